This is an optimization exercise on Yosys and OpenROAD, whose aim is small area, not a production implementation. The RTL was checked by simulation tests, not by an equivalence proof against the original design. The runs stand in the order in which they began. Some may have run side by side, so a run need not build on the results above it, and the first need not be the original design. The series may have gaps, and a smaller design here may also do less where the tests do not look. Power is estimated from default activity; no workload was simulated.

`flow/config.mk`:
```
export PLATFORM = sky130hd
export DESIGN_NAME = m68kCacheTop
export DESIGN_NICKNAME = m68kCacheTop
export VERILOG_FILES = /design/flow/design.v
export SDC_FILE = /design/flow/constraint.sdc
export NUM_CORES = 4
export LEC_CHECK = 0
export CAP_MARGIN = 20
export CORE_MARGIN = 2
export CORE_UTILIZATION = 40
export SLEW_MARGIN = 50
```
`flow/constraint.sdc`:
```
create_clock -name core_clock -period 12.0 [get_ports {Clock}]
set_input_delay 2.4000 -clock core_clock [delete_from_list [all_inputs] [get_ports {Clock}]]
set_output_delay 2.4000 -clock core_clock [all_outputs]
set_load 0.01 [all_outputs]
```
`flow/design.v`:
```
`timescale 1ns/1ps
package cacheGeomPkg;
	localparam int NumWays   = 4;		 
	localparam int NumSets   = 8;
	localparam int LineWords = 8;		 
	localparam int TagWidth  = 25;		 
	typedef logic [1:0] wayIdx_t;
	typedef logic [NumWays-1:0] wayMask_t;	 
	typedef logic [2:0] setIdx_t;
	typedef logic [2:0] wordIdx_t;
	typedef logic [2:0] lruBits_t;		 
	typedef struct packed {
		logic [TagWidth-1:0] tag;
		setIdx_t set;
		wordIdx_t word;
		logic byteSel;			 
	} cacheAddr_t;
	typedef struct packed {
		logic valid;
		logic [TagWidth-1:0] tag;
	} tagEntry_t;
endpackage
`timescale 1ns/1ps
package busPkg;
	typedef logic [15:0] word_t;
	typedef struct packed {
		logic AS_L;			 
		logic UDS_L;			 
		logic LDS_L;			 
		logic WE_L;			 
		logic DramSelect_H;		 
		logic [31:0] address;
		word_t wrData;
	} cpuBus_t;
	typedef struct packed {
		logic select_L;			 
		logic AS_L;
		logic UDS_L;
		logic LDS_L;
		logic WE_L;
		logic [31:0] address;		 
		word_t wrData;
	} dramReq_t;
	typedef struct packed {
		logic Dtack_L;
		logic CAS_L;			 
		logic RAS_L;			 
	} dramStat_t;
endpackage
`timescale 1ns/1ps
module burstCounter #(
	parameter int CountWidth = 3
) (
	input logic Clock,
	input logic Reset_L,
	input logic countClear,
	output logic [CountWidth-1:0] count
);
	always_ff @(posedge Clock or negedge Reset_L) begin
		if (!Reset_L)
			count <= '0;
		else if (countClear)
			count <= '0;			 
		else
			count <= count + 1'b1;		 
	end
endmodule
`timescale 1ns/1ps
module plruPolicy
(
	input logic Clock,
	input logic Reset_L,
	input cacheGeomPkg::setIdx_t setIdx,
	input logic loadLru,
	input logic pickVictim,
	input logic touchHit,
	input logic clearAll,
	input cacheGeomPkg::wayMask_t hitMask,
	input cacheGeomPkg::wayMask_t validMask,
	output cacheGeomPkg::wayIdx_t victimWay,
	output logic setFull
);
	cacheGeomPkg::lruBits_t lruStore [cacheGeomPkg::NumSets];	 
	cacheGeomPkg::lruBits_t lruWork;		 
	cacheGeomPkg::lruBits_t lruNext;
	cacheGeomPkg::wayIdx_t treeWay;		 
	cacheGeomPkg::wayIdx_t firstFree;		 
	cacheGeomPkg::wayIdx_t chosenWay;
	cacheGeomPkg::wayIdx_t hitWay;
	cacheGeomPkg::wayIdx_t usedWay;
	assign setFull   = &validMask;
	assign chosenWay = setFull ? treeWay : firstFree;
	assign usedWay   = (|hitMask) ? hitWay : chosenWay;	 
	always_comb begin
		if (!lruWork[0])
			treeWay = lruWork[1] ? 2'd1 : 2'd0;	 
		else
			treeWay = lruWork[2] ? 2'd3 : 2'd2;	 
		firstFree = 2'd0;
		hitWay    = 2'd0;
		for (int w = cacheGeomPkg::NumWays - 1; w >= 0; w--) begin
			if (!validMask[w])
				firstFree = cacheGeomPkg::wayIdx_t'(w);	 
			if (hitMask[w])
				hitWay = cacheGeomPkg::wayIdx_t'(w);
		end
	end
	always_comb begin
		case (usedWay)
			2'd0: lruNext = {lruWork[2], 2'b11};
			2'd1: lruNext = {lruWork[2], 2'b01};
			2'd2: lruNext = {1'b1, lruWork[1], 1'b0};
			default: lruNext = {1'b0, lruWork[1], 1'b0};
		endcase
	end
	always_ff @(posedge Clock) begin
		begin
			if (clearAll) begin
				for (int s = 0; s < cacheGeomPkg::NumSets; s++)
					lruStore[s] <= '0;
			end else if (touchHit) begin
				lruStore[setIdx] <= lruNext;
			end
			if (loadLru)
				lruWork <= lruStore[setIdx];
			if (pickVictim)
				victimWay <= chosenWay;		 
		end
	end
endmodule
`timescale 1ns/1ps
`timescale 1ns/1ps
module cacheArrays
#(
	parameter int TagDepth = 8,
	parameter int DataDepth = 64
) (
	input logic Clock,
	input logic Reset_L,
	input cacheGeomPkg::setIdx_t setIdx,		 
	input cacheGeomPkg::wordIdx_t wordIdx,		 
	input cacheGeomPkg::setIdx_t rdSet,		 
	input cacheGeomPkg::wordIdx_t rdWord,		 
	input logic [cacheGeomPkg::TagWidth-1:0] reqTag,
	input cacheGeomPkg::wayMask_t tagWe,
	input cacheGeomPkg::wayMask_t dataWe,
	input logic validOut,
	input busPkg::word_t fillData,
	output cacheGeomPkg::wayMask_t hitMask,
	output cacheGeomPkg::wayMask_t validMask,
	output busPkg::word_t cpuData
);
	localparam int NW = cacheGeomPkg::NumWays;
	localparam int NS = cacheGeomPkg::NumSets;
	localparam int TW = cacheGeomPkg::TagWidth;
	logic [2:0] ringT;
	always_ff @(posedge Clock or negedge Reset_L) begin
		if (!Reset_L)
			ringT <= '0;
		else
			ringT <= ringT + 3'd1;
	end
	logic [NW-1:0][NS-1:0] valid;
	always_ff @(posedge Clock) begin
		for (int w = 0; w < NW; w++)
			for (int s = 0; s < NS; s++)
				if (tagWe[w] && setIdx == 3'(s))
					valid[w][s] <= validOut;
	end
	logic [2:0] wrSlot7;
	logic [2:0] newPhase;
	logic [2:0] rdSlot;
	logic [NS-1:0] rdSlotDec;
	logic [NW-1:0][TW+2:0] tagRd;		 
	assign wrSlot7  = setIdx + ringT;		 
	assign newPhase = ringT - wordIdx + 3'd1;
	assign rdSlot   = rdSet + ringT;
	always_comb
		for (int r = 0; r < NS; r++)
			rdSlotDec[r] = (rdSlot == 3'(r));
	logic [NW-1:0][NS-1:0][TW+2:0] tRing;
	always_ff @(posedge Clock) begin
		for (int w = 0; w < NW; w++) begin
			tRing[w][0] <= (dataWe[w] && wrSlot7 == 3'd7) ? {reqTag, newPhase} : tRing[w][NS-1];
			for (int r = 1; r < NS; r++)
				tRing[w][r] <= tRing[w][r-1];
		end
	end
	always_comb
		for (int w = 0; w < NW; w++) begin
			tagRd[w] = '0;
			for (int r = 0; r < NS; r++)
				tagRd[w] = tagRd[w] | ({(TW+3){rdSlotDec[r]}} & tRing[w][r]);
		end
	logic [NS-1:0] rdSetDec;
	always_comb begin
		for (int s = 0; s < NS; s++)
			rdSetDec[s] = (rdSet == 3'(s));
		for (int w = 0; w < NW; w++) begin
			validMask[w] = |(valid[w] & rdSetDec);
			hitMask[w]   = validMask[w] && (tagRd[w][TW+2:3] == reqTag);
		end
	end
	logic [NW-1:0][7:0] posDec;
	always_comb begin
		for (int w = 0; w < NW; w++) begin
			logic [2:0] pos;
			pos = ringT - tagRd[w][2:0] - rdWord;
			for (int p = 0; p < 8; p++)
				posDec[w][p] = (pos == 3'(p));
		end
	end
	logic [NW-1:0][NS-1:0][7:0][15:0] dRing;
	always_ff @(posedge Clock) begin
		for (int w = 0; w < NW; w++)
			for (int s = 0; s < NS; s++) begin
				dRing[w][s][0] <= (dataWe[w] && setIdx == 3'(s)) ? fillData : dRing[w][s][7];
				for (int p = 1; p < 8; p++)
					dRing[w][s][p] <= dRing[w][s][p-1];
			end
	end
	always_comb begin
		cpuData = '0;
		for (int w = 0; w < NW; w++)
			for (int s = 0; s < NS; s++)
				for (int p = 0; p < 8; p++)
					cpuData = cpuData |
						({16{hitMask[w] & rdSetDec[s] & posDec[w][p]}} & dRing[w][s][p]);
	end
endmodule
`timescale 1ns/1ps
module cacheSequencer
#(
	parameter int CountWidth = 3
) (
	input logic Clock,
	input logic Reset_L,
	input busPkg::cpuBus_t cpuReq,
	output logic DtackTo68k_L,
	output busPkg::dramReq_t dramReq,
	input busPkg::dramStat_t dramStat,
	input logic [CountWidth-1:0] count,
	output logic countClear,
	output logic loadLru,
	output logic pickVictim,
	output logic touchHit,
	output logic clearAll,
	input logic setFull,
	input cacheGeomPkg::wayIdx_t victimWay,
	output cacheGeomPkg::setIdx_t setIdx,
	output cacheGeomPkg::wordIdx_t wordIdx,
	output cacheGeomPkg::wayMask_t tagWe,
	output cacheGeomPkg::wayMask_t dataWe,
	output logic validOut,
	input cacheGeomPkg::wayMask_t hitMask,
	input cacheGeomPkg::wayMask_t validMask
);
	typedef enum logic [3:0] {
		Reset,
		Invalidate,
		Idle,
		CheckHit,
		FillRequest,
		CasWait1,
		CasWait2,
		BurstFill,
		EndFill,
		WriteThrough,
		HoldHit
	} seqState_t;
	localparam logic [CountWidth-1:0] LastSet  = CountWidth'(cacheGeomPkg::NumSets - 1);
	localparam logic [CountWidth-1:0] LastWord = CountWidth'(cacheGeomPkg::LineWords - 1);
	seqState_t state;
	seqState_t nextState;
	cacheGeomPkg::cacheAddr_t cpuAddr;		 
	cacheGeomPkg::wayMask_t victimMask;		 
	logic anyHit;
	logic cpuRequest;
	logic cycleDone;
	logic casStart;
	assign cpuAddr    = cacheGeomPkg::cacheAddr_t'(cpuReq.address);
	assign victimMask = cacheGeomPkg::wayMask_t'(4'b0001 << victimWay);
	assign anyHit     = |hitMask;			 
	assign cpuRequest = !cpuReq.AS_L && cpuReq.DramSelect_H;
	assign cycleDone  = cpuReq.AS_L || !cpuReq.DramSelect_H;	 
	assign casStart   = !dramStat.CAS_L && dramStat.RAS_L;	 
	always_ff @(posedge Clock or negedge Reset_L) begin
		if (!Reset_L)
			state <= Reset;
		else
			state <= nextState;
	end
	always_comb begin
		nextState        = state;
		DtackTo68k_L     = 1'b1;			 
		dramReq.select_L = 1'b1;			 
		dramReq.AS_L     = cpuReq.AS_L;		 
		dramReq.UDS_L    = cpuReq.UDS_L;
		dramReq.LDS_L    = cpuReq.LDS_L;
		dramReq.WE_L     = cpuReq.WE_L;
		dramReq.address  = {cpuAddr.tag, cpuAddr.set, 4'b0000};	 
		dramReq.wrData   = cpuReq.wrData;
		countClear       = 1'b0;
		loadLru          = 1'b0;
		pickVictim       = 1'b0;
		touchHit         = 1'b0;
		clearAll         = 1'b0;
		setIdx           = cpuAddr.set;
		wordIdx          = cpuAddr.word;
		tagWe            = '0;
		dataWe           = '0;
		validOut         = 1'b0;
		case (state)
			Reset: begin
				countClear = 1'b1;			 
				nextState  = Invalidate;
			end
			Invalidate: begin
				setIdx   = cacheGeomPkg::setIdx_t'(count);
				tagWe    = '1;
				validOut = 1'b0;
				clearAll = 1'b1;			 
				if (count == LastSet)
					nextState = Idle;
			end
			Idle: begin
				if (cpuRequest) begin
					loadLru = 1'b1;			 
					if (cpuReq.WE_L) begin
						dramReq.UDS_L = 1'b0;	 
						dramReq.LDS_L = 1'b0;
						nextState     = CheckHit;
					end else begin
						dramReq.select_L = 1'b0;
						tagWe     = hitMask;	 
						validOut  = 1'b0;
						nextState = WriteThrough;
					end
				end
			end
			CheckHit: begin
				dramReq.UDS_L = 1'b0;
				dramReq.LDS_L = 1'b0;
				if (anyHit) begin
					DtackTo68k_L = 1'b0;		 
					touchHit     = 1'b1;
					nextState    = HoldHit;
				end else begin
					dramReq.select_L = 1'b0;	 
					pickVictim = 1'b1;
					touchHit   = setFull;		 
					nextState  = FillRequest;
				end
			end
			HoldHit: begin
				dramReq.UDS_L = 1'b0;
				dramReq.LDS_L = 1'b0;
				DtackTo68k_L  = 1'b0;
				if (cycleDone)
					nextState = Idle;
			end
			FillRequest: begin
				dramReq.UDS_L    = 1'b0;
				dramReq.LDS_L    = 1'b0;
				dramReq.select_L = 1'b0;
				tagWe    = victimMask;		 
				validOut = 1'b1;
				if (casStart)
					nextState = CasWait1;
			end
			CasWait1: begin				 
				dramReq.UDS_L    = 1'b0;
				dramReq.LDS_L    = 1'b0;
				dramReq.select_L = 1'b0;
				nextState        = CasWait2;
			end
			CasWait2: begin				 
				dramReq.UDS_L    = 1'b0;
				dramReq.LDS_L    = 1'b0;
				dramReq.select_L = 1'b0;
				countClear       = 1'b1;		 
				nextState        = BurstFill;
			end
			BurstFill: begin
				dramReq.UDS_L    = 1'b0;
				dramReq.LDS_L    = 1'b0;
				dramReq.select_L = 1'b0;
				wordIdx = cacheGeomPkg::wordIdx_t'(count);	 
				dataWe  = victimMask;
				if (count == LastWord)
					nextState = EndFill;
			end
			EndFill: begin
				dramReq.UDS_L = 1'b0;
				dramReq.LDS_L = 1'b0;
				DtackTo68k_L  = 1'b0;
				if (cycleDone)
					nextState = Idle;
			end
			WriteThrough: begin
				dramReq.address  = cpuReq.address;	 
				dramReq.select_L = 1'b0;
				DtackTo68k_L     = dramStat.Dtack_L;	 
				if (cycleDone)
					nextState = Idle;
			end
			default: nextState = Reset;
		endcase
	end
endmodule
`timescale 1ns/1ps
module m68kCacheTop (
	input logic Clock,
	input logic Reset_L,
	input logic cpuAS_L,			 
	input logic cpuUDS_L,			 
	input logic cpuLDS_L,			 
	input logic cpuWE_L,			 
	input logic cpuDramSelect_H,		 
	input logic [31:0] cpuAddress,
	input logic [15:0] cpuWrData,
	output logic [15:0] cpuData,
	output logic DtackTo68k_L,
	output logic dramSelect_L,		 
	output logic dramAS_L,
	output logic dramUDS_L,
	output logic dramLDS_L,
	output logic dramWE_L,
	output logic [31:0] dramAddress,	 
	output logic [15:0] dramWrData,
	input logic dramDtack_L,
	input logic dramCAS_L,			 
	input logic dramRAS_L,			 
	input logic [15:0] dramData
);
	localparam int CountWidth = $clog2(cacheGeomPkg::LineWords);	 
	localparam int TagDepth   = cacheGeomPkg::NumSets;
	localparam int DataDepth  = cacheGeomPkg::NumSets * cacheGeomPkg::LineWords;
	busPkg::cpuBus_t cpuReq;
	busPkg::dramReq_t dramReq;
	busPkg::dramStat_t dramStat;
	assign cpuReq   = {cpuAS_L, cpuUDS_L, cpuLDS_L, cpuWE_L, cpuDramSelect_H,
		cpuAddress, cpuWrData};
	assign {dramSelect_L, dramAS_L, dramUDS_L, dramLDS_L, dramWE_L,
		dramAddress, dramWrData} = dramReq;
	assign dramStat = {dramDtack_L, dramCAS_L, dramRAS_L};
	logic [CountWidth-1:0] count;
	logic countClear;
	logic loadLru;
	logic pickVictim;
	logic touchHit;
	logic clearAll;
	logic setFull;
	logic validOut;
	cacheGeomPkg::wayIdx_t victimWay;
	cacheGeomPkg::setIdx_t setIdx;
	cacheGeomPkg::wordIdx_t wordIdx;
	cacheGeomPkg::wayMask_t tagWe;
	cacheGeomPkg::wayMask_t dataWe;
	cacheGeomPkg::wayMask_t hitMask;
	cacheGeomPkg::wayMask_t validMask;
	cacheSequencer #(.CountWidth(CountWidth)) sequencer (
		.Clock(Clock), .Reset_L(Reset_L),
		.cpuReq(cpuReq), .DtackTo68k_L(DtackTo68k_L),
		.dramReq(dramReq), .dramStat(dramStat),
		.count(count), .countClear(countClear),
		.loadLru(loadLru), .pickVictim(pickVictim),
		.touchHit(touchHit), .clearAll(clearAll),
		.setFull(setFull), .victimWay(victimWay),
		.setIdx(setIdx), .wordIdx(wordIdx),
		.tagWe(tagWe), .dataWe(dataWe), .validOut(validOut),
		.hitMask(hitMask), .validMask(validMask)
	);
	burstCounter #(.CountWidth(CountWidth)) counter (
		.Clock(Clock), .Reset_L(Reset_L),
		.countClear(countClear), .count(count)
	);
	plruPolicy policy (
		.Clock(Clock), .Reset_L(Reset_L),
		.setIdx(setIdx), .loadLru(loadLru),
		.pickVictim(pickVictim), .touchHit(touchHit), .clearAll(clearAll),
		.hitMask(hitMask), .validMask(validMask),
		.victimWay(victimWay), .setFull(setFull)
	);
	cacheArrays #(.TagDepth(TagDepth), .DataDepth(DataDepth)) arrays (
		.Clock(Clock), .Reset_L(Reset_L),
		.setIdx(setIdx), .wordIdx(wordIdx),
		.rdSet(cpuReq.address[6:4]), .rdWord(cpuReq.address[3:1]),
		.reqTag(cpuReq.address[31 -: cacheGeomPkg::TagWidth]),	 
		.tagWe(tagWe), .dataWe(dataWe), .validOut(validOut),
		.fillData(dramData),
		.hitMask(hitMask), .validMask(validMask),
		.cpuData(cpuData)
	);
endmodule
```
`flow/run.sh`:
```
#!/bin/bash
# synth_recipe.tcl (not shown) runs the flow's synth.tcl, then flattens the netlist and writes it again
# the make line also repeats each setting of config.mk as NAME=value (left out here)
make -C /OpenROAD-flow-scripts/flow DESIGN_CONFIG=/design/flow/config.mk WORK_HOME=/design/flow/orfs CLKGATE_MAP_FILE= SYNTH_SCRIPT=/design/flow/synth_recipe.tcl finish
```
==> flow_summary.yaml, run 1 <==
status:
  status: "finished with violations"
  so.violations: "setup timing"
timing:
  setup_viol: 2
  rsz0062_at_grt: "true"
  finClkSkew_ns: 0.124
  fin_crit_ns: 12.08
  period_share: 1.01
  slew_viol_final: 0
  fmax_ghz: 0.0828
  tns_ns: -0.116
  tightest_slew_ns: 0.994
  hold_viol: 0
  relSlewSlack: 0.331
  setup_ws_ns: -0.0755
detailed_routing:
  avgRoutedWirePerCell_um: 38.9
  initialDrtViolationCount: 19400
  antenna_left: 0
  drc: 0
  first_pass_iters: 15
  avgViaCountPerCell: 6.40
  wirelength_mm: 734
  routed-via-count: 121000
cells_and_area:
  utilization: 0.484
  nets: 13300
  num-fill-cells: 34600
  final_cells: 18900
  layout-drive-gt1-share: 0.215
  area_growth_pct: 20.4
critical_path:
  worst_ep_required_time_ns: 9.60
  start_kind: "input pin"
  rr_startpoint: "arrays.ringT[0]"
  worstRegToRegCells: 20
  cp-end-kind: "output pin"
  worstPathMaxFanout: 11
  rrSetupSlack_ns: 5.27
  reg2reg_to: "policy.lruStore[4][0]"
  path_class: "input pin to output pin"
  cp_data_arrival_time_ns: 9.68
pwr:
  p_int_mw: 27.8
  p_comb_frac: 0.081
  leakagePower_nw: 69.8
  worst_ir_drop_vdd_uv: 156
  p_per_area_nw_per_um2: 198
  sw_frac_of_total: 0.255
  seqPwrFrac: 0.484
  pwr-share-clk: 0.435
  power_mw: 37.3
  switchingPower_mw: 9.50
cts:
  clk_pin_slew_ns: 0.07
  cts_buffers: 481
  clk_path_buf_depth: 4
  cts.root.buffer_cell: "clkbuf_16"
  cts_sinks: 5063
  ctsHoldBuffers: 0
  insertion_delay_ns: 1.06
  htreeDepth: 5
  cts_tree: "built"
hold_path:
  holdCritStartpoint: "arrays.dRing[2048]"
  hp-class: "flip-flop to flip-flop"
  holdPathEnd: "arrays.dRing[2064]"
  whs_path_depth: 0
floorplan:
  die_w_um: 630
  rows: 229
  start_util: 0.402
  core_um2: 389000
  io_pins: 144
  fp.dieH_um: 630
  die-area_um2: 397000
synthesis:
  synth_xor_area_frac: 0.00689
  ys_seq_area_frac: 0.651
  synthTopCellsByArea: "dfxtp_1 (64%), mux2_2 (4.9%), a22oi_1 (3.8%), mux4_2 (2.5%), mux2i_1 (2.3%)"
  async_flop_share: 0.00198
  syn_area_per_cell_um2: 12.3
  synthFlopType: "dfxtp_1"
  yosys_warnings: 4
  synth_area_um2: 157000
  synthSimpleGateAreaFrac: 0.0821
  yosysTopAreaCellShare: 0.638
  synth_area_leader_cell: "dfxtp_1"
  synth_compound_area_frac: 0.130
  netlist_instances: 12700
  ys_types: 104
  synth_edf_count: 61
  synth_fa_ha_area_frac: 0.00288
  synth_comb_area_leader: "compound AO/OA/AOI/OAI gates"
  ys_ff_latch: 5063
  synthMuxAreaShare: 0.0971
  syn_nets: 12800
global_route:
  groute.layer.met3.usage: 0.128
  grt_first_pass_wirelength_mm: 979
  met2_usage: 0.492
  met1_usage: 0.454
  grt.busiest_layer: "met2"
  grt_overflow: 0
  grt_max_degree: 118
  antenna_found_initial: 89
  grt_util_all_layers: 0.357
  grt_pass1_vias: 115000
place:
  placedCellCount: 17900
  hpwl_mm: 498
  gp_congestion: 1.07
  numPortBuffers: 111
job:
  timing.max_cap.violations: 0
==> layout make-up <==
cell class / count / area [um2] / share of cell area
clock buffer: 667 / 13800 / 0.0732
tap: 5197 / 6500 / 0.0345
inverter: 42 / 158 / 0.000836
clock inverter: 216 / 3110 / 0.0165
antenna: 72 / 180 / 0.000956
sequential: 5063 / 102000 / 0.541
multi-input combinational: 6564 / 51800 / 0.275
timing repair buffer: 1046 / 11000 / 0.0582
==> per-stage QoR <==
| step | hold WS, ns | setup slack, ns | instance area [um2] |
|---|---|---|---|
| 6_report | 0.272 | -0.0755 | 189000 |
| 2_1_floorplan | 0.323 | 0.353 | 157000 |
| 3_5_place_dp | 0.328 | -0.637 | 170000 |
| 3_3_place_gp | 0.327 | -1.18 | 170000 |
| 4_1_cts | 0.245 | -0.0128 | 188000 |
| 5_1_grt | 0.258 | -0.0415 | 188000 |
==> registers in the layout, summed over array words and instances (netlist names) <==
register / cells
arrays.dRing: 4096
arrays.tRing: 896
arrays.valid: 32
policy.lruStore: 24
sequencer.state: 4
arrays.ringT: 3
counter.count: 3
policy.lruWork: 3
policy.victimWay: 2
==> worst max-delay path, stage by stage <==
cell and delay (ns):
buf_6 0.12, ha_4 0.15, fa_4 0.48, xnor3_4 0.32, mux4_2 0.51, mux2i_2 0.18, fa_1 0.49, ha_2 0.19
or2_4 0.23, fa_2 0.41, xnor2_2 0.15, buf_6 0.14, xnor2_4 0.14, nor3_4 0.34, buf_4 0.19, nor4_4 0.07
buf_12 0.18, a32oi_1 0.17, nand4_1 0.33, a221o_1 0.42, or4_1 0.55, nor4_2 0.36, nand4_1 0.49, buf_4 0.33
dlygate4sd2_1 0.29
==> synthesized netlist by cell type (all sizes together) (260+ instances only) <==
cell type / instances
nor2: 362
mux2: 682
nor4: 285
a21oi: 336
clkbuf: 746
a22oi: 788
nand2: 724
a22o: 260
mux2i: 362
nand3: 389
buf: 320
dfxtp: 4992
==> routing by layer <==
layer  share of wire  vias to the layer above
li1                -                    48500
met1            0.38                    60100
met2            0.40                     9544
met3            0.13                     2547
met4           0.092                       31
met5          0.0010                        -
==> worst max-delay path by stage <==
stage / from / end / slack [ns] / cells after the start
floorplan: cpuAddress[4] / cpuData[10] / 0.35 / 27
global placement: cpuAddress[4] / cpuData[14] / -1.18 / 26
detailed placement: cpuAddress[4] / cpuData[5] / -0.64 / 25
CTS: cpuAddress[4] / cpuData[5] / -0.01 / 25
global route: cpuAddress[4] / cpuData[10] / -0.04 / 27
finish: cpuAddress[4] / cpuData[9] / -0.08 / 25
==> what timing repair did <==
item,in CTS,in global routing
gates resized for setup,66,51
pin swaps,47,38
setup buffers,19,32
endpoints found under the setup margin,15,16
cloned,1,2
==> power groups by stage <==
stage	Combinational [mW]	Sequential (mW)	Clock, mW
global placement	2.71	18.4	0
detailed placement	2.76	18.4	0
global route	2.99	18.1	16.9
floorplan	1.26	18.2	0
finish	3.03	18.0	16.2
CTS	2.83	18.0	16.2
==> cells by family (layout without fill, tap and decap cells) <==
| logic type | after synthesis | count (layout) |
|---|---|---|
| DFF | 5063 | 5063 |
| adders and majority gates | 30 | 30 |
| xor gates and xnor gates | 119 | 119 |
| other | 0 | 72 |
| buffers and inverters | 1108 | 1971 |
| and+or+nand+nor | 2549 | 2549 |
| AOI/OAI and AO/OA | 2650 | 2650 |
| muxes | 1216 | 1216 |
==> placed cells by master (no fill, tap or decap), types with 43 or more instances in the layout <==
cell type | Yosys | routed
a221oi_1 | 140 | 135
xnor2_1 | 64 | 49
xor2_1 | 52 | 44
a22o_1 | 260 | 259
buf_6 | 17 | 43
dfxtp_1 | 4992 | 4992
a222oi_1 | 95 | 95
nand3_1 | 389 | 382
or4_1 | 66 | 62
nand2_1 | 724 | 688
a2111oi_0 | 71 | 51
nor2_4 | 0 | 48
clkbuf_1 | 746 | 86
a32oi_1 | 173 | 171
clkdlybuf4s50_1 | 0 | 85
a31oi_1 | 44 | 43
edfxtp_1 | 61 | 61
nor2_1 | 362 | 304
nor3_1 | 224 | 206
bufinv_16 | 0 | 58
nor4_1 | 275 | 242
and3_1 | 84 | 81
buf_12 | 0 | 195
a21oi_1 | 335 | 327
mux2i_1 | 360 | 357
clkinv_2 | 0 | 89
nand4_1 | 222 | 222
clkbuf_8 | 0 | 94
o21ai_0 | 108 | 108
a22oi_1 | 788 | 788
buf_4 | 71 | 679
mux4_2 | 172 | 172
diode_2 | 0 | 72
o22ai_1 | 154 | 151
mux2_2 | 681 | 681
clkbuf_16 | 0 | 489
==> run 2: too many edits to list; what changed since run 1 <==
flow/design.v: 495 -> 4834 lines; modules unchanged: 4
  ringEntry: new, 11 lines
  aoi222: new, 3 lines
  aoi22: new, 3 lines
  nand4g: new, 3 lines
  nand3g: new, 3 lines
  nand2g: new, 3 lines
  nor4g: new, 3 lines
  nor3g: new, 3 lines
  nor2g: new, 3 lines
  or4g: new, 3 lines
  or3g: new, 3 lines
  or2g: new, 3 lines
  invg: new, 3 lines
  dataSelect: new, 3958 lines, shown in part
  tagSelect: new, 314 lines
  cacheArrays: edited, 98 -> 118 lines
==> module ringEntry as of run 2 <==
module ringEntry #(
	parameter int Width = 16
) (
	input logic ins,
	input logic hold,
	input logic [Width-1:0] newData,
	input logic [Width-1:0] roundData,
	output logic [Width-1:0] d
);
	assign d = ({Width{ins}} & newData) | ({Width{hold}} & roundData);
endmodule
==> module aoi222 as of run 2 <==
module aoi222 (input logic a0, input logic b0, input logic a1, input logic b1, input logic a2, input logic b2, output logic y);
	assign y = !((a0 & b0) | (a1 & b1) | (a2 & b2));
endmodule
==> module aoi22 as of run 2 <==
module aoi22 (input logic a0, input logic b0, input logic a1, input logic b1, output logic y);
	assign y = !((a0 & b0) | (a1 & b1));
endmodule
==> module nand4g as of run 2 <==
module nand4g (input logic a, input logic b, input logic c, input logic d, output logic y);
	assign y = !(a & b & c & d);
endmodule
==> module nand3g as of run 2 <==
module nand3g (input logic a, input logic b, input logic c, output logic y);
	assign y = !(a & b & c);
endmodule
==> module nand2g as of run 2 <==
module nand2g (input logic a, input logic b, output logic y);
	assign y = !(a & b);
endmodule
==> module nor4g as of run 2 <==
module nor4g (input logic a, input logic b, input logic c, input logic d, output logic y);
	assign y = !(a | b | c | d);
endmodule
==> module nor3g as of run 2 <==
module nor3g (input logic a, input logic b, input logic c, output logic y);
	assign y = !(a | b | c);
endmodule
==> module nor2g as of run 2 <==
module nor2g (input logic a, input logic b, output logic y);
	assign y = !(a | b);
endmodule
==> module or4g as of run 2 <==
module or4g (input logic a, input logic b, input logic c, input logic d, output logic y);
	assign y = a | b | c | d;
endmodule
==> module or3g as of run 2 <==
module or3g (input logic a, input logic b, input logic c, output logic y);
	assign y = a | b | c;
endmodule
==> module or2g as of run 2 <==
module or2g (input logic a, input logic b, output logic y);
	assign y = a | b;
endmodule
==> module invg as of run 2 <==
module invg (input logic a, output logic y);
	assign y = !a;
endmodule
==> module dataSelect as of run 2, first 30 of 3958 lines <==
module dataSelect (
	input logic [255:0] sel,
	input logic [255:0][15:0] data,
	output logic [15:0] y
);
	logic b0_1;
	aoi222 u_b0_1 (.a0(sel[0]), .b0(data[0][0]), .a1(sel[1]), .b1(data[1][0]), .a2(sel[2]), .b2(data[2][0]), .y(b0_1));
	logic b0_2;
	aoi222 u_b0_2 (.a0(sel[3]), .b0(data[3][0]), .a1(sel[4]), .b1(data[4][0]), .a2(sel[5]), .b2(data[5][0]), .y(b0_2));
	logic b0_3;
	aoi222 u_b0_3 (.a0(sel[6]), .b0(data[6][0]), .a1(sel[7]), .b1(data[7][0]), .a2(sel[8]), .b2(data[8][0]), .y(b0_3));
	logic b0_4;
	aoi222 u_b0_4 (.a0(sel[9]), .b0(data[9][0]), .a1(sel[10]), .b1(data[10][0]), .a2(sel[11]), .b2(data[11][0]), .y(b0_4));
	logic b0_5;
	aoi222 u_b0_5 (.a0(sel[12]), .b0(data[12][0]), .a1(sel[13]), .b1(data[13][0]), .a2(sel[14]), .b2(data[14][0]), .y(b0_5));
	logic b0_6;
	aoi222 u_b0_6 (.a0(sel[15]), .b0(data[15][0]), .a1(sel[16]), .b1(data[16][0]), .a2(sel[17]), .b2(data[17][0]), .y(b0_6));
	logic b0_7;
	aoi222 u_b0_7 (.a0(sel[18]), .b0(data[18][0]), .a1(sel[19]), .b1(data[19][0]), .a2(sel[20]), .b2(data[20][0]), .y(b0_7));
	logic b0_8;
	aoi222 u_b0_8 (.a0(sel[21]), .b0(data[21][0]), .a1(sel[22]), .b1(data[22][0]), .a2(sel[23]), .b2(data[23][0]), .y(b0_8));
	logic b0_9;
	aoi222 u_b0_9 (.a0(sel[24]), .b0(data[24][0]), .a1(sel[25]), .b1(data[25][0]), .a2(sel[26]), .b2(data[26][0]), .y(b0_9));
	logic b0_10;
	aoi222 u_b0_10 (.a0(sel[27]), .b0(data[27][0]), .a1(sel[28]), .b1(data[28][0]), .a2(sel[29]), .b2(data[29][0]), .y(b0_10));
	logic b0_11;
	aoi222 u_b0_11 (.a0(sel[30]), .b0(data[30][0]), .a1(sel[31]), .b1(data[31][0]), .a2(sel[32]), .b2(data[32][0]), .y(b0_11));
	logic b0_12;
	aoi222 u_b0_12 (.a0(sel[33]), .b0(data[33][0]), .a1(sel[34]), .b1(data[34][0]), .a2(sel[35]), .b2(data[35][0]), .y(b0_12));
	logic b0_13;
==> module tagSelect as of run 2 <==
module tagSelect (
	input logic [7:0] sel,
	input logic [7:0][27:0] data,
	output logic [27:0] y
);
	logic b0_1;
	aoi222 u_b0_1 (.a0(sel[0]), .b0(data[0][0]), .a1(sel[1]), .b1(data[1][0]), .a2(sel[2]), .b2(data[2][0]), .y(b0_1));
	logic b0_2;
	aoi222 u_b0_2 (.a0(sel[3]), .b0(data[3][0]), .a1(sel[4]), .b1(data[4][0]), .a2(sel[5]), .b2(data[5][0]), .y(b0_2));
	logic b0_3;
	nand2g u_b0_3 (.a(sel[6]), .b(data[6][0]), .y(b0_3));
	logic b0_4;
	nand2g u_b0_4 (.a(sel[7]), .b(data[7][0]), .y(b0_4));
	logic b0_5;
	nand4g u_b0_5 (.a(b0_1), .b(b0_2), .c(b0_3), .d(b0_4), .y(b0_5));
	assign y[0] = b0_5;
	logic b1_6;
	aoi222 u_b1_6 (.a0(sel[0]), .b0(data[0][1]), .a1(sel[1]), .b1(data[1][1]), .a2(sel[2]), .b2(data[2][1]), .y(b1_6));
	logic b1_7;
	aoi222 u_b1_7 (.a0(sel[3]), .b0(data[3][1]), .a1(sel[4]), .b1(data[4][1]), .a2(sel[5]), .b2(data[5][1]), .y(b1_7));
	logic b1_8;
	nand2g u_b1_8 (.a(sel[6]), .b(data[6][1]), .y(b1_8));
	logic b1_9;
	nand2g u_b1_9 (.a(sel[7]), .b(data[7][1]), .y(b1_9));
	logic b1_10;
	nand4g u_b1_10 (.a(b1_6), .b(b1_7), .c(b1_8), .d(b1_9), .y(b1_10));
	assign y[1] = b1_10;
	logic b2_11;
	aoi222 u_b2_11 (.a0(sel[0]), .b0(data[0][2]), .a1(sel[1]), .b1(data[1][2]), .a2(sel[2]), .b2(data[2][2]), .y(b2_11));
	logic b2_12;
	aoi222 u_b2_12 (.a0(sel[3]), .b0(data[3][2]), .a1(sel[4]), .b1(data[4][2]), .a2(sel[5]), .b2(data[5][2]), .y(b2_12));
	logic b2_13;
	nand2g u_b2_13 (.a(sel[6]), .b(data[6][2]), .y(b2_13));
	logic b2_14;
	nand2g u_b2_14 (.a(sel[7]), .b(data[7][2]), .y(b2_14));
	logic b2_15;
	nand4g u_b2_15 (.a(b2_11), .b(b2_12), .c(b2_13), .d(b2_14), .y(b2_15));
	assign y[2] = b2_15;
	logic b3_16;
	aoi222 u_b3_16 (.a0(sel[0]), .b0(data[0][3]), .a1(sel[1]), .b1(data[1][3]), .a2(sel[2]), .b2(data[2][3]), .y(b3_16));
	logic b3_17;
	aoi222 u_b3_17 (.a0(sel[3]), .b0(data[3][3]), .a1(sel[4]), .b1(data[4][3]), .a2(sel[5]), .b2(data[5][3]), .y(b3_17));
	logic b3_18;
	nand2g u_b3_18 (.a(sel[6]), .b(data[6][3]), .y(b3_18));
	logic b3_19;
	nand2g u_b3_19 (.a(sel[7]), .b(data[7][3]), .y(b3_19));
	logic b3_20;
	nand4g u_b3_20 (.a(b3_16), .b(b3_17), .c(b3_18), .d(b3_19), .y(b3_20));
	assign y[3] = b3_20;
	logic b4_21;
	aoi222 u_b4_21 (.a0(sel[0]), .b0(data[0][4]), .a1(sel[1]), .b1(data[1][4]), .a2(sel[2]), .b2(data[2][4]), .y(b4_21));
	logic b4_22;
	aoi222 u_b4_22 (.a0(sel[3]), .b0(data[3][4]), .a1(sel[4]), .b1(data[4][4]), .a2(sel[5]), .b2(data[5][4]), .y(b4_22));
	logic b4_23;
	nand2g u_b4_23 (.a(sel[6]), .b(data[6][4]), .y(b4_23));
	logic b4_24;
	nand2g u_b4_24 (.a(sel[7]), .b(data[7][4]), .y(b4_24));
	logic b4_25;
	nand4g u_b4_25 (.a(b4_21), .b(b4_22), .c(b4_23), .d(b4_24), .y(b4_25));
	assign y[4] = b4_25;
	logic b5_26;
	aoi222 u_b5_26 (.a0(sel[0]), .b0(data[0][5]), .a1(sel[1]), .b1(data[1][5]), .a2(sel[2]), .b2(data[2][5]), .y(b5_26));
	logic b5_27;
	aoi222 u_b5_27 (.a0(sel[3]), .b0(data[3][5]), .a1(sel[4]), .b1(data[4][5]), .a2(sel[5]), .b2(data[5][5]), .y(b5_27));
	logic b5_28;
	nand2g u_b5_28 (.a(sel[6]), .b(data[6][5]), .y(b5_28));
	logic b5_29;
	nand2g u_b5_29 (.a(sel[7]), .b(data[7][5]), .y(b5_29));
	logic b5_30;
	nand4g u_b5_30 (.a(b5_26), .b(b5_27), .c(b5_28), .d(b5_29), .y(b5_30));
	assign y[5] = b5_30;
	logic b6_31;
	aoi222 u_b6_31 (.a0(sel[0]), .b0(data[0][6]), .a1(sel[1]), .b1(data[1][6]), .a2(sel[2]), .b2(data[2][6]), .y(b6_31));
	logic b6_32;
	aoi222 u_b6_32 (.a0(sel[3]), .b0(data[3][6]), .a1(sel[4]), .b1(data[4][6]), .a2(sel[5]), .b2(data[5][6]), .y(b6_32));
	logic b6_33;
	nand2g u_b6_33 (.a(sel[6]), .b(data[6][6]), .y(b6_33));
	logic b6_34;
	nand2g u_b6_34 (.a(sel[7]), .b(data[7][6]), .y(b6_34));
	logic b6_35;
	nand4g u_b6_35 (.a(b6_31), .b(b6_32), .c(b6_33), .d(b6_34), .y(b6_35));
	assign y[6] = b6_35;
	logic b7_36;
	aoi222 u_b7_36 (.a0(sel[0]), .b0(data[0][7]), .a1(sel[1]), .b1(data[1][7]), .a2(sel[2]), .b2(data[2][7]), .y(b7_36));
	logic b7_37;
	aoi222 u_b7_37 (.a0(sel[3]), .b0(data[3][7]), .a1(sel[4]), .b1(data[4][7]), .a2(sel[5]), .b2(data[5][7]), .y(b7_37));
	logic b7_38;
	nand2g u_b7_38 (.a(sel[6]), .b(data[6][7]), .y(b7_38));
	logic b7_39;
	nand2g u_b7_39 (.a(sel[7]), .b(data[7][7]), .y(b7_39));
	logic b7_40;
	nand4g u_b7_40 (.a(b7_36), .b(b7_37), .c(b7_38), .d(b7_39), .y(b7_40));
	assign y[7] = b7_40;
	logic b8_41;
	aoi222 u_b8_41 (.a0(sel[0]), .b0(data[0][8]), .a1(sel[1]), .b1(data[1][8]), .a2(sel[2]), .b2(data[2][8]), .y(b8_41));
	logic b8_42;
	aoi222 u_b8_42 (.a0(sel[3]), .b0(data[3][8]), .a1(sel[4]), .b1(data[4][8]), .a2(sel[5]), .b2(data[5][8]), .y(b8_42));
	logic b8_43;
	nand2g u_b8_43 (.a(sel[6]), .b(data[6][8]), .y(b8_43));
	logic b8_44;
	nand2g u_b8_44 (.a(sel[7]), .b(data[7][8]), .y(b8_44));
	logic b8_45;
	nand4g u_b8_45 (.a(b8_41), .b(b8_42), .c(b8_43), .d(b8_44), .y(b8_45));
	assign y[8] = b8_45;
	logic b9_46;
	aoi222 u_b9_46 (.a0(sel[0]), .b0(data[0][9]), .a1(sel[1]), .b1(data[1][9]), .a2(sel[2]), .b2(data[2][9]), .y(b9_46));
	logic b9_47;
	aoi222 u_b9_47 (.a0(sel[3]), .b0(data[3][9]), .a1(sel[4]), .b1(data[4][9]), .a2(sel[5]), .b2(data[5][9]), .y(b9_47));
	logic b9_48;
	nand2g u_b9_48 (.a(sel[6]), .b(data[6][9]), .y(b9_48));
	logic b9_49;
	nand2g u_b9_49 (.a(sel[7]), .b(data[7][9]), .y(b9_49));
	logic b9_50;
	nand4g u_b9_50 (.a(b9_46), .b(b9_47), .c(b9_48), .d(b9_49), .y(b9_50));
	assign y[9] = b9_50;
	logic b10_51;
	aoi222 u_b10_51 (.a0(sel[0]), .b0(data[0][10]), .a1(sel[1]), .b1(data[1][10]), .a2(sel[2]), .b2(data[2][10]), .y(b10_51));
	logic b10_52;
	aoi222 u_b10_52 (.a0(sel[3]), .b0(data[3][10]), .a1(sel[4]), .b1(data[4][10]), .a2(sel[5]), .b2(data[5][10]), .y(b10_52));
	logic b10_53;
	nand2g u_b10_53 (.a(sel[6]), .b(data[6][10]), .y(b10_53));
	logic b10_54;
	nand2g u_b10_54 (.a(sel[7]), .b(data[7][10]), .y(b10_54));
	logic b10_55;
	nand4g u_b10_55 (.a(b10_51), .b(b10_52), .c(b10_53), .d(b10_54), .y(b10_55));
	assign y[10] = b10_55;
	logic b11_56;
	aoi222 u_b11_56 (.a0(sel[0]), .b0(data[0][11]), .a1(sel[1]), .b1(data[1][11]), .a2(sel[2]), .b2(data[2][11]), .y(b11_56));
	logic b11_57;
	aoi222 u_b11_57 (.a0(sel[3]), .b0(data[3][11]), .a1(sel[4]), .b1(data[4][11]), .a2(sel[5]), .b2(data[5][11]), .y(b11_57));
	logic b11_58;
	nand2g u_b11_58 (.a(sel[6]), .b(data[6][11]), .y(b11_58));
	logic b11_59;
	nand2g u_b11_59 (.a(sel[7]), .b(data[7][11]), .y(b11_59));
	logic b11_60;
	nand4g u_b11_60 (.a(b11_56), .b(b11_57), .c(b11_58), .d(b11_59), .y(b11_60));
	assign y[11] = b11_60;
	logic b12_61;
	aoi222 u_b12_61 (.a0(sel[0]), .b0(data[0][12]), .a1(sel[1]), .b1(data[1][12]), .a2(sel[2]), .b2(data[2][12]), .y(b12_61));
	logic b12_62;
	aoi222 u_b12_62 (.a0(sel[3]), .b0(data[3][12]), .a1(sel[4]), .b1(data[4][12]), .a2(sel[5]), .b2(data[5][12]), .y(b12_62));
	logic b12_63;
	nand2g u_b12_63 (.a(sel[6]), .b(data[6][12]), .y(b12_63));
	logic b12_64;
	nand2g u_b12_64 (.a(sel[7]), .b(data[7][12]), .y(b12_64));
	logic b12_65;
	nand4g u_b12_65 (.a(b12_61), .b(b12_62), .c(b12_63), .d(b12_64), .y(b12_65));
	assign y[12] = b12_65;
	logic b13_66;
	aoi222 u_b13_66 (.a0(sel[0]), .b0(data[0][13]), .a1(sel[1]), .b1(data[1][13]), .a2(sel[2]), .b2(data[2][13]), .y(b13_66));
	logic b13_67;
	aoi222 u_b13_67 (.a0(sel[3]), .b0(data[3][13]), .a1(sel[4]), .b1(data[4][13]), .a2(sel[5]), .b2(data[5][13]), .y(b13_67));
	logic b13_68;
	nand2g u_b13_68 (.a(sel[6]), .b(data[6][13]), .y(b13_68));
	logic b13_69;
	nand2g u_b13_69 (.a(sel[7]), .b(data[7][13]), .y(b13_69));
	logic b13_70;
	nand4g u_b13_70 (.a(b13_66), .b(b13_67), .c(b13_68), .d(b13_69), .y(b13_70));
	assign y[13] = b13_70;
	logic b14_71;
	aoi222 u_b14_71 (.a0(sel[0]), .b0(data[0][14]), .a1(sel[1]), .b1(data[1][14]), .a2(sel[2]), .b2(data[2][14]), .y(b14_71));
	logic b14_72;
	aoi222 u_b14_72 (.a0(sel[3]), .b0(data[3][14]), .a1(sel[4]), .b1(data[4][14]), .a2(sel[5]), .b2(data[5][14]), .y(b14_72));
	logic b14_73;
	nand2g u_b14_73 (.a(sel[6]), .b(data[6][14]), .y(b14_73));
	logic b14_74;
	nand2g u_b14_74 (.a(sel[7]), .b(data[7][14]), .y(b14_74));
	logic b14_75;
	nand4g u_b14_75 (.a(b14_71), .b(b14_72), .c(b14_73), .d(b14_74), .y(b14_75));
	assign y[14] = b14_75;
	logic b15_76;
	aoi222 u_b15_76 (.a0(sel[0]), .b0(data[0][15]), .a1(sel[1]), .b1(data[1][15]), .a2(sel[2]), .b2(data[2][15]), .y(b15_76));
	logic b15_77;
	aoi222 u_b15_77 (.a0(sel[3]), .b0(data[3][15]), .a1(sel[4]), .b1(data[4][15]), .a2(sel[5]), .b2(data[5][15]), .y(b15_77));
	logic b15_78;
	nand2g u_b15_78 (.a(sel[6]), .b(data[6][15]), .y(b15_78));
	logic b15_79;
	nand2g u_b15_79 (.a(sel[7]), .b(data[7][15]), .y(b15_79));
	logic b15_80;
	nand4g u_b15_80 (.a(b15_76), .b(b15_77), .c(b15_78), .d(b15_79), .y(b15_80));
	assign y[15] = b15_80;
	logic b16_81;
	aoi222 u_b16_81 (.a0(sel[0]), .b0(data[0][16]), .a1(sel[1]), .b1(data[1][16]), .a2(sel[2]), .b2(data[2][16]), .y(b16_81));
	logic b16_82;
	aoi222 u_b16_82 (.a0(sel[3]), .b0(data[3][16]), .a1(sel[4]), .b1(data[4][16]), .a2(sel[5]), .b2(data[5][16]), .y(b16_82));
	logic b16_83;
	nand2g u_b16_83 (.a(sel[6]), .b(data[6][16]), .y(b16_83));
	logic b16_84;
	nand2g u_b16_84 (.a(sel[7]), .b(data[7][16]), .y(b16_84));
	logic b16_85;
	nand4g u_b16_85 (.a(b16_81), .b(b16_82), .c(b16_83), .d(b16_84), .y(b16_85));
	assign y[16] = b16_85;
	logic b17_86;
	aoi222 u_b17_86 (.a0(sel[0]), .b0(data[0][17]), .a1(sel[1]), .b1(data[1][17]), .a2(sel[2]), .b2(data[2][17]), .y(b17_86));
	logic b17_87;
	aoi222 u_b17_87 (.a0(sel[3]), .b0(data[3][17]), .a1(sel[4]), .b1(data[4][17]), .a2(sel[5]), .b2(data[5][17]), .y(b17_87));
	logic b17_88;
	nand2g u_b17_88 (.a(sel[6]), .b(data[6][17]), .y(b17_88));
	logic b17_89;
	nand2g u_b17_89 (.a(sel[7]), .b(data[7][17]), .y(b17_89));
	logic b17_90;
	nand4g u_b17_90 (.a(b17_86), .b(b17_87), .c(b17_88), .d(b17_89), .y(b17_90));
	assign y[17] = b17_90;
	logic b18_91;
	aoi222 u_b18_91 (.a0(sel[0]), .b0(data[0][18]), .a1(sel[1]), .b1(data[1][18]), .a2(sel[2]), .b2(data[2][18]), .y(b18_91));
	logic b18_92;
	aoi222 u_b18_92 (.a0(sel[3]), .b0(data[3][18]), .a1(sel[4]), .b1(data[4][18]), .a2(sel[5]), .b2(data[5][18]), .y(b18_92));
	logic b18_93;
	nand2g u_b18_93 (.a(sel[6]), .b(data[6][18]), .y(b18_93));
	logic b18_94;
	nand2g u_b18_94 (.a(sel[7]), .b(data[7][18]), .y(b18_94));
	logic b18_95;
	nand4g u_b18_95 (.a(b18_91), .b(b18_92), .c(b18_93), .d(b18_94), .y(b18_95));
	assign y[18] = b18_95;
	logic b19_96;
	aoi222 u_b19_96 (.a0(sel[0]), .b0(data[0][19]), .a1(sel[1]), .b1(data[1][19]), .a2(sel[2]), .b2(data[2][19]), .y(b19_96));
	logic b19_97;
	aoi222 u_b19_97 (.a0(sel[3]), .b0(data[3][19]), .a1(sel[4]), .b1(data[4][19]), .a2(sel[5]), .b2(data[5][19]), .y(b19_97));
	logic b19_98;
	nand2g u_b19_98 (.a(sel[6]), .b(data[6][19]), .y(b19_98));
	logic b19_99;
	nand2g u_b19_99 (.a(sel[7]), .b(data[7][19]), .y(b19_99));
	logic b19_100;
	nand4g u_b19_100 (.a(b19_96), .b(b19_97), .c(b19_98), .d(b19_99), .y(b19_100));
	assign y[19] = b19_100;
	logic b20_101;
	aoi222 u_b20_101 (.a0(sel[0]), .b0(data[0][20]), .a1(sel[1]), .b1(data[1][20]), .a2(sel[2]), .b2(data[2][20]), .y(b20_101));
	logic b20_102;
	aoi222 u_b20_102 (.a0(sel[3]), .b0(data[3][20]), .a1(sel[4]), .b1(data[4][20]), .a2(sel[5]), .b2(data[5][20]), .y(b20_102));
	logic b20_103;
	nand2g u_b20_103 (.a(sel[6]), .b(data[6][20]), .y(b20_103));
	logic b20_104;
	nand2g u_b20_104 (.a(sel[7]), .b(data[7][20]), .y(b20_104));
	logic b20_105;
	nand4g u_b20_105 (.a(b20_101), .b(b20_102), .c(b20_103), .d(b20_104), .y(b20_105));
	assign y[20] = b20_105;
	logic b21_106;
	aoi222 u_b21_106 (.a0(sel[0]), .b0(data[0][21]), .a1(sel[1]), .b1(data[1][21]), .a2(sel[2]), .b2(data[2][21]), .y(b21_106));
	logic b21_107;
	aoi222 u_b21_107 (.a0(sel[3]), .b0(data[3][21]), .a1(sel[4]), .b1(data[4][21]), .a2(sel[5]), .b2(data[5][21]), .y(b21_107));
	logic b21_108;
	nand2g u_b21_108 (.a(sel[6]), .b(data[6][21]), .y(b21_108));
	logic b21_109;
	nand2g u_b21_109 (.a(sel[7]), .b(data[7][21]), .y(b21_109));
	logic b21_110;
	nand4g u_b21_110 (.a(b21_106), .b(b21_107), .c(b21_108), .d(b21_109), .y(b21_110));
	assign y[21] = b21_110;
	logic b22_111;
	aoi222 u_b22_111 (.a0(sel[0]), .b0(data[0][22]), .a1(sel[1]), .b1(data[1][22]), .a2(sel[2]), .b2(data[2][22]), .y(b22_111));
	logic b22_112;
	aoi222 u_b22_112 (.a0(sel[3]), .b0(data[3][22]), .a1(sel[4]), .b1(data[4][22]), .a2(sel[5]), .b2(data[5][22]), .y(b22_112));
	logic b22_113;
	nand2g u_b22_113 (.a(sel[6]), .b(data[6][22]), .y(b22_113));
	logic b22_114;
	nand2g u_b22_114 (.a(sel[7]), .b(data[7][22]), .y(b22_114));
	logic b22_115;
	nand4g u_b22_115 (.a(b22_111), .b(b22_112), .c(b22_113), .d(b22_114), .y(b22_115));
	assign y[22] = b22_115;
	logic b23_116;
	aoi222 u_b23_116 (.a0(sel[0]), .b0(data[0][23]), .a1(sel[1]), .b1(data[1][23]), .a2(sel[2]), .b2(data[2][23]), .y(b23_116));
	logic b23_117;
	aoi222 u_b23_117 (.a0(sel[3]), .b0(data[3][23]), .a1(sel[4]), .b1(data[4][23]), .a2(sel[5]), .b2(data[5][23]), .y(b23_117));
	logic b23_118;
	nand2g u_b23_118 (.a(sel[6]), .b(data[6][23]), .y(b23_118));
	logic b23_119;
	nand2g u_b23_119 (.a(sel[7]), .b(data[7][23]), .y(b23_119));
	logic b23_120;
	nand4g u_b23_120 (.a(b23_116), .b(b23_117), .c(b23_118), .d(b23_119), .y(b23_120));
	assign y[23] = b23_120;
	logic b24_121;
	aoi222 u_b24_121 (.a0(sel[0]), .b0(data[0][24]), .a1(sel[1]), .b1(data[1][24]), .a2(sel[2]), .b2(data[2][24]), .y(b24_121));
	logic b24_122;
	aoi222 u_b24_122 (.a0(sel[3]), .b0(data[3][24]), .a1(sel[4]), .b1(data[4][24]), .a2(sel[5]), .b2(data[5][24]), .y(b24_122));
	logic b24_123;
	nand2g u_b24_123 (.a(sel[6]), .b(data[6][24]), .y(b24_123));
	logic b24_124;
	nand2g u_b24_124 (.a(sel[7]), .b(data[7][24]), .y(b24_124));
	logic b24_125;
	nand4g u_b24_125 (.a(b24_121), .b(b24_122), .c(b24_123), .d(b24_124), .y(b24_125));
	assign y[24] = b24_125;
	logic b25_126;
	aoi222 u_b25_126 (.a0(sel[0]), .b0(data[0][25]), .a1(sel[1]), .b1(data[1][25]), .a2(sel[2]), .b2(data[2][25]), .y(b25_126));
	logic b25_127;
	aoi222 u_b25_127 (.a0(sel[3]), .b0(data[3][25]), .a1(sel[4]), .b1(data[4][25]), .a2(sel[5]), .b2(data[5][25]), .y(b25_127));
	logic b25_128;
	nand2g u_b25_128 (.a(sel[6]), .b(data[6][25]), .y(b25_128));
	logic b25_129;
	nand2g u_b25_129 (.a(sel[7]), .b(data[7][25]), .y(b25_129));
	logic b25_130;
	nand4g u_b25_130 (.a(b25_126), .b(b25_127), .c(b25_128), .d(b25_129), .y(b25_130));
	assign y[25] = b25_130;
	logic b26_131;
	aoi222 u_b26_131 (.a0(sel[0]), .b0(data[0][26]), .a1(sel[1]), .b1(data[1][26]), .a2(sel[2]), .b2(data[2][26]), .y(b26_131));
	logic b26_132;
	aoi222 u_b26_132 (.a0(sel[3]), .b0(data[3][26]), .a1(sel[4]), .b1(data[4][26]), .a2(sel[5]), .b2(data[5][26]), .y(b26_132));
	logic b26_133;
	nand2g u_b26_133 (.a(sel[6]), .b(data[6][26]), .y(b26_133));
	logic b26_134;
	nand2g u_b26_134 (.a(sel[7]), .b(data[7][26]), .y(b26_134));
	logic b26_135;
	nand4g u_b26_135 (.a(b26_131), .b(b26_132), .c(b26_133), .d(b26_134), .y(b26_135));
	assign y[26] = b26_135;
	logic b27_136;
	aoi222 u_b27_136 (.a0(sel[0]), .b0(data[0][27]), .a1(sel[1]), .b1(data[1][27]), .a2(sel[2]), .b2(data[2][27]), .y(b27_136));
	logic b27_137;
	aoi222 u_b27_137 (.a0(sel[3]), .b0(data[3][27]), .a1(sel[4]), .b1(data[4][27]), .a2(sel[5]), .b2(data[5][27]), .y(b27_137));
	logic b27_138;
	nand2g u_b27_138 (.a(sel[6]), .b(data[6][27]), .y(b27_138));
	logic b27_139;
	nand2g u_b27_139 (.a(sel[7]), .b(data[7][27]), .y(b27_139));
	logic b27_140;
	nand4g u_b27_140 (.a(b27_136), .b(b27_137), .c(b27_138), .d(b27_139), .y(b27_140));
	assign y[27] = b27_140;
endmodule
==> module cacheArrays, changes in run 2 <==
@@ -49,5 +49,18 @@
 	logic [NW-1:0][NS-1:0][TW+2:0] tRing;
+	logic [NW-1:0][TW+2:0] tEntry;
+	for (genvar w = 0; w < NW; w++) begin : tagWay
+		logic ins;
+		assign ins = dataWe[w] && wrSlot7 == 3'd7;
+		ringEntry #(.Width(TW+3)) entry (
+			.ins(ins), .hold(!ins),
+			.newData({reqTag, newPhase}), .roundData(tRing[w][NS-1]),
+			.d(tEntry[w])
+		);
+		tagSelect rd (
+			.sel(rdSlotDec), .data(tRing[w]), .y(tagRd[w])
+		);
+	end
 	always_ff @(posedge Clock) begin
 		for (int w = 0; w < NW; w++) begin
-			tRing[w][0] <= (dataWe[w] && wrSlot7 == 3'd7) ? {reqTag, newPhase} : tRing[w][NS-1];
+			tRing[w][0] <= tEntry[w];
 			for (int r = 1; r < NS; r++)
@@ -56,8 +69,2 @@
 	end
-	always_comb
-		for (int w = 0; w < NW; w++) begin
-			tagRd[w] = '0;
-			for (int r = 0; r < NS; r++)
-				tagRd[w] = tagRd[w] | ({(TW+3){rdSlotDec[r]}} & tRing[w][r]);
-		end
 	logic [NS-1:0] rdSetDec;
@@ -81,2 +88,14 @@
 	logic [NW-1:0][NS-1:0][7:0][15:0] dRing;
+	logic [NW-1:0][NS-1:0][15:0] dEntry;
+	for (genvar w = 0; w < NW; w++) begin : dataWay
+		for (genvar s = 0; s < NS; s++) begin : dataSet
+			logic ins;
+			assign ins = dataWe[w] && setIdx == 3'(s);
+			ringEntry #(.Width(16)) entry (
+				.ins(ins), .hold(!ins),
+				.newData(fillData), .roundData(dRing[w][s][7]),
+				.d(dEntry[w][s])
+			);
+		end
+	end
 	always_ff @(posedge Clock) begin
@@ -84,3 +103,3 @@
 			for (int s = 0; s < NS; s++) begin
-				dRing[w][s][0] <= (dataWe[w] && setIdx == 3'(s)) ? fillData : dRing[w][s][7];
+				dRing[w][s][0] <= dEntry[w][s];
 				for (int p = 1; p < 8; p++)
@@ -89,4 +108,4 @@
 	end
-	always_comb begin
-		cpuData = '0;
+	logic [NW-1:0][NS-1:0][7:0] rdSel;
+	always_comb
 		for (int w = 0; w < NW; w++)
@@ -94,5 +113,6 @@
 				for (int p = 0; p < 8; p++)
-					cpuData = cpuData |
-						({16{hitMask[w] & rdSetDec[s] & posDec[w][p]}} & dRing[w][s][p]);
-	end
+					rdSel[w][s][p] = hitMask[w] & rdSetDec[s] & posDec[w][p];
+	dataSelect dataRd (
+		.sel(rdSel), .data(dRing), .y(cpuData)
+	);
 endmodule
--- a/flow/config.mk
+++ b/flow/config.mk
@@ -9,3 +9,6 @@
 export CORE_MARGIN = 2
-export CORE_UTILIZATION = 40
+export CORE_UTILIZATION = 60
+export CTS_BUF_LIST = sky130_fd_sc_hd__clkbuf_8
 export SLEW_MARGIN = 50
+export SYNTH_HIERARCHICAL = 1
+export SYNTH_MINIMUM_KEEP_SIZE = 0
==> flow_summary.yaml, run 2 <==
global_route:
  grt_overflow: 0
  antenna_found_initial: 14
  grt_max_degree: 65
  grt_first_pass_wirelength_mm: 610
  grt_pass1_vias: 94300
  met2_usage: 0.507
  groute.layer.met3.usage: 0.0717
  met1_usage: 0.494
  grt.busiest_layer: "met2"
  grt_util_all_layers: 0.342
pwr:
  p_per_area_nw_per_um2: 198
  power_mw: 33.2
  worst_ir_drop_vdd_uv: 138
  seqPwrFrac: 0.551
  pwr-share-clk: 0.411
  p_comb_frac: 0.038
  switchingPower_mw: 7.67
  p_int_mw: 25.5
  leakagePower_nw: 65.6
  sw_frac_of_total: 0.231
timing:
  hold_viol: 0
  relSlewSlack: 0.453
  setup_ws_ns: 0.157
  fmax_ghz: 0.0844
  slew_viol_final: 0
  finClkSkew_ns: 0.0940
  whs_ns: 0.292
  tightest_slew_ns: 0.821
  fin_crit_ns: 11.84
  tns_ns: 0
  rsz0062_at_grt: "false"
  setup_viol: 0
  period_share: 0.987
place:
  hpwl_mm: 275
  gp_congestion: 0.932
  placed_area_um2: 152000
  placedCellCount: 13300
  numPortBuffers: 111
  place_ws_ns: -1.21
synthesis:
  synthFlopType: "dfxtp_1"
  yosys_warnings: 10
  ys_types: 72
  ys_ff_latch: 5063
  yosysTopAreaCellShare: 0.725
  synth_edf_count: 61
  yosysMostFrequentCell: "dfxtp_1"
  synthTopCellsByArea: "dfxtp_1 (72%), a222oi_1 (12%), a22o_1 (2.6%), nand4_1 (2.3%), a22o_2 (1.6%)"
  async_flop_share: 0.00198
  synth_area_um2: 138000
  synth_area_leader_cell: "dfxtp_1"
  ys_seq_area_frac: 0.740
  netlist_instances: 9553
  syn_nets: 9656
  syn_area_per_cell_um2: 14.4
  synth_common_cells: "dfxtp_1 (4992), a222oi_1 (1585), nand4_1 (505)"
floorplan:
  io_pins: 144
  die_w_um: 483
  fp.dieH_um: 483
  die-area_um2: 234000
  rows: 175
  start_util: 0.605
  core_um2: 228000
cells_and_area:
  area_growth_pct: 21.6
  layout-drive-gt1-share: 0.239
  num-fill-cells: 15200
  largest_register_ffs: 4096
  mostFrequentLayoutCell: "dfxtp_1"
  utilization: 0.736
  ff_latch_area_um2: 102000
  nets: 11200
  fin_area_um2: 168000
  top_regs: "arrays.dRing (4096), arrays.tRing (896), arrays.valid (32)"
  multi_input_area_um2: 34100
  final_cells: 14700
  largest-register: "arrays.dRing"
  final_cell_mix: "dfxtp_1 (4992), a222oi_1 (1585), clkbuf_8 (964)"
detailed_routing:
  initialDrtViolationCount: 15800
  antenna_left: 0
  avgViaCountPerCell: 6.41
  avgRoutedWirePerCell_um: 28.1
  wirelength_mm: 412
  drc: 0
  routed-via-count: 94000
  first_pass_iters: 13
cts:
  clk_pin_slew_ns: 0.06
  insertion_delay_ns: 1.14
  htreeDepth: 6
  cts_buffers: 744
  ctsHoldBuffers: 0
  cts_tree: "built"
  cts_sinks: 5063
  clk_path_buf_depth: 4
  cts.root.buffer_cell: "clkbuf_8"
critical_path:
  slowest_stage: "fa_1"
  slowest_delay_ns: 0.56
  worst_ep_required_time_ns: 9.60
  cp_data_arrival_time_ns: 9.44
  cpMostUsedCell: "buf_6"
  worstPathMaxFanout: 8
  path_class: "input pin to output pin"
  cp-end-kind: "output pin"
  start_kind: "input pin"
status:
  status: "complete, no violations"
hold_path:
  hp-class: "flip-flop to flip-flop"
job:
  timing.max_cap.violations: 0
==> run 2: cell types whose count changed in the layout (fill, tap and decap cells not counted), sizes merged, moves of 351 or more <==
cell,previous run,this run
mux2,682,11
mux2i,362,11
a22o,260,627
nand2,724,371
a222oi,95,1585
a22oi,788,2
==> run 2: Yosys stat by module (local to each module, per instance), excerpt <==
module,cells inside,cell area (um2),copies in the design,flip-flops and latches
nor2g,1,3.75,176,0
aoi222,1,10.0,1584,0
plruPolicy,125,1520,1,29
dataSelect,16,120,1,0
nand2g,1,3.75,256,0
tagSelect,28,210,4,0
nand3g,1,5.00,16,0
or3g,1,6.26,16,0
nand4g,1,6.26,480,0
==> run 2: layout make-up <==
| cell class | instances | area share |
|---|---|---|
| well taps | 3009 | 0.0224 |
| flip-flops and latches | 5063 | 0.608 |
| clock inverters | 331 | 0.00992 |
| multi-input cells | 4033 | 0.203 |
| diodes | 19 | 0.000284 |
| repair buffers | 1191 | 0.0750 |
| inverters | 63 | 0.00143 |
| clock buffers | 964 | 0.0791 |
==> run 2: cells by family (layout without fill, tap and decap cells) <==
group,after synthesis,after routing,synth area share
buffers and inverters,457,2549,0.0270
and+or+nand+nor,1591,1591,0.0595
xor gates and xnor gates,131,131,0.00858
adders and majority gates,29,29,0.00318
DFF,5063,5063,0.740
muxes,27,27,0.00254
AOI/OAI and AO/OA,2255,2255,0.159
other,0,19,0
==> run 2: final timing paths <==
path | depth (start not counted) | to | from | slack (ns)
worst max-delay path | 33 | cpuData[13] | cpuAddress[5] | 0.16
worst min-delay path | 0 | arrays.tRing[669] | arrays.tRing[641] | 0.29
worst max register to register | 30 | policy.lruStore[0][2] | arrays.ringT[0] | 4.18
worst min register to register | 0 | arrays.tRing[669] | arrays.tRing[641] | 0.29
max in group asynchronous | 1 | sequencer.state[2] | Reset_L | 10.47
min in group asynchronous | 1 | arrays.ringT[0] | Reset_L | 1.23
==> run 2: layer usage <==
layer,vias up,routed length [um]
li1,41400,-
met1,46900,179000
met2,4987,179000
met3,714,39500
met4,8,14300
met5,-,103
==> run 2: what timing repair did <==
action                     CTS  global route
setup endpoints to repair   16            16
pin swaps                  120            28
setup buffers               20             5
gates resized for setup    158            15
cloned                       1             0
==> run 2: worst max-delay path: cells and delay by family <==
kind            cells  cell delay [ns]
compound gates      1             0.42
xor+xnor            4             0.73
fa+ha+maj           4             1.54
buf+inv            13             1.88
simple gates       11             2.41
==> run 2: power groups by stage <==
stage,clock network [mW],logic [mW],registers [mW]
floorplan,0,0.708,18.4
finish,13.7,1.25,18.3
detailed placement,0,1.20,18.6
global placement,0,1.18,18.6
global route,14.5,1.30,18.4
CTS,13.8,1.23,18.3
==> run 3: too many edits to list; what changed since run 2 <==
flow/design.v: 4834 -> 2058 lines; modules unchanged: 16
  waySelect: new, 1046 lines, shown in part
  hitSelect: new, 118 lines
  cacheArrays: edited, 118 -> 132 lines
  cacheSequencer: edited, 179 -> 180 lines
  m68kCacheTop: edited, 84 -> 87 lines
  removed: dataSelect
==> module waySelect as of run 3, first 30 of 1046 lines <==
module waySelect (
	input logic [63:0] sel,
	input logic [63:0][15:0] data,
	output logic [15:0] y
);
	logic b0_1;
	aoi222 u_b0_1 (.a0(sel[0]), .b0(data[0][0]), .a1(sel[1]), .b1(data[1][0]), .a2(sel[2]), .b2(data[2][0]), .y(b0_1));
	logic b0_2;
	aoi222 u_b0_2 (.a0(sel[3]), .b0(data[3][0]), .a1(sel[4]), .b1(data[4][0]), .a2(sel[5]), .b2(data[5][0]), .y(b0_2));
	logic b0_3;
	aoi222 u_b0_3 (.a0(sel[6]), .b0(data[6][0]), .a1(sel[7]), .b1(data[7][0]), .a2(sel[8]), .b2(data[8][0]), .y(b0_3));
	logic b0_4;
	aoi222 u_b0_4 (.a0(sel[9]), .b0(data[9][0]), .a1(sel[10]), .b1(data[10][0]), .a2(sel[11]), .b2(data[11][0]), .y(b0_4));
	logic b0_5;
	aoi222 u_b0_5 (.a0(sel[12]), .b0(data[12][0]), .a1(sel[13]), .b1(data[13][0]), .a2(sel[14]), .b2(data[14][0]), .y(b0_5));
	logic b0_6;
	aoi222 u_b0_6 (.a0(sel[15]), .b0(data[15][0]), .a1(sel[16]), .b1(data[16][0]), .a2(sel[17]), .b2(data[17][0]), .y(b0_6));
	logic b0_7;
	aoi222 u_b0_7 (.a0(sel[18]), .b0(data[18][0]), .a1(sel[19]), .b1(data[19][0]), .a2(sel[20]), .b2(data[20][0]), .y(b0_7));
	logic b0_8;
	aoi222 u_b0_8 (.a0(sel[21]), .b0(data[21][0]), .a1(sel[22]), .b1(data[22][0]), .a2(sel[23]), .b2(data[23][0]), .y(b0_8));
	logic b0_9;
	aoi222 u_b0_9 (.a0(sel[24]), .b0(data[24][0]), .a1(sel[25]), .b1(data[25][0]), .a2(sel[26]), .b2(data[26][0]), .y(b0_9));
	logic b0_10;
	aoi222 u_b0_10 (.a0(sel[27]), .b0(data[27][0]), .a1(sel[28]), .b1(data[28][0]), .a2(sel[29]), .b2(data[29][0]), .y(b0_10));
	logic b0_11;
	aoi222 u_b0_11 (.a0(sel[30]), .b0(data[30][0]), .a1(sel[31]), .b1(data[31][0]), .a2(sel[32]), .b2(data[32][0]), .y(b0_11));
	logic b0_12;
	aoi222 u_b0_12 (.a0(sel[33]), .b0(data[33][0]), .a1(sel[34]), .b1(data[34][0]), .a2(sel[35]), .b2(data[35][0]), .y(b0_12));
	logic b0_13;
==> module hitSelect as of run 3 <==
module hitSelect (
	input logic [3:0] sel,
	input logic [3:0][15:0] data,
	output logic [15:0] y
);
	logic b0_1;
	aoi222 u_b0_1 (.a0(sel[0]), .b0(data[0][0]), .a1(sel[1]), .b1(data[1][0]), .a2(sel[2]), .b2(data[2][0]), .y(b0_1));
	logic b0_2;
	nand2g u_b0_2 (.a(sel[3]), .b(data[3][0]), .y(b0_2));
	logic b0_3;
	nand2g u_b0_3 (.a(b0_1), .b(b0_2), .y(b0_3));
	assign y[0] = b0_3;
	logic b1_4;
	aoi222 u_b1_4 (.a0(sel[0]), .b0(data[0][1]), .a1(sel[1]), .b1(data[1][1]), .a2(sel[2]), .b2(data[2][1]), .y(b1_4));
	logic b1_5;
	nand2g u_b1_5 (.a(sel[3]), .b(data[3][1]), .y(b1_5));
	logic b1_6;
	nand2g u_b1_6 (.a(b1_4), .b(b1_5), .y(b1_6));
	assign y[1] = b1_6;
	logic b2_7;
	aoi222 u_b2_7 (.a0(sel[0]), .b0(data[0][2]), .a1(sel[1]), .b1(data[1][2]), .a2(sel[2]), .b2(data[2][2]), .y(b2_7));
	logic b2_8;
	nand2g u_b2_8 (.a(sel[3]), .b(data[3][2]), .y(b2_8));
	logic b2_9;
	nand2g u_b2_9 (.a(b2_7), .b(b2_8), .y(b2_9));
	assign y[2] = b2_9;
	logic b3_10;
	aoi222 u_b3_10 (.a0(sel[0]), .b0(data[0][3]), .a1(sel[1]), .b1(data[1][3]), .a2(sel[2]), .b2(data[2][3]), .y(b3_10));
	logic b3_11;
	nand2g u_b3_11 (.a(sel[3]), .b(data[3][3]), .y(b3_11));
	logic b3_12;
	nand2g u_b3_12 (.a(b3_10), .b(b3_11), .y(b3_12));
	assign y[3] = b3_12;
	logic b4_13;
	aoi222 u_b4_13 (.a0(sel[0]), .b0(data[0][4]), .a1(sel[1]), .b1(data[1][4]), .a2(sel[2]), .b2(data[2][4]), .y(b4_13));
	logic b4_14;
	nand2g u_b4_14 (.a(sel[3]), .b(data[3][4]), .y(b4_14));
	logic b4_15;
	nand2g u_b4_15 (.a(b4_13), .b(b4_14), .y(b4_15));
	assign y[4] = b4_15;
	logic b5_16;
	aoi222 u_b5_16 (.a0(sel[0]), .b0(data[0][5]), .a1(sel[1]), .b1(data[1][5]), .a2(sel[2]), .b2(data[2][5]), .y(b5_16));
	logic b5_17;
	nand2g u_b5_17 (.a(sel[3]), .b(data[3][5]), .y(b5_17));
	logic b5_18;
	nand2g u_b5_18 (.a(b5_16), .b(b5_17), .y(b5_18));
	assign y[5] = b5_18;
	logic b6_19;
	aoi222 u_b6_19 (.a0(sel[0]), .b0(data[0][6]), .a1(sel[1]), .b1(data[1][6]), .a2(sel[2]), .b2(data[2][6]), .y(b6_19));
	logic b6_20;
	nand2g u_b6_20 (.a(sel[3]), .b(data[3][6]), .y(b6_20));
	logic b6_21;
	nand2g u_b6_21 (.a(b6_19), .b(b6_20), .y(b6_21));
	assign y[6] = b6_21;
	logic b7_22;
	aoi222 u_b7_22 (.a0(sel[0]), .b0(data[0][7]), .a1(sel[1]), .b1(data[1][7]), .a2(sel[2]), .b2(data[2][7]), .y(b7_22));
	logic b7_23;
	nand2g u_b7_23 (.a(sel[3]), .b(data[3][7]), .y(b7_23));
	logic b7_24;
	nand2g u_b7_24 (.a(b7_22), .b(b7_23), .y(b7_24));
	assign y[7] = b7_24;
	logic b8_25;
	aoi222 u_b8_25 (.a0(sel[0]), .b0(data[0][8]), .a1(sel[1]), .b1(data[1][8]), .a2(sel[2]), .b2(data[2][8]), .y(b8_25));
	logic b8_26;
	nand2g u_b8_26 (.a(sel[3]), .b(data[3][8]), .y(b8_26));
	logic b8_27;
	nand2g u_b8_27 (.a(b8_25), .b(b8_26), .y(b8_27));
	assign y[8] = b8_27;
	logic b9_28;
	aoi222 u_b9_28 (.a0(sel[0]), .b0(data[0][9]), .a1(sel[1]), .b1(data[1][9]), .a2(sel[2]), .b2(data[2][9]), .y(b9_28));
	logic b9_29;
	nand2g u_b9_29 (.a(sel[3]), .b(data[3][9]), .y(b9_29));
	logic b9_30;
	nand2g u_b9_30 (.a(b9_28), .b(b9_29), .y(b9_30));
	assign y[9] = b9_30;
	logic b10_31;
	aoi222 u_b10_31 (.a0(sel[0]), .b0(data[0][10]), .a1(sel[1]), .b1(data[1][10]), .a2(sel[2]), .b2(data[2][10]), .y(b10_31));
	logic b10_32;
	nand2g u_b10_32 (.a(sel[3]), .b(data[3][10]), .y(b10_32));
	logic b10_33;
	nand2g u_b10_33 (.a(b10_31), .b(b10_32), .y(b10_33));
	assign y[10] = b10_33;
	logic b11_34;
	aoi222 u_b11_34 (.a0(sel[0]), .b0(data[0][11]), .a1(sel[1]), .b1(data[1][11]), .a2(sel[2]), .b2(data[2][11]), .y(b11_34));
	logic b11_35;
	nand2g u_b11_35 (.a(sel[3]), .b(data[3][11]), .y(b11_35));
	logic b11_36;
	nand2g u_b11_36 (.a(b11_34), .b(b11_35), .y(b11_36));
	assign y[11] = b11_36;
	logic b12_37;
	aoi222 u_b12_37 (.a0(sel[0]), .b0(data[0][12]), .a1(sel[1]), .b1(data[1][12]), .a2(sel[2]), .b2(data[2][12]), .y(b12_37));
	logic b12_38;
	nand2g u_b12_38 (.a(sel[3]), .b(data[3][12]), .y(b12_38));
	logic b12_39;
	nand2g u_b12_39 (.a(b12_37), .b(b12_38), .y(b12_39));
	assign y[12] = b12_39;
	logic b13_40;
	aoi222 u_b13_40 (.a0(sel[0]), .b0(data[0][13]), .a1(sel[1]), .b1(data[1][13]), .a2(sel[2]), .b2(data[2][13]), .y(b13_40));
	logic b13_41;
	nand2g u_b13_41 (.a(sel[3]), .b(data[3][13]), .y(b13_41));
	logic b13_42;
	nand2g u_b13_42 (.a(b13_40), .b(b13_41), .y(b13_42));
	assign y[13] = b13_42;
	logic b14_43;
	aoi222 u_b14_43 (.a0(sel[0]), .b0(data[0][14]), .a1(sel[1]), .b1(data[1][14]), .a2(sel[2]), .b2(data[2][14]), .y(b14_43));
	logic b14_44;
	nand2g u_b14_44 (.a(sel[3]), .b(data[3][14]), .y(b14_44));
	logic b14_45;
	nand2g u_b14_45 (.a(b14_43), .b(b14_44), .y(b14_45));
	assign y[14] = b14_45;
	logic b15_46;
	aoi222 u_b15_46 (.a0(sel[0]), .b0(data[0][15]), .a1(sel[1]), .b1(data[1][15]), .a2(sel[2]), .b2(data[2][15]), .y(b15_46));
	logic b15_47;
	nand2g u_b15_47 (.a(sel[3]), .b(data[3][15]), .y(b15_47));
	logic b15_48;
	nand2g u_b15_48 (.a(b15_46), .b(b15_47), .y(b15_48));
	assign y[15] = b15_48;
endmodule
==> module cacheArrays, changes in run 3 <==
@@ -18,3 +18,5 @@
 	output cacheGeomPkg::wayMask_t validMask,
-	output busPkg::word_t cpuData
+	output cacheGeomPkg::wayMask_t hitMaskQ,	 
+	output cacheGeomPkg::wayMask_t validMaskQ,
+	output busPkg::word_t cpuData			 
 );
@@ -108,3 +110,5 @@
 	end
-	logic [NW-1:0][NS-1:0][7:0] rdSel;
+	busPkg::word_t lookData;
+	logic [NW-1:0][15:0] wayData;
+	logic [NW-1:0][NS-1:0][7:0] waySel;
 	always_comb
@@ -113,6 +117,16 @@
 				for (int p = 0; p < 8; p++)
-					rdSel[w][s][p] = hitMask[w] & rdSetDec[s] & posDec[w][p];
-	dataSelect dataRd (
-		.sel(rdSel), .data(dRing), .y(cpuData)
-	);
+					waySel[w][s][p] = rdSetDec[s] & posDec[w][p];
+	for (genvar w = 0; w < NW; w++) begin : wayRd
+		waySelect rd (.sel(waySel[w]), .data(dRing[w]), .y(wayData[w]));
+	end
+	hitSelect dataRd (.sel(hitMask), .data(wayData), .y(lookData));
+	always_ff @(posedge Clock) begin
+		hitMaskQ   <= hitMask;
+		validMaskQ <= validMask;
+		if (|dataWe) begin
+			if (wordIdx == rdWord)
+				cpuData <= fillData;
+		end else
+			cpuData <= lookData;
+	end
 endmodule
==> module cacheSequencer, changes in run 3 <==
@@ -24,2 +24,3 @@
 	input cacheGeomPkg::wayMask_t hitMask,
+	input cacheGeomPkg::wayMask_t hitMaskQ,		 
 	input cacheGeomPkg::wayMask_t validMask
@@ -51,3 +52,3 @@
 	assign victimMask = cacheGeomPkg::wayMask_t'(4'b0001 << victimWay);
-	assign anyHit     = |hitMask;			 
+	assign anyHit     = |hitMaskQ;			 
 	assign cpuRequest = !cpuReq.AS_L && cpuReq.DramSelect_H;
==> module m68kCacheTop, changes in run 3 <==
@@ -50,2 +50,4 @@
 	cacheGeomPkg::wayMask_t validMask;
+	cacheGeomPkg::wayMask_t hitMaskQ;
+	cacheGeomPkg::wayMask_t validMaskQ;
 	cacheSequencer #(.CountWidth(CountWidth)) sequencer (
@@ -60,3 +62,3 @@
 		.tagWe(tagWe), .dataWe(dataWe), .validOut(validOut),
-		.hitMask(hitMask), .validMask(validMask)
+		.hitMask(hitMask), .hitMaskQ(hitMaskQ), .validMask(validMask)
 	);
@@ -70,3 +72,3 @@
 		.pickVictim(pickVictim), .touchHit(touchHit), .clearAll(clearAll),
-		.hitMask(hitMask), .validMask(validMask),
+		.hitMask(hitMaskQ), .validMask(validMaskQ),
 		.victimWay(victimWay), .setFull(setFull)
@@ -81,2 +83,3 @@
 		.hitMask(hitMask), .validMask(validMask),
+		.hitMaskQ(hitMaskQ), .validMaskQ(validMaskQ),
 		.cpuData(cpuData)
--- a/flow/config.mk
+++ b/flow/config.mk
@@ -10,4 +10,3 @@
 export CORE_UTILIZATION = 60
-export CTS_BUF_LIST = sky130_fd_sc_hd__clkbuf_8
-export SLEW_MARGIN = 50
+export SLEW_MARGIN = 20
 export SYNTH_HIERARCHICAL = 1
==> flow_summary.yaml, run 3 <==
global_route:
  grt_util_all_layers: 0.340
  grt_pass1_vias: 90200
  grt_overflow: 0
  grt_first_pass_wirelength_mm: 602
  grt_max_degree: 97
  antenna_found_initial: 20
timing:
  hold_viol: 0
  tns_ns: 0
  finClkSkew_ns: 0.0558
  rsz0062_at_grt: "false"
  setup_viol: 0
  slew_viol_final: 0
  fin_crit_ns: 10.09
  tightest_slew_ns: 1.22
  fmax_ghz: 0.0991
  period_share: 0.841
  relSlewSlack: 0.187
  whs_ns: 0.317
cells_and_area:
  final_cell_mix: "dfxtp_1 (5000), a222oi_1 (1585), clkbuf_16 (485)"
  multi_input_area_um2: 32500
  ff_latch_area_um2: 103000
  layout-drive-gt1-share: 0.143
  final_cells: 13500
  largest-register: "arrays.dRing"
  largest_register_ffs: 4096
  num-fill-cells: 16200
  mostFrequentLayoutCell: "dfxtp_1"
  nets: 10200
  top_regs: "arrays.dRing (4096), arrays.tRing (896), arrays.valid (32)"
  area_growth_pct: 14.5
  utilization: 0.691
detailed_routing:
  avgViaCountPerCell: 6.67
  antenna_left: 0
  routed-via-count: 90300
  avgRoutedWirePerCell_um: 30.6
  drc: 0
  first_pass_iters: 12
  wirelength_mm: 414
  initialDrtViolationCount: 15800
synthesis:
  synthFlopType: "dfxtp_1"
  netlist_instances: 9692
  yosysTopAreaCellShare: 0.721
  yosysMostFrequentCell: "dfxtp_1"
  synth_common_cells: "dfxtp_1 (5000), a222oi_1 (1585), nor2_1 (495)"
  synth_area_leader_cell: "dfxtp_1"
  ys_seq_area_frac: 0.740
  yosys_warnings: 10
  synth_area_um2: 139000
  ys_types: 66
  syn_nets: 9795
  async_flop_share: 0.00197
  synthTopCellsByArea: "dfxtp_1 (72%), a222oi_1 (11%), a22o_1 (2.5%), nand4_1 (2.0%), edfxtp_1 (1.7%)"
  syn_area_per_cell_um2: 14.3
  synth_edf_count: 77
  ys_ff_latch: 5087
floorplan:
  core_um2: 230000
  start_util: 0.604
  die-area_um2: 235000
  fp.dieH_um: 485
  rows: 176
  die_w_um: 485
  io_pins: 144
critical_path:
  cp_data_arrival_time_ns: 10.81
  worstPathMaxFanout: 17
  cp-end-kind: "flip-flop"
  worst_ep_required_time_ns: 12.72
  start_kind: "input pin"
  rrSetupSlack_ns: 3.14
  path_class: "input pin to flip-flop"
pwr:
  p_per_area_nw_per_um2: 224
  leakagePower_nw: 60.3
  worst_ir_drop_vdd_uv: 167
cts:
  ctsHoldBuffers: 0
  insertion_delay_ns: 0.99
  cts_buffers: 473
  cts.root.buffer_cell: "clkbuf_16"
  clk_path_buf_depth: 4
  cts_sinks: 5087
  cts_tree: "built"
  postCtsSetupBuffers: 0
  clk_pin_slew_ns: 0.06
  htreeDepth: 5
  post_cts_resize_count: 0
place:
  hpwl_mm: 246
  numPortBuffers: 111
  gp_congestion: 0.900
  placedCellCount: 12700
job:
  timing.max_cap.violations: 0
hold_path:
  hp-class: "flip-flop to flip-flop"
status:
  status: "complete, no violations"
[run 3: changes by cell type after synthesis, moves of 37 or more]
cell     delta
buf_4      +63
nand2_1   +100
nand3_1    +38
nand4_1    -57
nor2_1    +116
nor3_1     -37
nor4_1     -48
[run 3: metal layers]
layer  up-vias  wire (um)  share of wire  global-route usage
met5         -         77        0.00019             0.00122
met4        10      18500          0.045               0.143
met3       918      42600           0.10              0.0678
met2      5047     183000           0.44               0.522
met1     45200     169000           0.41               0.471
li1      39100          -              -                   -
[run 3: path summary, 6_finish.rpt]
check                                        from  cells past startpoint            endpoint
worst max register to register    arrays.ringT[0]                     25  arrays.cpuData[14]
min in group asynchronous                 Reset_L                      1  sequencer.state[1]
worst min register to register  arrays.tRing[453]                      0   arrays.tRing[481]
worst max-delay path                cpuAddress[5]                     25  arrays.cpuData[14]
max in group asynchronous                 Reset_L                      1     arrays.ringT[1]
worst min-delay path            arrays.tRing[453]                      0   arrays.tRing[481]
[run 3: per-module statistics from Yosys (local to each module, per instance), a selection]
module      cell area [um2]  copies in the design  cells  flip-flops and latches
plruPolicy             1520                     1    125                      29
tagSelect               210                     4     28                       0
hitSelect               120                     1     16                       0
waySelect               120                     4     16                       0
aoi222                 10.0                  1584      1                       0
nand4g                 6.26                   432      1                       0
nand3g                 5.00                    64      1                       0
nand2g                 3.75                   384      1                       0
nor2g                  3.75                   192      1                       0
[run 3: critical path, stage by stage]
cell,delay (ns)
clkdlybuf4s50_1,0.59
inv_1,0.20
fa_1,0.46
xnor2_1,0.28
xor2_1,0.69
nor2_4,0.25
a222oi_1,0.40
nand4_1,0.18
inv_1,0.11
fa_1,0.49
ha_1,0.21
or2_2,0.28
fa_1,0.37
xor3_1,0.24
xnor2_1,0.20
nand2_1,0.54
nor2_1,0.34
buf_4,0.28
a222oi_1,0.35
nand4_1,0.13
nor2_1,0.44
nand3_1,0.53
a222oi_1,0.48
nand2_1,0.08
mux2_2,0.26
[run 3: power breakdown]
group | internal, mW | leakage [nW] | switching [mW]
sequential | 18.0 | 41.2 | 0.576
combinational | 0.424 | 11.0 | 0.965
clock | 9.33 | 8.14 | 6.28
total | 27.7 | 60.3 | 7.82
[run 3: kinds of logic after synthesis]
family	synth area share
xor gates and xnor gates	0.00902
DFF	0.740
AOI/OAI and AO/OA	0.158
buffers and inverters	0.0295
muxes	0.00396
and+or+nand+nor	0.0563
adders and majority gates	0.00316
[run 3: layout make-up]
cell class / count / share of cell area
Sequential cell: 5087 / 0.646
Multi-Input combinational cell: 4103 / 0.204
Clock inverter: 179 / 0.0153
Timing Repair Buffer: 392 / 0.0202
Inverter: 59 / 0.00139
Antenna cell: 5 / 0.0000788
Tap cell: 3026 / 0.0238
Clock buffer: 681 / 0.0885
[run 3: stage by stage]
step / power, mW / worst slack [ns] / area, um2
floorplan: 19.4 / 0.270 / 139000
global placement: 20.2 / 1.02 / 142000
detailed placement: 20.2 / 0.989 / 142000
CTS: 35.6 / 2.03 / 159000
global route: 36.5 / 1.69 / 159000
finish: 35.5 / 1.91 / 159000
==> run 4, diff against run 3 <==
--- a/flow/design.v
+++ b/flow/design.v
@@ -1737,9 +1737,18 @@
 	end
+	logic [2:0] uIdx;
+	logic [7:0] uDec;
+	logic [NW-1:0][7:0] cDec;
 	logic [NW-1:0][7:0] posDec;
+	assign uIdx = ringT - rdWord;
 	always_comb begin
+		for (int i = 0; i < 8; i++)
+			uDec[i] = (uIdx == 3'(i));
 		for (int w = 0; w < NW; w++) begin
-			logic [2:0] pos;
-			pos = ringT - tagRd[w][2:0] - rdWord;
-			for (int p = 0; p < 8; p++)
-				posDec[w][p] = (pos == 3'(p));
+			for (int j = 0; j < 8; j++)
+				cDec[w][j] = (tagRd[w][2:0] == 3'(j));
+			for (int p = 0; p < 8; p++) begin
+				posDec[w][p] = 1'b0;
+				for (int j = 0; j < 8; j++)
+					posDec[w][p] = posDec[w][p] | (cDec[w][j] & uDec[(j + p) % 8]);
+			end
 		end
--- a/flow/config.mk
+++ b/flow/config.mk
@@ -7,6 +7,8 @@
 export LEC_CHECK = 0
-export CAP_MARGIN = 20
+export CAP_MARGIN = 10
 export CORE_MARGIN = 2
 export CORE_UTILIZATION = 60
-export SLEW_MARGIN = 20
+export CTS_CLUSTER_DIAMETER = 80
+export CTS_CLUSTER_SIZE = 30
+export SLEW_MARGIN = 10
 export SYNTH_HIERARCHICAL = 1
==> flow_summary.yaml, run 4 <==
status:
  status: "complete, no violations"
global_route:
  grt_pass1_vias: 87000
  grt_util_all_layers: 0.336
  antenna_found_initial: 27
  grt_max_degree: 112
  grt_overflow: 0
  grt_first_pass_wirelength_mm: 594
timing:
  fmax_ghz: 0.0994
  tns_ns: 0
  finClkSkew_ns: 0.0336
  relSlewSlack: 0.118
  tightest_slew_ns: 1.32
  slew_viol_final: 0
  fin_crit_ns: 10.06
  rsz0062_at_grt: "false"
  period_share: 0.839
  hold_viol: 0
  setup_viol: 0
synthesis:
  synth_xor_area_frac: 0.00859
  synth_common_cells: "dfxtp_1 (5000), a222oi_1 (1584), nand2_1 (503)"
  synth_compound_area_frac: 0.165
  synth_area_leader_cell: "dfxtp_1"
  syn_area_per_cell_um2: 14.2
  synthTopCellsByArea: "dfxtp_1 (72%), a222oi_1 (11%), a22o_1 (2.5%), nand4_1 (2.0%), edfxtp_1 (1.7%)"
  netlist_instances: 9797
  syn_nets: 9882
  ys_types: 81
  synthMuxAreaShare: 0.00431
  yosysMostFrequentCell: "dfxtp_1"
  synth_area_um2: 140000
  ys_seq_area_frac: 0.736
  yosys_warnings: 10
  synth_edf_count: 77
  yosysTopAreaCellShare: 0.717
  synth_fa_ha_area_frac: 0.00115
  synthSimpleGateAreaFrac: 0.0558
  synth_comb_area_leader: "compound AO/OA/AOI/OAI gates"
  synthFlopType: "dfxtp_1"
  ys_ff_latch: 5087
  async_flop_share: 0.00197
place:
  gp_congestion: 0.924
  numPortBuffers: 111
  hpwl_mm: 254
hold_path:
  hp-class: "flip-flop to flip-flop"
  holdCritStartpoint: "arrays.dRing[2437]"
cells_and_area:
  top_regs: "arrays.dRing (4096), arrays.tRing (896), arrays.valid (32)"
  area_growth_pct: 6.58
  layout-drive-gt1-share: 0.0997
  mostFrequentLayoutCell: "dfxtp_1"
  largest-register: "arrays.dRing"
  utilization: 0.641
  final_cell_mix: "dfxtp_1 (5000), a222oi_1 (1584), nand2_1 (496)"
  largest_register_ffs: 4096
  nets: 10000
critical_path:
  rr_startpoint: "arrays.ringT[0]"
  cp-end-kind: "flip-flop"
  slowest_delay_ns: 0.85
  worstPathMaxFanout: 111
  worstPathCellList: "clkdlybuf4s50_1 > ha_1 > fa_1 > xnor2_1 > xnor2_1 > nor3_4 > buf_12 > a222oi_1 > nand4_1 > xor2_1 > mux2i_1 > nor2_1 > buf_4 > a222oi_1 > nand4_1 > nor2_1 > nand3_1 > a222oi_1 > nand2_1 > mux2_2"
  cp_data_arrival_time_ns: 10.74
  path_buf_inv: 3
  path_class: "input pin to flip-flop"
  cpMostUsedCell: "a222oi_1"
  startpoint: "cpuAddress[4]"
  slowest_stage: "mux2i_1"
  worst_ep_required_time_ns: 12.67
  cp_top_family: "simple AND/OR/NAND/NOR gates"
  start_kind: "input pin"
cts:
  cts_sinks: 5087
  cts.root.buffer_cell: "clkbuf_16"
  cts_buffers: 190
  cts_tree: "built"
  htreeDepth: 4
  post_cts_resize_count: 0
  postCtsSetupBuffers: 0
  clk_path_buf_depth: 3
  insertion_delay_ns: 0.93
  ctsHoldBuffers: 0
  clk_pin_slew_ns: 0.11
floorplan:
  start_util: 0.602
  die-area_um2: 236000
  io_pins: 144
  core_um2: 232000
  fp.dieH_um: 486
  die_w_um: 486
  rows: 177
pwr:
  p_per_area_nw_per_um2: 187
  worst_ir_drop_vdd_uv: 171
  leakagePower_nw: 55.0
detailed_routing:
  routed-via-count: 88900
  top_layer: "met5"
  first_pass_iters: 10
  antenna_left: 0
  wl_met1_mm: 170
  wl_met2_mm: 181
  route.met3.wl_mm: 43.3
  wirelength_mm: 411
  initialDrtViolationCount: 15500
  avgViaCountPerCell: 6.81
  avgRoutedWirePerCell_um: 31.5
  drc: 0
job:
  timing.max_cap.violations: 0
[run 4: routing by layer]
layer  vias to the layer above  global-route usage
li1                      38800                   -
met1                     44600               0.471
met2                      4737               0.513
met3                       743              0.0755
met4                        20               0.120
met5                         -                   0
[run 4: Yosys stat by module (local to each module, per instance), a selection]
module	cell area, um2	flip-flops and latches	copies in the design	cells inside
nand2g	3.75	0	384	1
hitSelect	120	0	1	16
plruPolicy	1520	29	1	129
nor2g	3.75	0	192	1
nand3g	5.00	0	64	1
nand4g	6.26	0	432	1
aoi222	10.0	0	1584	1
waySelect	120	0	4	16
tagSelect	210	0	4	28
[run 4: area by class of cell]
type                       instances  area (um2)
fill                           17300       83100
sequential                      5087      103000
tap                             3043        3810
clock buffer                     211        4930
multi-input combinational       4208       33400
antenna                            4        10.0
timing repair buffer             417        3430
clock inverter                    28         337
inverter                          48         180
[run 4: path summary, 6_finish.rpt]
kind	end	slack (ns)	cells past startpoint
max	arrays.cpuData[9]	1.94	20
min	arrays.dRing[2453]	0.33	0
max reg2reg	arrays.cpuData[9]	3.74	19
min reg2reg	arrays.dRing[2453]	0.33	0
max in group asynchronous	counter.count[1]	9.66	1
min in group asynchronous	arrays.ringT[0]	1.89	1
[run 4: power breakdown]
part / switching, mW / internal, mW / leakage [nW] / total [mW]
clock network: 4.95 / 3.03 / 2.58 / 7.98
logic: 0.949 / 0.434 / 11.2 / 1.38
registers: 0.559 / 18.0 / 41.2 / 18.5
total: 6.46 / 21.4 / 55.0 / 27.9
[run 4: cell families (layout without fill, tap and decap cells)]
group	count (synthesis)	in the layout
flops	5087	5087
compound gates	2429	2429
simple gates	1584	1584
buf+inv	502	704
xor+xnor	133	133
mux	51	51
fa+ha+maj	11	11
other cells	0	4
[run 4: through the flow]
| step | setup WS, ns | power, mW | hold slack [ns] | instances | area, um2 |
|---|---|---|---|---|---|
| finish | 1.94 | 27.9 | 0.330 | 13000 | 149000 |
| global route | 1.60 | 28.7 | 0.338 | 13000 | 149000 |
| CTS | 1.98 | 27.9 | 0.339 | 13000 | 149000 |
| detailed placement | 1.03 | 20.2 | 0.335 | 12800 | 143000 |
| global placement | 1.10 | 20.2 | 0.331 | 12800 | 143000 |
| floorplan | 0.892 | 19.4 | 0.330 | 9797 | 140000 |
==> run 5, diff against run 4 <==
--- a/flow/design.v
+++ b/flow/design.v
@@ -140,3 +140,8 @@
 );
-	assign d = ({Width{ins}} & newData) | ({Width{hold}} & roundData);
+	for (genvar i = 0; i < Width; i++) begin : bitEntry
+		ao22g u (.a0(ins), .b0(newData[i]), .a1(hold), .b1(roundData[i]), .y(d[i]));
+	end
+endmodule
+module ao22g (input logic a0, input logic b0, input logic a1, input logic b1, output logic y);
+	assign y = (a0 & b0) | (a1 & b1);
 endmodule
==> flow_summary.yaml, run 5 <==
global_route:
  grt_util_all_layers: 0.337
  grt_max_degree: 86
  antenna_found_initial: 14
  grt_first_pass_wirelength_mm: 587
  grt_overflow: 0
  grt_pass1_vias: 87100
detailed_routing:
  wirelength_mm: 405
  antenna_left: 0
  avgRoutedWirePerCell_um: 31.1
  avgViaCountPerCell: 6.84
  first_pass_iters: 11
  initialDrtViolationCount: 15400
  routed-via-count: 88900
  drc: 0
synthesis:
  synth_common_cells: "dfxtp_1 (5000), a222oi_1 (1585), a22o_1 (625)"
  netlist_instances: 9639
  synth_edf_count: 77
  synth_area_um2: 137000
  yosys_warnings: 10
  synthTopCellsByArea: "dfxtp_1 (73%), a222oi_1 (12%), a22o_1 (4.0%), nand4_1 (2.1%), edfxtp_1 (1.7%)"
  yosysTopAreaCellShare: 0.728
  synth_compound_area_frac: 0.165
  ys_ff_latch: 5087
  synthFlopType: "dfxtp_1"
  synth_fa_ha_area_frac: 0.00117
  syn_area_per_cell_um2: 14.3
  ys_types: 82
  synthSimpleGateAreaFrac: 0.0558
  syn_nets: 9724
  synth_comb_area_leader: "compound AO/OA/AOI/OAI gates"
  synth_xor_area_frac: 0.00878
  async_flop_share: 0.00197
  synth_area_leader_cell: "dfxtp_1"
  synthMuxAreaShare: 0.00533
  ys_seq_area_frac: 0.747
  yosysMostFrequentCell: "dfxtp_1"
job:
  timing.max_cap.violations: 0
cells_and_area:
  nets: 10000
  mostFrequentLayoutCell: "dfxtp_1"
  layout-drive-gt1-share: 0.0828
  top_regs: "arrays.dRing (4096), arrays.tRing (896), arrays.valid (32)"
  area_growth_pct: 8.03
  largest-register: "arrays.dRing"
  largest_register_ffs: 4096
  final_cell_mix: "dfxtp_1 (5000), a222oi_1 (1585), a22o_1 (625)"
pwr:
  worst_ir_drop_vdd_uv: 154
  p_per_area_nw_per_um2: 188
  leakagePower_nw: 54.8
timing:
  tightest_slew_ns: 1.31
  fin_crit_ns: 9.64
  period_share: 0.803
  fmax_ghz: 0.104
  finClkSkew_ns: 0.0330
  tns_ns: 0
  relSlewSlack: 0.104
  hold_viol: 0
  rsz0062_at_grt: "false"
  setup_viol: 0
  slew_viol_final: 0
  setup_ws_ns: 2.36
cts:
  cts_buffers: 190
  cts_sinks: 5087
  cts_tree: "built"
  clk_path_buf_depth: 3
  insertion_delay_ns: 0.91
  ctsHoldBuffers: 0
  htreeDepth: 4
  clk_pin_slew_ns: 0.11
  post_cts_resize_count: 0
  cts.root.buffer_cell: "clkbuf_16"
  postCtsSetupBuffers: 0
floorplan:
  start_util: 0.604
  rows: 175
  io_pins: 144
  die-area_um2: 233000
  fp.dieH_um: 483
  die_w_um: 483
  core_um2: 227000
hold_path:
  hp-class: "flip-flop to flip-flop"
critical_path:
  path_class: "input pin to flip-flop"
  start_kind: "input pin"
  cp_data_arrival_time_ns: 10.30
  worst_ep_required_time_ns: 12.66
  worstPathMaxFanout: 46
  cp-end-kind: "flip-flop"
status:
  status: "complete, no violations"
place:
  numPortBuffers: 111
  place_ws_ns: 1.50
  hpwl_mm: 252
  gp_congestion: 0.902
==> run 5: cell count changes after synthesis, moves of 24 or more <==
cell	previous run	this run
a22o_2	224	0
xor2_1	36	12
a22o_1	402	625
xnor2_1	95	120
buf_6	123	4
buf_8	32	0
==> run 5: path summary, 6_finish.rpt <==
check	start	end	slack [ns]	depth (start not counted)
worst max-delay path	cpuAddress[4]	arrays.cpuData[1]	2.36	19
worst min-delay path	arrays.tRing[32]	arrays.tRing[60]	0.33	0
worst max register to register	arrays.ringT[0]	arrays.cpuData[1]	3.92	18
worst min register to register	arrays.tRing[32]	arrays.tRing[60]	0.33	0
max in group asynchronous	Reset_L	sequencer.state[2]	9.70	1
min in group asynchronous	Reset_L	counter.count[0]	1.88	1
==> run 5: where the power goes <==
part | switching (mW) | leakage, nW | total (mW) | internal [mW]
registers | 0.588 | 41.2 | 18.5 | 18.0
clock network | 4.92 | 2.56 | 7.97 | 3.05
logic | 0.924 | 11.1 | 1.36 | 0.434
total | 6.43 | 54.8 | 27.9 | 21.4
==> run 5: metrics by stage <==
step / hold WS [ns] / instances / total power, mW / utilization / instance area (um2)
after floorplan: 0.330 / 9639 / 19.4 / - / 137000
after global placement: 0.331 / 12800 / 20.2 / 0.630 / 143000
after detailed placement: 0.335 / 12800 / 20.2 / 0.630 / 143000
after CTS: 0.334 / 13000 / 27.9 / 0.653 / 148000
after global routing: 0.331 / 13000 / 28.7 / 0.653 / 148000
final: 0.331 / 13000 / 27.9 / 0.653 / 148000
==> run 5: per-module statistics from Yosys, one instance, submodules excluded, excerpt <==
module | times used | cells inside | area, um2
hitSelect | 1 | 16 | 120
aoi222 | 1584 | 1 | 10.0
nand4g | 432 | 1 | 6.26
nand3g | 64 | 1 | 5.00
nor2g | 192 | 1 | 3.75
nand2g | 384 | 1 | 3.75
==> run 5: per-layer routing <==
| layer | part of all wire | wire length, um | GRT usage |
|---|---|---|---|
| met1 | 0.41 | 166000 | 0.460 |
| met5 | 0.000096 | 39 | 0 |
| met2 | 0.45 | 183000 | 0.527 |
| met4 | 0.044 | 18000 | 0.138 |
| met3 | 0.095 | 38400 | 0.0685 |
==> run 5: cell type report <==
class	instances	area (um2)
tap	3009	3760
multi-input combinational	4178	33100
antenna	8	20.0
clock inverter	16	230
clock buffer	217	4990
sequential	5087	103000
fill	16600	79000
timing repair buffer	439	3540
inverter	44	165
==> run 5: cell families (layout without fill, tap and decap cells) <==
group                    count (synthesis)  in the layout
AO/OA/AOI/OAI                         2410           2410
XOR/XNOR                               134            134
adder cells (fa/ha/maj)                 11             11
buffers and inverters                  374            716
flip-flops                            5087           5087
multiplexers                            57             57
other                                    0              8
AND/OR/NAND/NOR                       1566           1566
==> run 5: critical path: stages <==
cell and delay (ns):
clkdlybuf4s50_1 0.50, ha_1 0.26, fa_1 0.38, xnor2_1 0.20, xnor2_1 0.71, nor2_4 0.31, buf_4 0.43, a222oi_1 0.46
nand4_1 0.64, and2_1 0.43, mux2i_1 0.95, nor2_2 0.52, a222oi_1 0.47, nand4_1 0.14, nor2_1 0.47, nand3_1 0.24
nand2_1 0.39, nand2_1 0.09, mux2_2 0.27
==> run 6, diff against run 5 <==
--- a/flow/config.mk
+++ b/flow/config.mk
@@ -9,5 +9,6 @@
 export CORE_MARGIN = 2
-export CORE_UTILIZATION = 60
-export CTS_CLUSTER_DIAMETER = 80
+export CORE_UTILIZATION = 65
+export CTS_CLUSTER_DIAMETER = 70
 export CTS_CLUSTER_SIZE = 30
+export PLACE_DENSITY = 0.75
 export SLEW_MARGIN = 10
==> flow_summary.yaml, run 6 <==
status:
  status: "complete, no violations"
timing:
  tightest_slew_ns: 1.30
  hold_viol: 0
  setup_ws_ns: 2.57
  finClkSkew_ns: 0.0476
  fin_crit_ns: 9.43
  whs_ns: 0.330
  rsz0062_at_grt: "false"
  period_share: 0.785
  slew_viol_final: 0
  relSlewSlack: 0.132
  tns_ns: 0
  setup_viol: 0
  fmax_ghz: 0.106
cts:
  post_cts_resize_count: 0
  ctsHoldBuffers: 0
  cts.root.buffer_cell: "clkbuf_16"
  postCtsSetupBuffers: 0
  cts_sinks: 5087
  htreeDepth: 4
  clk_pin_slew_ns: 0.12
  cts_tree: "built"
  insertion_delay_ns: 0.92
  clk_path_buf_depth: 3
  cts_buffers: 194
cells_and_area:
  nets: 10000
  final_cell_mix: "dfxtp_1 (5000), a222oi_1 (1585), a22o_1 (625)"
  ff_latch_area_um2: 103000
  final_cells: 12800
  mostFrequentLayoutCell: "dfxtp_1"
  layout-drive-gt1-share: 0.0809
  num-fill-cells: 14200
  largest_register_ffs: 4096
  area_growth_pct: 7.95
  top_regs: "arrays.dRing (4096), arrays.tRing (896), arrays.valid (32)"
  multi_input_area_um2: 33000
  largest-register: "arrays.dRing"
  utilization: 0.707
global_route:
  antenna_found_initial: 13
  grt_util_all_layers: 0.348
  grt_first_pass_wirelength_mm: 572
  grt_pass1_vias: 89000
  grt_overflow: 0
  grt_max_degree: 104
critical_path:
  worstPathMaxFanout: 31
  path_class: "input pin to flip-flop"
  cp_data_arrival_time_ns: 10.09
  worst_ep_required_time_ns: 12.66
  start_kind: "input pin"
  cp-end-kind: "flip-flop"
pwr:
  leakagePower_nw: 54.9
  worst_ir_drop_vdd_uv: 217
  p_per_area_nw_per_um2: 189
detailed_routing:
  drc: 0
  initialDrtViolationCount: 17400
  wirelength_mm: 389
  avgViaCountPerCell: 7.04
  antenna_left: 0
  routed-via-count: 90100
  first_pass_iters: 13
  avgRoutedWirePerCell_um: 30.4
synthesis:
  syn_nets: 9724
  synth_edf_count: 77
  yosysTopAreaCellShare: 0.728
  synth_compound_area_frac: 0.165
  synth_comb_area_leader: "compound AO/OA/AOI/OAI gates"
  synthTopCellsByArea: "dfxtp_1 (73%), a222oi_1 (12%), a22o_1 (4.0%), nand4_1 (2.1%), edfxtp_1 (1.7%)"
  synth_area_um2: 137000
  yosysMostFrequentCell: "dfxtp_1"
  synth_common_cells: "dfxtp_1 (5000), a222oi_1 (1585), a22o_1 (625)"
  synth_fa_ha_area_frac: 0.00117
  synth_xor_area_frac: 0.00878
  syn_area_per_cell_um2: 14.3
  synthMuxAreaShare: 0.00533
  netlist_instances: 9639
  async_flop_share: 0.00197
  ys_ff_latch: 5087
  ys_seq_area_frac: 0.747
  synthSimpleGateAreaFrac: 0.0558
  synthFlopType: "dfxtp_1"
  synth_area_leader_cell: "dfxtp_1"
  yosys_warnings: 10
  ys_types: 82
place:
  gp_congestion: 0.954
  place_ws_ns: 1.84
  numPortBuffers: 111
  placedCellCount: 12500
  hpwl_mm: 237
floorplan:
  core_um2: 210000
  fp.dieH_um: 464
  io_pins: 144
  die_w_um: 464
  rows: 168
  die-area_um2: 215000
  start_util: 0.655
job:
  timing.max_cap.violations: 0
hold_path:
  hp-class: "flip-flop to flip-flop"
## run 6: critical path, cell delays in order
cell and delay (ns):
clkdlybuf4s50_1 0.43, ha_1 0.22, fa_1 0.46, xnor2_1 0.21, xnor2_1 0.72, nor3_4 0.10
buf_4 0.32, a222oi_1 0.39, nand4_1 0.47, xor2_1 0.37, a32oi_1 1.06, a21oi_1 0.17
buf_4 0.28, a222oi_1 0.39, nand4_1 0.14, nor2_1 0.38, nand3_1 0.50, a222oi_1 0.67
nand2_1 0.10, mux2_2 0.28
## run 6: per-layer routing
| layer | wire length, um | vias up | share of wire | GRT usage |
|---|---|---|---|---|
| li1 | - | 38700 | - | - |
| met1 | 150000 | 44600 | 0.39 | 0.467 |
| met2 | 171000 | 5796 | 0.44 | 0.525 |
| met3 | 46600 | 1048 | 0.12 | 0.0876 |
| met4 | 21900 | 8 | 0.056 | 0.178 |
| met5 | 50 | - | 0.00013 | 0 |
## run 6: where the power goes
group / total [mW] / switching, mW / internal (mW)
clock: 8.13 / 4.95 / 3.18
sequential: 18.6 / 0.599 / 18.0
combinational: 1.33 / 0.897 / 0.431
## run 6: path summary, 6_finish.rpt
check,start,slack [ns],to,cells past startpoint
max in group asynchronous,Reset_L,9.78,counter.count[2],1
min in group asynchronous,Reset_L,1.84,arrays.ringT[0],1
worst min-delay path,arrays.dRing[3913],0.33,arrays.dRing[3929],0
worst min register to register,arrays.dRing[3913],0.33,arrays.dRing[3929],0
worst max-delay path,cpuAddress[4],2.57,arrays.cpuData[1],20
worst max register to register,arrays.ringT[0],3.97,arrays.cpuData[1],19
## run 6: area by class of cell
| cell class | instances | area share |
|---|---|---|
| Sequential cell | 5087 | 0.692 |
| Tap cell | 2805 | 0.0237 |
| Clock buffer | 222 | 0.0348 |
| Antenna cell | 9 | 0.000152 |
| Timing Repair Buffer | 425 | 0.0234 |
| Clock inverter | 29 | 0.00248 |
| Inverter | 44 | 0.00111 |
| Multi-Input combinational cell | 4178 | 0.223 |
## run 6: per-module statistics from Yosys (local to each module, per instance), a selection
| module | copies in the design | flops+latches |
|---|---|---|
| waySelect | 4 | 0 |
| aoi222 | 1584 | 0 |
| nand2g | 384 | 0 |
| hitSelect | 1 | 0 |
| plruPolicy | 1 | 29 |
| ao22g | 624 | 0 |
| tagSelect | 4 | 0 |
| nand3g | 64 | 0 |
| nand4g | 432 | 0 |
| nor2g | 192 | 0 |
## run 6: cells by family after synthesis
group / Yosys count
buffers and inverters: 374
AO/OA/AOI/OAI: 2410
multiplexers: 57
XOR/XNOR: 134
AND/OR/NAND/NOR: 1566
flip-flops: 5087
adder cells (fa/ha/maj): 11
## run 6: per-stage QoR
stage,area [um2],total power [mW]
after floorplan,137000,19.4
after global placement,143000,20.1
after detailed placement,143000,20.2
after CTS,148000,28.0
after global routing,148000,28.7
final,148000,28.0
==> run 7, diff against run 6 <==
--- a/flow/design.v
+++ b/flow/design.v
@@ -184,3 +184,3 @@
 module waySelect (
-	input logic [63:0] sel,
+	input logic [127:0] sel,
 	input logic [63:0][15:0] data,
@@ -709,45 +709,45 @@
 	logic b8_257;
-	aoi222 u_b8_257 (.a0(sel[0]), .b0(data[0][8]), .a1(sel[1]), .b1(data[1][8]), .a2(sel[2]), .b2(data[2][8]), .y(b8_257));
+	aoi222 u_b8_257 (.a0(sel[64]), .b0(data[0][8]), .a1(sel[65]), .b1(data[1][8]), .a2(sel[66]), .b2(data[2][8]), .y(b8_257));
 	logic b8_258;
-	aoi222 u_b8_258 (.a0(sel[3]), .b0(data[3][8]), .a1(sel[4]), .b1(data[4][8]), .a2(sel[5]), .b2(data[5][8]), .y(b8_258));
+	aoi222 u_b8_258 (.a0(sel[67]), .b0(data[3][8]), .a1(sel[68]), .b1(data[4][8]), .a2(sel[69]), .b2(data[5][8]), .y(b8_258));
 	logic b8_259;
-	aoi222 u_b8_259 (.a0(sel[6]), .b0(data[6][8]), .a1(sel[7]), .b1(data[7][8]), .a2(sel[8]), .b2(data[8][8]), .y(b8_259));
+	aoi222 u_b8_259 (.a0(sel[70]), .b0(data[6][8]), .a1(sel[71]), .b1(data[7][8]), .a2(sel[72]), .b2(data[8][8]), .y(b8_259));
 	logic b8_260;
-	aoi222 u_b8_260 (.a0(sel[9]), .b0(data[9][8]), .a1(sel[10]), .b1(data[10][8]), .a2(sel[11]), .b2(data[11][8]), .y(b8_260));
+	aoi222 u_b8_260 (.a0(sel[73]), .b0(data[9][8]), .a1(sel[74]), .b1(data[10][8]), .a2(sel[75]), .b2(data[11][8]), .y(b8_260));
 	logic b8_261;
-	aoi222 u_b8_261 (.a0(sel[12]), .b0(data[12][8]), .a1(sel[13]), .b1(data[13][8]), .a2(sel[14]), .b2(data[14][8]), .y(b8_261));
+	aoi222 u_b8_261 (.a0(sel[76]), .b0(data[12][8]), .a1(sel[77]), .b1(data[13][8]), .a2(sel[78]), .b2(data[14][8]), .y(b8_261));
 	logic b8_262;
-	aoi222 u_b8_262 (.a0(sel[15]), .b0(data[15][8]), .a1(sel[16]), .b1(data[16][8]), .a2(sel[17]), .b2(data[17][8]), .y(b8_262));
+	aoi222 u_b8_262 (.a0(sel[79]), .b0(data[15][8]), .a1(sel[80]), .b1(data[16][8]), .a2(sel[81]), .b2(data[17][8]), .y(b8_262));
 	logic b8_263;
-	aoi222 u_b8_263 (.a0(sel[18]), .b0(data[18][8]), .a1(sel[19]), .b1(data[19][8]), .a2(sel[20]), .b2(data[20][8]), .y(b8_263));
+	aoi222 u_b8_263 (.a0(sel[82]), .b0(data[18][8]), .a1(sel[83]), .b1(data[19][8]), .a2(sel[84]), .b2(data[20][8]), .y(b8_263));
 	logic b8_264;
-	aoi222 u_b8_264 (.a0(sel[21]), .b0(data[21][8]), .a1(sel[22]), .b1(data[22][8]), .a2(sel[23]), .b2(data[23][8]), .y(b8_264));
+	aoi222 u_b8_264 (.a0(sel[85]), .b0(data[21][8]), .a1(sel[86]), .b1(data[22][8]), .a2(sel[87]), .b2(data[23][8]), .y(b8_264));
 	logic b8_265;
-	aoi222 u_b8_265 (.a0(sel[24]), .b0(data[24][8]), .a1(sel[25]), .b1(data[25][8]), .a2(sel[26]), .b2(data[26][8]), .y(b8_265));
+	aoi222 u_b8_265 (.a0(sel[88]), .b0(data[24][8]), .a1(sel[89]), .b1(data[25][8]), .a2(sel[90]), .b2(data[26][8]), .y(b8_265));
 	logic b8_266;
-	aoi222 u_b8_266 (.a0(sel[27]), .b0(data[27][8]), .a1(sel[28]), .b1(data[28][8]), .a2(sel[29]), .b2(data[29][8]), .y(b8_266));
+	aoi222 u_b8_266 (.a0(sel[91]), .b0(data[27][8]), .a1(sel[92]), .b1(data[28][8]), .a2(sel[93]), .b2(data[29][8]), .y(b8_266));
 	logic b8_267;
-	aoi222 u_b8_267 (.a0(sel[30]), .b0(data[30][8]), .a1(sel[31]), .b1(data[31][8]), .a2(sel[32]), .b2(data[32][8]), .y(b8_267));
+	aoi222 u_b8_267 (.a0(sel[94]), .b0(data[30][8]), .a1(sel[95]), .b1(data[31][8]), .a2(sel[96]), .b2(data[32][8]), .y(b8_267));
 	logic b8_268;
-	aoi222 u_b8_268 (.a0(sel[33]), .b0(data[33][8]), .a1(sel[34]), .b1(data[34][8]), .a2(sel[35]), .b2(data[35][8]), .y(b8_268));
+	aoi222 u_b8_268 (.a0(sel[97]), .b0(data[33][8]), .a1(sel[98]), .b1(data[34][8]), .a2(sel[99]), .b2(data[35][8]), .y(b8_268));
 	logic b8_269;
-	aoi222 u_b8_269 (.a0(sel[36]), .b0(data[36][8]), .a1(sel[37]), .b1(data[37][8]), .a2(sel[38]), .b2(data[38][8]), .y(b8_269));
+	aoi222 u_b8_269 (.a0(sel[100]), .b0(data[36][8]), .a1(sel[101]), .b1(data[37][8]), .a2(sel[102]), .b2(data[38][8]), .y(b8_269));
 	logic b8_270;
-	aoi222 u_b8_270 (.a0(sel[39]), .b0(data[39][8]), .a1(sel[40]), .b1(data[40][8]), .a2(sel[41]), .b2(data[41][8]), .y(b8_270));
+	aoi222 u_b8_270 (.a0(sel[103]), .b0(data[39][8]), .a1(sel[104]), .b1(data[40][8]), .a2(sel[105]), .b2(data[41][8]), .y(b8_270));
 	logic b8_271;
-	aoi222 u_b8_271 (.a0(sel[42]), .b0(data[42][8]), .a1(sel[43]), .b1(data[43][8]), .a2(sel[44]), .b2(data[44][8]), .y(b8_271));
+	aoi222 u_b8_271 (.a0(sel[106]), .b0(data[42][8]), .a1(sel[107]), .b1(data[43][8]), .a2(sel[108]), .b2(data[44][8]), .y(b8_271));
 	logic b8_272;
-	aoi222 u_b8_272 (.a0(sel[45]), .b0(data[45][8]), .a1(sel[46]), .b1(data[46][8]), .a2(sel[47]), .b2(data[47][8]), .y(b8_272));
+	aoi222 u_b8_272 (.a0(sel[109]), .b0(data[45][8]), .a1(sel[110]), .b1(data[46][8]), .a2(sel[111]), .b2(data[47][8]), .y(b8_272));
 	logic b8_273;
-	aoi222 u_b8_273 (.a0(sel[48]), .b0(data[48][8]), .a1(sel[49]), .b1(data[49][8]), .a2(sel[50]), .b2(data[50][8]), .y(b8_273));
+	aoi222 u_b8_273 (.a0(sel[112]), .b0(data[48][8]), .a1(sel[113]), .b1(data[49][8]), .a2(sel[114]), .b2(data[50][8]), .y(b8_273));
 	logic b8_274;
-	aoi222 u_b8_274 (.a0(sel[51]), .b0(data[51][8]), .a1(sel[52]), .b1(data[52][8]), .a2(sel[53]), .b2(data[53][8]), .y(b8_274));
+	aoi222 u_b8_274 (.a0(sel[115]), .b0(data[51][8]), .a1(sel[116]), .b1(data[52][8]), .a2(sel[117]), .b2(data[53][8]), .y(b8_274));
 	logic b8_275;
-	aoi222 u_b8_275 (.a0(sel[54]), .b0(data[54][8]), .a1(sel[55]), .b1(data[55][8]), .a2(sel[56]), .b2(data[56][8]), .y(b8_275));
+	aoi222 u_b8_275 (.a0(sel[118]), .b0(data[54][8]), .a1(sel[119]), .b1(data[55][8]), .a2(sel[120]), .b2(data[56][8]), .y(b8_275));
 	logic b8_276;
-	aoi222 u_b8_276 (.a0(sel[57]), .b0(data[57][8]), .a1(sel[58]), .b1(data[58][8]), .a2(sel[59]), .b2(data[59][8]), .y(b8_276));
+	aoi222 u_b8_276 (.a0(sel[121]), .b0(data[57][8]), .a1(sel[122]), .b1(data[58][8]), .a2(sel[123]), .b2(data[59][8]), .y(b8_276));
 	logic b8_277;
-	aoi222 u_b8_277 (.a0(sel[60]), .b0(data[60][8]), .a1(sel[61]), .b1(data[61][8]), .a2(sel[62]), .b2(data[62][8]), .y(b8_277));
+	aoi222 u_b8_277 (.a0(sel[124]), .b0(data[60][8]), .a1(sel[125]), .b1(data[61][8]), .a2(sel[126]), .b2(data[62][8]), .y(b8_277));
 	logic b8_278;
-	nand2g u_b8_278 (.a(sel[63]), .b(data[63][8]), .y(b8_278));
+	nand2g u_b8_278 (.a(sel[127]), .b(data[63][8]), .y(b8_278));
 	logic b8_279;
@@ -774,45 +774,45 @@
 	logic b9_289;
-	aoi222 u_b9_289 (.a0(sel[0]), .b0(data[0][9]), .a1(sel[1]), .b1(data[1][9]), .a2(sel[2]), .b2(data[2][9]), .y(b9_289));
+	aoi222 u_b9_289 (.a0(sel[64]), .b0(data[0][9]), .a1(sel[65]), .b1(data[1][9]), .a2(sel[66]), .b2(data[2][9]), .y(b9_289));
 	logic b9_290;
-	aoi222 u_b9_290 (.a0(sel[3]), .b0(data[3][9]), .a1(sel[4]), .b1(data[4][9]), .a2(sel[5]), .b2(data[5][9]), .y(b9_290));
+	aoi222 u_b9_290 (.a0(sel[67]), .b0(data[3][9]), .a1(sel[68]), .b1(data[4][9]), .a2(sel[69]), .b2(data[5][9]), .y(b9_290));
 	logic b9_291;
-	aoi222 u_b9_291 (.a0(sel[6]), .b0(data[6][9]), .a1(sel[7]), .b1(data[7][9]), .a2(sel[8]), .b2(data[8][9]), .y(b9_291));
+	aoi222 u_b9_291 (.a0(sel[70]), .b0(data[6][9]), .a1(sel[71]), .b1(data[7][9]), .a2(sel[72]), .b2(data[8][9]), .y(b9_291));
 	logic b9_292;
-	aoi222 u_b9_292 (.a0(sel[9]), .b0(data[9][9]), .a1(sel[10]), .b1(data[10][9]), .a2(sel[11]), .b2(data[11][9]), .y(b9_292));
+	aoi222 u_b9_292 (.a0(sel[73]), .b0(data[9][9]), .a1(sel[74]), .b1(data[10][9]), .a2(sel[75]), .b2(data[11][9]), .y(b9_292));
 	logic b9_293;
-	aoi222 u_b9_293 (.a0(sel[12]), .b0(data[12][9]), .a1(sel[13]), .b1(data[13][9]), .a2(sel[14]), .b2(data[14][9]), .y(b9_293));
+	aoi222 u_b9_293 (.a0(sel[76]), .b0(data[12][9]), .a1(sel[77]), .b1(data[13][9]), .a2(sel[78]), .b2(data[14][9]), .y(b9_293));
 	logic b9_294;
-	aoi222 u_b9_294 (.a0(sel[15]), .b0(data[15][9]), .a1(sel[16]), .b1(data[16][9]), .a2(sel[17]), .b2(data[17][9]), .y(b9_294));
+	aoi222 u_b9_294 (.a0(sel[79]), .b0(data[15][9]), .a1(sel[80]), .b1(data[16][9]), .a2(sel[81]), .b2(data[17][9]), .y(b9_294));
 	logic b9_295;
-	aoi222 u_b9_295 (.a0(sel[18]), .b0(data[18][9]), .a1(sel[19]), .b1(data[19][9]), .a2(sel[20]), .b2(data[20][9]), .y(b9_295));
+	aoi222 u_b9_295 (.a0(sel[82]), .b0(data[18][9]), .a1(sel[83]), .b1(data[19][9]), .a2(sel[84]), .b2(data[20][9]), .y(b9_295));
 	logic b9_296;
-	aoi222 u_b9_296 (.a0(sel[21]), .b0(data[21][9]), .a1(sel[22]), .b1(data[22][9]), .a2(sel[23]), .b2(data[23][9]), .y(b9_296));
+	aoi222 u_b9_296 (.a0(sel[85]), .b0(data[21][9]), .a1(sel[86]), .b1(data[22][9]), .a2(sel[87]), .b2(data[23][9]), .y(b9_296));
 	logic b9_297;
-	aoi222 u_b9_297 (.a0(sel[24]), .b0(data[24][9]), .a1(sel[25]), .b1(data[25][9]), .a2(sel[26]), .b2(data[26][9]), .y(b9_297));
+	aoi222 u_b9_297 (.a0(sel[88]), .b0(data[24][9]), .a1(sel[89]), .b1(data[25][9]), .a2(sel[90]), .b2(data[26][9]), .y(b9_297));
 	logic b9_298;
-	aoi222 u_b9_298 (.a0(sel[27]), .b0(data[27][9]), .a1(sel[28]), .b1(data[28][9]), .a2(sel[29]), .b2(data[29][9]), .y(b9_298));
+	aoi222 u_b9_298 (.a0(sel[91]), .b0(data[27][9]), .a1(sel[92]), .b1(data[28][9]), .a2(sel[93]), .b2(data[29][9]), .y(b9_298));
 	logic b9_299;
-	aoi222 u_b9_299 (.a0(sel[30]), .b0(data[30][9]), .a1(sel[31]), .b1(data[31][9]), .a2(sel[32]), .b2(data[32][9]), .y(b9_299));
+	aoi222 u_b9_299 (.a0(sel[94]), .b0(data[30][9]), .a1(sel[95]), .b1(data[31][9]), .a2(sel[96]), .b2(data[32][9]), .y(b9_299));
 	logic b9_300;
-	aoi222 u_b9_300 (.a0(sel[33]), .b0(data[33][9]), .a1(sel[34]), .b1(data[34][9]), .a2(sel[35]), .b2(data[35][9]), .y(b9_300));
+	aoi222 u_b9_300 (.a0(sel[97]), .b0(data[33][9]), .a1(sel[98]), .b1(data[34][9]), .a2(sel[99]), .b2(data[35][9]), .y(b9_300));
 	logic b9_301;
-	aoi222 u_b9_301 (.a0(sel[36]), .b0(data[36][9]), .a1(sel[37]), .b1(data[37][9]), .a2(sel[38]), .b2(data[38][9]), .y(b9_301));
+	aoi222 u_b9_301 (.a0(sel[100]), .b0(data[36][9]), .a1(sel[101]), .b1(data[37][9]), .a2(sel[102]), .b2(data[38][9]), .y(b9_301));
 	logic b9_302;
-	aoi222 u_b9_302 (.a0(sel[39]), .b0(data[39][9]), .a1(sel[40]), .b1(data[40][9]), .a2(sel[41]), .b2(data[41][9]), .y(b9_302));
+	aoi222 u_b9_302 (.a0(sel[103]), .b0(data[39][9]), .a1(sel[104]), .b1(data[40][9]), .a2(sel[105]), .b2(data[41][9]), .y(b9_302));
 	logic b9_303;
-	aoi222 u_b9_303 (.a0(sel[42]), .b0(data[42][9]), .a1(sel[43]), .b1(data[43][9]), .a2(sel[44]), .b2(data[44][9]), .y(b9_303));
+	aoi222 u_b9_303 (.a0(sel[106]), .b0(data[42][9]), .a1(sel[107]), .b1(data[43][9]), .a2(sel[108]), .b2(data[44][9]), .y(b9_303));
 	logic b9_304;
-	aoi222 u_b9_304 (.a0(sel[45]), .b0(data[45][9]), .a1(sel[46]), .b1(data[46][9]), .a2(sel[47]), .b2(data[47][9]), .y(b9_304));
+	aoi222 u_b9_304 (.a0(sel[109]), .b0(data[45][9]), .a1(sel[110]), .b1(data[46][9]), .a2(sel[111]), .b2(data[47][9]), .y(b9_304));
 	logic b9_305;
-	aoi222 u_b9_305 (.a0(sel[48]), .b0(data[48][9]), .a1(sel[49]), .b1(data[49][9]), .a2(sel[50]), .b2(data[50][9]), .y(b9_305));
+	aoi222 u_b9_305 (.a0(sel[112]), .b0(data[48][9]), .a1(sel[113]), .b1(data[49][9]), .a2(sel[114]), .b2(data[50][9]), .y(b9_305));
 	logic b9_306;
-	aoi222 u_b9_306 (.a0(sel[51]), .b0(data[51][9]), .a1(sel[52]), .b1(data[52][9]), .a2(sel[53]), .b2(data[53][9]), .y(b9_306));
+	aoi222 u_b9_306 (.a0(sel[115]), .b0(data[51][9]), .a1(sel[116]), .b1(data[52][9]), .a2(sel[117]), .b2(data[53][9]), .y(b9_306));
 	logic b9_307;
-	aoi222 u_b9_307 (.a0(sel[54]), .b0(data[54][9]), .a1(sel[55]), .b1(data[55][9]), .a2(sel[56]), .b2(data[56][9]), .y(b9_307));
+	aoi222 u_b9_307 (.a0(sel[118]), .b0(data[54][9]), .a1(sel[119]), .b1(data[55][9]), .a2(sel[120]), .b2(data[56][9]), .y(b9_307));
 	logic b9_308;
-	aoi222 u_b9_308 (.a0(sel[57]), .b0(data[57][9]), .a1(sel[58]), .b1(data[58][9]), .a2(sel[59]), .b2(data[59][9]), .y(b9_308));
+	aoi222 u_b9_308 (.a0(sel[121]), .b0(data[57][9]), .a1(sel[122]), .b1(data[58][9]), .a2(sel[123]), .b2(data[59][9]), .y(b9_308));
 	logic b9_309;
-	aoi222 u_b9_309 (.a0(sel[60]), .b0(data[60][9]), .a1(sel[61]), .b1(data[61][9]), .a2(sel[62]), .b2(data[62][9]), .y(b9_309));
+	aoi222 u_b9_309 (.a0(sel[124]), .b0(data[60][9]), .a1(sel[125]), .b1(data[61][9]), .a2(sel[126]), .b2(data[62][9]), .y(b9_309));
 	logic b9_310;
-	nand2g u_b9_310 (.a(sel[63]), .b(data[63][9]), .y(b9_310));
+	nand2g u_b9_310 (.a(sel[127]), .b(data[63][9]), .y(b9_310));
 	logic b9_311;
@@ -839,45 +839,45 @@
 	logic b10_321;
-	aoi222 u_b10_321 (.a0(sel[0]), .b0(data[0][10]), .a1(sel[1]), .b1(data[1][10]), .a2(sel[2]), .b2(data[2][10]), .y(b10_321));
+	aoi222 u_b10_321 (.a0(sel[64]), .b0(data[0][10]), .a1(sel[65]), .b1(data[1][10]), .a2(sel[66]), .b2(data[2][10]), .y(b10_321));
 	logic b10_322;
-	aoi222 u_b10_322 (.a0(sel[3]), .b0(data[3][10]), .a1(sel[4]), .b1(data[4][10]), .a2(sel[5]), .b2(data[5][10]), .y(b10_322));
+	aoi222 u_b10_322 (.a0(sel[67]), .b0(data[3][10]), .a1(sel[68]), .b1(data[4][10]), .a2(sel[69]), .b2(data[5][10]), .y(b10_322));
 	logic b10_323;
-	aoi222 u_b10_323 (.a0(sel[6]), .b0(data[6][10]), .a1(sel[7]), .b1(data[7][10]), .a2(sel[8]), .b2(data[8][10]), .y(b10_323));
+	aoi222 u_b10_323 (.a0(sel[70]), .b0(data[6][10]), .a1(sel[71]), .b1(data[7][10]), .a2(sel[72]), .b2(data[8][10]), .y(b10_323));
 	logic b10_324;
-	aoi222 u_b10_324 (.a0(sel[9]), .b0(data[9][10]), .a1(sel[10]), .b1(data[10][10]), .a2(sel[11]), .b2(data[11][10]), .y(b10_324));
+	aoi222 u_b10_324 (.a0(sel[73]), .b0(data[9][10]), .a1(sel[74]), .b1(data[10][10]), .a2(sel[75]), .b2(data[11][10]), .y(b10_324));
 	logic b10_325;
-	aoi222 u_b10_325 (.a0(sel[12]), .b0(data[12][10]), .a1(sel[13]), .b1(data[13][10]), .a2(sel[14]), .b2(data[14][10]), .y(b10_325));
+	aoi222 u_b10_325 (.a0(sel[76]), .b0(data[12][10]), .a1(sel[77]), .b1(data[13][10]), .a2(sel[78]), .b2(data[14][10]), .y(b10_325));
 	logic b10_326;
-	aoi222 u_b10_326 (.a0(sel[15]), .b0(data[15][10]), .a1(sel[16]), .b1(data[16][10]), .a2(sel[17]), .b2(data[17][10]), .y(b10_326));
+	aoi222 u_b10_326 (.a0(sel[79]), .b0(data[15][10]), .a1(sel[80]), .b1(data[16][10]), .a2(sel[81]), .b2(data[17][10]), .y(b10_326));
 	logic b10_327;
-	aoi222 u_b10_327 (.a0(sel[18]), .b0(data[18][10]), .a1(sel[19]), .b1(data[19][10]), .a2(sel[20]), .b2(data[20][10]), .y(b10_327));
+	aoi222 u_b10_327 (.a0(sel[82]), .b0(data[18][10]), .a1(sel[83]), .b1(data[19][10]), .a2(sel[84]), .b2(data[20][10]), .y(b10_327));
 	logic b10_328;
-	aoi222 u_b10_328 (.a0(sel[21]), .b0(data[21][10]), .a1(sel[22]), .b1(data[22][10]), .a2(sel[23]), .b2(data[23][10]), .y(b10_328));
+	aoi222 u_b10_328 (.a0(sel[85]), .b0(data[21][10]), .a1(sel[86]), .b1(data[22][10]), .a2(sel[87]), .b2(data[23][10]), .y(b10_328));
 	logic b10_329;
-	aoi222 u_b10_329 (.a0(sel[24]), .b0(data[24][10]), .a1(sel[25]), .b1(data[25][10]), .a2(sel[26]), .b2(data[26][10]), .y(b10_329));
+	aoi222 u_b10_329 (.a0(sel[88]), .b0(data[24][10]), .a1(sel[89]), .b1(data[25][10]), .a2(sel[90]), .b2(data[26][10]), .y(b10_329));
 	logic b10_330;
-	aoi222 u_b10_330 (.a0(sel[27]), .b0(data[27][10]), .a1(sel[28]), .b1(data[28][10]), .a2(sel[29]), .b2(data[29][10]), .y(b10_330));
+	aoi222 u_b10_330 (.a0(sel[91]), .b0(data[27][10]), .a1(sel[92]), .b1(data[28][10]), .a2(sel[93]), .b2(data[29][10]), .y(b10_330));
 	logic b10_331;
-	aoi222 u_b10_331 (.a0(sel[30]), .b0(data[30][10]), .a1(sel[31]), .b1(data[31][10]), .a2(sel[32]), .b2(data[32][10]), .y(b10_331));
+	aoi222 u_b10_331 (.a0(sel[94]), .b0(data[30][10]), .a1(sel[95]), .b1(data[31][10]), .a2(sel[96]), .b2(data[32][10]), .y(b10_331));
 	logic b10_332;
-	aoi222 u_b10_332 (.a0(sel[33]), .b0(data[33][10]), .a1(sel[34]), .b1(data[34][10]), .a2(sel[35]), .b2(data[35][10]), .y(b10_332));
+	aoi222 u_b10_332 (.a0(sel[97]), .b0(data[33][10]), .a1(sel[98]), .b1(data[34][10]), .a2(sel[99]), .b2(data[35][10]), .y(b10_332));
 	logic b10_333;
-	aoi222 u_b10_333 (.a0(sel[36]), .b0(data[36][10]), .a1(sel[37]), .b1(data[37][10]), .a2(sel[38]), .b2(data[38][10]), .y(b10_333));
+	aoi222 u_b10_333 (.a0(sel[100]), .b0(data[36][10]), .a1(sel[101]), .b1(data[37][10]), .a2(sel[102]), .b2(data[38][10]), .y(b10_333));
 	logic b10_334;
-	aoi222 u_b10_334 (.a0(sel[39]), .b0(data[39][10]), .a1(sel[40]), .b1(data[40][10]), .a2(sel[41]), .b2(data[41][10]), .y(b10_334));
+	aoi222 u_b10_334 (.a0(sel[103]), .b0(data[39][10]), .a1(sel[104]), .b1(data[40][10]), .a2(sel[105]), .b2(data[41][10]), .y(b10_334));
 	logic b10_335;
-	aoi222 u_b10_335 (.a0(sel[42]), .b0(data[42][10]), .a1(sel[43]), .b1(data[43][10]), .a2(sel[44]), .b2(data[44][10]), .y(b10_335));
+	aoi222 u_b10_335 (.a0(sel[106]), .b0(data[42][10]), .a1(sel[107]), .b1(data[43][10]), .a2(sel[108]), .b2(data[44][10]), .y(b10_335));
 	logic b10_336;
-	aoi222 u_b10_336 (.a0(sel[45]), .b0(data[45][10]), .a1(sel[46]), .b1(data[46][10]), .a2(sel[47]), .b2(data[47][10]), .y(b10_336));
+	aoi222 u_b10_336 (.a0(sel[109]), .b0(data[45][10]), .a1(sel[110]), .b1(data[46][10]), .a2(sel[111]), .b2(data[47][10]), .y(b10_336));
 	logic b10_337;
-	aoi222 u_b10_337 (.a0(sel[48]), .b0(data[48][10]), .a1(sel[49]), .b1(data[49][10]), .a2(sel[50]), .b2(data[50][10]), .y(b10_337));
+	aoi222 u_b10_337 (.a0(sel[112]), .b0(data[48][10]), .a1(sel[113]), .b1(data[49][10]), .a2(sel[114]), .b2(data[50][10]), .y(b10_337));
 	logic b10_338;
-	aoi222 u_b10_338 (.a0(sel[51]), .b0(data[51][10]), .a1(sel[52]), .b1(data[52][10]), .a2(sel[53]), .b2(data[53][10]), .y(b10_338));
+	aoi222 u_b10_338 (.a0(sel[115]), .b0(data[51][10]), .a1(sel[116]), .b1(data[52][10]), .a2(sel[117]), .b2(data[53][10]), .y(b10_338));
 	logic b10_339;
-	aoi222 u_b10_339 (.a0(sel[54]), .b0(data[54][10]), .a1(sel[55]), .b1(data[55][10]), .a2(sel[56]), .b2(data[56][10]), .y(b10_339));
+	aoi222 u_b10_339 (.a0(sel[118]), .b0(data[54][10]), .a1(sel[119]), .b1(data[55][10]), .a2(sel[120]), .b2(data[56][10]), .y(b10_339));
 	logic b10_340;
-	aoi222 u_b10_340 (.a0(sel[57]), .b0(data[57][10]), .a1(sel[58]), .b1(data[58][10]), .a2(sel[59]), .b2(data[59][10]), .y(b10_340));
+	aoi222 u_b10_340 (.a0(sel[121]), .b0(data[57][10]), .a1(sel[122]), .b1(data[58][10]), .a2(sel[123]), .b2(data[59][10]), .y(b10_340));
 	logic b10_341;
-	aoi222 u_b10_341 (.a0(sel[60]), .b0(data[60][10]), .a1(sel[61]), .b1(data[61][10]), .a2(sel[62]), .b2(data[62][10]), .y(b10_341));
+	aoi222 u_b10_341 (.a0(sel[124]), .b0(data[60][10]), .a1(sel[125]), .b1(data[61][10]), .a2(sel[126]), .b2(data[62][10]), .y(b10_341));
 	logic b10_342;
-	nand2g u_b10_342 (.a(sel[63]), .b(data[63][10]), .y(b10_342));
+	nand2g u_b10_342 (.a(sel[127]), .b(data[63][10]), .y(b10_342));
 	logic b10_343;
@@ -904,45 +904,45 @@
 	logic b11_353;
-	aoi222 u_b11_353 (.a0(sel[0]), .b0(data[0][11]), .a1(sel[1]), .b1(data[1][11]), .a2(sel[2]), .b2(data[2][11]), .y(b11_353));
+	aoi222 u_b11_353 (.a0(sel[64]), .b0(data[0][11]), .a1(sel[65]), .b1(data[1][11]), .a2(sel[66]), .b2(data[2][11]), .y(b11_353));
 	logic b11_354;
-	aoi222 u_b11_354 (.a0(sel[3]), .b0(data[3][11]), .a1(sel[4]), .b1(data[4][11]), .a2(sel[5]), .b2(data[5][11]), .y(b11_354));
+	aoi222 u_b11_354 (.a0(sel[67]), .b0(data[3][11]), .a1(sel[68]), .b1(data[4][11]), .a2(sel[69]), .b2(data[5][11]), .y(b11_354));
 	logic b11_355;
-	aoi222 u_b11_355 (.a0(sel[6]), .b0(data[6][11]), .a1(sel[7]), .b1(data[7][11]), .a2(sel[8]), .b2(data[8][11]), .y(b11_355));
+	aoi222 u_b11_355 (.a0(sel[70]), .b0(data[6][11]), .a1(sel[71]), .b1(data[7][11]), .a2(sel[72]), .b2(data[8][11]), .y(b11_355));
 	logic b11_356;
-	aoi222 u_b11_356 (.a0(sel[9]), .b0(data[9][11]), .a1(sel[10]), .b1(data[10][11]), .a2(sel[11]), .b2(data[11][11]), .y(b11_356));
+	aoi222 u_b11_356 (.a0(sel[73]), .b0(data[9][11]), .a1(sel[74]), .b1(data[10][11]), .a2(sel[75]), .b2(data[11][11]), .y(b11_356));
 	logic b11_357;
-	aoi222 u_b11_357 (.a0(sel[12]), .b0(data[12][11]), .a1(sel[13]), .b1(data[13][11]), .a2(sel[14]), .b2(data[14][11]), .y(b11_357));
+	aoi222 u_b11_357 (.a0(sel[76]), .b0(data[12][11]), .a1(sel[77]), .b1(data[13][11]), .a2(sel[78]), .b2(data[14][11]), .y(b11_357));
 	logic b11_358;
-	aoi222 u_b11_358 (.a0(sel[15]), .b0(data[15][11]), .a1(sel[16]), .b1(data[16][11]), .a2(sel[17]), .b2(data[17][11]), .y(b11_358));
+	aoi222 u_b11_358 (.a0(sel[79]), .b0(data[15][11]), .a1(sel[80]), .b1(data[16][11]), .a2(sel[81]), .b2(data[17][11]), .y(b11_358));
 	logic b11_359;
-	aoi222 u_b11_359 (.a0(sel[18]), .b0(data[18][11]), .a1(sel[19]), .b1(data[19][11]), .a2(sel[20]), .b2(data[20][11]), .y(b11_359));
+	aoi222 u_b11_359 (.a0(sel[82]), .b0(data[18][11]), .a1(sel[83]), .b1(data[19][11]), .a2(sel[84]), .b2(data[20][11]), .y(b11_359));
 	logic b11_360;
-	aoi222 u_b11_360 (.a0(sel[21]), .b0(data[21][11]), .a1(sel[22]), .b1(data[22][11]), .a2(sel[23]), .b2(data[23][11]), .y(b11_360));
+	aoi222 u_b11_360 (.a0(sel[85]), .b0(data[21][11]), .a1(sel[86]), .b1(data[22][11]), .a2(sel[87]), .b2(data[23][11]), .y(b11_360));
 	logic b11_361;
-	aoi222 u_b11_361 (.a0(sel[24]), .b0(data[24][11]), .a1(sel[25]), .b1(data[25][11]), .a2(sel[26]), .b2(data[26][11]), .y(b11_361));
+	aoi222 u_b11_361 (.a0(sel[88]), .b0(data[24][11]), .a1(sel[89]), .b1(data[25][11]), .a2(sel[90]), .b2(data[26][11]), .y(b11_361));
 	logic b11_362;
-	aoi222 u_b11_362 (.a0(sel[27]), .b0(data[27][11]), .a1(sel[28]), .b1(data[28][11]), .a2(sel[29]), .b2(data[29][11]), .y(b11_362));
+	aoi222 u_b11_362 (.a0(sel[91]), .b0(data[27][11]), .a1(sel[92]), .b1(data[28][11]), .a2(sel[93]), .b2(data[29][11]), .y(b11_362));
 	logic b11_363;
-	aoi222 u_b11_363 (.a0(sel[30]), .b0(data[30][11]), .a1(sel[31]), .b1(data[31][11]), .a2(sel[32]), .b2(data[32][11]), .y(b11_363));
+	aoi222 u_b11_363 (.a0(sel[94]), .b0(data[30][11]), .a1(sel[95]), .b1(data[31][11]), .a2(sel[96]), .b2(data[32][11]), .y(b11_363));
 	logic b11_364;
-	aoi222 u_b11_364 (.a0(sel[33]), .b0(data[33][11]), .a1(sel[34]), .b1(data[34][11]), .a2(sel[35]), .b2(data[35][11]), .y(b11_364));
+	aoi222 u_b11_364 (.a0(sel[97]), .b0(data[33][11]), .a1(sel[98]), .b1(data[34][11]), .a2(sel[99]), .b2(data[35][11]), .y(b11_364));
 	logic b11_365;
-	aoi222 u_b11_365 (.a0(sel[36]), .b0(data[36][11]), .a1(sel[37]), .b1(data[37][11]), .a2(sel[38]), .b2(data[38][11]), .y(b11_365));
+	aoi222 u_b11_365 (.a0(sel[100]), .b0(data[36][11]), .a1(sel[101]), .b1(data[37][11]), .a2(sel[102]), .b2(data[38][11]), .y(b11_365));
 	logic b11_366;
-	aoi222 u_b11_366 (.a0(sel[39]), .b0(data[39][11]), .a1(sel[40]), .b1(data[40][11]), .a2(sel[41]), .b2(data[41][11]), .y(b11_366));
+	aoi222 u_b11_366 (.a0(sel[103]), .b0(data[39][11]), .a1(sel[104]), .b1(data[40][11]), .a2(sel[105]), .b2(data[41][11]), .y(b11_366));
 	logic b11_367;
-	aoi222 u_b11_367 (.a0(sel[42]), .b0(data[42][11]), .a1(sel[43]), .b1(data[43][11]), .a2(sel[44]), .b2(data[44][11]), .y(b11_367));
+	aoi222 u_b11_367 (.a0(sel[106]), .b0(data[42][11]), .a1(sel[107]), .b1(data[43][11]), .a2(sel[108]), .b2(data[44][11]), .y(b11_367));
 	logic b11_368;
-	aoi222 u_b11_368 (.a0(sel[45]), .b0(data[45][11]), .a1(sel[46]), .b1(data[46][11]), .a2(sel[47]), .b2(data[47][11]), .y(b11_368));
+	aoi222 u_b11_368 (.a0(sel[109]), .b0(data[45][11]), .a1(sel[110]), .b1(data[46][11]), .a2(sel[111]), .b2(data[47][11]), .y(b11_368));
 	logic b11_369;
-	aoi222 u_b11_369 (.a0(sel[48]), .b0(data[48][11]), .a1(sel[49]), .b1(data[49][11]), .a2(sel[50]), .b2(data[50][11]), .y(b11_369));
+	aoi222 u_b11_369 (.a0(sel[112]), .b0(data[48][11]), .a1(sel[113]), .b1(data[49][11]), .a2(sel[114]), .b2(data[50][11]), .y(b11_369));
 	logic b11_370;
-	aoi222 u_b11_370 (.a0(sel[51]), .b0(data[51][11]), .a1(sel[52]), .b1(data[52][11]), .a2(sel[53]), .b2(data[53][11]), .y(b11_370));
+	aoi222 u_b11_370 (.a0(sel[115]), .b0(data[51][11]), .a1(sel[116]), .b1(data[52][11]), .a2(sel[117]), .b2(data[53][11]), .y(b11_370));
 	logic b11_371;
-	aoi222 u_b11_371 (.a0(sel[54]), .b0(data[54][11]), .a1(sel[55]), .b1(data[55][11]), .a2(sel[56]), .b2(data[56][11]), .y(b11_371));
+	aoi222 u_b11_371 (.a0(sel[118]), .b0(data[54][11]), .a1(sel[119]), .b1(data[55][11]), .a2(sel[120]), .b2(data[56][11]), .y(b11_371));
 	logic b11_372;
-	aoi222 u_b11_372 (.a0(sel[57]), .b0(data[57][11]), .a1(sel[58]), .b1(data[58][11]), .a2(sel[59]), .b2(data[59][11]), .y(b11_372));
+	aoi222 u_b11_372 (.a0(sel[121]), .b0(data[57][11]), .a1(sel[122]), .b1(data[58][11]), .a2(sel[123]), .b2(data[59][11]), .y(b11_372));
 	logic b11_373;
-	aoi222 u_b11_373 (.a0(sel[60]), .b0(data[60][11]), .a1(sel[61]), .b1(data[61][11]), .a2(sel[62]), .b2(data[62][11]), .y(b11_373));
+	aoi222 u_b11_373 (.a0(sel[124]), .b0(data[60][11]), .a1(sel[125]), .b1(data[61][11]), .a2(sel[126]), .b2(data[62][11]), .y(b11_373));
 	logic b11_374;
-	nand2g u_b11_374 (.a(sel[63]), .b(data[63][11]), .y(b11_374));
+	nand2g u_b11_374 (.a(sel[127]), .b(data[63][11]), .y(b11_374));
 	logic b11_375;
@@ -969,45 +969,45 @@
 	logic b12_385;
-	aoi222 u_b12_385 (.a0(sel[0]), .b0(data[0][12]), .a1(sel[1]), .b1(data[1][12]), .a2(sel[2]), .b2(data[2][12]), .y(b12_385));
+	aoi222 u_b12_385 (.a0(sel[64]), .b0(data[0][12]), .a1(sel[65]), .b1(data[1][12]), .a2(sel[66]), .b2(data[2][12]), .y(b12_385));
 	logic b12_386;
-	aoi222 u_b12_386 (.a0(sel[3]), .b0(data[3][12]), .a1(sel[4]), .b1(data[4][12]), .a2(sel[5]), .b2(data[5][12]), .y(b12_386));
+	aoi222 u_b12_386 (.a0(sel[67]), .b0(data[3][12]), .a1(sel[68]), .b1(data[4][12]), .a2(sel[69]), .b2(data[5][12]), .y(b12_386));
 	logic b12_387;
-	aoi222 u_b12_387 (.a0(sel[6]), .b0(data[6][12]), .a1(sel[7]), .b1(data[7][12]), .a2(sel[8]), .b2(data[8][12]), .y(b12_387));
+	aoi222 u_b12_387 (.a0(sel[70]), .b0(data[6][12]), .a1(sel[71]), .b1(data[7][12]), .a2(sel[72]), .b2(data[8][12]), .y(b12_387));
 	logic b12_388;
-	aoi222 u_b12_388 (.a0(sel[9]), .b0(data[9][12]), .a1(sel[10]), .b1(data[10][12]), .a2(sel[11]), .b2(data[11][12]), .y(b12_388));
+	aoi222 u_b12_388 (.a0(sel[73]), .b0(data[9][12]), .a1(sel[74]), .b1(data[10][12]), .a2(sel[75]), .b2(data[11][12]), .y(b12_388));
 	logic b12_389;
-	aoi222 u_b12_389 (.a0(sel[12]), .b0(data[12][12]), .a1(sel[13]), .b1(data[13][12]), .a2(sel[14]), .b2(data[14][12]), .y(b12_389));
+	aoi222 u_b12_389 (.a0(sel[76]), .b0(data[12][12]), .a1(sel[77]), .b1(data[13][12]), .a2(sel[78]), .b2(data[14][12]), .y(b12_389));
 	logic b12_390;
-	aoi222 u_b12_390 (.a0(sel[15]), .b0(data[15][12]), .a1(sel[16]), .b1(data[16][12]), .a2(sel[17]), .b2(data[17][12]), .y(b12_390));
+	aoi222 u_b12_390 (.a0(sel[79]), .b0(data[15][12]), .a1(sel[80]), .b1(data[16][12]), .a2(sel[81]), .b2(data[17][12]), .y(b12_390));
 	logic b12_391;
-	aoi222 u_b12_391 (.a0(sel[18]), .b0(data[18][12]), .a1(sel[19]), .b1(data[19][12]), .a2(sel[20]), .b2(data[20][12]), .y(b12_391));
+	aoi222 u_b12_391 (.a0(sel[82]), .b0(data[18][12]), .a1(sel[83]), .b1(data[19][12]), .a2(sel[84]), .b2(data[20][12]), .y(b12_391));
 	logic b12_392;
-	aoi222 u_b12_392 (.a0(sel[21]), .b0(data[21][12]), .a1(sel[22]), .b1(data[22][12]), .a2(sel[23]), .b2(data[23][12]), .y(b12_392));
+	aoi222 u_b12_392 (.a0(sel[85]), .b0(data[21][12]), .a1(sel[86]), .b1(data[22][12]), .a2(sel[87]), .b2(data[23][12]), .y(b12_392));
 	logic b12_393;
-	aoi222 u_b12_393 (.a0(sel[24]), .b0(data[24][12]), .a1(sel[25]), .b1(data[25][12]), .a2(sel[26]), .b2(data[26][12]), .y(b12_393));
+	aoi222 u_b12_393 (.a0(sel[88]), .b0(data[24][12]), .a1(sel[89]), .b1(data[25][12]), .a2(sel[90]), .b2(data[26][12]), .y(b12_393));
 	logic b12_394;
-	aoi222 u_b12_394 (.a0(sel[27]), .b0(data[27][12]), .a1(sel[28]), .b1(data[28][12]), .a2(sel[29]), .b2(data[29][12]), .y(b12_394));
+	aoi222 u_b12_394 (.a0(sel[91]), .b0(data[27][12]), .a1(sel[92]), .b1(data[28][12]), .a2(sel[93]), .b2(data[29][12]), .y(b12_394));
 	logic b12_395;
-	aoi222 u_b12_395 (.a0(sel[30]), .b0(data[30][12]), .a1(sel[31]), .b1(data[31][12]), .a2(sel[32]), .b2(data[32][12]), .y(b12_395));
+	aoi222 u_b12_395 (.a0(sel[94]), .b0(data[30][12]), .a1(sel[95]), .b1(data[31][12]), .a2(sel[96]), .b2(data[32][12]), .y(b12_395));
 	logic b12_396;
-	aoi222 u_b12_396 (.a0(sel[33]), .b0(data[33][12]), .a1(sel[34]), .b1(data[34][12]), .a2(sel[35]), .b2(data[35][12]), .y(b12_396));
+	aoi222 u_b12_396 (.a0(sel[97]), .b0(data[33][12]), .a1(sel[98]), .b1(data[34][12]), .a2(sel[99]), .b2(data[35][12]), .y(b12_396));
 	logic b12_397;
-	aoi222 u_b12_397 (.a0(sel[36]), .b0(data[36][12]), .a1(sel[37]), .b1(data[37][12]), .a2(sel[38]), .b2(data[38][12]), .y(b12_397));
+	aoi222 u_b12_397 (.a0(sel[100]), .b0(data[36][12]), .a1(sel[101]), .b1(data[37][12]), .a2(sel[102]), .b2(data[38][12]), .y(b12_397));
 	logic b12_398;
-	aoi222 u_b12_398 (.a0(sel[39]), .b0(data[39][12]), .a1(sel[40]), .b1(data[40][12]), .a2(sel[41]), .b2(data[41][12]), .y(b12_398));
+	aoi222 u_b12_398 (.a0(sel[103]), .b0(data[39][12]), .a1(sel[104]), .b1(data[40][12]), .a2(sel[105]), .b2(data[41][12]), .y(b12_398));
 	logic b12_399;
-	aoi222 u_b12_399 (.a0(sel[42]), .b0(data[42][12]), .a1(sel[43]), .b1(data[43][12]), .a2(sel[44]), .b2(data[44][12]), .y(b12_399));
+	aoi222 u_b12_399 (.a0(sel[106]), .b0(data[42][12]), .a1(sel[107]), .b1(data[43][12]), .a2(sel[108]), .b2(data[44][12]), .y(b12_399));
 	logic b12_400;
-	aoi222 u_b12_400 (.a0(sel[45]), .b0(data[45][12]), .a1(sel[46]), .b1(data[46][12]), .a2(sel[47]), .b2(data[47][12]), .y(b12_400));
+	aoi222 u_b12_400 (.a0(sel[109]), .b0(data[45][12]), .a1(sel[110]), .b1(data[46][12]), .a2(sel[111]), .b2(data[47][12]), .y(b12_400));
 	logic b12_401;
-	aoi222 u_b12_401 (.a0(sel[48]), .b0(data[48][12]), .a1(sel[49]), .b1(data[49][12]), .a2(sel[50]), .b2(data[50][12]), .y(b12_401));
+	aoi222 u_b12_401 (.a0(sel[112]), .b0(data[48][12]), .a1(sel[113]), .b1(data[49][12]), .a2(sel[114]), .b2(data[50][12]), .y(b12_401));
 	logic b12_402;
-	aoi222 u_b12_402 (.a0(sel[51]), .b0(data[51][12]), .a1(sel[52]), .b1(data[52][12]), .a2(sel[53]), .b2(data[53][12]), .y(b12_402));
+	aoi222 u_b12_402 (.a0(sel[115]), .b0(data[51][12]), .a1(sel[116]), .b1(data[52][12]), .a2(sel[117]), .b2(data[53][12]), .y(b12_402));
 	logic b12_403;
-	aoi222 u_b12_403 (.a0(sel[54]), .b0(data[54][12]), .a1(sel[55]), .b1(data[55][12]), .a2(sel[56]), .b2(data[56][12]), .y(b12_403));
+	aoi222 u_b12_403 (.a0(sel[118]), .b0(data[54][12]), .a1(sel[119]), .b1(data[55][12]), .a2(sel[120]), .b2(data[56][12]), .y(b12_403));
 	logic b12_404;
-	aoi222 u_b12_404 (.a0(sel[57]), .b0(data[57][12]), .a1(sel[58]), .b1(data[58][12]), .a2(sel[59]), .b2(data[59][12]), .y(b12_404));
+	aoi222 u_b12_404 (.a0(sel[121]), .b0(data[57][12]), .a1(sel[122]), .b1(data[58][12]), .a2(sel[123]), .b2(data[59][12]), .y(b12_404));
 	logic b12_405;
-	aoi222 u_b12_405 (.a0(sel[60]), .b0(data[60][12]), .a1(sel[61]), .b1(data[61][12]), .a2(sel[62]), .b2(data[62][12]), .y(b12_405));
+	aoi222 u_b12_405 (.a0(sel[124]), .b0(data[60][12]), .a1(sel[125]), .b1(data[61][12]), .a2(sel[126]), .b2(data[62][12]), .y(b12_405));
 	logic b12_406;
-	nand2g u_b12_406 (.a(sel[63]), .b(data[63][12]), .y(b12_406));
+	nand2g u_b12_406 (.a(sel[127]), .b(data[63][12]), .y(b12_406));
 	logic b12_407;
@@ -1034,45 +1034,45 @@
 	logic b13_417;
-	aoi222 u_b13_417 (.a0(sel[0]), .b0(data[0][13]), .a1(sel[1]), .b1(data[1][13]), .a2(sel[2]), .b2(data[2][13]), .y(b13_417));
+	aoi222 u_b13_417 (.a0(sel[64]), .b0(data[0][13]), .a1(sel[65]), .b1(data[1][13]), .a2(sel[66]), .b2(data[2][13]), .y(b13_417));
 	logic b13_418;
-	aoi222 u_b13_418 (.a0(sel[3]), .b0(data[3][13]), .a1(sel[4]), .b1(data[4][13]), .a2(sel[5]), .b2(data[5][13]), .y(b13_418));
+	aoi222 u_b13_418 (.a0(sel[67]), .b0(data[3][13]), .a1(sel[68]), .b1(data[4][13]), .a2(sel[69]), .b2(data[5][13]), .y(b13_418));
 	logic b13_419;
-	aoi222 u_b13_419 (.a0(sel[6]), .b0(data[6][13]), .a1(sel[7]), .b1(data[7][13]), .a2(sel[8]), .b2(data[8][13]), .y(b13_419));
+	aoi222 u_b13_419 (.a0(sel[70]), .b0(data[6][13]), .a1(sel[71]), .b1(data[7][13]), .a2(sel[72]), .b2(data[8][13]), .y(b13_419));
 	logic b13_420;
-	aoi222 u_b13_420 (.a0(sel[9]), .b0(data[9][13]), .a1(sel[10]), .b1(data[10][13]), .a2(sel[11]), .b2(data[11][13]), .y(b13_420));
+	aoi222 u_b13_420 (.a0(sel[73]), .b0(data[9][13]), .a1(sel[74]), .b1(data[10][13]), .a2(sel[75]), .b2(data[11][13]), .y(b13_420));
 	logic b13_421;
-	aoi222 u_b13_421 (.a0(sel[12]), .b0(data[12][13]), .a1(sel[13]), .b1(data[13][13]), .a2(sel[14]), .b2(data[14][13]), .y(b13_421));
+	aoi222 u_b13_421 (.a0(sel[76]), .b0(data[12][13]), .a1(sel[77]), .b1(data[13][13]), .a2(sel[78]), .b2(data[14][13]), .y(b13_421));
 	logic b13_422;
-	aoi222 u_b13_422 (.a0(sel[15]), .b0(data[15][13]), .a1(sel[16]), .b1(data[16][13]), .a2(sel[17]), .b2(data[17][13]), .y(b13_422));
+	aoi222 u_b13_422 (.a0(sel[79]), .b0(data[15][13]), .a1(sel[80]), .b1(data[16][13]), .a2(sel[81]), .b2(data[17][13]), .y(b13_422));
 	logic b13_423;
-	aoi222 u_b13_423 (.a0(sel[18]), .b0(data[18][13]), .a1(sel[19]), .b1(data[19][13]), .a2(sel[20]), .b2(data[20][13]), .y(b13_423));
+	aoi222 u_b13_423 (.a0(sel[82]), .b0(data[18][13]), .a1(sel[83]), .b1(data[19][13]), .a2(sel[84]), .b2(data[20][13]), .y(b13_423));
 	logic b13_424;
-	aoi222 u_b13_424 (.a0(sel[21]), .b0(data[21][13]), .a1(sel[22]), .b1(data[22][13]), .a2(sel[23]), .b2(data[23][13]), .y(b13_424));
+	aoi222 u_b13_424 (.a0(sel[85]), .b0(data[21][13]), .a1(sel[86]), .b1(data[22][13]), .a2(sel[87]), .b2(data[23][13]), .y(b13_424));
 	logic b13_425;
-	aoi222 u_b13_425 (.a0(sel[24]), .b0(data[24][13]), .a1(sel[25]), .b1(data[25][13]), .a2(sel[26]), .b2(data[26][13]), .y(b13_425));
+	aoi222 u_b13_425 (.a0(sel[88]), .b0(data[24][13]), .a1(sel[89]), .b1(data[25][13]), .a2(sel[90]), .b2(data[26][13]), .y(b13_425));
 	logic b13_426;
-	aoi222 u_b13_426 (.a0(sel[27]), .b0(data[27][13]), .a1(sel[28]), .b1(data[28][13]), .a2(sel[29]), .b2(data[29][13]), .y(b13_426));
+	aoi222 u_b13_426 (.a0(sel[91]), .b0(data[27][13]), .a1(sel[92]), .b1(data[28][13]), .a2(sel[93]), .b2(data[29][13]), .y(b13_426));
 	logic b13_427;
-	aoi222 u_b13_427 (.a0(sel[30]), .b0(data[30][13]), .a1(sel[31]), .b1(data[31][13]), .a2(sel[32]), .b2(data[32][13]), .y(b13_427));
+	aoi222 u_b13_427 (.a0(sel[94]), .b0(data[30][13]), .a1(sel[95]), .b1(data[31][13]), .a2(sel[96]), .b2(data[32][13]), .y(b13_427));
 	logic b13_428;
-	aoi222 u_b13_428 (.a0(sel[33]), .b0(data[33][13]), .a1(sel[34]), .b1(data[34][13]), .a2(sel[35]), .b2(data[35][13]), .y(b13_428));
+	aoi222 u_b13_428 (.a0(sel[97]), .b0(data[33][13]), .a1(sel[98]), .b1(data[34][13]), .a2(sel[99]), .b2(data[35][13]), .y(b13_428));
 	logic b13_429;
-	aoi222 u_b13_429 (.a0(sel[36]), .b0(data[36][13]), .a1(sel[37]), .b1(data[37][13]), .a2(sel[38]), .b2(data[38][13]), .y(b13_429));
+	aoi222 u_b13_429 (.a0(sel[100]), .b0(data[36][13]), .a1(sel[101]), .b1(data[37][13]), .a2(sel[102]), .b2(data[38][13]), .y(b13_429));
 	logic b13_430;
-	aoi222 u_b13_430 (.a0(sel[39]), .b0(data[39][13]), .a1(sel[40]), .b1(data[40][13]), .a2(sel[41]), .b2(data[41][13]), .y(b13_430));
+	aoi222 u_b13_430 (.a0(sel[103]), .b0(data[39][13]), .a1(sel[104]), .b1(data[40][13]), .a2(sel[105]), .b2(data[41][13]), .y(b13_430));
 	logic b13_431;
-	aoi222 u_b13_431 (.a0(sel[42]), .b0(data[42][13]), .a1(sel[43]), .b1(data[43][13]), .a2(sel[44]), .b2(data[44][13]), .y(b13_431));
+	aoi222 u_b13_431 (.a0(sel[106]), .b0(data[42][13]), .a1(sel[107]), .b1(data[43][13]), .a2(sel[108]), .b2(data[44][13]), .y(b13_431));
 	logic b13_432;
-	aoi222 u_b13_432 (.a0(sel[45]), .b0(data[45][13]), .a1(sel[46]), .b1(data[46][13]), .a2(sel[47]), .b2(data[47][13]), .y(b13_432));
+	aoi222 u_b13_432 (.a0(sel[109]), .b0(data[45][13]), .a1(sel[110]), .b1(data[46][13]), .a2(sel[111]), .b2(data[47][13]), .y(b13_432));
 	logic b13_433;
-	aoi222 u_b13_433 (.a0(sel[48]), .b0(data[48][13]), .a1(sel[49]), .b1(data[49][13]), .a2(sel[50]), .b2(data[50][13]), .y(b13_433));
+	aoi222 u_b13_433 (.a0(sel[112]), .b0(data[48][13]), .a1(sel[113]), .b1(data[49][13]), .a2(sel[114]), .b2(data[50][13]), .y(b13_433));
 	logic b13_434;
-	aoi222 u_b13_434 (.a0(sel[51]), .b0(data[51][13]), .a1(sel[52]), .b1(data[52][13]), .a2(sel[53]), .b2(data[53][13]), .y(b13_434));
+	aoi222 u_b13_434 (.a0(sel[115]), .b0(data[51][13]), .a1(sel[116]), .b1(data[52][13]), .a2(sel[117]), .b2(data[53][13]), .y(b13_434));
 	logic b13_435;
-	aoi222 u_b13_435 (.a0(sel[54]), .b0(data[54][13]), .a1(sel[55]), .b1(data[55][13]), .a2(sel[56]), .b2(data[56][13]), .y(b13_435));
+	aoi222 u_b13_435 (.a0(sel[118]), .b0(data[54][13]), .a1(sel[119]), .b1(data[55][13]), .a2(sel[120]), .b2(data[56][13]), .y(b13_435));
 	logic b13_436;
-	aoi222 u_b13_436 (.a0(sel[57]), .b0(data[57][13]), .a1(sel[58]), .b1(data[58][13]), .a2(sel[59]), .b2(data[59][13]), .y(b13_436));
+	aoi222 u_b13_436 (.a0(sel[121]), .b0(data[57][13]), .a1(sel[122]), .b1(data[58][13]), .a2(sel[123]), .b2(data[59][13]), .y(b13_436));
 	logic b13_437;
-	aoi222 u_b13_437 (.a0(sel[60]), .b0(data[60][13]), .a1(sel[61]), .b1(data[61][13]), .a2(sel[62]), .b2(data[62][13]), .y(b13_437));
+	aoi222 u_b13_437 (.a0(sel[124]), .b0(data[60][13]), .a1(sel[125]), .b1(data[61][13]), .a2(sel[126]), .b2(data[62][13]), .y(b13_437));
 	logic b13_438;
-	nand2g u_b13_438 (.a(sel[63]), .b(data[63][13]), .y(b13_438));
+	nand2g u_b13_438 (.a(sel[127]), .b(data[63][13]), .y(b13_438));
 	logic b13_439;
@@ -1099,45 +1099,45 @@
 	logic b14_449;
-	aoi222 u_b14_449 (.a0(sel[0]), .b0(data[0][14]), .a1(sel[1]), .b1(data[1][14]), .a2(sel[2]), .b2(data[2][14]), .y(b14_449));
+	aoi222 u_b14_449 (.a0(sel[64]), .b0(data[0][14]), .a1(sel[65]), .b1(data[1][14]), .a2(sel[66]), .b2(data[2][14]), .y(b14_449));
 	logic b14_450;
-	aoi222 u_b14_450 (.a0(sel[3]), .b0(data[3][14]), .a1(sel[4]), .b1(data[4][14]), .a2(sel[5]), .b2(data[5][14]), .y(b14_450));
+	aoi222 u_b14_450 (.a0(sel[67]), .b0(data[3][14]), .a1(sel[68]), .b1(data[4][14]), .a2(sel[69]), .b2(data[5][14]), .y(b14_450));
 	logic b14_451;
-	aoi222 u_b14_451 (.a0(sel[6]), .b0(data[6][14]), .a1(sel[7]), .b1(data[7][14]), .a2(sel[8]), .b2(data[8][14]), .y(b14_451));
+	aoi222 u_b14_451 (.a0(sel[70]), .b0(data[6][14]), .a1(sel[71]), .b1(data[7][14]), .a2(sel[72]), .b2(data[8][14]), .y(b14_451));
 	logic b14_452;
-	aoi222 u_b14_452 (.a0(sel[9]), .b0(data[9][14]), .a1(sel[10]), .b1(data[10][14]), .a2(sel[11]), .b2(data[11][14]), .y(b14_452));
+	aoi222 u_b14_452 (.a0(sel[73]), .b0(data[9][14]), .a1(sel[74]), .b1(data[10][14]), .a2(sel[75]), .b2(data[11][14]), .y(b14_452));
 	logic b14_453;
-	aoi222 u_b14_453 (.a0(sel[12]), .b0(data[12][14]), .a1(sel[13]), .b1(data[13][14]), .a2(sel[14]), .b2(data[14][14]), .y(b14_453));
+	aoi222 u_b14_453 (.a0(sel[76]), .b0(data[12][14]), .a1(sel[77]), .b1(data[13][14]), .a2(sel[78]), .b2(data[14][14]), .y(b14_453));
 	logic b14_454;
-	aoi222 u_b14_454 (.a0(sel[15]), .b0(data[15][14]), .a1(sel[16]), .b1(data[16][14]), .a2(sel[17]), .b2(data[17][14]), .y(b14_454));
+	aoi222 u_b14_454 (.a0(sel[79]), .b0(data[15][14]), .a1(sel[80]), .b1(data[16][14]), .a2(sel[81]), .b2(data[17][14]), .y(b14_454));
 	logic b14_455;
-	aoi222 u_b14_455 (.a0(sel[18]), .b0(data[18][14]), .a1(sel[19]), .b1(data[19][14]), .a2(sel[20]), .b2(data[20][14]), .y(b14_455));
+	aoi222 u_b14_455 (.a0(sel[82]), .b0(data[18][14]), .a1(sel[83]), .b1(data[19][14]), .a2(sel[84]), .b2(data[20][14]), .y(b14_455));
 	logic b14_456;
-	aoi222 u_b14_456 (.a0(sel[21]), .b0(data[21][14]), .a1(sel[22]), .b1(data[22][14]), .a2(sel[23]), .b2(data[23][14]), .y(b14_456));
+	aoi222 u_b14_456 (.a0(sel[85]), .b0(data[21][14]), .a1(sel[86]), .b1(data[22][14]), .a2(sel[87]), .b2(data[23][14]), .y(b14_456));
 	logic b14_457;
-	aoi222 u_b14_457 (.a0(sel[24]), .b0(data[24][14]), .a1(sel[25]), .b1(data[25][14]), .a2(sel[26]), .b2(data[26][14]), .y(b14_457));
+	aoi222 u_b14_457 (.a0(sel[88]), .b0(data[24][14]), .a1(sel[89]), .b1(data[25][14]), .a2(sel[90]), .b2(data[26][14]), .y(b14_457));
 	logic b14_458;
-	aoi222 u_b14_458 (.a0(sel[27]), .b0(data[27][14]), .a1(sel[28]), .b1(data[28][14]), .a2(sel[29]), .b2(data[29][14]), .y(b14_458));
+	aoi222 u_b14_458 (.a0(sel[91]), .b0(data[27][14]), .a1(sel[92]), .b1(data[28][14]), .a2(sel[93]), .b2(data[29][14]), .y(b14_458));
 	logic b14_459;
-	aoi222 u_b14_459 (.a0(sel[30]), .b0(data[30][14]), .a1(sel[31]), .b1(data[31][14]), .a2(sel[32]), .b2(data[32][14]), .y(b14_459));
+	aoi222 u_b14_459 (.a0(sel[94]), .b0(data[30][14]), .a1(sel[95]), .b1(data[31][14]), .a2(sel[96]), .b2(data[32][14]), .y(b14_459));
 	logic b14_460;
-	aoi222 u_b14_460 (.a0(sel[33]), .b0(data[33][14]), .a1(sel[34]), .b1(data[34][14]), .a2(sel[35]), .b2(data[35][14]), .y(b14_460));
+	aoi222 u_b14_460 (.a0(sel[97]), .b0(data[33][14]), .a1(sel[98]), .b1(data[34][14]), .a2(sel[99]), .b2(data[35][14]), .y(b14_460));
 	logic b14_461;
-	aoi222 u_b14_461 (.a0(sel[36]), .b0(data[36][14]), .a1(sel[37]), .b1(data[37][14]), .a2(sel[38]), .b2(data[38][14]), .y(b14_461));
+	aoi222 u_b14_461 (.a0(sel[100]), .b0(data[36][14]), .a1(sel[101]), .b1(data[37][14]), .a2(sel[102]), .b2(data[38][14]), .y(b14_461));
 	logic b14_462;
-	aoi222 u_b14_462 (.a0(sel[39]), .b0(data[39][14]), .a1(sel[40]), .b1(data[40][14]), .a2(sel[41]), .b2(data[41][14]), .y(b14_462));
+	aoi222 u_b14_462 (.a0(sel[103]), .b0(data[39][14]), .a1(sel[104]), .b1(data[40][14]), .a2(sel[105]), .b2(data[41][14]), .y(b14_462));
 	logic b14_463;
-	aoi222 u_b14_463 (.a0(sel[42]), .b0(data[42][14]), .a1(sel[43]), .b1(data[43][14]), .a2(sel[44]), .b2(data[44][14]), .y(b14_463));
+	aoi222 u_b14_463 (.a0(sel[106]), .b0(data[42][14]), .a1(sel[107]), .b1(data[43][14]), .a2(sel[108]), .b2(data[44][14]), .y(b14_463));
 	logic b14_464;
-	aoi222 u_b14_464 (.a0(sel[45]), .b0(data[45][14]), .a1(sel[46]), .b1(data[46][14]), .a2(sel[47]), .b2(data[47][14]), .y(b14_464));
+	aoi222 u_b14_464 (.a0(sel[109]), .b0(data[45][14]), .a1(sel[110]), .b1(data[46][14]), .a2(sel[111]), .b2(data[47][14]), .y(b14_464));
 	logic b14_465;
-	aoi222 u_b14_465 (.a0(sel[48]), .b0(data[48][14]), .a1(sel[49]), .b1(data[49][14]), .a2(sel[50]), .b2(data[50][14]), .y(b14_465));
+	aoi222 u_b14_465 (.a0(sel[112]), .b0(data[48][14]), .a1(sel[113]), .b1(data[49][14]), .a2(sel[114]), .b2(data[50][14]), .y(b14_465));
 	logic b14_466;
-	aoi222 u_b14_466 (.a0(sel[51]), .b0(data[51][14]), .a1(sel[52]), .b1(data[52][14]), .a2(sel[53]), .b2(data[53][14]), .y(b14_466));
+	aoi222 u_b14_466 (.a0(sel[115]), .b0(data[51][14]), .a1(sel[116]), .b1(data[52][14]), .a2(sel[117]), .b2(data[53][14]), .y(b14_466));
 	logic b14_467;
-	aoi222 u_b14_467 (.a0(sel[54]), .b0(data[54][14]), .a1(sel[55]), .b1(data[55][14]), .a2(sel[56]), .b2(data[56][14]), .y(b14_467));
+	aoi222 u_b14_467 (.a0(sel[118]), .b0(data[54][14]), .a1(sel[119]), .b1(data[55][14]), .a2(sel[120]), .b2(data[56][14]), .y(b14_467));
 	logic b14_468;
-	aoi222 u_b14_468 (.a0(sel[57]), .b0(data[57][14]), .a1(sel[58]), .b1(data[58][14]), .a2(sel[59]), .b2(data[59][14]), .y(b14_468));
+	aoi222 u_b14_468 (.a0(sel[121]), .b0(data[57][14]), .a1(sel[122]), .b1(data[58][14]), .a2(sel[123]), .b2(data[59][14]), .y(b14_468));
 	logic b14_469;
-	aoi222 u_b14_469 (.a0(sel[60]), .b0(data[60][14]), .a1(sel[61]), .b1(data[61][14]), .a2(sel[62]), .b2(data[62][14]), .y(b14_469));
+	aoi222 u_b14_469 (.a0(sel[124]), .b0(data[60][14]), .a1(sel[125]), .b1(data[61][14]), .a2(sel[126]), .b2(data[62][14]), .y(b14_469));
 	logic b14_470;
-	nand2g u_b14_470 (.a(sel[63]), .b(data[63][14]), .y(b14_470));
+	nand2g u_b14_470 (.a(sel[127]), .b(data[63][14]), .y(b14_470));
 	logic b14_471;
@@ -1164,45 +1164,45 @@
 	logic b15_481;
-	aoi222 u_b15_481 (.a0(sel[0]), .b0(data[0][15]), .a1(sel[1]), .b1(data[1][15]), .a2(sel[2]), .b2(data[2][15]), .y(b15_481));
+	aoi222 u_b15_481 (.a0(sel[64]), .b0(data[0][15]), .a1(sel[65]), .b1(data[1][15]), .a2(sel[66]), .b2(data[2][15]), .y(b15_481));
 	logic b15_482;
-	aoi222 u_b15_482 (.a0(sel[3]), .b0(data[3][15]), .a1(sel[4]), .b1(data[4][15]), .a2(sel[5]), .b2(data[5][15]), .y(b15_482));
+	aoi222 u_b15_482 (.a0(sel[67]), .b0(data[3][15]), .a1(sel[68]), .b1(data[4][15]), .a2(sel[69]), .b2(data[5][15]), .y(b15_482));
 	logic b15_483;
-	aoi222 u_b15_483 (.a0(sel[6]), .b0(data[6][15]), .a1(sel[7]), .b1(data[7][15]), .a2(sel[8]), .b2(data[8][15]), .y(b15_483));
+	aoi222 u_b15_483 (.a0(sel[70]), .b0(data[6][15]), .a1(sel[71]), .b1(data[7][15]), .a2(sel[72]), .b2(data[8][15]), .y(b15_483));
 	logic b15_484;
-	aoi222 u_b15_484 (.a0(sel[9]), .b0(data[9][15]), .a1(sel[10]), .b1(data[10][15]), .a2(sel[11]), .b2(data[11][15]), .y(b15_484));
+	aoi222 u_b15_484 (.a0(sel[73]), .b0(data[9][15]), .a1(sel[74]), .b1(data[10][15]), .a2(sel[75]), .b2(data[11][15]), .y(b15_484));
 	logic b15_485;
-	aoi222 u_b15_485 (.a0(sel[12]), .b0(data[12][15]), .a1(sel[13]), .b1(data[13][15]), .a2(sel[14]), .b2(data[14][15]), .y(b15_485));
+	aoi222 u_b15_485 (.a0(sel[76]), .b0(data[12][15]), .a1(sel[77]), .b1(data[13][15]), .a2(sel[78]), .b2(data[14][15]), .y(b15_485));
 	logic b15_486;
-	aoi222 u_b15_486 (.a0(sel[15]), .b0(data[15][15]), .a1(sel[16]), .b1(data[16][15]), .a2(sel[17]), .b2(data[17][15]), .y(b15_486));
+	aoi222 u_b15_486 (.a0(sel[79]), .b0(data[15][15]), .a1(sel[80]), .b1(data[16][15]), .a2(sel[81]), .b2(data[17][15]), .y(b15_486));
 	logic b15_487;
-	aoi222 u_b15_487 (.a0(sel[18]), .b0(data[18][15]), .a1(sel[19]), .b1(data[19][15]), .a2(sel[20]), .b2(data[20][15]), .y(b15_487));
+	aoi222 u_b15_487 (.a0(sel[82]), .b0(data[18][15]), .a1(sel[83]), .b1(data[19][15]), .a2(sel[84]), .b2(data[20][15]), .y(b15_487));
 	logic b15_488;
-	aoi222 u_b15_488 (.a0(sel[21]), .b0(data[21][15]), .a1(sel[22]), .b1(data[22][15]), .a2(sel[23]), .b2(data[23][15]), .y(b15_488));
+	aoi222 u_b15_488 (.a0(sel[85]), .b0(data[21][15]), .a1(sel[86]), .b1(data[22][15]), .a2(sel[87]), .b2(data[23][15]), .y(b15_488));
 	logic b15_489;
-	aoi222 u_b15_489 (.a0(sel[24]), .b0(data[24][15]), .a1(sel[25]), .b1(data[25][15]), .a2(sel[26]), .b2(data[26][15]), .y(b15_489));
+	aoi222 u_b15_489 (.a0(sel[88]), .b0(data[24][15]), .a1(sel[89]), .b1(data[25][15]), .a2(sel[90]), .b2(data[26][15]), .y(b15_489));
 	logic b15_490;
-	aoi222 u_b15_490 (.a0(sel[27]), .b0(data[27][15]), .a1(sel[28]), .b1(data[28][15]), .a2(sel[29]), .b2(data[29][15]), .y(b15_490));
+	aoi222 u_b15_490 (.a0(sel[91]), .b0(data[27][15]), .a1(sel[92]), .b1(data[28][15]), .a2(sel[93]), .b2(data[29][15]), .y(b15_490));
 	logic b15_491;
-	aoi222 u_b15_491 (.a0(sel[30]), .b0(data[30][15]), .a1(sel[31]), .b1(data[31][15]), .a2(sel[32]), .b2(data[32][15]), .y(b15_491));
+	aoi222 u_b15_491 (.a0(sel[94]), .b0(data[30][15]), .a1(sel[95]), .b1(data[31][15]), .a2(sel[96]), .b2(data[32][15]), .y(b15_491));
 	logic b15_492;
-	aoi222 u_b15_492 (.a0(sel[33]), .b0(data[33][15]), .a1(sel[34]), .b1(data[34][15]), .a2(sel[35]), .b2(data[35][15]), .y(b15_492));
+	aoi222 u_b15_492 (.a0(sel[97]), .b0(data[33][15]), .a1(sel[98]), .b1(data[34][15]), .a2(sel[99]), .b2(data[35][15]), .y(b15_492));
 	logic b15_493;
-	aoi222 u_b15_493 (.a0(sel[36]), .b0(data[36][15]), .a1(sel[37]), .b1(data[37][15]), .a2(sel[38]), .b2(data[38][15]), .y(b15_493));
+	aoi222 u_b15_493 (.a0(sel[100]), .b0(data[36][15]), .a1(sel[101]), .b1(data[37][15]), .a2(sel[102]), .b2(data[38][15]), .y(b15_493));
 	logic b15_494;
-	aoi222 u_b15_494 (.a0(sel[39]), .b0(data[39][15]), .a1(sel[40]), .b1(data[40][15]), .a2(sel[41]), .b2(data[41][15]), .y(b15_494));
+	aoi222 u_b15_494 (.a0(sel[103]), .b0(data[39][15]), .a1(sel[104]), .b1(data[40][15]), .a2(sel[105]), .b2(data[41][15]), .y(b15_494));
 	logic b15_495;
-	aoi222 u_b15_495 (.a0(sel[42]), .b0(data[42][15]), .a1(sel[43]), .b1(data[43][15]), .a2(sel[44]), .b2(data[44][15]), .y(b15_495));
+	aoi222 u_b15_495 (.a0(sel[106]), .b0(data[42][15]), .a1(sel[107]), .b1(data[43][15]), .a2(sel[108]), .b2(data[44][15]), .y(b15_495));
 	logic b15_496;
-	aoi222 u_b15_496 (.a0(sel[45]), .b0(data[45][15]), .a1(sel[46]), .b1(data[46][15]), .a2(sel[47]), .b2(data[47][15]), .y(b15_496));
+	aoi222 u_b15_496 (.a0(sel[109]), .b0(data[45][15]), .a1(sel[110]), .b1(data[46][15]), .a2(sel[111]), .b2(data[47][15]), .y(b15_496));
 	logic b15_497;
-	aoi222 u_b15_497 (.a0(sel[48]), .b0(data[48][15]), .a1(sel[49]), .b1(data[49][15]), .a2(sel[50]), .b2(data[50][15]), .y(b15_497));
+	aoi222 u_b15_497 (.a0(sel[112]), .b0(data[48][15]), .a1(sel[113]), .b1(data[49][15]), .a2(sel[114]), .b2(data[50][15]), .y(b15_497));
 	logic b15_498;
-	aoi222 u_b15_498 (.a0(sel[51]), .b0(data[51][15]), .a1(sel[52]), .b1(data[52][15]), .a2(sel[53]), .b2(data[53][15]), .y(b15_498));
+	aoi222 u_b15_498 (.a0(sel[115]), .b0(data[51][15]), .a1(sel[116]), .b1(data[52][15]), .a2(sel[117]), .b2(data[53][15]), .y(b15_498));
 	logic b15_499;
-	aoi222 u_b15_499 (.a0(sel[54]), .b0(data[54][15]), .a1(sel[55]), .b1(data[55][15]), .a2(sel[56]), .b2(data[56][15]), .y(b15_499));
+	aoi222 u_b15_499 (.a0(sel[118]), .b0(data[54][15]), .a1(sel[119]), .b1(data[55][15]), .a2(sel[120]), .b2(data[56][15]), .y(b15_499));
 	logic b15_500;
-	aoi222 u_b15_500 (.a0(sel[57]), .b0(data[57][15]), .a1(sel[58]), .b1(data[58][15]), .a2(sel[59]), .b2(data[59][15]), .y(b15_500));
+	aoi222 u_b15_500 (.a0(sel[121]), .b0(data[57][15]), .a1(sel[122]), .b1(data[58][15]), .a2(sel[123]), .b2(data[59][15]), .y(b15_500));
 	logic b15_501;
-	aoi222 u_b15_501 (.a0(sel[60]), .b0(data[60][15]), .a1(sel[61]), .b1(data[61][15]), .a2(sel[62]), .b2(data[62][15]), .y(b15_501));
+	aoi222 u_b15_501 (.a0(sel[124]), .b0(data[60][15]), .a1(sel[125]), .b1(data[61][15]), .a2(sel[126]), .b2(data[62][15]), .y(b15_501));
 	logic b15_502;
-	nand2g u_b15_502 (.a(sel[63]), .b(data[63][15]), .y(b15_502));
+	nand2g u_b15_502 (.a(sel[127]), .b(data[63][15]), .y(b15_502));
 	logic b15_503;
@@ -1783,9 +1783,15 @@
 	logic [NW-1:0][15:0] wayData;
-	logic [NW-1:0][NS-1:0][7:0] waySel;
-	always_comb
-		for (int w = 0; w < NW; w++)
-			for (int s = 0; s < NS; s++)
-				for (int p = 0; p < 8; p++)
-					waySel[w][s][p] = rdSetDec[s] & posDec[w][p];
+	logic [NS-1:0] rdSetDecN;
+	logic [NW-1:0][7:0] posDecN;
+	logic [NW-1:0][1:0][NS-1:0][7:0] waySel;
+	assign rdSetDecN = ~rdSetDec;
+	assign posDecN   = ~posDec;
 	for (genvar w = 0; w < NW; w++) begin : wayRd
+		for (genvar h = 0; h < 2; h++) begin : half
+			for (genvar s = 0; s < NS; s++) begin : set
+				for (genvar p = 0; p < 8; p++) begin : pos
+					nor2g u (.a(rdSetDecN[s]), .b(posDecN[w][p]), .y(waySel[w][h][s][p]));
+				end
+			end
+		end
 		waySelect rd (.sel(waySel[w]), .data(dRing[w]), .y(wayData[w]));
--- a/flow/config.mk
+++ b/flow/config.mk
@@ -9,6 +9,5 @@
 export CORE_MARGIN = 2
-export CORE_UTILIZATION = 65
-export CTS_CLUSTER_DIAMETER = 70
+export CORE_UTILIZATION = 60
+export CTS_CLUSTER_DIAMETER = 80
 export CTS_CLUSTER_SIZE = 30
-export PLACE_DENSITY = 0.75
 export SLEW_MARGIN = 10
==> flow_summary.yaml, run 7 <==
status:
  status: "complete, no violations"
critical_path:
  worstPathCellList: "clkdlybuf4s50_1 > ha_1 > fa_1 > xnor2_1 > xor2_1 > nor2_4 > a222oi_1 > nand4_1 > xor2_4 > mux2i_1 > a31oi_2 > nor2_1 > a222oi_1 > nand4_1 > nor2_1 > nand3_1 > a222oi_1 > buf_4 > nand2_1 > mux2_1"
  path_buf_inv: 2
  slowest_delay_ns: 0.96
  startpoint: "cpuAddress[4]"
  path_class: "input pin to flip-flop"
  start_kind: "input pin"
  cpMostUsedCell: "a222oi_1"
  worstPathMaxFanout: 12
  cp_data_arrival_time_ns: 10.40
  reg2reg_to: "arrays.cpuData[3]"
  crit_end: "arrays.cpuData[3]"
  cp-end-kind: "flip-flop"
  cp_num_cells: 20
  slowest_stage: "a31oi_2"
  rrSetupSlack_ns: 3.92
  worst_ep_required_time_ns: 12.64
  worstRegToRegCells: 19
  rr_startpoint: "arrays.ringT[0]"
  cp_top_family: "compound AO/OA/AOI/OAI gates"
cts:
  clk_path_buf_depth: 3
  insertion_delay_ns: 0.90
  post_cts_resize_count: 0
  cts_sinks: 5087
  clk_pin_slew_ns: 0.11
  ctsHoldBuffers: 0
  cts_tree: "built"
  cts_buffers: 189
  cts.root.buffer_cell: "clkbuf_16"
  postCtsSetupBuffers: 0
  htreeDepth: 4
timing:
  fmax_ghz: 0.102
  slew_viol_final: 0
  finClkSkew_ns: 0.0414
  tightest_slew_ns: 1.22
  tns_ns: 0
  setup_viol: 0
  fin_crit_ns: 9.76
  relSlewSlack: 0.187
  hold_viol: 0
  setup_ws_ns: 2.24
  whs_ns: 0.339
  period_share: 0.813
  rsz0062_at_grt: "false"
floorplan:
  rows: 175
  fp.dieH_um: 483
  die-area_um2: 233000
  core_um2: 228000
  die_w_um: 483
  io_pins: 144
  start_util: 0.604
detailed_routing:
  wirelength_mm: 379
  initialDrtViolationCount: 14800
  antenna_left: 0
  routed-via-count: 87900
  avgRoutedWirePerCell_um: 29.1
  drc: 0
  avgViaCountPerCell: 6.75
  first_pass_iters: 13
pwr:
  switchingPower_mw: 6.47
  pwr-share-clk: 0.286
  seqPwrFrac: 0.664
  leakagePower_nw: 54.1
  sw_frac_of_total: 0.232
  p_int_mw: 21.4
  worst_ir_drop_vdd_uv: 155
  p_per_area_nw_per_um2: 190
  power_mw: 27.9
  p_comb_frac: 0.050
cells_and_area:
  fin_area_um2: 147000
  nets: 10000
  area_growth_pct: 6.84
  largest_register_ffs: 4096
  largest-register: "arrays.dRing"
  utilization: 0.645
  final_cell_mix: "dfxtp_1 (5000), a222oi_1 (1584), nor2_1 (750)"
  layout-drive-gt1-share: 0.0469
  num-fill-cells: 17000
  top_regs: "arrays.dRing (4096), arrays.tRing (896), arrays.valid (32)"
  mostFrequentLayoutCell: "dfxtp_1"
  final_cells: 13000
global_route:
  antenna_found_initial: 13
  grt_util_all_layers: 0.315
  grt_first_pass_wirelength_mm: 558
  grt_overflow: 0
  grt_pass1_vias: 86400
  grt_max_degree: 49
synthesis:
  synthFlopType: "dfxtp_1"
  yosys_warnings: 10
  yosysTopAreaCellShare: 0.728
  synth_edf_count: 77
  synth_common_cells: "dfxtp_1 (5000), a222oi_1 (1584), nor2_1 (757)"
  async_flop_share: 0.00197
  synth_area_leader_cell: "dfxtp_1"
  ys_types: 73
  netlist_instances: 9814
  ys_seq_area_frac: 0.746
  yosysMostFrequentCell: "dfxtp_1"
  synth_area_um2: 138000
  ys_ff_latch: 5087
  syn_area_per_cell_um2: 14.0
  syn_nets: 9899
  synthTopCellsByArea: "dfxtp_1 (73%), a222oi_1 (12%), a22o_1 (4.0%), nor2_1 (2.1%), nand4_1 (2.1%)"
place:
  numPortBuffers: 111
  hpwl_mm: 249
  placed_area_um2: 142000
  placedCellCount: 12800
  place_ws_ns: 1.45
  gp_congestion: 0.910
hold_path:
  hp-class: "flip-flop to flip-flop"
job:
  timing.max_cap.violations: 0
## run 7: cell types whose count changed after synthesis, moves of 6 or more
| cell | before | now |
|---|---|---|
| a21oi_1 | 126 | 10 |
| and2_1 | 49 | 41 |
| buf_1 | 10 | 2 |
| buf_2 | 17 | 7 |
| clkbuf_1 | 56 | 45 |
| mux2_2 | 29 | 21 |
| nand2_1 | 487 | 481 |
| nand2b_1 | 16 | 25 |
| nand3_1 | 81 | 74 |
| nor2_1 | 369 | 757 |
| nor2b_1 | 18 | 12 |
| nor3_1 | 30 | 16 |
| or3b_2 | 6 | 0 |
| xnor2_1 | 120 | 113 |
## run 7: logic make-up (layout without fill, tap and decap cells)
kind of cell | after synthesis | after routing | share of synthesized area
DFF | 5087 | 5087 | 0.746
buffers and inverters | 346 | 541 | 0.0162
AOI/OAI and AO/OA | 2278 | 2278 | 0.159
other | 0 | 5 | 0
muxes | 52 | 52 | 0.00446
and+or+nand+nor | 1915 | 1915 | 0.0643
adders and majority gates | 11 | 11 | 0.00116
xor gates and xnor gates | 125 | 125 | 0.00855
## run 7: cell type report
type / instances / area [um2] / area share
multi-input combinational: 4381 / 32900 / 0.224
inverter: 49 / 185 / 0.00126
antenna: 5 / 12.5 / 0.0000851
clock inverter: 21 / 339 / 0.00231
timing repair buffer: 254 / 2120 / 0.0144
clock buffer: 217 / 4950 / 0.0337
tap: 3009 / 3760 / 0.0256
sequential: 5087 / 103000 / 0.698
## run 7: power groups by stage
stage	sequential, mW	clock, mW	combinational [mW]
CTS	18.5	8.09	1.37
global placement	18.9	0	1.36
floorplan	18.7	0	0.782
global route	18.6	8.69	1.45
finish	18.5	8.00	1.39
detailed placement	18.9	0	1.37
## run 7: worst min path at each step
stage	from	to	slack [ns]	cells past startpoint
2_1_floorplan	arrays.dRing[1024]	arrays.dRing[1040]	0.33	0
3_3_place_gp	arrays.tRing[539]	arrays.tRing[567]	0.33	0
3_5_place_dp	arrays.dRing[1944]	arrays.dRing[1960]	0.33	0
4_1_cts	arrays.dRing[3679]	arrays.dRing[3695]	0.34	0
5_1_grt	arrays.dRing[1939]	arrays.dRing[1955]	0.34	0
6_report	arrays.tRing[572]	arrays.tRing[600]	0.34	0
## run 7: metal layers
layer	up-vias	GRT usage	wire (um)
met5	-	0	70
met4	10	0.119	16000
met3	708	0.0515	30600
met2	4119	0.503	173000
met1	44300	0.434	159000
li1	38800	-	-
## run 7: per-module statistics from Yosys, one instance, submodules excluded, a selection
| module | cells | copies in the design | flip-flops and latches | cell area, um2 |
|---|---|---|---|---|
| aoi222 | 1 | 1584 | 0 | 10.0 |
| nand3g | 1 | 64 | 0 | 5.00 |
| tagSelect | 28 | 4 | 0 | 210 |
| ao22g | 1 | 624 | 0 | 8.76 |
| plruPolicy | 129 | 1 | 29 | 1520 |
| hitSelect | 16 | 1 | 0 | 120 |
| waySelect | 16 | 4 | 0 | 120 |
| nand4g | 1 | 432 | 0 | 6.26 |
| nor2g | 1 | 704 | 0 | 3.75 |

==> afterwards: timing with drivers on the ports <==
In the flow no input, the clock included, has a driving cell. The finished layouts below were timed again as built, in two steps. Step 1, drivers: a clkbuf_16 drives Clock and a buf_2 each remaining input, both assumed. Step 2 also shifts input and output timing later by t, the mid clock arrival at the registers, as if the neighbouring blocks saw the same clock. Slacks: ideal / step 1 / step 2; pairs: ideal / step 1.
run	t, ns	setup slack, ns	worst hold slack (ns)
run 1	1.119	-0.076 / -0.111 / -0.111	0.272 / 0.272 / 0.272
run 2	1.177	0.157 / 0.127 / 0.127	0.292 / 0.292 / 0.292
run 3	1.072	1.911 / 1.982 / 0.910	0.317 / 0.317 / 0.317
run 4	1.013	1.937 / 2.018 / 1.005	0.330 / 0.330 / 0.330
run 5	0.972	2.360 / 2.417 / 1.445	0.331 / 0.331 / 0.331
run 6	0.987	2.574 / 2.643 / 1.656	0.330 / 0.330 / 0.330
run 7	0.970	2.238 / 2.308 / 1.339	0.339 / 0.339 / 0.339
The setup slack of run 3, which loses most, moves by +0.071 ns with the drivers and by -1.001 ns with both steps.
